This is an optimization exercise on Yosys and OpenROAD, whose aim is small area and a short achievable clock period, not a production implementation. The RTL was checked by simulation tests, not by an equivalence proof against the original design. Order is by start time. A run may have started before the one above it ended, and the first run may already hold edits. Not every run is shown, and edits may drop behaviour that the tests do not exercise. Power figures rest on the tool's default switching activity, not on a simulated workload.

==> design/flow/design.v <==
`timescale 1ns/1ps
module parallel_accumulator (
    input  logic                   clk,
    input  logic                   rst,
    input  logic [16-1:0][32-1:0] in_values,
    input  logic [16-1:0][4-1:0]    in_ids,
    input  logic                   in_valid,
    input  logic [4-1:0][16-1:0]   in_dst_ids,
    input  logic [4-1:0][16-1:0] in_src_masks,
    input  logic [4-1:0] in_dst_valid,
    output logic [16-1:0][32-1:0] sums,
    output logic [16-1:0][4-1:0]    out_ids,
    output logic [16-1:0]   seg_end,
    output logic                   out_valid,
    output logic [4-1:0][16-1:0]   out_dst_ids,
    output logic [4-1:0][16-1:0] out_src_masks,
    output logic [4-1:0] out_dst_valid
);
    localparam int N = 16;
    localparam int W = 32;
    logic [N-1:0][W-1:0] v [5];
    logic [N-1:0][4-1:0] id [5];
    logic [N-1:0][W-1:0] vr [5];    
    logic [N-1:0][4-1:0] idr [5];
    logic [2:0] vld;
    logic [4-1:0][16-1:0] dst_ids_q [3];
    logic [4-1:0][16-1:0] masks_q [3];
    logic [4-1:0] dvalid_q [3];
    assign vr[0]  = in_values;
    assign idr[0] = in_ids;
    assign vr[1][0] = v[0][0];
    assign vr[1][1] = v[0][1] + (v[0][0] & {W{id[0][0] == id[0][1]}});
    assign vr[1][2] = v[0][2];
    assign vr[1][3] = v[0][3] + (v[0][2] & {W{id[0][2] == id[0][3]}});
    assign vr[1][4] = v[0][4];
    assign vr[1][5] = v[0][5] + (v[0][4] & {W{id[0][4] == id[0][5]}});
    assign vr[1][6] = v[0][6];
    assign vr[1][7] = v[0][7] + (v[0][6] & {W{id[0][6] == id[0][7]}});
    assign vr[1][8] = v[0][8];
    assign vr[1][9] = v[0][9] + (v[0][8] & {W{id[0][8] == id[0][9]}});
    assign vr[1][10] = v[0][10];
    assign vr[1][11] = v[0][11] + (v[0][10] & {W{id[0][10] == id[0][11]}});
    assign vr[1][12] = v[0][12];
    assign vr[1][13] = v[0][13] + (v[0][12] & {W{id[0][12] == id[0][13]}});
    assign vr[1][14] = v[0][14];
    assign vr[1][15] = v[0][15] + (v[0][14] & {W{id[0][14] == id[0][15]}});
    assign idr[1] = id[0];
    assign vr[2][0] = v[1][0];
    assign vr[2][1] = v[1][1];
    assign vr[2][2] = v[1][2] + (v[1][1] & {W{id[1][1] == id[1][2]}});
    assign vr[2][3] = v[1][3] + (v[1][1] & {W{id[1][1] == id[1][3]}});
    assign vr[2][4] = v[1][4];
    assign vr[2][5] = v[1][5];
    assign vr[2][6] = v[1][6] + (v[1][5] & {W{id[1][5] == id[1][6]}});
    assign vr[2][7] = v[1][7] + (v[1][5] & {W{id[1][5] == id[1][7]}});
    assign vr[2][8] = v[1][8];
    assign vr[2][9] = v[1][9];
    assign vr[2][10] = v[1][10] + (v[1][9] & {W{id[1][9] == id[1][10]}});
    assign vr[2][11] = v[1][11] + (v[1][9] & {W{id[1][9] == id[1][11]}});
    assign vr[2][12] = v[1][12];
    assign vr[2][13] = v[1][13];
    assign vr[2][14] = v[1][14] + (v[1][13] & {W{id[1][13] == id[1][14]}});
    assign vr[2][15] = v[1][15] + (v[1][13] & {W{id[1][13] == id[1][15]}});
    assign idr[2] = id[1];
    assign vr[3][0] = v[2][0];
    assign vr[3][1] = v[2][1];
    assign vr[3][2] = v[2][2];
    assign vr[3][3] = v[2][3];
    assign vr[3][4] = v[2][4] + (v[2][3] & {W{id[2][3] == id[2][4]}});
    assign vr[3][5] = v[2][5] + (v[2][3] & {W{id[2][3] == id[2][5]}});
    assign vr[3][6] = v[2][6] + (v[2][3] & {W{id[2][3] == id[2][6]}});
    assign vr[3][7] = v[2][7] + (v[2][3] & {W{id[2][3] == id[2][7]}});
    assign vr[3][8] = v[2][8];
    assign vr[3][9] = v[2][9];
    assign vr[3][10] = v[2][10];
    assign vr[3][11] = v[2][11];
    assign vr[3][12] = v[2][12] + (v[2][11] & {W{id[2][11] == id[2][12]}});
    assign vr[3][13] = v[2][13] + (v[2][11] & {W{id[2][11] == id[2][13]}});
    assign vr[3][14] = v[2][14] + (v[2][11] & {W{id[2][11] == id[2][14]}});
    assign vr[3][15] = v[2][15] + (v[2][11] & {W{id[2][11] == id[2][15]}});
    assign idr[3] = id[2];
    assign vr[4][0] = v[3][0];
    assign vr[4][1] = v[3][1];
    assign vr[4][2] = v[3][2];
    assign vr[4][3] = v[3][3];
    assign vr[4][4] = v[3][4];
    assign vr[4][5] = v[3][5];
    assign vr[4][6] = v[3][6];
    assign vr[4][7] = v[3][7];
    assign vr[4][8] = v[3][8] + (v[3][7] & {W{id[3][7] == id[3][8]}});
    assign vr[4][9] = v[3][9] + (v[3][7] & {W{id[3][7] == id[3][9]}});
    assign vr[4][10] = v[3][10] + (v[3][7] & {W{id[3][7] == id[3][10]}});
    assign vr[4][11] = v[3][11] + (v[3][7] & {W{id[3][7] == id[3][11]}});
    assign vr[4][12] = v[3][12] + (v[3][7] & {W{id[3][7] == id[3][12]}});
    assign vr[4][13] = v[3][13] + (v[3][7] & {W{id[3][7] == id[3][13]}});
    assign vr[4][14] = v[3][14] + (v[3][7] & {W{id[3][7] == id[3][14]}});
    assign vr[4][15] = v[3][15] + (v[3][7] & {W{id[3][7] == id[3][15]}});
    assign idr[4] = id[3];
    assign v[0]  = vr[0];
    assign id[0] = idr[0];
    assign v[4]  = vr[4];
    assign id[4] = idr[4];
    always_ff @(posedge clk) begin
        v[1]  <= vr[1];
        id[1] <= idr[1];
        v[2]  <= vr[2];
        id[2] <= idr[2];
        v[3]  <= vr[3];
        id[3] <= idr[3];
        dst_ids_q[0] <= in_dst_ids;
        masks_q[0]   <= in_src_masks;
        dvalid_q[0]  <= in_dst_valid;
        for (int s = 1; s < 3; s++) begin
            dst_ids_q[s] <= dst_ids_q[s - 1];
            masks_q[s]   <= masks_q[s - 1];
            dvalid_q[s]  <= dvalid_q[s - 1];
        end
    end
    always_ff @(posedge clk) begin
        if (rst) vld <= '0;
        else     vld <= {vld[1:0], in_valid};
    end
    assign sums          = v[4];
    assign out_ids       = id[4];
    assign out_valid     = vld[2];
    assign out_dst_ids   = dst_ids_q[2];
    assign out_src_masks = masks_q[2];
    assign out_dst_valid = dvalid_q[2];
    always_comb begin
        for (int i = 0; i < N - 1; i++) seg_end[i] = out_valid & (out_ids[i + 1] != out_ids[i]);
        seg_end[N - 1] = out_valid;
    end
endmodule
==> design/flow/run.sh <==
#!/bin/bash
# synth_recipe.tcl (not shown) runs the flow's synth.tcl, then flattens the netlist and writes it again
# the make line also repeats each setting of config.mk as NAME=value (left out here)
make -C /OpenROAD-flow-scripts/flow DESIGN_CONFIG=/design/flow/config.mk WORK_HOME=/design/flow/orfs CLKGATE_MAP_FILE= SYNTH_SCRIPT=/design/flow/synth_recipe.tcl finish
==> design/flow/config.mk <==
export PLATFORM = sky130hd
export DESIGN_NAME = parallel_accumulator
export DESIGN_NICKNAME = parallel_accumulator
export VERILOG_FILES = /design/flow/design.v
export SDC_FILE = /design/flow/constraint.sdc
export NUM_CORES = 4
export LEC_CHECK = 0
export CAP_MARGIN = 20
export CORE_MARGIN = 2
export CORE_UTILIZATION = 40
export SLEW_MARGIN = 20
==> design/flow/constraint.sdc <==
create_clock -name core_clock -period 4.5 [get_ports {clk}]
set_input_delay 0.9000 -clock core_clock [delete_from_list [all_inputs] [get_ports {clk}]]
set_output_delay 0.9000 -clock core_clock [all_outputs]
set_load 0.01 [all_outputs]
==> impl_metrics.csv, run 1 <==
group,metric,value,unit
global_routing,grt_pass1_vias,88324,
finish,fin_util,58.7,%
synth,synthArstFlopShare,0,%
setup_path,cp_max_fo,5,
setup_path,timing.critical_path.buf_inv,7,
job,maxCapViolCount,0,
setup_path,rr_endpoint,"v[3][508]",
setup_path,crit_cells,22,
placed_design,portBuffers,1435,
placed_design,dp_worst_setup_slack,-1.39,ns
finish,multi_input_area,0.0596,mm²
timing,skew,0.160,ns
die,ioPinCount,1436,
synth,synth-compound-area-share,17.1,%
min_path,min_path_type,"flop to flop",
placed_design,hpwl,380000,µm
placed_design,gp_congestion,1.02,
min_path,hp-start,"v[2][38]",
power,power_density,408,mW/mm²
die,rows,183,
global_routing,grt_pass1_wl,636000,µm
clock_tree,clk_path_buf_depth,3,
timing,tightestPinTransition,1.05,ns
power,vdd_drop_max,0.403,mV
clock_tree,cts-buffers-inserted,229,
detailed_routing,drtIter0Drc,6409,
timing,finalMaxSlewViolations,0,
synth,synth_xor_area_share,9.91,%
die,die_w,504,µm
setup_path,cp-end-kind,"output pin",
synth,ys_types,79,
setup_path,crit_type,"flop to output pin",
synth,synth_edf_count,0,
setup_path,cp.arrival,5.29,ns
finish,layout_commonest_cell,"dfxtp_1",
setup_path,regToRegStartpoint,"id[2][45]",
setup_path,r2r_cells,20,
clock_tree,cts_htree_levels,4,
status,so.violations,"setup timing",
timing,final-hold-violation-count,0,
status,status,"failed layout checks",
setup_path,cp-startpoint,"id[3][28]",
detailed_routing,via_count,88462,
clock_tree,cts_sinks,2127,
synth,synth_comb_area_leader,"compound AO/OA/AOI/OAI gates",
synth,synth_simple_gate_area_share,14.0,%
timing,fin_crit_sh,138,%
finish,final_nets,15014,
synth,netlist_area,0.100,mm²
detailed_routing,avgViaCountPerCell,5.24,
min_path,hold_end,"v[3][38]",
global_routing,grt_usage,34.6,%
clock_tree,cts_tree,"built",
timing,slew_headroom,30.1,%
clock_tree,cts.reportedPaths.clkPinSlew,0.06,ns
finish,regArea,0.0426,mm²
detailed_routing,first_pass_iters,6,
clock_tree,root_buffer,"clkbuf_16",
setup_path,critical_path.cell_chain,"buf_6 > buf_12 > xor2_4 > nor4_4 > buf_12 > buf_12 > and2_4 > ha_4 > fa_2 > a21o_1 > a311oi_2 > o31a_1 > o21a_1 > buf_6 > o211ai_1 > o211ai_1 > or3b_4 > nand4_1 > a31oi_1 > xnor2_1 > buf_4 > buf_6",
synth,syn-num-nets,11898,
timing,fin_ws,-1.69,ns
synth,synthAdderAreaFrac,13.0,%
min_path,whs_path_depth,0,
setup_path,reg2reg_slack,-0.14,ns
clock_tree,clkLatencyLatePin,0.95,ns
detailed_routing,detail-route-antenna-nets,0,
synth,yosysSeqAreaShare,42.5,%
die,dieArea,0.254,mm²
detailed_routing,drc,0,
global_routing,grt_start_max_net_pins,33,
timing,setup_viol,240,
power,cellLeakagePower,69.1,nW
die,core_area,0.249,mm²
setup_path,startpoint_type,"flop",
timing,grt_setup_unrepaired,"yes",
synth,synthFlopType,"dfxtp_1",
detailed_routing,finalWirelength,459000,µm
synth,synth-seq-cells,2127,
synth,synth.area.mux_share,0.0200,%
finish,drive_above_1_share,24.6,%
global_routing,antenna_found_initial,137,
global_routing,overflow,0,
synth,syn_inst,10163,
die,initial_core_util,40.3,%
finish,fillCellCount,21469,
synth,avgSynthCellArea,9.85,µm²
synth,yosys_warnings,8,
setup_path,required,3.60,ns
die,die_h,504,µm
clock_tree,cts_hold_buf,0,
detailed_routing,routedWlPerCell,27.2,µm
setup_path,slowest_stage,"or3b_4",
setup_path,slowest_delay,0.44,ns
timing,max_freq,161,MHz
setup_path,timing.critical_path.max_delay_family,"compound AO/OA/AOI/OAI gates",
finish,syn_to_final_growth,45.8,%
timing,period_minus_slack,6.19,ns
finish,final_cell_mix,"2119 x dfxtp_1, 1680 x buf_4, 1190 x clkdlybuf4s50_1, 952 x and2_1, 913 x ha_1",
## timing repair
item / in CTS / in global routing
setup endpoints to repair: 267 / 307
setup buffers: 174 / 83
pin swaps: 387 / 244
cloned: 9 / 0
resized for setup: 1871 / 214
## registers in the layout, summed over array words and instances, names as in the netlist
| name | cells |
|---|---|
| v | 1536 |
| dst_ids_q | 192 |
| id | 192 |
| masks_q | 192 |
| dvalid_q | 12 |
| vld | 3 |
## worst max path at each step
stage               slack (ns)   endpoint
floorplan                -0.05  sums[318]
global placement         -1.41  v[1][316]
detailed placement       -1.39  v[1][316]
CTS                      -1.68  sums[318]
global route             -1.84  sums[318]
finish                   -1.69  sums[318]
## cell usage after synthesis, types with 17 or more instances
cell	number	area (µm²)
a31oi_1	73	457
o31ai_1	49	368
and4_1	24	210
nor2b_1	110	688
xnor2_1	658	5760
and2_1	1029	6440
o41a_1	21	236
xor2_1	474	4150
a31o_2	36	315
o211ai_1	28	210
o21ai_1	40	200
nor2_1	379	1420
ha_1	992	12400
a211o_1	20	175
nand4_1	98	613
inv_1	195	732
o21a_1	91	683
nor3_1	81	405
or2_2	17	106
o21bai_1	141	1060
fa_1	32	641
nand3_1	162	811
or3_1	21	131
a21oi_1	866	4330
nor4_1	51	319
buf_4	257	1930
nand2_1	379	1420
a211oi_1	86	646
dfxtp_1	2127	42600
a21o_1	585	4390
and3_1	97	607
o21ai_0	381	1910
clkbuf_1	197	739
nand2b_1	101	632
## cells by family after synthesis
family,after synthesis
and+or+nand+nor,2578
DFF,2127
xor gates and xnor gates,1132
AOI/OAI and AO/OA,2646
adders and majority gates,1024
buffers and inverters,654
muxes,2
## per-stage QoR
| step | total power [W] | hold WS [ns] | TNS (ns) | instance area, µm² | instances |
|---|---|---|---|---|---|
| 5_1_grt | 0.0614 | 0.295 | -260.60 | 146000 | 16827 |
| 3_5_place_dp | 0.0380 | 0.312 | -167.09 | 130000 | 16178 |
| 3_3_place_gp | 0.0380 | 0.310 | -163.01 | 130000 | 16178 |
| 6_report | 0.0595 | 0.294 | -219.50 | 146000 | 16874 |
| 4_1_cts | 0.0594 | 0.284 | -212.96 | 144000 | 16746 |
| 2_1_floorplan | 0.0282 | 0.310 | -0.134 | 100000 | 10163 |
## metal layers
metal  part of all wire (%)  GRT usage, %
met3                    6.3          6.35
met1                     40          40.7
met2                     48          59.7
met5                  0.079             0
met4                    5.7          18.3
## report_power, final
group | switching, W | internal, W
registers | 0.00189 | 0.0208
clock network | 0.00859 | 0.0118
logic | 0.00866 | 0.00778
total | 0.0191 | 0.0404
## area by class of cell
cell class | instances | share of cell area [%]
diodes | 66 | 0.113
clock buffers | 294 | 4.36
clock inverters | 136 | 1.34
inverters | 195 | 0.501
multi-input cells | 7382 | 40.8
flip-flops and latches | 2127 | 29.2
well taps | 3330 | 2.85
repair buffers | 3344 | 20.8
==> inputs of run 2 (changes only) <==
==> design/flow/design.v (replaced) <==
`timescale 1ns/1ps
module parallel_accumulator (
    input  logic                   clk,
    input  logic                   rst,
    input  logic [16-1:0][32-1:0] in_values,
    input  logic [16-1:0][4-1:0]    in_ids,
    input  logic                   in_valid,
    input  logic [4-1:0][16-1:0]   in_dst_ids,
    input  logic [4-1:0][16-1:0] in_src_masks,
    input  logic [4-1:0] in_dst_valid,
    output logic [16-1:0][32-1:0] sums,
    output logic [16-1:0][4-1:0]    out_ids,
    output logic [16-1:0]   seg_end,
    output logic                   out_valid,
    output logic [4-1:0][16-1:0]   out_dst_ids,
    output logic [4-1:0][16-1:0] out_src_masks,
    output logic [4-1:0] out_dst_valid
);
    localparam int N = 16;
    localparam int W = 32;
    logic [N-1:0][W-1:0] v [5];
    logic [N-1:0][4-1:0] id [5];
    logic [N-1:0][W-1:0] vr [5];    
    logic [N-1:0][4-1:0] idr [5];
    logic [4:0] vld;
    logic [4-1:0][16-1:0] dst_ids_q [5];
    logic [4-1:0][16-1:0] masks_q [5];
    logic [4-1:0] dvalid_q [5];
    logic [N-1:0] fl [5];    
    logic [N-1:0] flr [5];
    assign vr[0]  = in_values;
    assign idr[0] = in_ids;
    assign vr[1][0] = v[0][0];
    assign vr[1][1] = v[0][1] + (v[0][0] & {W{fl[1][1]}});
    assign vr[1][2] = v[0][2];
    assign vr[1][3] = v[0][3] + (v[0][2] & {W{fl[1][3]}});
    assign vr[1][4] = v[0][4];
    assign vr[1][5] = v[0][5] + (v[0][4] & {W{fl[1][5]}});
    assign vr[1][6] = v[0][6];
    assign vr[1][7] = v[0][7] + (v[0][6] & {W{fl[1][7]}});
    assign vr[1][8] = v[0][8];
    assign vr[1][9] = v[0][9] + (v[0][8] & {W{fl[1][9]}});
    assign vr[1][10] = v[0][10];
    assign vr[1][11] = v[0][11] + (v[0][10] & {W{fl[1][11]}});
    assign vr[1][12] = v[0][12];
    assign vr[1][13] = v[0][13] + (v[0][12] & {W{fl[1][13]}});
    assign vr[1][14] = v[0][14];
    assign vr[1][15] = v[0][15] + (v[0][14] & {W{fl[1][15]}});
    assign idr[1] = id[0];
    always_comb begin
        flr[1] = '0;
        flr[1][1] = (in_ids[0] == in_ids[1]);
        flr[1][3] = (in_ids[2] == in_ids[3]);
        flr[1][5] = (in_ids[4] == in_ids[5]);
        flr[1][7] = (in_ids[6] == in_ids[7]);
        flr[1][9] = (in_ids[8] == in_ids[9]);
        flr[1][11] = (in_ids[10] == in_ids[11]);
        flr[1][13] = (in_ids[12] == in_ids[13]);
        flr[1][15] = (in_ids[14] == in_ids[15]);
    end
    assign vr[2][0] = v[1][0];
    assign vr[2][1] = v[1][1];
    assign vr[2][2] = v[1][2] + (v[1][1] & {W{fl[2][2]}});
    assign vr[2][3] = v[1][3] + (v[1][1] & {W{fl[2][3]}});
    assign vr[2][4] = v[1][4];
    assign vr[2][5] = v[1][5];
    assign vr[2][6] = v[1][6] + (v[1][5] & {W{fl[2][6]}});
    assign vr[2][7] = v[1][7] + (v[1][5] & {W{fl[2][7]}});
    assign vr[2][8] = v[1][8];
    assign vr[2][9] = v[1][9];
    assign vr[2][10] = v[1][10] + (v[1][9] & {W{fl[2][10]}});
    assign vr[2][11] = v[1][11] + (v[1][9] & {W{fl[2][11]}});
    assign vr[2][12] = v[1][12];
    assign vr[2][13] = v[1][13];
    assign vr[2][14] = v[1][14] + (v[1][13] & {W{fl[2][14]}});
    assign vr[2][15] = v[1][15] + (v[1][13] & {W{fl[2][15]}});
    assign idr[2] = id[1];
    always_comb begin
        flr[2] = '0;
        flr[2][2] = (in_ids[1] == in_ids[2]);
        flr[2][3] = (in_ids[1] == in_ids[3]);
        flr[2][6] = (in_ids[5] == in_ids[6]);
        flr[2][7] = (in_ids[5] == in_ids[7]);
        flr[2][10] = (in_ids[9] == in_ids[10]);
        flr[2][11] = (in_ids[9] == in_ids[11]);
        flr[2][14] = (in_ids[13] == in_ids[14]);
        flr[2][15] = (in_ids[13] == in_ids[15]);
    end
    assign vr[3][0] = v[2][0];
    assign vr[3][1] = v[2][1];
    assign vr[3][2] = v[2][2];
    assign vr[3][3] = v[2][3];
    assign vr[3][4] = v[2][4] + (v[2][3] & {W{fl[3][4]}});
    assign vr[3][5] = v[2][5] + (v[2][3] & {W{fl[3][5]}});
    assign vr[3][6] = v[2][6] + (v[2][3] & {W{fl[3][6]}});
    assign vr[3][7] = v[2][7] + (v[2][3] & {W{fl[3][7]}});
    assign vr[3][8] = v[2][8];
    assign vr[3][9] = v[2][9];
    assign vr[3][10] = v[2][10];
    assign vr[3][11] = v[2][11];
    assign vr[3][12] = v[2][12] + (v[2][11] & {W{fl[3][12]}});
    assign vr[3][13] = v[2][13] + (v[2][11] & {W{fl[3][13]}});
    assign vr[3][14] = v[2][14] + (v[2][11] & {W{fl[3][14]}});
    assign vr[3][15] = v[2][15] + (v[2][11] & {W{fl[3][15]}});
    assign idr[3] = id[2];
    always_comb begin
        flr[3] = '0;
        flr[3][4] = (in_ids[3] == in_ids[4]);
        flr[3][5] = (in_ids[3] == in_ids[5]);
        flr[3][6] = (in_ids[3] == in_ids[6]);
        flr[3][7] = (in_ids[3] == in_ids[7]);
        flr[3][12] = (in_ids[11] == in_ids[12]);
        flr[3][13] = (in_ids[11] == in_ids[13]);
        flr[3][14] = (in_ids[11] == in_ids[14]);
        flr[3][15] = (in_ids[11] == in_ids[15]);
    end
    assign vr[4][0] = v[3][0];
    assign vr[4][1] = v[3][1];
    assign vr[4][2] = v[3][2];
    assign vr[4][3] = v[3][3];
    assign vr[4][4] = v[3][4];
    assign vr[4][5] = v[3][5];
    assign vr[4][6] = v[3][6];
    assign vr[4][7] = v[3][7];
    assign vr[4][8] = v[3][8] + (v[3][7] & {W{fl[4][8]}});
    assign vr[4][9] = v[3][9] + (v[3][7] & {W{fl[4][9]}});
    assign vr[4][10] = v[3][10] + (v[3][7] & {W{fl[4][10]}});
    assign vr[4][11] = v[3][11] + (v[3][7] & {W{fl[4][11]}});
    assign vr[4][12] = v[3][12] + (v[3][7] & {W{fl[4][12]}});
    assign vr[4][13] = v[3][13] + (v[3][7] & {W{fl[4][13]}});
    assign vr[4][14] = v[3][14] + (v[3][7] & {W{fl[4][14]}});
    assign vr[4][15] = v[3][15] + (v[3][7] & {W{fl[4][15]}});
    assign idr[4] = id[3];
    always_comb begin
        flr[4] = '0;
        flr[4][8] = (in_ids[7] == in_ids[8]);
        flr[4][9] = (in_ids[7] == in_ids[9]);
        flr[4][10] = (in_ids[7] == in_ids[10]);
        flr[4][11] = (in_ids[7] == in_ids[11]);
        flr[4][12] = (in_ids[7] == in_ids[12]);
        flr[4][13] = (in_ids[7] == in_ids[13]);
        flr[4][14] = (in_ids[7] == in_ids[14]);
        flr[4][15] = (in_ids[7] == in_ids[15]);
    end
    logic [N-1:0] fq1_1;
    assign fl[1] = fq1_1;
    logic [N-1:0] fq2_1;
    logic [N-1:0] fq2_2;
    assign fl[2] = fq2_2;
    logic [N-1:0] fq3_1;
    logic [N-1:0] fq3_2;
    logic [N-1:0] fq3_3;
    assign fl[3] = fq3_3;
    logic [N-1:0] fq4_1;
    logic [N-1:0] fq4_2;
    logic [N-1:0] fq4_3;
    logic [N-1:0] fq4_4;
    assign fl[4] = fq4_4;
    always_ff @(posedge clk) begin
        fq1_1 <= flr[1];
        fq2_1 <= flr[2];
        fq2_2 <= fq2_1;
        fq3_1 <= flr[3];
        fq3_2 <= fq3_1;
        fq3_3 <= fq3_2;
        fq4_1 <= flr[4];
        fq4_2 <= fq4_1;
        fq4_3 <= fq4_2;
        fq4_4 <= fq4_3;
        v[0]  <= vr[0];
        id[0] <= idr[0];
        v[1]  <= vr[1];
        id[1] <= idr[1];
        v[2]  <= vr[2];
        id[2] <= idr[2];
        v[3]  <= vr[3];
        id[3] <= idr[3];
        v[4]  <= vr[4];
        id[4] <= idr[4];
        dst_ids_q[0] <= in_dst_ids;
        masks_q[0]   <= in_src_masks;
        dvalid_q[0]  <= in_dst_valid;
        for (int s = 1; s < 5; s++) begin
            dst_ids_q[s] <= dst_ids_q[s - 1];
            masks_q[s]   <= masks_q[s - 1];
            dvalid_q[s]  <= dvalid_q[s - 1];
        end
    end
    always_ff @(posedge clk) begin
        if (rst) vld <= '0;
        else     vld <= {vld[3:0], in_valid};
    end
    assign sums          = v[4];
    assign out_ids       = id[4];
    assign out_valid     = vld[4];
    assign out_dst_ids   = dst_ids_q[4];
    assign out_src_masks = masks_q[4];
    assign out_dst_valid = dvalid_q[4];
    always_comb begin
        for (int i = 0; i < N - 1; i++) seg_end[i] = out_valid & (out_ids[i + 1] != out_ids[i]);
        seg_end[N - 1] = out_valid;
    end
endmodule
==> run 2 against run 1 <==
Net effect:
- combinational power fell by 29%
- via count rose by 1.9%
- largest cell class is now sequential cells
- now clean on timing, DRC and antenna
- register-to-register slack improved by 0.33 ns
- clock skew fell by 0.062 ns
- sequential share of layout area rose by 16 points
==> impl_metrics.csv, run 2 <==
group,metric,value,unit
setup_path,cp-end-kind,"flop",
synth,yosysSeqAreaShare,56.7,%
setup_path,cp_max_fo,8,
synth,synthArstFlopShare,0,%
detailed_routing,finalWirelength,450000,µm
finish,regMostFlops,"v",
setup_path,startpoint_type,"flop",
timing,skew,0.0979,ns
timing,max_freq,232,MHz
finish,layout_commonest_cell,"dfxtp_1",
synth,netlist_area,0.128,mm²
placed_design,place_inst,17008,
die,die_h,570,µm
setup_path,crit_type,"flop to flop",
finish,syn_to_final_growth,26.3,%
timing,tightestPinTransition,1.11,ns
timing,setup_viol,0,
detailed_routing,detail-route-antenna-nets,0,
min_path,min_path_type,"flop to flop",
job,maxCapViolCount,0,
detailed_routing,first_pass_iters,6,
detailed_routing,avgViaCountPerCell,5.08,
die,rows,207,
placed_design,dp_worst_setup_slack,0.362,ns
die,core_area,0.318,mm²
synth,yosysMostFrequentCell,"dfxtp_1",
synth,syn_inst,11432,
min_path,whs_path_depth,0,
finish,largest_reg_flops,2560,
detailed_routing,drtIter0Drc,6111,
clock_tree,cts_tree,"built",
timing,fin_crit_sh,95.9,%
global_routing,antenna_found_initial,137,
placed_design,hpwl,367000,µm
clock_tree,ctsResizeCount,0,
clock_tree,cts_sinks,3625,
clock_tree,clkLatencyLatePin,0.96,ns
synth,synth-seq-cells,3625,
die,ioPinCount,1436,
placed_design,gp_congestion,0.950,
timing,grt_setup_unrepaired,"no",
clock_tree,root_buffer,"clkbuf_16",
setup_path,reg2reg_slack,0.19,ns
finish,stdcell_count,17754,
global_routing,grt_start_max_net_pins,33,
timing,fin_ws,0.186,ns
synth,avgSynthCellArea,11.2,µm²
placed_design,portBuffers,1435,
clock_tree,cts_setup_buffers,0,
clock_tree,cts_hold_buf,0,
synth,synth_edf_count,0,
synth,synth_largest_area_cell,"dfxtp_1",
timing,hold_slack,0.279,ns
finish,final_cell_mix,"3622 x dfxtp_1, 1435 x clkdlybuf4s50_1, 1033 x and2_1, 992 x ha_1, 806 x a21oi_1",
setup_path,rr_endpoint,"v[1][446]",
power,vdd_drop_max,0.488,mV
clock_tree,clk_path_buf_depth,4,
min_path,hold_end,"v[2][262]",
global_routing,grt_pass1_wl,630000,µm
timing,final-hold-violation-count,0,
clock_tree,cts_htree_levels,5,
timing,period_minus_slack,4.31,ns
clock_tree,cts.reportedPaths.clkPinSlew,0.06,ns
min_path,hp-start,"v[1][262]",
synth,yosys-top-cells-area,"dfxtp_1 57%, ha_1 9.7%, and2_1 5.0%",
synth,yosys_warnings,10,
synth,synthFlopType,"dfxtp_1",
setup_path,required,5.30,ns
finish,final_nets,14943,
synth,ys_types,81,
global_routing,grt_usage,26.8,%
power,power_density,512,mW/mm²
timing,fin_tns_setup,0,ns
global_routing,grt_pass1_vias,89355,
detailed_routing,routedWlPerCell,25.4,µm
setup_path,r2r_cells,13,
timing,finalMaxSlewViolations,0,
global_routing,overflow,0,
synth,yosysTopAreaCellShare,56.7,%
timing,slew_headroom,25.5,%
status,status,"timing/DRC/antenna clean",
setup_path,cp.arrival,5.11,ns
die,initial_core_util,40.2,%
clock_tree,cts-buffers-inserted,378,
die,dieArea,0.325,mm²
synth,syn-num-nets,13167,
setup_path,regToRegStartpoint,"fq1_1[13]",
die,die_w,570,µm
power,cellLeakagePower,73.5,nW
synth,synthTopCellsByCount,"3625 x dfxtp_1, 1033 x and2_1, 992 x ha_1, 806 x a21oi_1, 596 x xnor2_1",
detailed_routing,drc,0,
finish,drive_above_1_share,6.35,%
finish,stdcell_area,0.162,mm²
placed_design,dpl_cell_area,0.148,mm²
detailed_routing,via_count,90161,
-- run 2: cell types whose count changed in the layout (fill, tap and decap cells not counted), moves of 79 or more --
cell,before,now
buf_4,1680,167
dfxtp_1,2119,3622
buf_6,263,0
clkdlybuf4s50_1,1190,1435
clkbuf_16,230,378
o21ai_0,313,439
xor2_1,416,519
buf_12,100,5
a21oi_2,92,4
nor2_1,352,437
nand2_1,356,439
and2_1,952,1033
ha_1,913,992
-- run 2: cell type report --
type / count / area [µm²]
antenna: 57 / 143
clock buffer: 521 / 10700
clock inverter: 168 / 2540
fill: 27981 / 157000
inverter: 185 / 694
multi-input combinational: 7411 / 54100
sequential: 3625 / 72600
tap: 4180 / 5230
timing repair buffer: 1607 / 15700
-- run 2: how the worst max path moves through the flow --
| stage | cells after the start | endpoint | start | slack, ns |
|---|---|---|---|---|
| after floorplan | 14 | v[2][90] | fq2_2[2] | 1.07 |
| after global placement | 13 | v[3][158] | v[2][96] | 0.39 |
| final | 13 | v[1][446] | fq1_1[13] | 0.19 |
| after CTS | 13 | v[3][158] | v[2][96] | 0.34 |
| after global routing | 13 | v[1][446] | fq1_1[13] | 0.01 |
| after detailed placement | 13 | v[3][158] | v[2][96] | 0.36 |
-- run 2: critical path, cell delays in order, from the launching register on --
cell       delay, ns
dfxtp_1         0.36
and2_1          0.16
ha_1            0.21
fa_1            0.43
a21oi_1         0.18
o21bai_1        0.12
a2111oi_0       0.93
o31a_1          0.45
o31ai_1         0.16
nand2_1         0.24
o21ai_0         0.25
a211oi_1        0.37
o21ai_0         0.15
xor2_1          0.16
-- run 2: routing by layer --
metal  GRT usage, %  vias up  share of wire (%)
li1               -    43244                  -
met1           34.1    42923                 43
met2           44.1     3239                 46
met3           5.32      701                6.7
met4           11.3       54                4.5
met5              0        -              0.076
-- run 2: per-stage QoR --
| step | utilization, % | total power [W] |
|---|---|---|
| after floorplan | - | 0.0429 |
| after global placement | 46.6 | 0.0507 |
| after detailed placement | 46.6 | 0.0507 |
| after CTS | 50.8 | 0.0835 |
| after global routing | 50.8 | 0.0858 |
| final | 50.8 | 0.0828 |
-- run 2: logic make-up after synthesis --
| logic type | after synthesis | synth area share [%] |
|---|---|---|
| DFF | 3625 | 56.7 |
| buffers and inverters | 396 | 1.16 |
| muxes | 12 | 0.0938 |
| xor gates and xnor gates | 1115 | 7.62 |
| and+or+nand+nor | 2662 | 11.2 |
| adders and majority gates | 1024 | 10.2 |
| AOI/OAI and AO/OA | 2598 | 13.1 |
-- run 2: report_power, final --
part           internal (W)  switching [W]  total [W]
Sequential           0.0356        0.00285     0.0384
Combinational       0.00531        0.00640     0.0117
Clock                0.0192         0.0135     0.0327
==> run 3: too many edits to list; what changed since run 2 <==
design/flow/design.v: 203 -> 8514 lines; modules unchanged: 0
  parallel_accumulator: edited, 202 -> 8513 lines, shown in part
==> module parallel_accumulator as of run 3, first 68 of 8513 lines <==
module parallel_accumulator (
    input  logic                   clk,
    input  logic                   rst,
    input  logic [16-1:0][32-1:0] in_values,
    input  logic [16-1:0][4-1:0]    in_ids,
    input  logic                   in_valid,
    input  logic [4-1:0][16-1:0]   in_dst_ids,
    input  logic [4-1:0][16-1:0] in_src_masks,
    input  logic [4-1:0] in_dst_valid,
    output logic [16-1:0][32-1:0] sums,
    output logic [16-1:0][4-1:0]    out_ids,
    output logic [16-1:0]   seg_end,
    output logic                   out_valid,
    output logic [4-1:0][16-1:0]   out_dst_ids,
    output logic [4-1:0][16-1:0] out_src_masks,
    output logic [4-1:0] out_dst_valid
);
    localparam int W = 32;
    logic [5:0] vld;
    logic [4-1:0][16-1:0] dst_ids_q [6];
    logic [4-1:0][16-1:0] masks_q [6];
    logic [4-1:0] dvalid_q [6];
    logic [16-1:0][4-1:0] ids_q [6];
    logic g1_1;
    logic g1_3;
    logic g1_5;
    logic g1_7;
    logic g1_9;
    logic g1_11;
    logic g1_13;
    logic g1_15;
    logic g2_2;
    logic g2_3;
    logic g2_6;
    logic g2_7;
    logic g2_10;
    logic g2_11;
    logic g2_14;
    logic g2_15;
    logic g3_4;
    logic g3_5;
    logic g3_6;
    logic g3_7;
    logic g3_12;
    logic g3_13;
    logic g3_14;
    logic g3_15;
    logic g4_8;
    logic g4_9;
    logic g4_10;
    logic g4_11;
    logic g4_12;
    logic g4_13;
    logic g4_14;
    logic g4_15;
    logic [31:0][0:0] x1_1;
    logic [32:0] c1_1;
    logic in_values_1_5_5_q1;
    logic in_values_0_5_5_q1;
    logic g1_1_q1;
    logic c1_1_5_q1;
    logic in_values_1_6_6_q1;
    logic in_values_0_6_6_q1;
    logic in_values_1_7_7_q1;
    logic in_values_0_7_7_q1;
    logic in_values_1_8_8_q1;
    logic in_values_0_8_8_q1;
    logic in_values_1_9_9_q1;
--- a/design/flow/config.mk
+++ b/design/flow/config.mk
@@ -9,3 +9,5 @@
 export CORE_MARGIN = 2
-export CORE_UTILIZATION = 40
+export CORE_UTILIZATION = 60
+export CTS_BUF_LIST = sky130_fd_sc_hd__clkbuf_4 sky130_fd_sc_hd__clkbuf_8
+export CTS_CLUSTER_SIZE = 30
 export SLEW_MARGIN = 20
==> run 3 against run 2 <==
Net effect:
- largest cell class unchanged
- die area shrank 33%
- cell count fell by 23%
- first-iteration DRC count shrank 52%
- critical path type unchanged
- combinational power fell by 34%
- synthesized cell count shrank 23%
- hold slack got worse by 0.028 ns
==> impl_metrics.csv, run 3 <==
group,metric,value,unit
placed_design,hpwl,243000,µm
synth,synth-seq-cells,4566,
timing,skew,0.0708,ns
synth,netlist_area,0.128,mm²
synth,synth_comb_area_leader,"adder cells",
clock_tree,clkLatencyLatePin,1.08,ns
timing,max_freq,235,MHz
finish,reg_top3,"dst_ids_q: 384 flops, ids_q: 384 flops, masks_q: 384 flops",
synth,synthArstFlopShare,0,%
placed_design,dp_worst_setup_slack,-0.0365,ns
synth,synthTopCellsByCount,"4566 x dfxtp_1, 1332 x inv_1, 960 x fa_1, 513 x buf_4, 478 x nand2_1",
synth,yosysTopAreaCellShare,71.5,%
setup_path,reg2reg_slack,0.25,ns
setup_path,r2r_cells,14,
min_path,hp-start,"in_dst_ids[34]",
detailed_routing,drc,0,
synth,syn_inst,8753,
synth,yosysSeqAreaShare,71.5,%
timing,final-hold-violation-count,0,
global_routing,overflow,0,
timing,period_minus_slack,4.25,ns
clock_tree,cts_tree,"built",
synth,yosys_warnings,5,
setup_path,regToRegStartpoint,"g3_7_q5",
finish,layout_commonest_cell,"dfxtp_1",
global_routing,antenna_found_initial,157,
detailed_routing,finalWirelength,304000,µm
setup_path,slowest_delay,0.58,ns
placed_design,place_inst,12520,
clock_tree,ctsResizeCount,0,
min_path,hold_end,"dst_ids_q[0][34]",
clock_tree,cts_htree_levels,6,
finish,fillCellCount,13844,
timing,slew_headroom,29.6,%
setup_path,crit_type,"flop to flop",
finish,stdcell_count,13730,
setup_path,critical_path.cell_chain,"nand2_1 > fa_1 > inv_1 > nand2_1 > fa_1 > fa_1 > fa_1 > fa_1 > xor2_1 > xnor2_1 > xnor2_1 > xnor2_1 > xnor2_1 > xnor2_1",
synth,syn-num-nets,10456,
min_path,min_path_type,"primary input to flop",
synth,synth_xor_area_share,1.73,%
global_routing,grt_pass1_wl,434000,µm
clock_tree,cts_hold_buf,0,
synth,synth-compound-area-share,0.197,%
timing,fin_ws,0.248,ns
synth,synthFlopType,"dfxtp_1",
detailed_routing,first_pass_iters,5,
detailed_routing,routedWlPerCell,22.1,µm
timing,fin_crit_sh,94.5,%
setup_path,cp.arrival,5.20,ns
detailed_routing,via_count,61442,
finish,drive_above_1_share,11.2,%
clock_tree,cts.reportedPaths.clkPinSlew,0.07,ns
clock_tree,root_buffer,"clkbuf_8",
setup_path,cp-end-kind,"flop",
status,status,"timing/DRC/antenna clean",
setup_path,rr_endpoint,"x4_15_31_q6",
die,die_w,466,µm
detailed_routing,detail-route-antenna-nets,0,
die,rows,169,
die,core_area,0.212,mm²
clock_tree,clk_path_buf_depth,4,
synth,synth_simple_gate_area_share,4.26,%
global_routing,grt_usage,28.2,%
synth,yosys-top-cells-area,"dfxtp_1 71%, fa_1 15%, inv_1 3.9%",
finish,final_cell_mix,"4566 x dfxtp_1, 1435 x clkdlybuf4s50_1, 1332 x inv_1, 960 x fa_1, 848 x clkbuf_8",
detailed_routing,avgViaCountPerCell,4.48,
synth,yosysMostFrequentCell,"dfxtp_1",
finish,final_nets,12077,
setup_path,required,5.45,ns
synth,synth.area.mux_share,0.00783,%
synth,avgSynthCellArea,14.6,µm²
setup_path,timing.critical_path.max_delay_family,"adder cells",
setup_path,slowest_stage,"fa_1",
detailed_routing,drtIter0Drc,2945,
setup_path,startpoint_type,"flop",
power,power_density,571,mW/mm²
synth,synth_largest_area_cell,"dfxtp_1",
min_path,whs_path_depth,1,
synth,synth_edf_count,0,
placed_design,gp_congestion,0.955,
die,die_h,466,µm
placed_design,portBuffers,1435,
die,initial_core_util,60.4,%
timing,grt_setup_unrepaired,"no",
global_routing,grt_start_max_net_pins,18,
timing,tightestPinTransition,1.05,ns
setup_path,cp_max_fo,6,
clock_tree,cts-buffers-inserted,673,
job,maxCapViolCount,0,
die,ioPinCount,1436,
setup_path,timing.critical_path.buf_inv,1,
synth,ys_types,31,
global_routing,grt_pass1_vias,66302,
clock_tree,cts_setup_buffers,0,
timing,finalMaxSlewViolations,0,
clock_tree,cts_sinks,4566,
power,cellLeakagePower,68.9,nW
power,vdd_drop_max,0.605,mV
finish,syn_to_final_growth,22.5,%
timing,setup_viol,0,
die,dieArea,0.217,mm²
synth,synthAdderAreaFrac,15.3,%
## run 3: cell count changes after synthesis, moves of 191 or more
| cell | previous run | this run |
|---|---|---|
| nor2_1 | 437 | 1 |
| fa_1 | 32 | 960 |
| a21oi_1 | 806 | 1 |
| and2_1 | 1033 | 420 |
| ha_1 | 992 | 32 |
| clkbuf_1 | 203 | 12 |
| buf_4 | 1 | 513 |
| dfxtp_1 | 3625 | 4566 |
| inv_1 | 185 | 1332 |
| a21o_1 | 577 | 0 |
| xor2_1 | 519 | 200 |
| o21ai_0 | 439 | 4 |
| xnor2_1 | 596 | 41 |
## run 3: per-layer routing
| layer | share of wire [%] | GRT usage [%] | wire [µm] |
|---|---|---|---|
| met3 | 7.7 | 9.11 | 23500 |
| met2 | 49 | 46.7 | 148000 |
| met1 | 38 | 33.2 | 116000 |
| met5 | 0.20 | 0 | 599 |
| met4 | 5.1 | 13.7 | 15600 |
## run 3: report_power, final
part           total, W  internal (W)  switching (W)
Sequential       0.0472        0.0451        0.00213
Combinational   0.00778       0.00373        0.00405
Clock            0.0343        0.0195         0.0149
Total            0.0893        0.0683         0.0211
## run 3: metrics by stage
step	hold slack [ns]	util, %	total power, W	TNS, ns	instance area, µm²
after global routing	0.165	73.9	0.0928	0	157000
after CTS	0.142	73.9	0.0901	0	156000
final	0.251	73.9	0.0893	0	157000
after detailed placement	0.312	67.1	0.0559	-0.0463	142000
after global placement	0.309	67.1	0.0558	0	142000
after floorplan	0.310	-	0.0512	0	128000
## run 3: worst max-delay path by stage
stage | from | endpoint | slack, ns | cells after the start
after floorplan | g3_7_q5 | x4_15_31_q6 | 0.67 | 14
after global placement | in_ids[52] | x2_15_2_q1 | 0.002 | 10
after detailed placement | in_ids[53] | x2_15_2_q1 | -0.04 | 10
after CTS | g3_7_q5 | x4_15_31_q6 | 0.27 | 14
after global routing | g3_7_q5 | x4_15_31_q6 | 0.05 | 14
final | g3_7_q5 | x4_15_31_q6 | 0.25 | 14
## run 3: cell families (layout without fill, tap and decap cells)
logic type | Yosys count | in the layout
compound gates | 24 | 24
xor+xnor | 246 | 246
fa+ha+maj | 992 | 992
buf+inv | 1865 | 3982
flops | 4566 | 4566
mux | 1 | 1
other cells | 0 | 39
simple gates | 1059 | 1059
## run 3: final cells by class
type	instances	area, µm²	area share [%]
Antenna cell	39	97.6	0.0623
Clock buffer	1046	13200	8.40
Clock inverter	125	1180	0.751
Inverter	1333	5000	3.20
Multi-Input combinational cell	2322	27500	17.6
Sequential cell	4566	91400	58.4
Tap cell	2821	3530	2.25
Timing Repair Buffer	1478	14700	9.38
## run 3: worst reg2reg max path, delay by kind of cell (launching register included)
family | cells | cell delay [ns]
DFF | 1 | 0.49
adders and majority gates | 5 | 2.31
buffers and inverters | 1 | 0.20
and+or+nand+nor | 2 | 0.22
xor gates and xnor gates | 6 | 0.96
==> inputs of run 4 (changes only) <==
--- a/design/flow/config.mk
+++ b/design/flow/config.mk
@@ -9,5 +9,3 @@
 export CORE_MARGIN = 2
-export CORE_UTILIZATION = 60
-export CTS_BUF_LIST = sky130_fd_sc_hd__clkbuf_4 sky130_fd_sc_hd__clkbuf_8
-export CTS_CLUSTER_SIZE = 30
+export CORE_UTILIZATION = 40
 export SLEW_MARGIN = 20
==> run 4 against run 3 <==
Net effect:
- sequential power barely moved
- worst setup slack improved by 0.14 ns
- clock skew up 0.0026 ns
- critical endpoint unchanged
- largest power group unchanged
- highest routed layer unchanged
==> impl_metrics.csv, run 4 <==
group,metric,value,unit
detailed_routing,drc,0,
clock_tree,cts.reportedPaths.clkPinSlew,0.06,ns
power,power_density,589,mW/mm²
timing,finalMaxSlewViolations,0,
timing,grt_setup_unrepaired,"no",
power,vdd_drop_max,0.393,mV
placed_design,portBuffers,1435,
placed_design,hpwl,254000,µm
finish,layout_commonest_cell,"dfxtp_1",
clock_tree,clkLatencyLatePin,0.96,ns
die,die_h,569,µm
setup_path,timing.critical_path.max_delay_family,"adder cells",
setup_path,crit_type,"flop to flop",
synth,synthAdderAreaFrac,15.3,%
detailed_routing,first_pass_iters,5,
setup_path,cp_max_fo,5,
synth,yosysTopAreaCellShare,71.5,%
job,maxCapViolCount,0,
synth,synthFlopType,"dfxtp_1",
global_routing,overflow,0,
synth,yosysMostFrequentCell,"dfxtp_1",
detailed_routing,finalWirelength,315000,µm
synth,yosysSeqAreaShare,71.5,%
finish,syn_to_final_growth,25.0,%
global_routing,antenna_found_initial,170,
clock_tree,root_buffer,"clkbuf_16",
detailed_routing,detail-route-antenna-nets,0,
finish,final_nets,11864,
synth,ys_types,31,
die,die_w,569,µm
finish,final_cell_mix,"4566 x dfxtp_1, 1435 x clkdlybuf4s50_1, 1332 x inv_1, 960 x fa_1, 478 x nand2_1",
synth,synthTopCellsByCount,"4566 x dfxtp_1, 1332 x inv_1, 960 x fa_1, 513 x buf_4, 478 x nand2_1",
timing,final-hold-violation-count,0,
synth,synth_comb_area_leader,"adder cells",
finish,reg_top3,"dst_ids_q: 384 flops, ids_q: 384 flops, masks_q: 384 flops",
detailed_routing,via_count,59757,
setup_path,slowest_delay,0.55,ns
timing,slew_headroom,35.1,%
synth,synth_xor_area_share,1.73,%
die,rows,207,
timing,fin_tns_setup,0,ns
detailed_routing,avgViaCountPerCell,4.05,
setup_path,cp-end-kind,"flop",
synth,yosys-top-cells-area,"dfxtp_1 71%, fa_1 15%, inv_1 3.9%",
finish,stdcell_area,0.160,mm²
synth,synth.area.mux_share,0.00783,%
min_path,min_path_type,"flop to flop",
global_routing,grt_pass1_vias,64527,
clock_tree,cts_tree,"built",
synth,avgSynthCellArea,14.6,µm²
power,p_total,0.0941,W
synth,synth-seq-cells,4566,
timing,max_freq,243,MHz
timing,setup_viol,0,
synth,netlist_area,0.128,mm²
synth,yosys_warnings,5,
finish,drive_above_1_share,7.77,%
global_routing,grt_start_max_net_pins,18,
synth,synth_edf_count,0,
timing,period_minus_slack,4.11,ns
synth,syn-num-nets,10456,
clock_tree,cts_sinks,4566,
synth,syn_inst,8753,
clock_tree,cts_setup_buffers,0,
clock_tree,ctsResizeCount,0,
timing,tightestPinTransition,0.973,ns
global_routing,grt_usage,19.2,%
die,dieArea,0.324,mm²
status,status,"timing/DRC/antenna clean",
clock_tree,clk_path_buf_depth,4,
die,ioPinCount,1436,
synth,synthArstFlopShare,0,%
timing,skew,0.0734,ns
setup_path,timing.critical_path.buf_inv,1,
synth,synth_largest_area_cell,"dfxtp_1",
setup_path,slowest_stage,"fa_1",
synth,synth-compound-area-share,0.197,%
die,initial_core_util,40.2,%
setup_path,startpoint_type,"flop",
timing,fin_crit_sh,91.4,%
placed_design,gp_congestion,0.910,
global_routing,grt_pass1_wl,447000,µm
power,cellLeakagePower,69.0,nW
setup_path,critical_path.cell_chain,"nand2_1 > fa_1 > inv_1 > nand2_1 > fa_1 > fa_1 > fa_1 > fa_1 > xor2_1 > xnor2_1 > xnor2_1 > xnor2_1 > xnor2_1 > xnor2_1",
detailed_routing,routedWlPerCell,21.4,µm
placed_design,dpl_cell_area,0.144,mm²
clock_tree,cts_htree_levels,5,
die,core_area,0.318,mm²
setup_path,required,5.36,ns
detailed_routing,drtIter0Drc,2670,
synth,synth_simple_gate_area_share,4.26,%
setup_path,cp.arrival,4.98,ns
clock_tree,cts-buffers-inserted,437,
clock_tree,cts_hold_buf,0,
## run 4: cell count changes in the layout (fill, tap and decap cells not counted), sizes merged, moves of 8 or more
cell	previous run	this run
clkinvlp	14	35
clkinv	80	99
clkbuf	1046	584
bufinv	14	69
buf	43	66
diode	39	47
## run 4: cells by family (layout without fill, tap and decap cells)
group           Yosys count  after routing
flops                  4566           4566
mux                       1              1
compound gates           24             24
simple gates           1059           1059
xor+xnor                246            246
other cells               0             47
buf+inv                1865           3640
fa+ha+maj               992            992
## run 4: metal layers
metal | vias to the layer above | wire length, µm | GRT usage [%]
li1 | 27951 | - | -
met1 | 29243 | 130000 | 23.9
met2 | 1852 | 149000 | 31.7
met3 | 655 | 24100 | 5.71
met4 | 56 | 11500 | 6.89
met5 | - | 369 | 0
## run 4: area by class of cell
cell class	instances	area, µm²
inverters	1333	5000
well taps	4180	5230
repair buffers	1501	14900
diodes	47	118
fillers	26916	158000
clock inverters	222	3330
multi-input cells	2322	27600
flip-flops and latches	4566	91400
clock buffers	584	12400
## run 4: path summary, 6_finish.rpt
check                           slack [ns]          end  depth (start not counted)        from
worst max-delay path                  0.39  x4_15_31_q6                         14  x2_3_27_q5
worst min-delay path                  0.28    x3_5_8_q6                          0   x3_5_8_q5
worst max register to register        0.39  x4_15_31_q6                         14  x2_3_27_q5
worst min register to register        0.28    x3_5_8_q6                          0   x3_5_8_q5
## run 4: metrics by stage
step / setup slack [ns] / hold WS [ns] / cells / util (%)
floorplan: 0.672 / 0.310 / 8753 / -
CTS: 0.374 / 0.271 / 14708 / 50.2
finish: 0.387 / 0.277 / 14755 / 50.3
global route: 0.193 / 0.284 / 14725 / 50.2
detailed placement: 0.111 / 0.312 / 13902 / 45.3
global placement: 0.173 / 0.309 / 13902 / 45.3
## run 4: worst register-to-register path, stage by stage, from the launching register on
cell and delay [ns]:
dfxtp_1 0.34, nand2_1 0.08, fa_1 0.55, inv_1 0.32, nand2_1 0.12, fa_1 0.40, fa_1 0.42, fa_1 0.43
fa_1 0.42, xor2_1 0.16, xnor2_1 0.20, xnor2_1 0.16, xnor2_1 0.15, xnor2_1 0.16, xnor2_1 0.15
## run 4: report_power, final
group	total, W	internal, W	switching [W]	leakage (nW)
combinational	0.00790	0.00376	0.00414	23.0
clock	0.0390	0.0234	0.0156	7.61
sequential	0.0472	0.0451	0.00215	38.4
total	0.0941	0.0722	0.0219	69.0
==> run 5: too many edits to list; what changed since run 4 <==
design/flow/design.v: 8514 -> 10562 lines; modules unchanged: 0
  parallel_accumulator: edited, 8513 -> 10561 lines, shown in part
==> module parallel_accumulator, changes in run 5, first 64 of 7605 lines <==
@@ -57,8 +57,7 @@
     logic [32:0] c1_1;
-    logic in_values_1_5_5_q1;
-    logic in_values_0_5_5_q1;
-    logic g1_1_q1;
-    logic c1_1_5_q1;
+    logic [W-1:0] y1_1;    
     logic in_values_1_6_6_q1;
     logic in_values_0_6_6_q1;
+    logic g1_1_q1;
+    logic c1_1_6_q1;
     logic in_values_1_7_7_q1;
@@ -74,7 +73,3 @@
     logic in_values_1_12_12_q1;
-    logic in_values_1_12_12_q2;
     logic in_values_0_12_12_q1;
-    logic in_values_0_12_12_q2;
-    logic g1_1_q2;
-    logic c1_1_12_q2;
     logic in_values_1_13_13_q1;
@@ -83,2 +78,4 @@
     logic in_values_0_13_13_q2;
+    logic g1_1_q2;
+    logic c1_1_13_q2;
     logic in_values_1_14_14_q1;
@@ -101,14 +98,8 @@
     logic in_values_1_18_18_q2;
-    logic in_values_1_18_18_q3;
     logic in_values_0_18_18_q1;
     logic in_values_0_18_18_q2;
-    logic in_values_0_18_18_q3;
-    logic g1_1_q3;
-    logic c1_1_18_q3;
     logic in_values_1_19_19_q1;
     logic in_values_1_19_19_q2;
-    logic in_values_1_19_19_q3;
     logic in_values_0_19_19_q1;
     logic in_values_0_19_19_q2;
-    logic in_values_0_19_19_q3;
     logic in_values_1_20_20_q1;
@@ -119,2 +110,4 @@
     logic in_values_0_20_20_q3;
+    logic g1_1_q3;
+    logic c1_1_20_q3;
     logic in_values_1_21_21_q1;
@@ -146,3 +139,2 @@
     logic in_values_1_25_25_q3;
-    logic in_values_1_25_25_q4;
     logic in_values_0_25_25_q1;
@@ -150,5 +142,2 @@
     logic in_values_0_25_25_q3;
-    logic in_values_0_25_25_q4;
-    logic g1_1_q4;
-    logic c1_1_25_q4;
     logic in_values_1_26_26_q1;
@@ -161,2 +150,4 @@
     logic in_values_0_26_26_q4;
+    logic g1_1_q4;
+    logic c1_1_26_q4;
     logic in_values_1_27_27_q1;
@@ -197,3 +188,2 @@
     logic in_values_1_31_31_q4;
-    logic in_values_1_31_31_q5;
     logic in_values_0_31_31_q1;
--- a/design/flow/config.mk
+++ b/design/flow/config.mk
@@ -10,2 +10,3 @@
 export CORE_UTILIZATION = 40
+export CTS_CLUSTER_SIZE = 28
 export SLEW_MARGIN = 20
==> run 5 against run 4 <==
Net effect:
- clock skew grew 0.013 ns
- cell count is 8.1% lower
- highest routed layer unchanged
- critical endpoint is now c3_7_22_q4
- sequential cell count is 16 lower
- synthesized cell count is 13% lower
- register-to-register slack improved by 0.30 ns
- global-route usage is 0.62 points lower
- count of clock-buffer cells in the layout grew 14
- area after synthesis decreased by 2.8%
- clock power decreased by 4%
- die area decreased by 2.8%
- power down 2.4%
- still clean
==> impl_metrics.csv, run 5 <==
group,metric,value,unit
status,status,"timing/DRC/antenna clean",
setup_path,cp_common_cell,"fa_1",
finish,fillCellCount,25673,
job,maxCapViolCount,0,
global_routing,grt_usage,18.6,%
clock_tree,cts_htree_levels,5,
setup_path,required,5.25,ns
setup_path,startpoint_type,"flop",
synth,synth_edf_count,0,
clock_tree,root_buffer,"clkbuf_16",
synth,avgSynthCellArea,16.3,µm²
timing,max_freq,262,MHz
synth,synthTopCellsByCount,"4550 x dfxtp_1, 960 x fa_1, 697 x and2_1, 513 x buf_4, 206 x inv_1",
clock_tree,cts.reportedPaths.clkPinSlew,0.06,ns
detailed_routing,via_count,55226,
timing,tightestPinTransition,0.976,ns
setup_path,cp-end-kind,"flop",
die,core_area,0.309,mm²
timing,period_minus_slack,3.81,ns
setup_path,slowest_stage,"fa_1",
die,initial_core_util,40.2,%
placed_design,gp_congestion,0.909,
finish,final_nets,10747,
synth,yosys-top-cells-area,"dfxtp_1 73%, fa_1 15%, and2_1 3.5%",
global_routing,grt_start_max_net_pins,19,
timing,fin_crit_sh,84.7,%
synth,synthFlopType,"dfxtp_1",
clock_tree,clk_path_buf_depth,4,
detailed_routing,finalWirelength,295000,µm
clock_tree,cts_sinks,4550,
timing,skew,0.0862,ns
setup_path,cp_max_fo,8,
timing,finalMaxSlewViolations,0,
placed_design,portBuffers,1435,
clock_tree,cts_hold_buf,0,
timing,setup_viol,0,
global_routing,antenna_found_initial,110,
detailed_routing,routedWlPerCell,21.7,µm
synth,syn-num-nets,9311,
global_routing,grt_pass1_vias,60704,
detailed_routing,avgViaCountPerCell,4.07,
synth,synth_largest_area_cell,"dfxtp_1",
finish,fin_util,50.5,%
global_routing,grt_pass1_wl,422000,µm
setup_path,slowest_delay,0.72,ns
die,ioPinCount,1436,
power,p_sw,0.0212,W
clock_tree,cts-buffers-inserted,432,
synth,synthArstFlopShare,0,%
finish,reg_top3,"dst_ids_q: 384 flops, ids_q: 384 flops, masks_q: 384 flops",
synth,ys_types,21,
power,combPwrFrac,7.8,%
synth,synth-seq-cells,4550,
power,power_density,589,mW/mm²
synth,syn_inst,7608,
timing,slew_headroom,34.8,%
finish,syn_to_final_growth,25.4,%
global_routing,overflow,0,
clock_tree,cts_setup_buffers,0,
finish,drive_above_1_share,8.98,%
clock_tree,ctsResizeCount,0,
synth,yosysMostFrequentCell,"dfxtp_1",
finish,stdcell_area,0.156,mm²
synth,yosys_warnings,5,
timing,final-hold-violation-count,0,
placed_design,hpwl,237000,µm
power,seqPwrFrac,51.4,%
detailed_routing,drtIter0Drc,2362,
die,dieArea,0.315,mm²
setup_path,timing.critical_path.buf_inv,0,
setup_path,cp.arrival,4.56,ns
detailed_routing,first_pass_iters,7,
synth,yosysTopAreaCellShare,73.3,%
clock_tree,cts_tree,"built",
power,intPower,0.0707,W
die,rows,204,
finish,layout_commonest_cell,"dfxtp_1",
finish,final_cell_mix,"4550 x dfxtp_1, 1435 x clkdlybuf4s50_1, 960 x fa_1, 697 x and2_1, 435 x clkbuf_16",
power,p_clk_share,40.8,%
die,die_h,561,µm
die,die_w,561,µm
setup_path,crit_type,"flop to flop",
setup_path,critical_path.cell_chain,"nand2_1 > fa_1 > fa_1 > fa_1 > nor2b_1 > fa_1 > fa_1 > fa_1",
synth,netlist_area,0.124,mm²
detailed_routing,drc,0,
min_path,min_path_type,"flop to flop",
power,vdd_drop_max,0.372,mV
detailed_routing,detail-route-antenna-nets,0,
power,cellLeakagePower,65.7,nW
placed_design,dpl_cell_area,0.141,mm²
power,swShare,23.0,%
synth,yosysSeqAreaShare,73.3,%
setup_path,timing.critical_path.max_delay_family,"adder cells",
clock_tree,clkLatencyLatePin,0.96,ns
timing,grt_setup_unrepaired,"no",
run 5: cell count changes after synthesis, sizes merged, moves of 3 or more:
cell,before,now
nand2b,11,0
o21ai,4,0
and2,420,698
nand2,479,120
nor2b,105,204
dfxtp,4566,4550
inv,1332,206
nand3b,8,0
and3,3,0
xnor2,42,46
clkbuf,12,6
buf,520,525
nand3,0,9
run 5: area by class of cell:
type | instances | area (µm²) | area share (%)
flip-flops and latches | 4550 | 91100 | 58.4
multi-input cells | 2321 | 28400 | 18.2
repair buffers | 1533 | 15100 | 9.69
clock buffers | 598 | 12400 | 7.97
well taps | 4120 | 5150 | 3.31
clock inverters | 201 | 2790 | 1.79
inverters | 206 | 773 | 0.496
diodes | 36 | 90.1 | 0.0578
run 5: stage by stage:
step | TNS [ns] | power (W) | hold slack [ns] | worst slack (ns) | std cells
final | 0 | 0.0919 | 0.275 | 0.688 | 13565
after global placement | -3.39 | 0.0554 | 0.310 | -0.315 | 12730
after detailed placement | -3.21 | 0.0556 | 0.312 | -0.228 | 12730
after CTS | 0 | 0.0932 | 0.275 | 0.592 | 13529
after global routing | 0 | 0.0956 | 0.278 | 0.507 | 13542
after floorplan | 0 | 0.0508 | 0.310 | 0.507 | 7608
run 5: power by group through the flow:
| stage | Sequential, W | Clock (W) | Combinational (W) |
|---|---|---|---|
| 6_report | 0.0473 | 0.0375 | 0.00715 |
| 5_1_grt | 0.0477 | 0.0402 | 0.00772 |
| 3_3_place_gp | 0.0482 | 0 | 0.00728 |
| 3_5_place_dp | 0.0482 | 0 | 0.00735 |
| 2_1_floorplan | 0.0470 | 0 | 0.00384 |
| 4_1_cts | 0.0474 | 0.0384 | 0.00741 |
run 5: cell families (layout without fill, tap and decap cells):
group / Yosys count / after routing / synth area share (%)
DFF: 4550 / 4550 / 73.3
and+or+nand+nor: 1063 / 1063 / 5.18
adders and majority gates: 992 / 992 / 15.8
buffers and inverters: 737 / 2538 / 3.79
xor gates and xnor gates: 250 / 250 / 1.78
AOI/OAI and AO/OA: 16 / 16 / 0.142
other: 0 / 36 / 0
run 5: per-layer routing:
layer | wire length (µm) | track usage, % | up-vias
li1 | - | - | 25672
met1 | 118000 | 22.1 | 27451
met2 | 149000 | 32.7 | 1562
met3 | 19500 | 5.12 | 515
met4 | 8830 | 5.71 | 26
met5 | 176 | 0 | -
run 5: path summary, 6_finish.rpt:
kind         startpoint    endpoint  slack, ns  cells past startpoint
max             g2_3_q3  c3_7_22_q4       0.69                      8
min reg2reg   x3_5_5_q4   x3_5_5_q5       0.27                      0
max reg2reg     g2_3_q3  c3_7_22_q4       0.69                      8
min           x3_5_5_q4   x3_5_5_q5       0.27                      0
==> inputs of run 6 (changes only) <==
--- a/design/flow/config.mk
+++ b/design/flow/config.mk
@@ -9,3 +9,3 @@
 export CORE_MARGIN = 2
-export CORE_UTILIZATION = 40
+export CORE_UTILIZATION = 55
 export CTS_CLUSTER_SIZE = 28
==> run 6 against run 5 <==
Net effect:
- register-to-register slack worse by 0.02 ns
- area after synthesis unchanged
- sequential power about the same
- die area down 27%
- cell count down 8.7%
- critical endpoint is now x4_10_12_q3
- highest routed layer unchanged
==> impl_metrics.csv, run 6 <==
group,metric,value,unit
timing,skew,0.0680,ns
job,maxCapViolCount,0,
timing,tightestPinTransition,0.862,ns
timing,slew_headroom,42.0,%
setup_path,regToRegStartpoint,"g3_7_q2",
die,die_w,479,µm
timing,hold_slack,0.281,ns
die,rows,174,
setup_path,r2r_cells,8,
detailed_routing,detail-route-antenna-nets,0,
clock_tree,cts_tree,"built",
finish,final_cell_mix,"4550 x dfxtp_1, 1435 x clkdlybuf4s50_1, 960 x fa_1, 697 x and2_1, 431 x clkbuf_16",
setup_path,slowest_stage,"fa_1",
timing,grt_setup_unrepaired,"no",
timing,fin_ws,0.667,ns
detailed_routing,avgViaCountPerCell,4.44,
placed_design,gp_congestion,0.922,
finish,final_nets,10729,
min_path,whs_path_depth,0,
power,power_density,592,mW/mm²
global_routing,antenna_found_initial,120,
setup_path,cp_max_fo,9,
placed_design,place_inst,11588,
setup_path,cp.arrival,4.64,ns
die,initial_core_util,55.3,%
finish,stdcell_area,0.154,mm²
setup_path,startpoint_type,"flop",
detailed_routing,first_pass_iters,5,
die,die_h,479,µm
clock_tree,clk_path_buf_depth,4,
clock_tree,cts.reportedPaths.clkPinSlew,0.06,ns
setup_path,required,5.31,ns
synth,yosysTopAreaCellShare,73.3,%
power,p_clk_share,40.3,%
power,seqPwrFrac,51.8,%
synth,synthFlopType,"dfxtp_1",
synth,syn-num-nets,9311,
synth,syn_inst,7608,
die,dieArea,0.230,mm²
finish,reg_top3,"dst_ids_q: 384 flops, ids_q: 384 flops, masks_q: 384 flops",
min_path,hp-start,"x3_6_5_q5",
detailed_routing,routedWlPerCell,23.4,µm
clock_tree,cts-buffers-inserted,428,
setup_path,timing.critical_path.buf_inv,0,
finish,stdcell_count,12382,
timing,finalMaxSlewViolations,0,
finish,drive_above_1_share,8.46,%
clock_tree,root_buffer,"clkbuf_16",
synth,synthTopCellsByCount,"4550 x dfxtp_1, 960 x fa_1, 697 x and2_1, 513 x buf_4, 206 x inv_1",
global_routing,grt_pass1_vias,59537,
timing,period_minus_slack,3.83,ns
clock_tree,cts_htree_levels,5,
power,p_sw,0.0204,W
setup_path,critical_path.cell_chain,"nand2_1 > fa_1 > nor2b_1 > fa_1 > fa_1 > fa_1 > fa_1 > fa_1",
finish,syn_to_final_growth,23.8,%
placed_design,dpl_cell_area,0.139,mm²
synth,netlist_area,0.124,mm²
clock_tree,clkLatencyLatePin,0.99,ns
min_path,min_path_type,"flop to flop",
timing,max_freq,261,MHz
power,swShare,22.4,%
setup_path,reg2reg_slack,0.67,ns
die,ioPinCount,1436,
die,core_area,0.225,mm²
clock_tree,cts_sinks,4550,
detailed_routing,drc,0,
placed_design,hpwl,234000,µm
synth,synthArstFlopShare,0,%
status,status,"timing/DRC/antenna clean",
synth,avgSynthCellArea,16.3,µm²
synth,synth_largest_area_cell,"dfxtp_1",
global_routing,overflow,0,
setup_path,timing.critical_path.max_delay_family,"adder cells",
min_path,hold_end,"x3_6_5_q6",
power,vdd_drop_max,0.419,mV
clock_tree,cts_hold_buf,0,
synth,yosys_warnings,5,
global_routing,grt_pass1_wl,410000,µm
clock_tree,ctsResizeCount,0,
power,intPower,0.0707,W
timing,fin_crit_sh,85.2,%
timing,final-hold-violation-count,0,
detailed_routing,drtIter0Drc,2613,
synth,synth_edf_count,0,
setup_path,cp-end-kind,"flop",
power,cellLeakagePower,65.4,nW
detailed_routing,finalWirelength,289000,µm
global_routing,grt_usage,25.4,%
setup_path,crit_type,"flop to flop",
global_routing,grt_start_max_net_pins,18,
setup_path,rr_endpoint,"x4_10_12_q3",
timing,fin_tns_setup,0,ns
synth,yosysMostFrequentCell,"dfxtp_1",
placed_design,dp_worst_setup_slack,-0.222,ns
synth,yosysSeqAreaShare,73.3,%
synth,ys_types,21,
setup_path,cp_common_cell,"fa_1",
finish,layout_commonest_cell,"dfxtp_1",
clock_tree,cts_setup_buffers,0,
synth,yosys-top-cells-area,"dfxtp_1 73%, fa_1 15%, and2_1 3.5%",
synth,synth-seq-cells,4550,
timing,setup_viol,0,
detailed_routing,via_count,54990,
finish,fillCellCount,15581,
placed_design,portBuffers,1435,
setup_path,slowest_delay,0.87,ns
power,combPwrFrac,7.9,%
run 6: cell count changes in the layout (fill, tap and decap cells not counted), sizes merged:
cell | before | now
inv | 218 | 217
clkinvlp | 25 | 21
buf | 98 | 84
clkinv | 120 | 75
bufinv | 44 | 48
clkbuf | 598 | 606
diode | 36 | 33
run 6: worst max path at each step:
stage,start,endpoint,slack [ns],cells past startpoint
final,g3_7_q2,x4_10_12_q3,0.67,8
after global routing,g3_7_q2,x4_14_12_q3,0.42,8
after CTS,g3_7_q2,x4_10_12_q3,0.60,8
after detailed placement,in_ids[1],x3_5_1_q1,-0.22,12
after global placement,in_ids[1],x3_5_1_q1,-0.21,12
after floorplan,in_ids[47],x1_11_5_q1,0.51,10
run 6: logic make-up (layout without fill, tap and decap cells):
| group | count (synthesis) | in the layout | share of synthesized area, % |
|---|---|---|---|
| other | 0 | 33 | 0 |
| flip-flops | 4550 | 4550 | 73.3 |
| XOR/XNOR | 250 | 250 | 1.78 |
| adder cells (fa/ha/maj) | 992 | 992 | 15.8 |
| AND/OR/NAND/NOR | 1063 | 1063 | 5.18 |
| buffers and inverters | 737 | 2486 | 3.79 |
| AO/OA/AOI/OAI | 16 | 16 | 0.142 |
run 6: stage by stage:
step           power [W]  util, %
2_1_floorplan     0.0508        -
3_3_place_gp      0.0553     61.9
3_5_place_dp      0.0555     61.9
4_1_cts           0.0921     68.4
5_1_grt           0.0945     68.4
6_report          0.0911     68.5
run 6: worst reg2reg max path: stages (launching register included):
cell and delay, ns:
dfxtp_1 0.48, nand2_1 0.11, fa_1 0.87, nor2b_1 0.15, fa_1 0.45, fa_1 0.40
fa_1 0.40, fa_1 0.39, fa_1 0.46
run 6: final cells by class:
type / count / area, µm² / share of cell area, %
Antenna cell: 33 / 82.6 / 0.0537
Clock buffer: 606 / 12500 / 8.11
Clock inverter: 155 / 2230 / 1.45
Inverter: 206 / 773 / 0.503
Multi-Input combinational cell: 2321 / 28400 / 18.5
Sequential cell: 4550 / 91100 / 59.2
Tap cell: 2992 / 3740 / 2.43
Timing Repair Buffer: 1519 / 15000 / 9.75
run 6: layer usage:
| layer | wire length (µm) | global-route usage (%) | vias to the layer above |
|---|---|---|---|
| li1 | - | - | 25622 |
| met1 | 103000 | 27.5 | 27086 |
| met2 | 150000 | 45.3 | 1644 |
| met3 | 21700 | 8.09 | 590 |
| met4 | 13400 | 10.9 | 48 |
| met5 | 322 | 0 | - |
run 6: power by group through the flow:
stage	Clock (W)	Combinational, W	Sequential (W)
final	0.0367	0.00717	0.0472
after global routing	0.0391	0.00771	0.0476
after CTS	0.0374	0.00740	0.0473
after detailed placement	0	0.00734	0.0481
after global placement	0	0.00726	0.0481
after floorplan	0	0.00384	0.0470
==> inputs of run 7 (changes only) <==
--- a/design/flow/config.mk
+++ b/design/flow/config.mk
@@ -9,4 +9,3 @@
 export CORE_MARGIN = 2
-export CORE_UTILIZATION = 55
-export CTS_CLUSTER_SIZE = 28
+export CORE_UTILIZATION = 40
 export SLEW_MARGIN = 20
==> run 7 against run 6 <==
Net effect:
- sequential power about the same
- global-route usage decreased by 6.8 points
- area after synthesis unchanged
- non-clock buffer count increased by 14
- clock skew increased by 0.018 ns
- via count increased by 0.43%
- clock power increased by 2%
- critical path depth unchanged
- fmax increased by 0.53%
- largest power group unchanged
==> impl_metrics.csv, run 7 <==
group,metric,value,unit
synth,yosys_warnings,5,
power,power_density,589,mW/mm²
finish,final_nets,10747,
die,core_area,0.309,mm²
finish,drive_above_1_share,8.98,%
global_routing,overflow,0,
die,dieArea,0.315,mm²
clock_tree,ctsResizeCount,0,
placed_design,portBuffers,1435,
synth,synthArstFlopShare,0,%
finish,reg_top3,"dst_ids_q: 384 flops, ids_q: 384 flops, masks_q: 384 flops",
global_routing,grt_usage,18.6,%
placed_design,gp_congestion,0.909,
detailed_routing,first_pass_iters,7,
detailed_routing,via_count,55226,
global_routing,grt_pass1_wl,422000,µm
job,maxCapViolCount,0,
clock_tree,root_buffer,"clkbuf_16",
detailed_routing,drtIter0Drc,2362,
synth,ys_types,21,
power,p_sw,0.0212,W
timing,final-hold-violation-count,0,
detailed_routing,finalWirelength,295000,µm
power,vdd_drop_max,0.372,mV
timing,grt_setup_unrepaired,"no",
synth,yosys-top-cells-area,"dfxtp_1 73%, fa_1 15%, and2_1 3.5%",
min_path,min_path_type,"flop to flop",
timing,finalMaxSlewViolations,0,
timing,skew,0.0862,ns
setup_path,cp.arrival,4.56,ns
synth,avgSynthCellArea,16.3,µm²
power,combPwrFrac,7.8,%
setup_path,startpoint_type,"flop",
power,p_clk_share,40.8,%
detailed_routing,avgViaCountPerCell,4.07,
synth,synth-seq-cells,4550,
synth,synth_largest_area_cell,"dfxtp_1",
synth,synthFlopType,"dfxtp_1",
synth,synth_edf_count,0,
clock_tree,cts.reportedPaths.clkPinSlew,0.06,ns
finish,final_cell_mix,"4550 x dfxtp_1, 1435 x clkdlybuf4s50_1, 960 x fa_1, 697 x and2_1, 435 x clkbuf_16",
detailed_routing,detail-route-antenna-nets,0,
power,seqPwrFrac,51.4,%
die,initial_core_util,40.2,%
timing,period_minus_slack,3.81,ns
synth,syn-num-nets,9311,
timing,fin_crit_sh,84.7,%
finish,fillCellCount,25673,
timing,hold_slack,0.275,ns
timing,setup_viol,0,
power,intPower,0.0707,W
setup_path,required,5.25,ns
synth,yosysMostFrequentCell,"dfxtp_1",
synth,yosysSeqAreaShare,73.3,%
timing,slew_headroom,34.8,%
clock_tree,clk_path_buf_depth,4,
setup_path,cp-end-kind,"flop",
clock_tree,clkLatencyLatePin,0.96,ns
detailed_routing,routedWlPerCell,21.7,µm
global_routing,grt_pass1_vias,60704,
status,status,"timing/DRC/antenna clean",
finish,syn_to_final_growth,25.4,%
clock_tree,cts-buffers-inserted,432,
finish,layout_commonest_cell,"dfxtp_1",
global_routing,grt_start_max_net_pins,19,
synth,yosysTopAreaCellShare,73.3,%
placed_design,hpwl,237000,µm
die,rows,204,
detailed_routing,drc,0,
setup_path,slowest_delay,0.72,ns
setup_path,cp_max_fo,8,
setup_path,critical_path.cell_chain,"nand2_1 > fa_1 > fa_1 > fa_1 > nor2b_1 > fa_1 > fa_1 > fa_1",
timing,fin_ws,0.688,ns
setup_path,timing.critical_path.max_delay_family,"adder cells",
die,die_w,561,µm
timing,tightestPinTransition,0.976,ns
clock_tree,cts_tree,"built",
die,ioPinCount,1436,
clock_tree,cts_sinks,4550,
setup_path,timing.critical_path.buf_inv,0,
placed_design,dp_worst_setup_slack,-0.228,ns
power,swShare,23.0,%
global_routing,antenna_found_initial,110,
setup_path,cp_common_cell,"fa_1",
clock_tree,cts_setup_buffers,0,
setup_path,slowest_stage,"fa_1",
timing,max_freq,262,MHz
synth,syn_inst,7608,
clock_tree,cts_hold_buf,0,
synth,synthTopCellsByCount,"4550 x dfxtp_1, 960 x fa_1, 697 x and2_1, 513 x buf_4, 206 x inv_1",
setup_path,crit_type,"flop to flop",
die,die_h,561,µm
power,p_total,0.0919,W
clock_tree,cts_htree_levels,5,
synth,netlist_area,0.124,mm²
power,cellLeakagePower,65.7,nW
## run 7: cell counts after synthesis
Identical to the previous run, type by type.
## run 7: power by group through the flow
stage,sequential [W],combinational (W),clock [W]
final,0.0473,0.00715,0.0375
after global routing,0.0477,0.00772,0.0402
after CTS,0.0474,0.00741,0.0384
after detailed placement,0.0482,0.00735,0
after global placement,0.0482,0.00728,0
after floorplan,0.0470,0.00384,0
## run 7: worst paths after layout
path / startpoint / to / slack (ns) / cells after the start
min: x3_5_5_q4 / x3_5_5_q5 / 0.27 / 0
max: g2_3_q3 / c3_7_22_q4 / 0.69 / 8
max reg2reg: g2_3_q3 / c3_7_22_q4 / 0.69 / 8
min reg2reg: x3_5_5_q4 / x3_5_5_q5 / 0.27 / 0
## run 7: metal layers
metal	global-route usage (%)	part of all wire (%)	wire length (µm)
met3	5.12	6.6	19500
met1	22.1	40	118000
met2	32.7	50	149000
met4	5.71	3.0	8830
met5	0	0.060	176
## run 7: area by class of cell
class                           count  area (µm²)  area share [%]
Antenna cell                       36        90.1          0.0578
Clock buffer                      598       12400            7.97
Clock inverter                    201        2790            1.79
Inverter                          206         773           0.496
Multi-Input combinational cell   2321       28400            18.2
Sequential cell                  4550       91100            58.4
Tap cell                         4120        5150            3.31
Timing Repair Buffer             1533       15100            9.69
## run 7: through the flow
stage,setup TNS (ns),std cells,area (µm²),utilization [%]
finish,0,13565,156000,50.5
global route,0,13542,156000,50.4
CTS,0,13529,156000,50.4
detailed placement,-3.21,12730,141000,45.5
global placement,-3.39,12730,141000,45.5
floorplan,0,7608,124000,-
## run 7: kinds of logic (layout without fill, tap and decap cells)
family | after synthesis | after routing | share of synthesized area, %
flops | 4550 | 4550 | 73.3
simple gates | 1063 | 1063 | 5.18
fa+ha+maj | 992 | 992 | 15.8
buf+inv | 737 | 2538 | 3.79
xor+xnor | 250 | 250 | 1.78
compound gates | 16 | 16 | 0.142
other cells | 0 | 36 | 0
==> inputs of run 8 (changes only) <==
==> design/flow/flow/run.sh (new file) <==
#!/bin/bash
# The standard layout (standard.sh), with the port buffers made from the small buf_1 cell
# instead of the cell buffer_ports picks by default. Everything else is the standard flow.
set -euo pipefail
bash standard.sh "BUFFER_PORTS_ARGS=-buffer_cell sky130_fd_sc_hd__buf_1" finish > standard_flow.log 2>&1
==> design/flow/standard.sh (new file) <==
#!/bin/bash
# synth_recipe.tcl (not shown) runs the flow's synth.tcl, then flattens the netlist and writes it again
# the make line also repeats each setting of config.mk as NAME=value (left out here)
make -C /OpenROAD-flow-scripts/flow DESIGN_CONFIG=/design/flow/config.mk WORK_HOME=/design/flow/orfs CLKGATE_MAP_FILE= SYNTH_SCRIPT=/design/flow/synth_recipe.tcl "${@:-finish}"
--- a/design/flow/config.mk
+++ b/design/flow/config.mk
@@ -10,2 +10,4 @@
 export CORE_UTILIZATION = 40
+export CTS_CLUSTER_DIAMETER = 70
+export CTS_CLUSTER_SIZE = 22
 export SLEW_MARGIN = 20
removed: design/flow/run.sh
==> run 8 against run 7 <==
Net effect:
- via count fell by 1.5%
- non-clock buffer count rose by 65
- cell count fell by 2.8%
- register-to-register slack got worse by 0.06 ns
- highest routed layer unchanged
- largest power group unchanged
- count of clock-buffer cells in the layout fell by 321
- critical endpoint is now x2_7_23_q4
- worst setup slack got worse by 0.065 ns
- sequential cell count did not move
==> impl_metrics.csv, run 8 <==
group,metric,value,unit
clock_tree,cts.reportedPaths.clkPinSlew,0.08,ns
detailed_routing,drtIter0Drc,2609,
power,vdd_drop_max,0.378,mV
setup_path,critical_path.cell_chain,"and2_1 > fa_1 > fa_1 > fa_1 > fa_1 > fa_1 > fa_1 > fa_1",
detailed_routing,drc,0,
power,cellLeakagePower,58.5,nW
synth,synth-seq-cells,4550,
finish,reg_top3,"dst_ids_q: 384 flops, ids_q: 384 flops, masks_q: 384 flops",
timing,final-hold-violation-count,0,
finish,syn_to_final_growth,13.1,%
setup_path,crit_type,"flop to flop",
placed_design,portBuffers,1435,
power,power_density,553,mW/mm²
detailed_routing,routedWlPerCell,21.7,µm
setup_path,cp.arrival,4.63,ns
synth,syn-num-nets,9311,
placed_design,gp_congestion,0.936,
synth,yosysSeqAreaShare,73.3,%
global_routing,grt_start_max_net_pins,23,
die,initial_core_util,40.2,%
setup_path,startpoint_type,"flop",
timing,grt_setup_unrepaired,"no",
job,maxCapViolCount,0,
setup_path,slowest_stage,"dfxtp_1",
setup_path,cp_common_cell,"fa_1",
setup_path,cp_max_fo,8,
global_routing,overflow,0,
placed_design,hpwl,232000,µm
finish,final_cell_mix,"4550 x dfxtp_1, 1435 x buf_1, 960 x fa_1, 697 x and2_1, 270 x clkbuf_16",
synth,synth_edf_count,0,
timing,finalMaxSlewViolations,0,
clock_tree,clkLatencyLatePin,0.90,ns
finish,final_nets,10648,
synth,yosysTopAreaCellShare,73.3,%
detailed_routing,detail-route-antenna-nets,0,
die,die_h,561,µm
clock_tree,clk_path_buf_depth,4,
synth,netlist_area,0.124,mm²
timing,max_freq,258,MHz
die,rows,204,
status,status,"timing/DRC/antenna clean",
detailed_routing,via_count,54402,
die,ioPinCount,1436,
detailed_routing,first_pass_iters,5,
setup_path,cp-end-kind,"flop",
timing,fin_tns_setup,0,ns
setup_path,required,5.26,ns
synth,avgSynthCellArea,16.3,µm²
die,die_w,561,µm
setup_path,slowest_delay,0.48,ns
timing,skew,0.0526,ns
clock_tree,cts_setup_buffers,0,
finish,stdcell_area,0.140,mm²
synth,synthArstFlopShare,0,%
finish,drive_above_1_share,4.82,%
timing,fin_crit_sh,86.2,%
die,core_area,0.309,mm²
finish,layout_commonest_cell,"dfxtp_1",
finish,fin_util,45.5,%
synth,synthTopCellsByCount,"4550 x dfxtp_1, 960 x fa_1, 697 x and2_1, 513 x buf_4, 206 x inv_1",
global_routing,grt_pass1_vias,59503,
placed_design,dpl_cell_area,0.131,mm²
global_routing,grt_pass1_wl,409000,µm
synth,syn_inst,7608,
synth,synthFlopType,"dfxtp_1",
synth,ys_types,21,
synth,yosysMostFrequentCell,"dfxtp_1",
timing,slew_headroom,28.3,%
timing,setup_viol,0,
timing,tightestPinTransition,1.07,ns
detailed_routing,finalWirelength,287000,µm
global_routing,antenna_found_initial,84,
detailed_routing,avgViaCountPerCell,4.12,
synth,yosys_warnings,5,
die,dieArea,0.315,mm²
global_routing,grt_usage,18.0,%
clock_tree,root_buffer,"clkbuf_16",
clock_tree,cts-buffers-inserted,268,
synth,synth_largest_area_cell,"dfxtp_1",
clock_tree,cts_tree,"built",
min_path,min_path_type,"primary input to flop",
clock_tree,cts_htree_levels,5,
clock_tree,cts_sinks,4550,
timing,period_minus_slack,3.88,ns
synth,yosys-top-cells-area,"dfxtp_1 73%, fa_1 15%, and2_1 3.5%",
-- run 8: cell count changes in the layout (fill, tap and decap cells not counted), moves of 21 or more --
cell	previous run	this run
buf_1	0	1435
buf_4	98	63
bufinv_16	44	6
clkbuf_1	71	2
clkbuf_16	435	270
clkbuf_8	92	5
clkdlybuf4s50_1	1435	0
clkinv_2	86	2
clkinvlp_4	25	4
dlygate4sd3_1	0	100
-- run 8: what timing repair did --
item / in CTS / in global routing
resized for setup: 0 / 0
hold buffers: 100 / 0
hold endpoints to repair: 100 / 0
-- run 8: worst max-delay path: cells and delay by family (launching register included) --
family,cells,cell delay [ns]
flip-flops,1,0.48
adder cells (fa/ha/maj),7,3.02
AND/OR/NAND/NOR,1,0.26
-- run 8: routing by layer --
metal  vias to the layer above  GRT usage, %  part of all wire, %
met4                        16          6.41                  3.7
met5                         -             0                0.037
met2                      1499          31.6                   50
met1                     27200          21.9                   41
li1                      25197             -                    -
met3                       490          3.54                  5.4
-- run 8: report_power, final --
part / switching (W) / internal [W]
registers: 0.00228 / 0.0450
logic: 0.00338 / 0.00199
clock network: 0.0134 / 0.0117
-- run 8: area by class of cell --
cell class,instances,area [µm²]
diodes,39,97.6
clock buffers,277,6830
clock inverters,78,1210
fillers,27313,168000
inverters,206,773
multi-input cells,2321,28400
flip-flops and latches,4550,91100
well taps,4120,5150
repair buffers,1598,6860
-- run 8: kinds of logic after synthesis --
kind of cell / synth area share (%)
AOI/OAI and AO/OA: 0.142
xor gates and xnor gates: 1.78
adders and majority gates: 15.8
buffers and inverters: 3.79
DFF: 73.3
and+or+nand+nor: 5.18
-- run 8: final timing paths --
check | from | slack, ns | depth (start not counted) | endpoint
hold / removal | in_values[41] | 0.1 | 1 | in_values_1_9_9_q1
setup / recovery | g2_7_q3 | 0.62 | 8 | x2_7_23_q4
hold reg to reg | in_values_7_18_18_q1 | 0.29 | 0 | in_values_7_18_18_q2
setup reg to reg | g2_7_q3 | 0.62 | 8 | x2_7_23_q4
-- run 8: per-stage QoR --
step                      total power (W)  setup WS (ns)  std cells  hold WS (ns)
after floorplan                    0.0508          0.507       7608         0.310
after global placement             0.0536        -0.0276      12695         0.310
after detailed placement           0.0538       -0.00104      12695         0.312
after CTS                          0.0789          0.582      13150     0.0000400
after global routing               0.0810          0.572      13168        0.0318
final                              0.0777          0.623      13189        0.0970
==> inputs of run 9 (changes only) <==
==> design/flow/run.sh (new file) <==
#!/bin/bash
# synth_recipe.tcl (not shown) runs the flow's synth.tcl, then flattens the netlist and writes it again
# the make line also repeats each setting of config.mk as NAME=value (left out here)
make -C /OpenROAD-flow-scripts/flow DESIGN_CONFIG=/design/flow/config.mk WORK_HOME=/design/flow/orfs CLKGATE_MAP_FILE= SYNTH_SCRIPT=/design/flow/synth_recipe.tcl finish
removed: design/flow/flow/run.sh
removed: design/flow/standard.sh
==> run 9 against run 8 <==
Net effect:
- wire length grew 1.4%
- non-clock buffer count shrank 65
- power grew 1.3%
- core utilization grew 2.6 points
- synthesized cell count is the same
- hold slack gained 0.20 ns
- clock skew grew 0.011 ns
- area after synthesis is the same
- combinational power grew 33%
- critical path type is now primary input to flop
- highest routed layer unchanged
==> impl_metrics.csv, run 9 <==
group,metric,value,unit
min_path,hp-start,"x3_4_13_q4",
finish,final_nets,10577,
timing,period_minus_slack,3.81,ns
timing,fin_crit_sh,84.8,%
clock_tree,clkLatencyLatePin,0.89,ns
min_path,min_path_type,"flop to flop",
power,intPower,0.0599,W
die,dieArea,0.315,mm²
synth,yosysMostFrequentCell,"dfxtp_1",
global_routing,grt_pass1_wl,414000,µm
clock_tree,cts_setup_buffers,0,
timing,fin_ws,0.686,ns
clock_tree,cts_hold_buf,0,
min_path,hold_end,"x3_4_13_q5",
setup_path,startpoint_type,"primary input",
timing,fin_tns_setup,0,ns
synth,synthTopCellsByCount,"4550 x dfxtp_1, 960 x fa_1, 697 x and2_1, 513 x buf_4, 206 x inv_1",
detailed_routing,detail-route-antenna-nets,0,
clock_tree,cts_sinks,4550,
power,p_sw,0.0188,W
power,combPwrFrac,9.1,%
min_path,whs_path_depth,0,
clock_tree,cts_tree,"built",
clock_tree,cts-buffers-inserted,262,
synth,synth_edf_count,0,
setup_path,reg2reg_slack,0.69,ns
clock_tree,ctsResizeCount,0,
synth,yosysSeqAreaShare,73.3,%
synth,avgSynthCellArea,16.3,µm²
synth,ys_types,21,
detailed_routing,first_pass_iters,7,
synth,synth_largest_area_cell,"dfxtp_1",
timing,setup_viol,0,
die,core_area,0.309,mm²
synth,yosysTopAreaCellShare,73.3,%
clock_tree,cts_htree_levels,5,
power,p_clk_share,31.0,%
global_routing,grt_start_max_net_pins,23,
synth,yosys_warnings,5,
setup_path,cp-end-kind,"flop",
finish,layout_commonest_cell,"dfxtp_1",
setup_path,crit_type,"primary input to flop",
timing,slew_headroom,34.5,%
detailed_routing,drtIter0Drc,2527,
clock_tree,cts.reportedPaths.clkPinSlew,0.08,ns
timing,final-hold-violation-count,0,
die,rows,204,
clock_tree,root_buffer,"clkbuf_16",
synth,synthArstFlopShare,0,%
die,initial_core_util,40.2,%
power,seqPwrFrac,59.9,%
detailed_routing,via_count,53821,
timing,max_freq,262,MHz
timing,finalMaxSlewViolations,0,
setup_path,rr_endpoint,"x3_13_21_q4",
timing,tightestPinTransition,0.982,ns
timing,grt_setup_unrepaired,"no",
synth,yosys-top-cells-area,"dfxtp_1 73%, fa_1 15%, and2_1 3.5%",
power,power_density,531,mW/mm²
die,die_h,561,µm
global_routing,grt_usage,18.3,%
detailed_routing,routedWlPerCell,22.2,µm
placed_design,dp_worst_setup_slack,-0.228,ns
detailed_routing,avgViaCountPerCell,4.10,
timing,skew,0.0633,ns
status,status,"timing/DRC/antenna clean",
job,maxCapViolCount,0,
placed_design,gp_congestion,0.909,
placed_design,hpwl,237000,µm
power,vdd_drop_max,0.323,mV
placed_design,portBuffers,1435,
die,die_w,561,µm
setup_path,required,5.26,ns
timing,hold_slack,0.300,ns
synth,syn-num-nets,9311,
finish,syn_to_final_growth,19.4,%
setup_path,r2r_cells,10,
clock_tree,clk_path_buf_depth,4,
synth,netlist_area,0.124,mm²
setup_path,cp.arrival,4.57,ns
finish,final_cell_mix,"4550 x dfxtp_1, 1435 x clkdlybuf4s50_1, 960 x fa_1, 697 x and2_1, 267 x clkbuf_16",
detailed_routing,drc,0,
synth,syn_inst,7608,
global_routing,grt_pass1_vias,58963,
power,cellLeakagePower,62.0,nW
detailed_routing,finalWirelength,291000,µm
die,ioPinCount,1436,
synth,synth-seq-cells,4550,
global_routing,antenna_found_initial,108,
finish,drive_above_1_share,5.08,%
global_routing,overflow,0,
setup_path,cp_max_fo,5,
finish,reg_top3,"dst_ids_q: 384 flops, ids_q: 384 flops, masks_q: 384 flops",
power,swShare,23.9,%
setup_path,regToRegStartpoint,"g2_11_q3",
synth,synthFlopType,"dfxtp_1",
==> run 9: cell types whose count changed in the layout (fill, tap and decap cells not counted), moves of 4 or more <==
cell             change
dlygate4sd3_1      -100
clkinv_8             -8
clkdlybuf4s50_1   +1435
diode_2              +4
clkbuf_1             +4
bufinv_16            -4
inv_6                -7
buf_4               +35
buf_1             -1435
==> run 9: kinds of logic after synthesis <==
group,share of synthesized area [%]
flip-flops,73.3
AND/OR/NAND/NOR,5.18
adder cells (fa/ha/maj),15.8
buffers and inverters,3.79
XOR/XNOR,1.78
AO/OA/AOI/OAI,0.142
==> run 9: worst max-delay path, stage by stage <==
cell             delay, ns
clkdlybuf4s50_1       0.41
buf_4                 0.17
xor2_1                0.17
nor4_2                0.47
buf_4                 0.23
and2_1                0.14
ha_1                  0.16
fa_1                  0.45
and2_1                0.18
fa_1                  0.63
nand2_1               0.11
fa_1                  0.52
inv_1                 0.04
==> run 9: power groups by stage <==
stage	combinational [W]	clock, W	sequential, W
floorplan	0.00384	0	0.0470
global placement	0.00728	0	0.0482
detailed placement	0.00735	0	0.0482
CTS	0.00740	0.0252	0.0473
global route	0.00772	0.0267	0.0477
finish	0.00714	0.0244	0.0472
==> run 9: worst max-delay path by stage <==
stage                from          to  slack [ns]  cells after the start
4_1_cts           g2_7_q3  x2_7_23_q4        0.64                      8
2_1_floorplan  in_ids[47]  x1_11_5_q1        0.51                     10
3_3_place_gp    in_ids[1]   x3_5_1_q1       -0.32                     12
5_1_grt           g3_7_q2  x4_9_12_q3        0.53                      9
6_report       in_ids[33]  x3_13_1_q1        0.69                     13
3_5_place_dp   in_ids[33]  x3_13_1_q1       -0.23                     13
==> run 9: routing by layer <==
layer,GRT usage (%),routed length (µm),vias up,part of all wire (%)
li1,-,-,25063,-
met1,22.0,117000,26857,40
met2,32.3,146000,1391,50
met3,4.30,17200,482,5.9
met4,5.79,9810,28,3.4
met5,0,185,-,0.064
==> run 9: layout make-up <==
type | count | area, µm²
fill | 26356 | 160000
sequential | 4550 | 91100
multi-input combinational | 2321 | 28400
timing repair buffer | 1533 | 15100
clock buffer | 278 | 6770
tap | 4120 | 5150
clock inverter | 66 | 917
inverter | 206 | 773
antenna | 43 | 108
==> run 9: per-stage QoR <==
| step | utilization, % | std cells | instance area (µm²) | power [W] |
|---|---|---|---|---|
| CTS | 48.0 | 13074 | 148000 | 0.0799 |
| detailed placement | 45.5 | 12730 | 141000 | 0.0556 |
| finish | 48.0 | 13117 | 148000 | 0.0787 |
| global placement | 45.5 | 12730 | 141000 | 0.0554 |
| floorplan | - | 7608 | 124000 | 0.0508 |
| global route | 48.0 | 13087 | 148000 | 0.0821 |
==> inputs of run 10 (changes only) <==
==> design/flow/flow/run.sh (new file) <==
#!/bin/bash
# The standard layout (standard.sh), with the port buffers made from the small buf_1 cell
# instead of the cell buffer_ports picks by default. Everything else is the standard flow.
set -euo pipefail
bash standard.sh "BUFFER_PORTS_ARGS=-buffer_cell sky130_fd_sc_hd__buf_1" finish > standard_flow.log 2>&1
==> design/flow/standard.sh (new file) <==
#!/bin/bash
# synth_recipe.tcl (not shown) runs the flow's synth.tcl, then flattens the netlist and writes it again
# the make line also repeats each setting of config.mk as NAME=value (left out here)
make -C /OpenROAD-flow-scripts/flow DESIGN_CONFIG=/design/flow/config.mk WORK_HOME=/design/flow/orfs CLKGATE_MAP_FILE= SYNTH_SCRIPT=/design/flow/synth_recipe.tcl "${@:-finish}"
--- a/design/flow/config.mk
+++ b/design/flow/config.mk
@@ -12,2 +12,3 @@
 export CTS_CLUSTER_SIZE = 22
+export SETUP_SLACK_MARGIN = 1.0
 export SLEW_MARGIN = 20
removed: design/flow/run.sh
==> run 10 against run 9 <==
Net effect:
- still clean on timing, DRC and antenna
- clock power about the same
- clock skew decreased by 0.00098 ns
- design area decreased by 4.5%
- hold slack got worse by 0.20 ns
- worst setup slack improved by 0.35 ns
- power decreased by 1.4%
- critical path depth decreased by 5
- first-iteration DRC count increased by 5.5%
- fmax increased by 10%
- sequential cell count unchanged
- synthesized cell count unchanged
- critical endpoint is now x4_15_12_q3
- largest power group unchanged
==> impl_metrics.csv, run 10 <==
group,metric,value,unit
status,status,"timing/DRC/antenna clean",
setup_path,rr_endpoint,"x4_15_12_q3",
setup_path,regToRegStartpoint,"g4_15_q2",
synth,synth_largest_area_cell,"dfxtp_1",
finish,reg_top3,"dst_ids_q: 384 flops, ids_q: 384 flops, masks_q: 384 flops",
timing,final-hold-violation-count,0,
detailed_routing,avgViaCountPerCell,4.11,
min_path,hold_end,"in_values_2_14_14_q1",
synth,yosysMostFrequentCell,"dfxtp_1",
die,rows,204,
detailed_routing,finalWirelength,292000,µm
die,ioPinCount,1436,
timing,slew_headroom,22.1,%
timing,max_freq,289,MHz
setup_path,cp.arrival,4.28,ns
synth,synthFlopType,"dfxtp_1",
timing,skew,0.0623,ns
clock_tree,cts_sinks,4550,
synth,synth-seq-cells,4550,
placed_design,dp_worst_setup_slack,0.0978,ns
power,p_total,0.0776,W
detailed_routing,drc,0,
timing,setup_viol,0,
clock_tree,root_buffer,"clkbuf_16",
synth,synthTopCellsByCount,"4550 x dfxtp_1, 960 x fa_1, 697 x and2_1, 513 x buf_4, 206 x inv_1",
placed_design,hpwl,235000,µm
detailed_routing,first_pass_iters,5,
clock_tree,cts-buffers-inserted,264,
setup_path,r2r_cells,8,
global_routing,antenna_found_initial,97,
detailed_routing,drtIter0Drc,2666,
placed_design,portBuffers,1435,
clock_tree,cts.reportedPaths.clkPinSlew,0.09,ns
synth,netlist_area,0.124,mm²
die,die_h,561,µm
finish,syn_to_final_growth,14.1,%
clock_tree,cts_tree,"built",
timing,fin_crit_sh,77.0,%
setup_path,required,5.32,ns
synth,yosys_warnings,5,
synth,yosysSeqAreaShare,73.3,%
detailed_routing,via_count,54265,
clock_tree,cts_htree_levels,5,
power,vdd_drop_max,0.384,mV
timing,tightestPinTransition,1.16,ns
global_routing,grt_start_max_net_pins,23,
finish,fillCellCount,27098,
min_path,whs_path_depth,1,
finish,layout_commonest_cell,"dfxtp_1",
synth,yosys-top-cells-area,"dfxtp_1 73%, fa_1 15%, and2_1 3.5%",
die,core_area,0.309,mm²
setup_path,reg2reg_slack,1.03,ns
min_path,hp-start,"in_values[78]",
power,power_density,547,mW/mm²
timing,finalMaxSlewViolations,0,
placed_design,gp_congestion,0.899,
synth,ys_types,21,
setup_path,cp-end-kind,"flop",
clock_tree,clkLatencyLatePin,0.90,ns
die,die_w,561,µm
die,initial_core_util,40.2,%
synth,syn-num-nets,9311,
clock_tree,clk_path_buf_depth,4,
timing,hold_slack,0.0991,ns
detailed_routing,detail-route-antenna-nets,0,
setup_path,startpoint_type,"flop",
detailed_routing,routedWlPerCell,22.1,µm
global_routing,overflow,0,
power,cellLeakagePower,58.4,nW
finish,final_cell_mix,"4463 x dfxtp_1, 1435 x buf_1, 727 x fa_1, 684 x and2_1, 265 x clkbuf_16",
global_routing,grt_pass1_wl,414000,µm
synth,syn_inst,7608,
setup_path,crit_type,"flop to flop",
synth,synth_edf_count,0,
global_routing,grt_usage,18.3,%
synth,yosysTopAreaCellShare,73.3,%
timing,grt_setup_unrepaired,"yes",
die,dieArea,0.315,mm²
setup_path,cp_max_fo,8,
job,maxCapViolCount,0,
synth,avgSynthCellArea,16.3,µm²
synth,synthArstFlopShare,0,%
finish,final_nets,10689,
min_path,min_path_type,"primary input to flop",
timing,fin_ws,1.03,ns
timing,fin_tns_setup,0,ns
timing,period_minus_slack,3.47,ns
global_routing,grt_pass1_vias,59167,
finish,drive_above_1_share,8.97,%
==> run 10: worst max path at each step <==
stage | from | end | slack [ns] | depth (start not counted)
after CTS | x2_3_8_q2 | x4_15_12_q3 | 0.91 | 9
after global placement | in_ids[49] | x2_14_3_q1 | 0.09 | 13
final | g4_15_q2 | x4_15_12_q3 | 1.03 | 8
after global routing | x2_3_8_q2 | x4_11_12_q3 | 0.99 | 10
after detailed placement | in_ids[49] | x2_15_3_q1 | 0.1 | 12
after floorplan | in_ids[53] | x2_14_3_q1 | 0.69 | 12
==> run 10: logic make-up (layout without fill, tap and decap cells) <==
kind of cell,after synthesis,in the layout,synth area share (%)
AO/OA/AOI/OAI,16,16,0.142
XOR/XNOR,250,250,1.78
adder cells (fa/ha/maj),992,992,15.8
buffers and inverters,737,2191,3.79
flip-flops,4550,4550,73.3
other,0,36,0
AND/OR/NAND/NOR,1063,1063,5.18
==> run 10: stage by stage <==
step / util (%) / area (µm²) / instances
floorplan: - / 124000 / 7608
global placement: 42.6 / 131000 / 12691
detailed placement: 42.6 / 131000 / 12691
CTS: 45.7 / 141000 / 13175
global route: 45.9 / 142000 / 13195
finish: 45.9 / 142000 / 13218
==> run 10: power breakdown <==
part / switching [W] / leakage (nW) / internal, W
combinational: 0.00352 / 16.2 / 0.00217
sequential: 0.00226 / 38.4 / 0.0450
clock: 0.0134 / 3.82 / 0.0113
==> run 10: final cells by class <==
type                    count  area [µm²]  area share (%)
flip-flops and latches   4550       91300            64.4
multi-input cells        2321       29200            20.6
clock inverters            69        1170           0.824
diodes                     36        90.1          0.0636
repair buffers           1643        7320            5.16
inverters                 206         773           0.546
clock buffers             273        6700            4.73
well taps                4120        5150            3.64
==> run 10: timing repair <==
| action | in CTS | in global routing |
|---|---|---|
| setup endpoints to repair | 169 | 95 |
| pin swaps | 25 | 24 |
| setup buffers | 21 | 7 |
| endpoints found under the hold margin | 121 | 0 |
| gates cloned | 0 | 0 |
| hold buffers | 121 | 0 |
| resized for setup | 231 | 137 |
==> run 10: worst max-delay path, stage by stage, from the launching register on <==
cell,delay (ns)
dfxtp_4,0.39
and2_1,0.18
fa_1,0.39
fa_2,0.39
fa_1,0.40
fa_1,0.41
fa_2,0.37
fa_2,0.38
fa_2,0.52
==> run 10: metal layers <==
layer | vias to the layer above | global-route usage [%] | wire length [µm]
met5 | - | 0 | 144
met4 | 24 | 5.48 | 9130
met3 | 434 | 4.00 | 16900
met2 | 1443 | 32.6 | 148000
met1 | 27095 | 22.1 | 118000
li1 | 25269 | - | -
==> run 11: too many edits to list; what changed since run 10 <==
design/flow/design.v: 10562 -> 9474 lines; modules unchanged: 0
  parallel_accumulator: edited, 10561 -> 9473 lines, shown in part
==> module parallel_accumulator, changes in run 11, first 60 of 12420 lines <==
@@ -18,7 +18,7 @@
     localparam int W = 32;
-    logic [5:0] vld;
-    logic [4-1:0][16-1:0] dst_ids_q [6];
-    logic [4-1:0][16-1:0] masks_q [6];
-    logic [4-1:0] dvalid_q [6];
-    logic [16-1:0][4-1:0] ids_q [6];
+    logic [4:0] vld;
+    logic [4-1:0][16-1:0] dst_ids_q [5];
+    logic [4-1:0][16-1:0] masks_q [5];
+    logic [4-1:0] dvalid_q [5];
+    logic [16-1:0][4-1:0] ids_q [5];
     logic g1_1;
@@ -58,10 +58,6 @@
     logic [W-1:0] y1_1;    
-    logic in_values_1_6_6_q1;
-    logic in_values_0_6_6_q1;
-    logic g1_1_q1;
-    logic c1_1_6_q1;
-    logic in_values_1_7_7_q1;
-    logic in_values_0_7_7_q1;
     logic in_values_1_8_8_q1;
     logic in_values_0_8_8_q1;
+    logic g1_1_q1;
+    logic c1_1_8_q1;
     logic in_values_1_9_9_q1;
@@ -75,11 +71,5 @@
     logic in_values_1_13_13_q1;
-    logic in_values_1_13_13_q2;
     logic in_values_0_13_13_q1;
-    logic in_values_0_13_13_q2;
-    logic g1_1_q2;
-    logic c1_1_13_q2;
     logic in_values_1_14_14_q1;
-    logic in_values_1_14_14_q2;
     logic in_values_0_14_14_q1;
-    logic in_values_0_14_14_q2;
     logic in_values_1_15_15_q1;
@@ -88,2 +78,4 @@
     logic in_values_0_15_15_q2;
+    logic g1_1_q2;
+    logic c1_1_15_q2;
     logic in_values_1_16_16_q1;
@@ -106,20 +98,12 @@
     logic in_values_1_20_20_q2;
-    logic in_values_1_20_20_q3;
     logic in_values_0_20_20_q1;
     logic in_values_0_20_20_q2;
-    logic in_values_0_20_20_q3;
-    logic g1_1_q3;
-    logic c1_1_20_q3;
     logic in_values_1_21_21_q1;
     logic in_values_1_21_21_q2;
-    logic in_values_1_21_21_q3;
     logic in_values_0_21_21_q1;
     logic in_values_0_21_21_q2;
-    logic in_values_0_21_21_q3;
     logic in_values_1_22_22_q1;
     logic in_values_1_22_22_q2;
-    logic in_values_1_22_22_q3;
--- a/design/flow/config.mk
+++ b/design/flow/config.mk
@@ -12,3 +12,2 @@
 export CTS_CLUSTER_SIZE = 22
-export SETUP_SLACK_MARGIN = 1.0
 export SLEW_MARGIN = 20
==> run 11 against run 10 <==
Net effect:
- cell count down 11%
- combinational power down 2%
- sequential share of layout area down 2.9 points
- critical path depth up 2
- hold slack worse by 0.0030 ns
- register-to-register slack worse by 0.73 ns
- wire length down 7.9%
- non-clock buffer count up 27
- critical path type unchanged
- largest cell class unchanged
- largest power group unchanged
==> impl_metrics.csv, run 11 <==
group,metric,value,unit
die,die_w,527,µm
power,p_total,0.0655,W
setup_path,timing.critical_path.max_delay_family,"adder cells",
timing,fin_ws,0.303,ns
setup_path,rr_endpoint,"x4_13_15_q3",
clock_tree,cts_hold_buf,119,
die,core_area,0.271,mm²
detailed_routing,routedWlPerCell,22.8,µm
job,maxCapViolCount,0,
setup_path,slowest_stage,"fa_1",
synth,yosysMostFrequentCell,"dfxtp_1",
setup_path,reg2reg_slack,0.30,ns
detailed_routing,first_pass_iters,5,
setup_path,cp-end-kind,"flop",
detailed_routing,via_count,49521,
setup_path,crit_path_end,"x4_13_15_q3",
clock_tree,cts.reportedPaths.clkPinSlew,0.08,ns
setup_path,critical_path.cell_chain,"nand2_1 > fa_1 > inv_1 > fa_1 > and2_1 > fa_1 > fa_1 > fa_1 > fa_1 > fa_1",
timing,finalMaxSlewViolations,0,
die,rows,191,
setup_path,startpoint_type,"flop",
finish,fin_util,45.6,%
setup_path,cp_common_cell,"fa_1",
power,power_density,529,mW/mm²
finish,reg_top3,"dst_ids_q: 320 flops, ids_q: 320 flops, masks_q: 320 flops",
synth,synthFlopType,"dfxtp_1",
global_routing,grt_pass1_wl,381000,µm
detailed_routing,drtIter0Drc,2138,
timing,skew,0.0515,ns
setup_path,timing.critical_path.buf_inv,1,
synth,ys_types,25,
clock_tree,cts_setup_buffers,0,
synth,avgSynthCellArea,16.1,µm²
detailed_routing,avgViaCountPerCell,4.19,
detailed_routing,drc,0,
setup_path,cp.arrival,4.96,ns
timing,slew_headroom,28.8,%
clock_tree,root_buffer,"clkbuf_16",
synth,yosysSeqAreaShare,69.7,%
finish,final_cell_mix,"3809 x dfxtp_1, 1435 x buf_1, 960 x fa_1, 824 x and2_1, 216 x clkbuf_16",
synth,synth_edf_count,0,
finish,final_nets,9856,
synth,synthTopCellsByCount,"3809 x dfxtp_1, 960 x fa_1, 824 x and2_1, 513 x buf_4, 207 x xor2_1",
setup_path,regToRegStartpoint,"x2_3_10_q2",
clock_tree,ctsResizeCount,0,
synth,yosysTopAreaCellShare,69.7,%
setup_path,crit_cells,10,
die,die_h,527,µm
synth,yosys-top-cells-area,"dfxtp_1 70%, fa_1 18%, and2_1 4.7%",
min_path,min_path_type,"primary input to flop",
synth,syn-num-nets,8501,
timing,fin_crit_sh,93.3,%
clock_tree,cts_sinks,3809,
detailed_routing,detail-route-antenna-nets,0,
placed_design,portBuffers,1435,
clock_tree,clk_path_buf_depth,4,
min_path,whs_path_depth,1,
synth,synthArstFlopShare,0,%
power,cellLeakagePower,51.8,nW
timing,period_minus_slack,4.20,ns
clock_tree,cts_tree,"built",
detailed_routing,finalWirelength,269000,µm
global_routing,grt_start_max_net_pins,23,
setup_path,cp_max_fo,9,
synth,netlist_area,0.109,mm²
setup_path,r2r_cells,10,
clock_tree,clkLatencyLatePin,0.90,ns
status,status,"timing/DRC/antenna clean",
placed_design,dp_worst_setup_slack,-0.376,ns
finish,syn_to_final_growth,13.2,%
timing,setup_viol,0,
synth,synth_largest_area_cell,"dfxtp_1",
clock_tree,cts-buffers-inserted,214,
placed_design,hpwl,221000,µm
die,initial_core_util,40.3,%
synth,syn_inst,6798,
timing,grt_setup_unrepaired,"no",
timing,tightestPinTransition,1.06,ns
synth,yosys_warnings,5,
setup_path,required,5.26,ns
finish,fillCellCount,24066,
die,dieArea,0.278,mm²
setup_path,cp-startpoint,"x2_3_10_q2",
timing,max_freq,238,MHz
global_routing,overflow,0,
placed_design,gp_congestion,0.902,
synth,synth-seq-cells,3809,
global_routing,antenna_found_initial,65,
power,vdd_drop_max,0.358,mV
global_routing,grt_pass1_vias,54145,
clock_tree,cts_htree_levels,4,
die,ioPinCount,1436,
finish,layout_commonest_cell,"dfxtp_1",
setup_path,slowest_delay,0.69,ns
timing,final-hold-violation-count,0,
global_routing,grt_usage,19.2,%
finish,drive_above_1_share,5.19,%
setup_path,crit_type,"flop to flop",
[run 11: worst reg2reg max path, delay by kind of cell (launching register included)]
kind / cells / cell delay, ns
buffers and inverters: 1 / 0.08
flip-flops: 1 / 0.41
AND/OR/NAND/NOR: 2 / 0.40
adder cells (fa/ha/maj): 7 / 3.18
[run 11: where the power goes]
part	internal, W	switching [W]	leakage, nW	total [W]
combinational	0.00205	0.00351	16.7	0.00556
clock	0.00938	0.0110	3.11	0.0204
sequential	0.0376	0.00197	32.1	0.0396
total	0.0491	0.0165	51.8	0.0655
[run 11: cell type report]
cell class / instances / area [µm²] / area share (%)
sequential: 3809 / 76300 / 61.6
inverter: 138 / 518 / 0.418
antenna: 20 / 50.0 / 0.0404
timing repair buffer: 1670 / 7450 / 6.02
clock buffer: 230 / 5550 / 4.48
tap: 3570 / 4470 / 3.61
clock inverter: 53 / 820 / 0.662
multi-input combinational: 2320 / 28700 / 23.2
[run 11: cell families (layout without fill, tap and decap cells)]
kind of cell | after synthesis | after routing | synth area share (%)
xor+xnor | 248 | 248 | 2.03
fa+ha+maj | 992 | 992 | 17.9
flops | 3809 | 3809 | 69.7
simple gates | 1059 | 1059 | 6.04
compound gates | 21 | 21 | 0.189
other cells | 0 | 20 | 0
buf+inv | 669 | 2091 | 4.07
[run 11: worst min path at each step]
stage,start,to,slack (ns)
after floorplan,dst_ids_q[0][0],dst_ids_q[1][0],0.31
after global placement,masks_q[3][59],masks_q[4][59],0.31
after detailed placement,dst_ids_q[0][11],dst_ids_q[1][11],0.31
after CTS,in_values[144],in_values_4_16_16_q1,0.00007
after global routing,in_dst_ids[58],dst_ids_q[0][58],0.02
final,in_values[496],in_values_15_16_16_q1,0.1
[run 11: per-layer routing]
layer / track usage, % / part of all wire, %
met3: 4.49 / 6.0
met1: 23.3 / 40
met4: 6.55 / 3.6
met2: 33.3 / 50
met5: 0 / 0.070
[run 11: per-stage QoR]
step | setup TNS [ns] | instance area [µm²] | hold slack, ns | instances
floorplan | -0.0140 | 109000 | 0.310 | 6798
global placement | -2.08 | 116000 | 0.310 | 11388
detailed placement | -3.26 | 116000 | 0.312 | 11388
CTS | 0 | 124000 | 0.0000745 | 11790
global route | 0 | 124000 | 0.0169 | 11800
finish | 0 | 124000 | 0.0961 | 11810
==> inputs of run 12 (changes only) <==
--- a/design/flow/design.v
+++ b/design/flow/design.v
@@ -993,6 +993,8 @@
     logic x1_1_14_q2;
+    logic in_values_2_20_20_q3;
+    logic x1_1_20_q3;
+    logic g2_2_q3;
+    logic c2_2_20_q3;
     logic in_values_2_21_21_q3;
     logic x1_1_21_q3;
-    logic g2_2_q3;
-    logic c2_2_21_q3;
     logic in_values_2_22_22_q3;
@@ -1017,5 +1019,6 @@
     logic x1_3_14_q2;
-    logic x1_3_21_q3;
+    logic x1_3_20_q3;
     logic g2_3_q3;
-    logic c2_3_21_q3;
+    logic c2_3_20_q3;
+    logic x1_3_21_q3;
     logic x1_3_22_q3;
@@ -1042,6 +1045,8 @@
     logic x1_5_14_q2;
+    logic in_values_6_20_20_q3;
+    logic x1_5_20_q3;
+    logic g2_6_q3;
+    logic c2_6_20_q3;
     logic in_values_6_21_21_q3;
     logic x1_5_21_q3;
-    logic g2_6_q3;
-    logic c2_6_21_q3;
     logic in_values_6_22_22_q3;
@@ -1066,5 +1071,6 @@
     logic x1_7_14_q2;
-    logic x1_7_21_q3;
+    logic x1_7_20_q3;
     logic g2_7_q3;
-    logic c2_7_21_q3;
+    logic c2_7_20_q3;
+    logic x1_7_21_q3;
     logic x1_7_22_q3;
@@ -1091,6 +1097,8 @@
     logic x1_9_14_q2;
+    logic in_values_10_20_20_q3;
+    logic x1_9_20_q3;
+    logic g2_10_q3;
+    logic c2_10_20_q3;
     logic in_values_10_21_21_q3;
     logic x1_9_21_q3;
-    logic g2_10_q3;
-    logic c2_10_21_q3;
     logic in_values_10_22_22_q3;
@@ -1115,5 +1123,6 @@
     logic x1_11_14_q2;
-    logic x1_11_21_q3;
+    logic x1_11_20_q3;
     logic g2_11_q3;
-    logic c2_11_21_q3;
+    logic c2_11_20_q3;
+    logic x1_11_21_q3;
     logic x1_11_22_q3;
@@ -1140,6 +1149,8 @@
     logic x1_13_14_q2;
+    logic in_values_14_20_20_q3;
+    logic x1_13_20_q3;
+    logic g2_14_q3;
+    logic c2_14_20_q3;
     logic in_values_14_21_21_q3;
     logic x1_13_21_q3;
-    logic g2_14_q3;
-    logic c2_14_21_q3;
     logic in_values_14_22_22_q3;
@@ -1164,5 +1175,6 @@
     logic x1_15_14_q2;
-    logic x1_15_21_q3;
+    logic x1_15_20_q3;
     logic g2_15_q3;
-    logic c2_15_21_q3;
+    logic c2_15_20_q3;
+    logic x1_15_21_q3;
     logic x1_15_22_q3;
@@ -1201,3 +1213,2 @@
     logic in_values_4_20_20_q3;
-    logic x2_3_20_q3;
     logic in_values_4_21_21_q3;
@@ -1230,3 +1241,2 @@
     logic x1_5_19_q3;
-    logic x1_5_20_q3;
     logic x1_5_25_q4;
@@ -1252,3 +1262,2 @@
     logic x2_6_19_q3;
-    logic x2_6_20_q3;
     logic x2_6_25_q4;
@@ -1274,3 +1283,2 @@
     logic x2_7_19_q3;
-    logic x2_7_20_q3;
     logic x2_7_25_q4;
@@ -1309,3 +1317,2 @@
     logic in_values_12_20_20_q3;
-    logic x2_11_20_q3;
     logic in_values_12_21_21_q3;
@@ -1338,3 +1345,2 @@
     logic x1_13_19_q3;
-    logic x1_13_20_q3;
     logic x1_13_25_q4;
@@ -1360,3 +1366,2 @@
     logic x2_14_19_q3;
-    logic x2_14_20_q3;
     logic x2_14_25_q4;
@@ -1382,3 +1387,2 @@
     logic x2_15_19_q3;
-    logic x2_15_20_q3;
     logic x2_15_25_q4;
@@ -1414,6 +1418,8 @@
     logic in_values_8_14_14_q2;
+    logic in_values_8_15_15_q3;
+    logic x3_7_15_q3;
+    logic g4_8_q3;
+    logic c4_8_15_q3;
     logic in_values_8_16_16_q3;
     logic x3_7_16_q3;
-    logic g4_8_q3;
-    logic c4_8_16_q3;
     logic in_values_8_17_17_q3;
@@ -1436,6 +1442,8 @@
     logic in_values_8_29_29_q4;
+    logic in_values_8_30_30_q5;
+    logic x3_7_30_q5;
+    logic g4_8_q5;
+    logic c4_8_30_q5;
     logic in_values_8_31_31_q5;
     logic x3_7_31_q5;
-    logic g4_8_q5;
-    logic c4_8_31_q5;
     logic [31:0][0:0] x4_9;
@@ -1456,5 +1464,6 @@
     logic x1_9_12_q2;
-    logic x1_9_16_q3;
+    logic x1_9_15_q3;
     logic g4_9_q3;
-    logic c4_9_16_q3;
+    logic c4_9_15_q3;
+    logic x1_9_16_q3;
     logic x1_9_17_q3;
@@ -1462,3 +1471,2 @@
     logic x1_9_19_q3;
-    logic x1_9_20_q3;
     logic x1_9_23_q4;
@@ -1470,5 +1478,6 @@
     logic x1_9_27_q4;
-    logic x1_9_31_q5;
+    logic x1_9_30_q5;
     logic g4_9_q5;
-    logic c4_9_31_q5;
+    logic c4_9_30_q5;
+    logic x1_9_31_q5;
     logic [31:0][0:0] x4_10;
@@ -1489,5 +1498,6 @@
     logic x2_10_12_q2;
-    logic x2_10_16_q3;
+    logic x2_10_15_q3;
     logic g4_10_q3;
-    logic c4_10_16_q3;
+    logic c4_10_15_q3;
+    logic x2_10_16_q3;
     logic x2_10_17_q3;
@@ -1495,3 +1505,2 @@
     logic x2_10_19_q3;
-    logic x2_10_20_q3;
     logic x2_10_23_q4;
@@ -1503,5 +1512,6 @@
     logic x2_10_27_q4;
-    logic x2_10_31_q5;
+    logic x2_10_30_q5;
     logic g4_10_q5;
-    logic c4_10_31_q5;
+    logic c4_10_30_q5;
+    logic x2_10_31_q5;
     logic [31:0][0:0] x4_11;
@@ -1517,5 +1527,6 @@
     logic x2_11_9_q2;
-    logic x2_11_16_q3;
+    logic x2_11_15_q3;
     logic g4_11_q3;
-    logic c4_11_16_q3;
+    logic c4_11_15_q3;
+    logic x2_11_16_q3;
     logic x2_11_17_q3;
@@ -1525,5 +1536,6 @@
     logic x2_11_24_q4;
-    logic x2_11_31_q5;
+    logic x2_11_30_q5;
     logic g4_11_q5;
-    logic c4_11_31_q5;
+    logic c4_11_30_q5;
+    logic x2_11_31_q5;
     logic [31:0][0:0] x4_12;
@@ -1539,5 +1551,6 @@
     logic x3_12_9_q2;
-    logic x3_12_16_q3;
+    logic x3_12_15_q3;
     logic g4_12_q3;
-    logic c4_12_16_q3;
+    logic c4_12_15_q3;
+    logic x3_12_16_q3;
     logic x3_12_17_q3;
@@ -1547,5 +1560,6 @@
     logic x3_12_24_q4;
-    logic x3_12_31_q5;
+    logic x3_12_30_q5;
     logic g4_12_q5;
-    logic c4_12_31_q5;
+    logic c4_12_30_q5;
+    logic x3_12_31_q5;
     logic [31:0][0:0] x4_13;
@@ -1561,5 +1575,6 @@
     logic x3_13_9_q2;
-    logic x3_13_16_q3;
+    logic x3_13_15_q3;
     logic g4_13_q3;
-    logic c4_13_16_q3;
+    logic c4_13_15_q3;
+    logic x3_13_16_q3;
     logic x3_13_17_q3;
@@ -1569,5 +1584,6 @@
     logic x3_13_24_q4;
-    logic x3_13_31_q5;
+    logic x3_13_30_q5;
     logic g4_13_q5;
-    logic c4_13_31_q5;
+    logic c4_13_30_q5;
+    logic x3_13_31_q5;
     logic [31:0][0:0] x4_14;
@@ -1583,5 +1599,6 @@
     logic x3_14_9_q2;
-    logic x3_14_16_q3;
+    logic x3_14_15_q3;
     logic g4_14_q3;
-    logic c4_14_16_q3;
+    logic c4_14_15_q3;
+    logic x3_14_16_q3;
     logic x3_14_17_q3;
@@ -1591,5 +1608,6 @@
     logic x3_14_24_q4;
-    logic x3_14_31_q5;
+    logic x3_14_30_q5;
     logic g4_14_q5;
-    logic c4_14_31_q5;
+    logic c4_14_30_q5;
+    logic x3_14_31_q5;
     logic [31:0][0:0] x4_15;
@@ -1605,5 +1623,6 @@
     logic x3_15_9_q2;
-    logic x3_15_16_q3;
+    logic x3_15_15_q3;
     logic g4_15_q3;
-    logic c4_15_16_q3;
+    logic c4_15_15_q3;
+    logic x3_15_16_q3;
     logic x3_15_17_q3;
@@ -1613,5 +1632,6 @@
     logic x3_15_24_q4;
-    logic x3_15_31_q5;
+    logic x3_15_30_q5;
     logic g4_15_q5;
-    logic c4_15_31_q5;
+    logic c4_15_30_q5;
+    logic x3_15_31_q5;
     logic in_values_0_0_0_q1;
@@ -1802,3 +1822,2 @@
     logic x1_1_19_q5;
-    logic x1_1_20_q3;
     logic x1_1_20_q4;
@@ -1901,3 +1920,2 @@
     logic x2_2_19_q5;
-    logic x2_2_20_q3;
     logic x2_2_20_q4;
@@ -2327,3 +2345,2 @@
     logic x3_7_14_q5;
-    logic x3_7_15_q3;
     logic x3_7_15_q4;
@@ -2351,3 +2368,2 @@
     logic x3_7_29_q5;
-    logic x3_7_30_q5;
     logic x4_8_0_q2;
@@ -2405,3 +2421,2 @@
     logic x4_8_14_q5;
-    logic x4_8_15_q3;
     logic x4_8_15_q4;
@@ -2429,3 +2444,2 @@
     logic x4_8_29_q5;
-    logic x4_8_30_q5;
     logic x4_9_0_q2;
@@ -2483,3 +2497,2 @@
     logic x4_9_14_q5;
-    logic x4_9_15_q3;
     logic x4_9_15_q4;
@@ -2507,3 +2520,2 @@
     logic x4_9_29_q5;
-    logic x4_9_30_q5;
     logic x4_10_0_q2;
@@ -2561,3 +2573,2 @@
     logic x4_10_14_q5;
-    logic x4_10_15_q3;
     logic x4_10_15_q4;
@@ -2585,3 +2596,2 @@
     logic x4_10_29_q5;
-    logic x4_10_30_q5;
     logic x4_11_0_q2;
@@ -2639,3 +2649,2 @@
     logic x4_11_14_q5;
-    logic x4_11_15_q3;
     logic x4_11_15_q4;
@@ -2663,3 +2672,2 @@
     logic x4_11_29_q5;
-    logic x4_11_30_q5;
     logic x4_12_0_q2;
@@ -2717,3 +2725,2 @@
     logic x4_12_14_q5;
-    logic x4_12_15_q3;
     logic x4_12_15_q4;
@@ -2741,3 +2748,2 @@
     logic x4_12_29_q5;
-    logic x4_12_30_q5;
     logic x4_13_0_q2;
@@ -2795,3 +2801,2 @@
     logic x4_13_14_q5;
-    logic x4_13_15_q3;
     logic x4_13_15_q4;
@@ -2819,3 +2824,2 @@
     logic x4_13_29_q5;
-    logic x4_13_30_q5;
     logic x4_14_0_q2;
@@ -2873,3 +2877,2 @@
     logic x4_14_14_q5;
-    logic x4_14_15_q3;
     logic x4_14_15_q4;
@@ -2897,3 +2900,2 @@
     logic x4_14_29_q5;
-    logic x4_14_30_q5;
     logic x4_15_0_q2;
@@ -2951,3 +2953,2 @@
     logic x4_15_14_q5;
-    logic x4_15_15_q3;
     logic x4_15_15_q4;
@@ -2975,3 +2976,2 @@
     logic x4_15_29_q5;
-    logic x4_15_30_q5;
     assign g1_1 = (in_ids[0] == in_ids[1]);
@@ -3845,8 +3845,8 @@
     assign c2_2[20] = ~((~in_values_2_19_19_q2 & ~y2_2[19]) | (~in_values_2_19_19_q2 & ~c2_2[19]) | (~y2_2[19] & ~c2_2[19]));
-    assign y2_2[20] = x1_1[20] & g2_2_q2;
-    assign x2_2[20] = ~(~in_values_2_20_20_q2 ^ y2_2[20] ^ c2_2[20]);
-    assign c2_2[21] = ~((~in_values_2_20_20_q2 & ~y2_2[20]) | (~in_values_2_20_20_q2 & ~c2_2[20]) | (~y2_2[20] & ~c2_2[20]));
+    assign y2_2[20] = x1_1_20_q3 & g2_2_q3;
+    assign x2_2[20] = ~(~in_values_2_20_20_q3 ^ y2_2[20] ^ c2_2_20_q3);
+    assign c2_2[21] = ~((~in_values_2_20_20_q3 & ~y2_2[20]) | (~in_values_2_20_20_q3 & ~c2_2_20_q3) | (~y2_2[20] & ~c2_2_20_q3));
     assign y2_2[21] = x1_1_21_q3 & g2_2_q3;
-    assign x2_2[21] = ~(~in_values_2_21_21_q3 ^ y2_2[21] ^ c2_2_21_q3);
-    assign c2_2[22] = ~((~in_values_2_21_21_q3 & ~y2_2[21]) | (~in_values_2_21_21_q3 & ~c2_2_21_q3) | (~y2_2[21] & ~c2_2_21_q3));
+    assign x2_2[21] = ~(~in_values_2_21_21_q3 ^ y2_2[21] ^ c2_2[21]);
+    assign c2_2[22] = ~((~in_values_2_21_21_q3 & ~y2_2[21]) | (~in_values_2_21_21_q3 & ~c2_2[21]) | (~y2_2[21] & ~c2_2[21]));
     assign y2_2[22] = x1_1_22_q3 & g2_2_q3;
@@ -3942,8 +3942,8 @@
     assign c2_3[20] = ~((~x1_3[19] & ~y2_3[19]) | (~x1_3[19] & ~c2_3[19]) | (~y2_3[19] & ~c2_3[19]));
-    assign y2_3[20] = x1_1[20] & g2_3_q2;
-    assign x2_3[20] = ~(~x1_3[20] ^ y2_3[20] ^ c2_3[20]);
-    assign c2_3[21] = ~((~x1_3[20] & ~y2_3[20]) | (~x1_3[20] & ~c2_3[20]) | (~y2_3[20] & ~c2_3[20]));
+    assign y2_3[20] = x1_1_20_q3 & g2_3_q3;
+    assign x2_3[20] = ~(~x1_3_20_q3 ^ y2_3[20] ^ c2_3_20_q3);
+    assign c2_3[21] = ~((~x1_3_20_q3 & ~y2_3[20]) | (~x1_3_20_q3 & ~c2_3_20_q3) | (~y2_3[20] & ~c2_3_20_q3));
     assign y2_3[21] = x1_1_21_q3 & g2_3_q3;
-    assign x2_3[21] = ~(~x1_3_21_q3 ^ y2_3[21] ^ c2_3_21_q3);
-    assign c2_3[22] = ~((~x1_3_21_q3 & ~y2_3[21]) | (~x1_3_21_q3 & ~c2_3_21_q3) | (~y2_3[21] & ~c2_3_21_q3));
+    assign x2_3[21] = ~(~x1_3_21_q3 ^ y2_3[21] ^ c2_3[21]);
+    assign c2_3[22] = ~((~x1_3_21_q3 & ~y2_3[21]) | (~x1_3_21_q3 & ~c2_3[21]) | (~y2_3[21] & ~c2_3[21]));
     assign y2_3[22] = x1_1_22_q3 & g2_3_q3;
@@ -4039,8 +4039,8 @@
     assign c2_6[20] = ~((~in_values_6_19_19_q2 & ~y2_6[19]) | (~in_values_6_19_19_q2 & ~c2_6[19]) | (~y2_6[19] & ~c2_6[19]));
-    assign y2_6[20] = x1_5[20] & g2_6_q2;
-    assign x2_6[20] = ~(~in_values_6_20_20_q2 ^ y2_6[20] ^ c2_6[20]);
-    assign c2_6[21] = ~((~in_values_6_20_20_q2 & ~y2_6[20]) | (~in_values_6_20_20_q2 & ~c2_6[20]) | (~y2_6[20] & ~c2_6[20]));
+    assign y2_6[20] = x1_5_20_q3 & g2_6_q3;
+    assign x2_6[20] = ~(~in_values_6_20_20_q3 ^ y2_6[20] ^ c2_6_20_q3);
+    assign c2_6[21] = ~((~in_values_6_20_20_q3 & ~y2_6[20]) | (~in_values_6_20_20_q3 & ~c2_6_20_q3) | (~y2_6[20] & ~c2_6_20_q3));
     assign y2_6[21] = x1_5_21_q3 & g2_6_q3;
-    assign x2_6[21] = ~(~in_values_6_21_21_q3 ^ y2_6[21] ^ c2_6_21_q3);
-    assign c2_6[22] = ~((~in_values_6_21_21_q3 & ~y2_6[21]) | (~in_values_6_21_21_q3 & ~c2_6_21_q3) | (~y2_6[21] & ~c2_6_21_q3));
+    assign x2_6[21] = ~(~in_values_6_21_21_q3 ^ y2_6[21] ^ c2_6[21]);
+    assign c2_6[22] = ~((~in_values_6_21_21_q3 & ~y2_6[21]) | (~in_values_6_21_21_q3 & ~c2_6[21]) | (~y2_6[21] & ~c2_6[21]));
     assign y2_6[22] = x1_5_22_q3 & g2_6_q3;
@@ -4136,8 +4136,8 @@
     assign c2_7[20] = ~((~x1_7[19] & ~y2_7[19]) | (~x1_7[19] & ~c2_7[19]) | (~y2_7[19] & ~c2_7[19]));
-    assign y2_7[20] = x1_5[20] & g2_7_q2;
-    assign x2_7[20] = ~(~x1_7[20] ^ y2_7[20] ^ c2_7[20]);
-    assign c2_7[21] = ~((~x1_7[20] & ~y2_7[20]) | (~x1_7[20] & ~c2_7[20]) | (~y2_7[20] & ~c2_7[20]));
+    assign y2_7[20] = x1_5_20_q3 & g2_7_q3;
+    assign x2_7[20] = ~(~x1_7_20_q3 ^ y2_7[20] ^ c2_7_20_q3);
+    assign c2_7[21] = ~((~x1_7_20_q3 & ~y2_7[20]) | (~x1_7_20_q3 & ~c2_7_20_q3) | (~y2_7[20] & ~c2_7_20_q3));
     assign y2_7[21] = x1_5_21_q3 & g2_7_q3;
-    assign x2_7[21] = ~(~x1_7_21_q3 ^ y2_7[21] ^ c2_7_21_q3);
-    assign c2_7[22] = ~((~x1_7_21_q3 & ~y2_7[21]) | (~x1_7_21_q3 & ~c2_7_21_q3) | (~y2_7[21] & ~c2_7_21_q3));
+    assign x2_7[21] = ~(~x1_7_21_q3 ^ y2_7[21] ^ c2_7[21]);
+    assign c2_7[22] = ~((~x1_7_21_q3 & ~y2_7[21]) | (~x1_7_21_q3 & ~c2_7[21]) | (~y2_7[21] & ~c2_7[21]));
     assign y2_7[22] = x1_5_22_q3 & g2_7_q3;
@@ -4233,8 +4233,8 @@
     assign c2_10[20] = ~((~in_values_10_19_19_q2 & ~y2_10[19]) | (~in_values_10_19_19_q2 & ~c2_10[19]) | (~y2_10[19] & ~c2_10[19]));
-    assign y2_10[20] = x1_9[20] & g2_10_q2;
-    assign x2_10[20] = ~(~in_values_10_20_20_q2 ^ y2_10[20] ^ c2_10[20]);
-    assign c2_10[21] = ~((~in_values_10_20_20_q2 & ~y2_10[20]) | (~in_values_10_20_20_q2 & ~c2_10[20]) | (~y2_10[20] & ~c2_10[20]));
+    assign y2_10[20] = x1_9_20_q3 & g2_10_q3;
+    assign x2_10[20] = ~(~in_values_10_20_20_q3 ^ y2_10[20] ^ c2_10_20_q3);
+    assign c2_10[21] = ~((~in_values_10_20_20_q3 & ~y2_10[20]) | (~in_values_10_20_20_q3 & ~c2_10_20_q3) | (~y2_10[20] & ~c2_10_20_q3));
     assign y2_10[21] = x1_9_21_q3 & g2_10_q3;
-    assign x2_10[21] = ~(~in_values_10_21_21_q3 ^ y2_10[21] ^ c2_10_21_q3);
-    assign c2_10[22] = ~((~in_values_10_21_21_q3 & ~y2_10[21]) | (~in_values_10_21_21_q3 & ~c2_10_21_q3) | (~y2_10[21] & ~c2_10_21_q3));
+    assign x2_10[21] = ~(~in_values_10_21_21_q3 ^ y2_10[21] ^ c2_10[21]);
+    assign c2_10[22] = ~((~in_values_10_21_21_q3 & ~y2_10[21]) | (~in_values_10_21_21_q3 & ~c2_10[21]) | (~y2_10[21] & ~c2_10[21]));
     assign y2_10[22] = x1_9_22_q3 & g2_10_q3;
@@ -4330,8 +4330,8 @@
     assign c2_11[20] = ~((~x1_11[19] & ~y2_11[19]) | (~x1_11[19] & ~c2_11[19]) | (~y2_11[19] & ~c2_11[19]));
-    assign y2_11[20] = x1_9[20] & g2_11_q2;
-    assign x2_11[20] = ~(~x1_11[20] ^ y2_11[20] ^ c2_11[20]);
-    assign c2_11[21] = ~((~x1_11[20] & ~y2_11[20]) | (~x1_11[20] & ~c2_11[20]) | (~y2_11[20] & ~c2_11[20]));
+    assign y2_11[20] = x1_9_20_q3 & g2_11_q3;
+    assign x2_11[20] = ~(~x1_11_20_q3 ^ y2_11[20] ^ c2_11_20_q3);
+    assign c2_11[21] = ~((~x1_11_20_q3 & ~y2_11[20]) | (~x1_11_20_q3 & ~c2_11_20_q3) | (~y2_11[20] & ~c2_11_20_q3));
     assign y2_11[21] = x1_9_21_q3 & g2_11_q3;
-    assign x2_11[21] = ~(~x1_11_21_q3 ^ y2_11[21] ^ c2_11_21_q3);
-    assign c2_11[22] = ~((~x1_11_21_q3 & ~y2_11[21]) | (~x1_11_21_q3 & ~c2_11_21_q3) | (~y2_11[21] & ~c2_11_21_q3));
+    assign x2_11[21] = ~(~x1_11_21_q3 ^ y2_11[21] ^ c2_11[21]);
+    assign c2_11[22] = ~((~x1_11_21_q3 & ~y2_11[21]) | (~x1_11_21_q3 & ~c2_11[21]) | (~y2_11[21] & ~c2_11[21]));
     assign y2_11[22] = x1_9_22_q3 & g2_11_q3;
@@ -4427,8 +4427,8 @@
     assign c2_14[20] = ~((~in_values_14_19_19_q2 & ~y2_14[19]) | (~in_values_14_19_19_q2 & ~c2_14[19]) | (~y2_14[19] & ~c2_14[19]));
-    assign y2_14[20] = x1_13[20] & g2_14_q2;
-    assign x2_14[20] = ~(~in_values_14_20_20_q2 ^ y2_14[20] ^ c2_14[20]);
-    assign c2_14[21] = ~((~in_values_14_20_20_q2 & ~y2_14[20]) | (~in_values_14_20_20_q2 & ~c2_14[20]) | (~y2_14[20] & ~c2_14[20]));
+    assign y2_14[20] = x1_13_20_q3 & g2_14_q3;
+    assign x2_14[20] = ~(~in_values_14_20_20_q3 ^ y2_14[20] ^ c2_14_20_q3);
+    assign c2_14[21] = ~((~in_values_14_20_20_q3 & ~y2_14[20]) | (~in_values_14_20_20_q3 & ~c2_14_20_q3) | (~y2_14[20] & ~c2_14_20_q3));
     assign y2_14[21] = x1_13_21_q3 & g2_14_q3;
-    assign x2_14[21] = ~(~in_values_14_21_21_q3 ^ y2_14[21] ^ c2_14_21_q3);
-    assign c2_14[22] = ~((~in_values_14_21_21_q3 & ~y2_14[21]) | (~in_values_14_21_21_q3 & ~c2_14_21_q3) | (~y2_14[21] & ~c2_14_21_q3));
+    assign x2_14[21] = ~(~in_values_14_21_21_q3 ^ y2_14[21] ^ c2_14[21]);
+    assign c2_14[22] = ~((~in_values_14_21_21_q3 & ~y2_14[21]) | (~in_values_14_21_21_q3 & ~c2_14[21]) | (~y2_14[21] & ~c2_14[21]));
     assign y2_14[22] = x1_13_22_q3 & g2_14_q3;
@@ -4524,8 +4524,8 @@
     assign c2_15[20] = ~((~x1_15[19] & ~y2_15[19]) | (~x1_15[19] & ~c2_15[19]) | (~y2_15[19] & ~c2_15[19]));
-    assign y2_15[20] = x1_13[20] & g2_15_q2;
-    assign x2_15[20] = ~(~x1_15[20] ^ y2_15[20] ^ c2_15[20]);
-    assign c2_15[21] = ~((~x1_15[20] & ~y2_15[20]) | (~x1_15[20] & ~c2_15[20]) | (~y2_15[20] & ~c2_15[20]));
+    assign y2_15[20] = x1_13_20_q3 & g2_15_q3;
+    assign x2_15[20] = ~(~x1_15_20_q3 ^ y2_15[20] ^ c2_15_20_q3);
+    assign c2_15[21] = ~((~x1_15_20_q3 & ~y2_15[20]) | (~x1_15_20_q3 & ~c2_15_20_q3) | (~y2_15[20] & ~c2_15_20_q3));
     assign y2_15[21] = x1_13_21_q3 & g2_15_q3;
-    assign x2_15[21] = ~(~x1_15_21_q3 ^ y2_15[21] ^ c2_15_21_q3);
-    assign c2_15[22] = ~((~x1_15_21_q3 & ~y2_15[21]) | (~x1_15_21_q3 & ~c2_15_21_q3) | (~y2_15[21] & ~c2_15_21_q3));
+    assign x2_15[21] = ~(~x1_15_21_q3 ^ y2_15[21] ^ c2_15[21]);
+    assign c2_15[22] = ~((~x1_15_21_q3 & ~y2_15[21]) | (~x1_15_21_q3 & ~c2_15[21]) | (~y2_15[21] & ~c2_15[21]));
     assign y2_15[22] = x1_13_22_q3 & g2_15_q3;
@@ -4621,3 +4621,3 @@
     assign c3_4[20] = ~((~in_values_4_19_19_q3 & ~y3_4[19]) | (~in_values_4_19_19_q3 & ~c3_4[19]) | (~y3_4[19] & ~c3_4[19]));
-    assign y3_4[20] = x2_3_20_q3 & g3_4_q3;
+    assign y3_4[20] = x2_3[20] & g3_4_q3;
     assign x3_4[20] = ~(~in_values_4_20_20_q3 ^ y3_4[20] ^ c3_4[20]);
@@ -4718,3 +4718,3 @@
     assign c3_5[20] = ~((~x1_5_19_q3 & ~y3_5[19]) | (~x1_5_19_q3 & ~c3_5[19]) | (~y3_5[19] & ~c3_5[19]));
-    assign y3_5[20] = x2_3_20_q3 & g3_5_q3;
+    assign y3_5[20] = x2_3[20] & g3_5_q3;
     assign x3_5[20] = ~(~x1_5_20_q3 ^ y3_5[20] ^ c3_5[20]);
@@ -4815,5 +4815,5 @@
     assign c3_6[20] = ~((~x2_6_19_q3 & ~y3_6[19]) | (~x2_6_19_q3 & ~c3_6[19]) | (~y3_6[19] & ~c3_6[19]));
-    assign y3_6[20] = x2_3_20_q3 & g3_6_q3;
-    assign x3_6[20] = ~(~x2_6_20_q3 ^ y3_6[20] ^ c3_6[20]);
-    assign c3_6[21] = ~((~x2_6_20_q3 & ~y3_6[20]) | (~x2_6_20_q3 & ~c3_6[20]) | (~y3_6[20] & ~c3_6[20]));
+    assign y3_6[20] = x2_3[20] & g3_6_q3;
+    assign x3_6[20] = ~(~x2_6[20] ^ y3_6[20] ^ c3_6[20]);
+    assign c3_6[21] = ~((~x2_6[20] & ~y3_6[20]) | (~x2_6[20] & ~c3_6[20]) | (~y3_6[20] & ~c3_6[20]));
     assign y3_6[21] = x2_3[21] & g3_6_q3;
@@ -4912,5 +4912,5 @@
     assign c3_7[20] = ~((~x2_7_19_q3 & ~y3_7[19]) | (~x2_7_19_q3 & ~c3_7[19]) | (~y3_7[19] & ~c3_7[19]));
-    assign y3_7[20] = x2_3_20_q3 & g3_7_q3;
-    assign x3_7[20] = ~(~x2_7_20_q3 ^ y3_7[20] ^ c3_7[20]);
-    assign c3_7[21] = ~((~x2_7_20_q3 & ~y3_7[20]) | (~x2_7_20_q3 & ~c3_7[20]) | (~y3_7[20] & ~c3_7[20]));
+    assign y3_7[20] = x2_3[20] & g3_7_q3;
+    assign x3_7[20] = ~(~x2_7[20] ^ y3_7[20] ^ c3_7[20]);
+    assign c3_7[21] = ~((~x2_7[20] & ~y3_7[20]) | (~x2_7[20] & ~c3_7[20]) | (~y3_7[20] & ~c3_7[20]));
     assign y3_7[21] = x2_3[21] & g3_7_q3;
@@ -5009,3 +5009,3 @@
     assign c3_12[20] = ~((~in_values_12_19_19_q3 & ~y3_12[19]) | (~in_values_12_19_19_q3 & ~c3_12[19]) | (~y3_12[19] & ~c3_12[19]));
-    assign y3_12[20] = x2_11_20_q3 & g3_12_q3;
+    assign y3_12[20] = x2_11[20] & g3_12_q3;
     assign x3_12[20] = ~(~in_values_12_20_20_q3 ^ y3_12[20] ^ c3_12[20]);
@@ -5106,3 +5106,3 @@
     assign c3_13[20] = ~((~x1_13_19_q3 & ~y3_13[19]) | (~x1_13_19_q3 & ~c3_13[19]) | (~y3_13[19] & ~c3_13[19]));
-    assign y3_13[20] = x2_11_20_q3 & g3_13_q3;
+    assign y3_13[20] = x2_11[20] & g3_13_q3;
     assign x3_13[20] = ~(~x1_13_20_q3 ^ y3_13[20] ^ c3_13[20]);
@@ -5203,5 +5203,5 @@
     assign c3_14[20] = ~((~x2_14_19_q3 & ~y3_14[19]) | (~x2_14_19_q3 & ~c3_14[19]) | (~y3_14[19] & ~c3_14[19]));
-    assign y3_14[20] = x2_11_20_q3 & g3_14_q3;
-    assign x3_14[20] = ~(~x2_14_20_q3 ^ y3_14[20] ^ c3_14[20]);
-    assign c3_14[21] = ~((~x2_14_20_q3 & ~y3_14[20]) | (~x2_14_20_q3 & ~c3_14[20]) | (~y3_14[20] & ~c3_14[20]));
+    assign y3_14[20] = x2_11[20] & g3_14_q3;
+    assign x3_14[20] = ~(~x2_14[20] ^ y3_14[20] ^ c3_14[20]);
+    assign c3_14[21] = ~((~x2_14[20] & ~y3_14[20]) | (~x2_14[20] & ~c3_14[20]) | (~y3_14[20] & ~c3_14[20]));
     assign y3_14[21] = x2_11[21] & g3_14_q3;
@@ -5300,5 +5300,5 @@
     assign c3_15[20] = ~((~x2_15_19_q3 & ~y3_15[19]) | (~x2_15_19_q3 & ~c3_15[19]) | (~y3_15[19] & ~c3_15[19]));
-    assign y3_15[20] = x2_11_20_q3 & g3_15_q3;
-    assign x3_15[20] = ~(~x2_15_20_q3 ^ y3_15[20] ^ c3_15[20]);
-    assign c3_15[21] = ~((~x2_15_20_q3 & ~y3_15[20]) | (~x2_15_20_q3 & ~c3_15[20]) | (~y3_15[20] & ~c3_15[20]));
+    assign y3_15[20] = x2_11[20] & g3_15_q3;
+    assign x3_15[20] = ~(~x2_15[20] ^ y3_15[20] ^ c3_15[20]);
+    assign c3_15[21] = ~((~x2_15[20] & ~y3_15[20]) | (~x2_15[20] & ~c3_15[20]) | (~y3_15[20] & ~c3_15[20]));
     assign y3_15[21] = x2_11[21] & g3_15_q3;
@@ -5382,8 +5382,8 @@
     assign c4_8[15] = ~((~in_values_8_14_14_q2 & ~y4_8[14]) | (~in_values_8_14_14_q2 & ~c4_8[14]) | (~y4_8[14] & ~c4_8[14]));
-    assign y4_8[15] = x3_7[15] & g4_8_q2;
-    assign x4_8[15] = ~(~in_values_8_15_15_q2 ^ y4_8[15] ^ c4_8[15]);
-    assign c4_8[16] = ~((~in_values_8_15_15_q2 & ~y4_8[15]) | (~in_values_8_15_15_q2 & ~c4_8[15]) | (~y4_8[15] & ~c4_8[15]));
+    assign y4_8[15] = x3_7_15_q3 & g4_8_q3;
+    assign x4_8[15] = ~(~in_values_8_15_15_q3 ^ y4_8[15] ^ c4_8_15_q3);
+    assign c4_8[16] = ~((~in_values_8_15_15_q3 & ~y4_8[15]) | (~in_values_8_15_15_q3 & ~c4_8_15_q3) | (~y4_8[15] & ~c4_8_15_q3));
     assign y4_8[16] = x3_7_16_q3 & g4_8_q3;
-    assign x4_8[16] = ~(~in_values_8_16_16_q3 ^ y4_8[16] ^ c4_8_16_q3);
-    assign c4_8[17] = ~((~in_values_8_16_16_q3 & ~y4_8[16]) | (~in_values_8_16_16_q3 & ~c4_8_16_q3) | (~y4_8[16] & ~c4_8_16_q3));
+    assign x4_8[16] = ~(~in_values_8_16_16_q3 ^ y4_8[16] ^ c4_8[16]);
+    assign c4_8[17] = ~((~in_values_8_16_16_q3 & ~y4_8[16]) | (~in_values_8_16_16_q3 & ~c4_8[16]) | (~y4_8[16] & ~c4_8[16]));
     assign y4_8[17] = x3_7_17_q3 & g4_8_q3;
@@ -5427,8 +5427,8 @@
     assign c4_8[30] = ~((~in_values_8_29_29_q4 & ~y4_8[29]) | (~in_values_8_29_29_q4 & ~c4_8[29]) | (~y4_8[29] & ~c4_8[29]));
-    assign y4_8[30] = x3_7[30] & g4_8_q4;
-    assign x4_8[30] = ~(~in_values_8_30_30_q4 ^ y4_8[30] ^ c4_8[30]);
-    assign c4_8[31] = ~((~in_values_8_30_30_q4 & ~y4_8[30]) | (~in_values_8_30_30_q4 & ~c4_8[30]) | (~y4_8[30] & ~c4_8[30]));
+    assign y4_8[30] = x3_7_30_q5 & g4_8_q5;
+    assign x4_8[30] = ~(~in_values_8_30_30_q5 ^ y4_8[30] ^ c4_8_30_q5);
+    assign c4_8[31] = ~((~in_values_8_30_30_q5 & ~y4_8[30]) | (~in_values_8_30_30_q5 & ~c4_8_30_q5) | (~y4_8[30] & ~c4_8_30_q5));
     assign y4_8[31] = x3_7_31_q5 & g4_8_q5;
-    assign x4_8[31] = ~(~in_values_8_31_31_q5 ^ y4_8[31] ^ c4_8_31_q5);
-    assign c4_8[32] = ~((~in_values_8_31_31_q5 & ~y4_8[31]) | (~in_values_8_31_31_q5 & ~c4_8_31_q5) | (~y4_8[31] & ~c4_8_31_q5));
+    assign x4_8[31] = ~(~in_values_8_31_31_q5 ^ y4_8[31] ^ c4_8[31]);
+    assign c4_8[32] = ~((~in_values_8_31_31_q5 & ~y4_8[31]) | (~in_values_8_31_31_q5 & ~c4_8[31]) | (~y4_8[31] & ~c4_8[31]));
     assign c4_9[0] = 1'b0;
@@ -5479,8 +5479,8 @@
     assign c4_9[15] = ~((~x1_9_14_q2 & ~y4_9[14]) | (~x1_9_14_q2 & ~c4_9[14]) | (~y4_9[14] & ~c4_9[14]));
-    assign y4_9[15] = x3_7[15] & g4_9_q2;
-    assign x4_9[15] = ~(~x1_9[15] ^ y4_9[15] ^ c4_9[15]);
-    assign c4_9[16] = ~((~x1_9[15] & ~y4_9[15]) | (~x1_9[15] & ~c4_9[15]) | (~y4_9[15] & ~c4_9[15]));
+    assign y4_9[15] = x3_7_15_q3 & g4_9_q3;
+    assign x4_9[15] = ~(~x1_9_15_q3 ^ y4_9[15] ^ c4_9_15_q3);
+    assign c4_9[16] = ~((~x1_9_15_q3 & ~y4_9[15]) | (~x1_9_15_q3 & ~c4_9_15_q3) | (~y4_9[15] & ~c4_9_15_q3));
     assign y4_9[16] = x3_7_16_q3 & g4_9_q3;
-    assign x4_9[16] = ~(~x1_9_16_q3 ^ y4_9[16] ^ c4_9_16_q3);
-    assign c4_9[17] = ~((~x1_9_16_q3 & ~y4_9[16]) | (~x1_9_16_q3 & ~c4_9_16_q3) | (~y4_9[16] & ~c4_9_16_q3));
+    assign x4_9[16] = ~(~x1_9_16_q3 ^ y4_9[16] ^ c4_9[16]);
+    assign c4_9[17] = ~((~x1_9_16_q3 & ~y4_9[16]) | (~x1_9_16_q3 & ~c4_9[16]) | (~y4_9[16] & ~c4_9[16]));
     assign y4_9[17] = x3_7_17_q3 & g4_9_q3;
@@ -5524,8 +5524,8 @@
     assign c4_9[30] = ~((~x1_9_29_q4 & ~y4_9[29]) | (~x1_9_29_q4 & ~c4_9[29]) | (~y4_9[29] & ~c4_9[29]));
-    assign y4_9[30] = x3_7[30] & g4_9_q4;
-    assign x4_9[30] = ~(~x1_9[30] ^ y4_9[30] ^ c4_9[30]);
-    assign c4_9[31] = ~((~x1_9[30] & ~y4_9[30]) | (~x1_9[30] & ~c4_9[30]) | (~y4_9[30] & ~c4_9[30]));
+    assign y4_9[30] = x3_7_30_q5 & g4_9_q5;
+    assign x4_9[30] = ~(~x1_9_30_q5 ^ y4_9[30] ^ c4_9_30_q5);
+    assign c4_9[31] = ~((~x1_9_30_q5 & ~y4_9[30]) | (~x1_9_30_q5 & ~c4_9_30_q5) | (~y4_9[30] & ~c4_9_30_q5));
     assign y4_9[31] = x3_7_31_q5 & g4_9_q5;
-    assign x4_9[31] = ~(~x1_9_31_q5 ^ y4_9[31] ^ c4_9_31_q5);
-    assign c4_9[32] = ~((~x1_9_31_q5 & ~y4_9[31]) | (~x1_9_31_q5 & ~c4_9_31_q5) | (~y4_9[31] & ~c4_9_31_q5));
+    assign x4_9[31] = ~(~x1_9_31_q5 ^ y4_9[31] ^ c4_9[31]);
+    assign c4_9[32] = ~((~x1_9_31_q5 & ~y4_9[31]) | (~x1_9_31_q5 & ~c4_9[31]) | (~y4_9[31] & ~c4_9[31]));
     assign c4_10[0] = 1'b0;
@@ -5576,8 +5576,8 @@
     assign c4_10[15] = ~((~x2_10[14] & ~y4_10[14]) | (~x2_10[14] & ~c4_10[14]) | (~y4_10[14] & ~c4_10[14]));
-    assign y4_10[15] = x3_7[15] & g4_10_q2;
-    assign x4_10[15] = ~(~x2_10[15] ^ y4_10[15] ^ c4_10[15]);
-    assign c4_10[16] = ~((~x2_10[15] & ~y4_10[15]) | (~x2_10[15] & ~c4_10[15]) | (~y4_10[15] & ~c4_10[15]));
+    assign y4_10[15] = x3_7_15_q3 & g4_10_q3;
+    assign x4_10[15] = ~(~x2_10_15_q3 ^ y4_10[15] ^ c4_10_15_q3);
+    assign c4_10[16] = ~((~x2_10_15_q3 & ~y4_10[15]) | (~x2_10_15_q3 & ~c4_10_15_q3) | (~y4_10[15] & ~c4_10_15_q3));
     assign y4_10[16] = x3_7_16_q3 & g4_10_q3;
-    assign x4_10[16] = ~(~x2_10_16_q3 ^ y4_10[16] ^ c4_10_16_q3);
-    assign c4_10[17] = ~((~x2_10_16_q3 & ~y4_10[16]) | (~x2_10_16_q3 & ~c4_10_16_q3) | (~y4_10[16] & ~c4_10_16_q3));
+    assign x4_10[16] = ~(~x2_10_16_q3 ^ y4_10[16] ^ c4_10[16]);
+    assign c4_10[17] = ~((~x2_10_16_q3 & ~y4_10[16]) | (~x2_10_16_q3 & ~c4_10[16]) | (~y4_10[16] & ~c4_10[16]));
     assign y4_10[17] = x3_7_17_q3 & g4_10_q3;
@@ -5592,4 +5592,4 @@
     assign y4_10[20] = x3_7[20] & g4_10_q3;
-    assign x4_10[20] = ~(~x2_10_20_q3 ^ y4_10[20] ^ c4_10[20]);
-    assign c4_10[21] = ~((~x2_10_20_q3 & ~y4_10[20]) | (~x2_10_20_q3 & ~c4_10[20]) | (~y4_10[20] & ~c4_10[20]));
+    assign x4_10[20] = ~(~x2_10[20] ^ y4_10[20] ^ c4_10[20]);
+    assign c4_10[21] = ~((~x2_10[20] & ~y4_10[20]) | (~x2_10[20] & ~c4_10[20]) | (~y4_10[20] & ~c4_10[20]));
     assign y4_10[21] = x3_7[21] & g4_10_q3;
@@ -5621,8 +5621,8 @@
     assign c4_10[30] = ~((~x2_10[29] & ~y4_10[29]) | (~x2_10[29] & ~c4_10[29]) | (~y4_10[29] & ~c4_10[29]));
-    assign y4_10[30] = x3_7[30] & g4_10_q4;
-    assign x4_10[30] = ~(~x2_10[30] ^ y4_10[30] ^ c4_10[30]);
-    assign c4_10[31] = ~((~x2_10[30] & ~y4_10[30]) | (~x2_10[30] & ~c4_10[30]) | (~y4_10[30] & ~c4_10[30]));
+    assign y4_10[30] = x3_7_30_q5 & g4_10_q5;
+    assign x4_10[30] = ~(~x2_10_30_q5 ^ y4_10[30] ^ c4_10_30_q5);
+    assign c4_10[31] = ~((~x2_10_30_q5 & ~y4_10[30]) | (~x2_10_30_q5 & ~c4_10_30_q5) | (~y4_10[30] & ~c4_10_30_q5));
     assign y4_10[31] = x3_7_31_q5 & g4_10_q5;
-    assign x4_10[31] = ~(~x2_10_31_q5 ^ y4_10[31] ^ c4_10_31_q5);
-    assign c4_10[32] = ~((~x2_10_31_q5 & ~y4_10[31]) | (~x2_10_31_q5 & ~c4_10_31_q5) | (~y4_10[31] & ~c4_10_31_q5));
+    assign x4_10[31] = ~(~x2_10_31_q5 ^ y4_10[31] ^ c4_10[31]);
+    assign c4_10[32] = ~((~x2_10_31_q5 & ~y4_10[31]) | (~x2_10_31_q5 & ~c4_10[31]) | (~y4_10[31] & ~c4_10[31]));
     assign c4_11[0] = 1'b0;
@@ -5673,8 +5673,8 @@
     assign c4_11[15] = ~((~x2_11[14] & ~y4_11[14]) | (~x2_11[14] & ~c4_11[14]) | (~y4_11[14] & ~c4_11[14]));
-    assign y4_11[15] = x3_7[15] & g4_11_q2;
-    assign x4_11[15] = ~(~x2_11[15] ^ y4_11[15] ^ c4_11[15]);
-    assign c4_11[16] = ~((~x2_11[15] & ~y4_11[15]) | (~x2_11[15] & ~c4_11[15]) | (~y4_11[15] & ~c4_11[15]));
+    assign y4_11[15] = x3_7_15_q3 & g4_11_q3;
+    assign x4_11[15] = ~(~x2_11_15_q3 ^ y4_11[15] ^ c4_11_15_q3);
+    assign c4_11[16] = ~((~x2_11_15_q3 & ~y4_11[15]) | (~x2_11_15_q3 & ~c4_11_15_q3) | (~y4_11[15] & ~c4_11_15_q3));
     assign y4_11[16] = x3_7_16_q3 & g4_11_q3;
-    assign x4_11[16] = ~(~x2_11_16_q3 ^ y4_11[16] ^ c4_11_16_q3);
-    assign c4_11[17] = ~((~x2_11_16_q3 & ~y4_11[16]) | (~x2_11_16_q3 & ~c4_11_16_q3) | (~y4_11[16] & ~c4_11_16_q3));
+    assign x4_11[16] = ~(~x2_11_16_q3 ^ y4_11[16] ^ c4_11[16]);
+    assign c4_11[17] = ~((~x2_11_16_q3 & ~y4_11[16]) | (~x2_11_16_q3 & ~c4_11[16]) | (~y4_11[16] & ~c4_11[16]));
     assign y4_11[17] = x3_7_17_q3 & g4_11_q3;
@@ -5689,4 +5689,4 @@
     assign y4_11[20] = x3_7[20] & g4_11_q3;
-    assign x4_11[20] = ~(~x2_11_20_q3 ^ y4_11[20] ^ c4_11[20]);
-    assign c4_11[21] = ~((~x2_11_20_q3 & ~y4_11[20]) | (~x2_11_20_q3 & ~c4_11[20]) | (~y4_11[20] & ~c4_11[20]));
+    assign x4_11[20] = ~(~x2_11[20] ^ y4_11[20] ^ c4_11[20]);
+    assign c4_11[21] = ~((~x2_11[20] & ~y4_11[20]) | (~x2_11[20] & ~c4_11[20]) | (~y4_11[20] & ~c4_11[20]));
     assign y4_11[21] = x3_7[21] & g4_11_q3;
@@ -5718,8 +5718,8 @@
     assign c4_11[30] = ~((~x2_11[29] & ~y4_11[29]) | (~x2_11[29] & ~c4_11[29]) | (~y4_11[29] & ~c4_11[29]));
-    assign y4_11[30] = x3_7[30] & g4_11_q4;
-    assign x4_11[30] = ~(~x2_11[30] ^ y4_11[30] ^ c4_11[30]);
-    assign c4_11[31] = ~((~x2_11[30] & ~y4_11[30]) | (~x2_11[30] & ~c4_11[30]) | (~y4_11[30] & ~c4_11[30]));
+    assign y4_11[30] = x3_7_30_q5 & g4_11_q5;
+    assign x4_11[30] = ~(~x2_11_30_q5 ^ y4_11[30] ^ c4_11_30_q5);
+    assign c4_11[31] = ~((~x2_11_30_q5 & ~y4_11[30]) | (~x2_11_30_q5 & ~c4_11_30_q5) | (~y4_11[30] & ~c4_11_30_q5));
     assign y4_11[31] = x3_7_31_q5 & g4_11_q5;
-    assign x4_11[31] = ~(~x2_11_31_q5 ^ y4_11[31] ^ c4_11_31_q5);
-    assign c4_11[32] = ~((~x2_11_31_q5 & ~y4_11[31]) | (~x2_11_31_q5 & ~c4_11_31_q5) | (~y4_11[31] & ~c4_11_31_q5));
+    assign x4_11[31] = ~(~x2_11_31_q5 ^ y4_11[31] ^ c4_11[31]);
+    assign c4_11[32] = ~((~x2_11_31_q5 & ~y4_11[31]) | (~x2_11_31_q5 & ~c4_11[31]) | (~y4_11[31] & ~c4_11[31]));
     assign c4_12[0] = 1'b0;
@@ -5770,8 +5770,8 @@
     assign c4_12[15] = ~((~x3_12[14] & ~y4_12[14]) | (~x3_12[14] & ~c4_12[14]) | (~y4_12[14] & ~c4_12[14]));
-    assign y4_12[15] = x3_7[15] & g4_12_q2;
-    assign x4_12[15] = ~(~x3_12[15] ^ y4_12[15] ^ c4_12[15]);
-    assign c4_12[16] = ~((~x3_12[15] & ~y4_12[15]) | (~x3_12[15] & ~c4_12[15]) | (~y4_12[15] & ~c4_12[15]));
+    assign y4_12[15] = x3_7_15_q3 & g4_12_q3;
+    assign x4_12[15] = ~(~x3_12_15_q3 ^ y4_12[15] ^ c4_12_15_q3);
+    assign c4_12[16] = ~((~x3_12_15_q3 & ~y4_12[15]) | (~x3_12_15_q3 & ~c4_12_15_q3) | (~y4_12[15] & ~c4_12_15_q3));
     assign y4_12[16] = x3_7_16_q3 & g4_12_q3;
-    assign x4_12[16] = ~(~x3_12_16_q3 ^ y4_12[16] ^ c4_12_16_q3);
-    assign c4_12[17] = ~((~x3_12_16_q3 & ~y4_12[16]) | (~x3_12_16_q3 & ~c4_12_16_q3) | (~y4_12[16] & ~c4_12_16_q3));
+    assign x4_12[16] = ~(~x3_12_16_q3 ^ y4_12[16] ^ c4_12[16]);
+    assign c4_12[17] = ~((~x3_12_16_q3 & ~y4_12[16]) | (~x3_12_16_q3 & ~c4_12[16]) | (~y4_12[16] & ~c4_12[16]));
     assign y4_12[17] = x3_7_17_q3 & g4_12_q3;
@@ -5815,8 +5815,8 @@
     assign c4_12[30] = ~((~x3_12[29] & ~y4_12[29]) | (~x3_12[29] & ~c4_12[29]) | (~y4_12[29] & ~c4_12[29]));
-    assign y4_12[30] = x3_7[30] & g4_12_q4;
-    assign x4_12[30] = ~(~x3_12[30] ^ y4_12[30] ^ c4_12[30]);
-    assign c4_12[31] = ~((~x3_12[30] & ~y4_12[30]) | (~x3_12[30] & ~c4_12[30]) | (~y4_12[30] & ~c4_12[30]));
+    assign y4_12[30] = x3_7_30_q5 & g4_12_q5;
+    assign x4_12[30] = ~(~x3_12_30_q5 ^ y4_12[30] ^ c4_12_30_q5);
+    assign c4_12[31] = ~((~x3_12_30_q5 & ~y4_12[30]) | (~x3_12_30_q5 & ~c4_12_30_q5) | (~y4_12[30] & ~c4_12_30_q5));
     assign y4_12[31] = x3_7_31_q5 & g4_12_q5;
-    assign x4_12[31] = ~(~x3_12_31_q5 ^ y4_12[31] ^ c4_12_31_q5);
-    assign c4_12[32] = ~((~x3_12_31_q5 & ~y4_12[31]) | (~x3_12_31_q5 & ~c4_12_31_q5) | (~y4_12[31] & ~c4_12_31_q5));
+    assign x4_12[31] = ~(~x3_12_31_q5 ^ y4_12[31] ^ c4_12[31]);
+    assign c4_12[32] = ~((~x3_12_31_q5 & ~y4_12[31]) | (~x3_12_31_q5 & ~c4_12[31]) | (~y4_12[31] & ~c4_12[31]));
     assign c4_13[0] = 1'b0;
@@ -5867,8 +5867,8 @@
     assign c4_13[15] = ~((~x3_13[14] & ~y4_13[14]) | (~x3_13[14] & ~c4_13[14]) | (~y4_13[14] & ~c4_13[14]));
-    assign y4_13[15] = x3_7[15] & g4_13_q2;
-    assign x4_13[15] = ~(~x3_13[15] ^ y4_13[15] ^ c4_13[15]);
-    assign c4_13[16] = ~((~x3_13[15] & ~y4_13[15]) | (~x3_13[15] & ~c4_13[15]) | (~y4_13[15] & ~c4_13[15]));
+    assign y4_13[15] = x3_7_15_q3 & g4_13_q3;
+    assign x4_13[15] = ~(~x3_13_15_q3 ^ y4_13[15] ^ c4_13_15_q3);
+    assign c4_13[16] = ~((~x3_13_15_q3 & ~y4_13[15]) | (~x3_13_15_q3 & ~c4_13_15_q3) | (~y4_13[15] & ~c4_13_15_q3));
     assign y4_13[16] = x3_7_16_q3 & g4_13_q3;
-    assign x4_13[16] = ~(~x3_13_16_q3 ^ y4_13[16] ^ c4_13_16_q3);
-    assign c4_13[17] = ~((~x3_13_16_q3 & ~y4_13[16]) | (~x3_13_16_q3 & ~c4_13_16_q3) | (~y4_13[16] & ~c4_13_16_q3));
+    assign x4_13[16] = ~(~x3_13_16_q3 ^ y4_13[16] ^ c4_13[16]);
+    assign c4_13[17] = ~((~x3_13_16_q3 & ~y4_13[16]) | (~x3_13_16_q3 & ~c4_13[16]) | (~y4_13[16] & ~c4_13[16]));
     assign y4_13[17] = x3_7_17_q3 & g4_13_q3;
@@ -5912,8 +5912,8 @@
     assign c4_13[30] = ~((~x3_13[29] & ~y4_13[29]) | (~x3_13[29] & ~c4_13[29]) | (~y4_13[29] & ~c4_13[29]));
-    assign y4_13[30] = x3_7[30] & g4_13_q4;
-    assign x4_13[30] = ~(~x3_13[30] ^ y4_13[30] ^ c4_13[30]);
-    assign c4_13[31] = ~((~x3_13[30] & ~y4_13[30]) | (~x3_13[30] & ~c4_13[30]) | (~y4_13[30] & ~c4_13[30]));
+    assign y4_13[30] = x3_7_30_q5 & g4_13_q5;
+    assign x4_13[30] = ~(~x3_13_30_q5 ^ y4_13[30] ^ c4_13_30_q5);
+    assign c4_13[31] = ~((~x3_13_30_q5 & ~y4_13[30]) | (~x3_13_30_q5 & ~c4_13_30_q5) | (~y4_13[30] & ~c4_13_30_q5));
     assign y4_13[31] = x3_7_31_q5 & g4_13_q5;
-    assign x4_13[31] = ~(~x3_13_31_q5 ^ y4_13[31] ^ c4_13_31_q5);
-    assign c4_13[32] = ~((~x3_13_31_q5 & ~y4_13[31]) | (~x3_13_31_q5 & ~c4_13_31_q5) | (~y4_13[31] & ~c4_13_31_q5));
+    assign x4_13[31] = ~(~x3_13_31_q5 ^ y4_13[31] ^ c4_13[31]);
+    assign c4_13[32] = ~((~x3_13_31_q5 & ~y4_13[31]) | (~x3_13_31_q5 & ~c4_13[31]) | (~y4_13[31] & ~c4_13[31]));
     assign c4_14[0] = 1'b0;
@@ -5964,8 +5964,8 @@
     assign c4_14[15] = ~((~x3_14[14] & ~y4_14[14]) | (~x3_14[14] & ~c4_14[14]) | (~y4_14[14] & ~c4_14[14]));
-    assign y4_14[15] = x3_7[15] & g4_14_q2;
-    assign x4_14[15] = ~(~x3_14[15] ^ y4_14[15] ^ c4_14[15]);
-    assign c4_14[16] = ~((~x3_14[15] & ~y4_14[15]) | (~x3_14[15] & ~c4_14[15]) | (~y4_14[15] & ~c4_14[15]));
+    assign y4_14[15] = x3_7_15_q3 & g4_14_q3;
+    assign x4_14[15] = ~(~x3_14_15_q3 ^ y4_14[15] ^ c4_14_15_q3);
+    assign c4_14[16] = ~((~x3_14_15_q3 & ~y4_14[15]) | (~x3_14_15_q3 & ~c4_14_15_q3) | (~y4_14[15] & ~c4_14_15_q3));
     assign y4_14[16] = x3_7_16_q3 & g4_14_q3;
-    assign x4_14[16] = ~(~x3_14_16_q3 ^ y4_14[16] ^ c4_14_16_q3);
-    assign c4_14[17] = ~((~x3_14_16_q3 & ~y4_14[16]) | (~x3_14_16_q3 & ~c4_14_16_q3) | (~y4_14[16] & ~c4_14_16_q3));
+    assign x4_14[16] = ~(~x3_14_16_q3 ^ y4_14[16] ^ c4_14[16]);
+    assign c4_14[17] = ~((~x3_14_16_q3 & ~y4_14[16]) | (~x3_14_16_q3 & ~c4_14[16]) | (~y4_14[16] & ~c4_14[16]));
     assign y4_14[17] = x3_7_17_q3 & g4_14_q3;
@@ -6009,8 +6009,8 @@
     assign c4_14[30] = ~((~x3_14[29] & ~y4_14[29]) | (~x3_14[29] & ~c4_14[29]) | (~y4_14[29] & ~c4_14[29]));
-    assign y4_14[30] = x3_7[30] & g4_14_q4;
-    assign x4_14[30] = ~(~x3_14[30] ^ y4_14[30] ^ c4_14[30]);
-    assign c4_14[31] = ~((~x3_14[30] & ~y4_14[30]) | (~x3_14[30] & ~c4_14[30]) | (~y4_14[30] & ~c4_14[30]));
+    assign y4_14[30] = x3_7_30_q5 & g4_14_q5;
+    assign x4_14[30] = ~(~x3_14_30_q5 ^ y4_14[30] ^ c4_14_30_q5);
+    assign c4_14[31] = ~((~x3_14_30_q5 & ~y4_14[30]) | (~x3_14_30_q5 & ~c4_14_30_q5) | (~y4_14[30] & ~c4_14_30_q5));
     assign y4_14[31] = x3_7_31_q5 & g4_14_q5;
-    assign x4_14[31] = ~(~x3_14_31_q5 ^ y4_14[31] ^ c4_14_31_q5);
-    assign c4_14[32] = ~((~x3_14_31_q5 & ~y4_14[31]) | (~x3_14_31_q5 & ~c4_14_31_q5) | (~y4_14[31] & ~c4_14_31_q5));
+    assign x4_14[31] = ~(~x3_14_31_q5 ^ y4_14[31] ^ c4_14[31]);
+    assign c4_14[32] = ~((~x3_14_31_q5 & ~y4_14[31]) | (~x3_14_31_q5 & ~c4_14[31]) | (~y4_14[31] & ~c4_14[31]));
     assign c4_15[0] = 1'b0;
@@ -6061,8 +6061,8 @@
     assign c4_15[15] = ~((~x3_15[14] & ~y4_15[14]) | (~x3_15[14] & ~c4_15[14]) | (~y4_15[14] & ~c4_15[14]));
-    assign y4_15[15] = x3_7[15] & g4_15_q2;
-    assign x4_15[15] = ~(~x3_15[15] ^ y4_15[15] ^ c4_15[15]);
-    assign c4_15[16] = ~((~x3_15[15] & ~y4_15[15]) | (~x3_15[15] & ~c4_15[15]) | (~y4_15[15] & ~c4_15[15]));
+    assign y4_15[15] = x3_7_15_q3 & g4_15_q3;
+    assign x4_15[15] = ~(~x3_15_15_q3 ^ y4_15[15] ^ c4_15_15_q3);
+    assign c4_15[16] = ~((~x3_15_15_q3 & ~y4_15[15]) | (~x3_15_15_q3 & ~c4_15_15_q3) | (~y4_15[15] & ~c4_15_15_q3));
     assign y4_15[16] = x3_7_16_q3 & g4_15_q3;
-    assign x4_15[16] = ~(~x3_15_16_q3 ^ y4_15[16] ^ c4_15_16_q3);
-    assign c4_15[17] = ~((~x3_15_16_q3 & ~y4_15[16]) | (~x3_15_16_q3 & ~c4_15_16_q3) | (~y4_15[16] & ~c4_15_16_q3));
+    assign x4_15[16] = ~(~x3_15_16_q3 ^ y4_15[16] ^ c4_15[16]);
+    assign c4_15[17] = ~((~x3_15_16_q3 & ~y4_15[16]) | (~x3_15_16_q3 & ~c4_15[16]) | (~y4_15[16] & ~c4_15[16]));
     assign y4_15[17] = x3_7_17_q3 & g4_15_q3;
@@ -6106,8 +6106,8 @@
     assign c4_15[30] = ~((~x3_15[29] & ~y4_15[29]) | (~x3_15[29] & ~c4_15[29]) | (~y4_15[29] & ~c4_15[29]));
-    assign y4_15[30] = x3_7[30] & g4_15_q4;
-    assign x4_15[30] = ~(~x3_15[30] ^ y4_15[30] ^ c4_15[30]);
-    assign c4_15[31] = ~((~x3_15[30] & ~y4_15[30]) | (~x3_15[30] & ~c4_15[30]) | (~y4_15[30] & ~c4_15[30]));
+    assign y4_15[30] = x3_7_30_q5 & g4_15_q5;
+    assign x4_15[30] = ~(~x3_15_30_q5 ^ y4_15[30] ^ c4_15_30_q5);
+    assign c4_15[31] = ~((~x3_15_30_q5 & ~y4_15[30]) | (~x3_15_30_q5 & ~c4_15_30_q5) | (~y4_15[30] & ~c4_15_30_q5));
     assign y4_15[31] = x3_7_31_q5 & g4_15_q5;
-    assign x4_15[31] = ~(~x3_15_31_q5 ^ y4_15[31] ^ c4_15_31_q5);
-    assign c4_15[32] = ~((~x3_15_31_q5 & ~y4_15[31]) | (~x3_15_31_q5 & ~c4_15_31_q5) | (~y4_15[31] & ~c4_15_31_q5));
+    assign x4_15[31] = ~(~x3_15_31_q5 ^ y4_15[31] ^ c4_15[31]);
+    assign c4_15[32] = ~((~x3_15_31_q5 & ~y4_15[31]) | (~x3_15_31_q5 & ~c4_15[31]) | (~y4_15[31] & ~c4_15[31]));
     assign sums[0][0:0] = in_values_0_0_0_q5;
@@ -6398,3 +6398,3 @@
     assign sums[8][29:29] = x4_8_29_q5;
-    assign sums[8][30:30] = x4_8_30_q5;
+    assign sums[8][30:30] = x4_8[30];
     assign sums[8][31:31] = x4_8[31];
@@ -6430,3 +6430,3 @@
     assign sums[9][29:29] = x4_9_29_q5;
-    assign sums[9][30:30] = x4_9_30_q5;
+    assign sums[9][30:30] = x4_9[30];
     assign sums[9][31:31] = x4_9[31];
@@ -6462,3 +6462,3 @@
     assign sums[10][29:29] = x4_10_29_q5;
-    assign sums[10][30:30] = x4_10_30_q5;
+    assign sums[10][30:30] = x4_10[30];
     assign sums[10][31:31] = x4_10[31];
@@ -6494,3 +6494,3 @@
     assign sums[11][29:29] = x4_11_29_q5;
-    assign sums[11][30:30] = x4_11_30_q5;
+    assign sums[11][30:30] = x4_11[30];
     assign sums[11][31:31] = x4_11[31];
@@ -6526,3 +6526,3 @@
     assign sums[12][29:29] = x4_12_29_q5;
-    assign sums[12][30:30] = x4_12_30_q5;
+    assign sums[12][30:30] = x4_12[30];
     assign sums[12][31:31] = x4_12[31];
@@ -6558,3 +6558,3 @@
     assign sums[13][29:29] = x4_13_29_q5;
-    assign sums[13][30:30] = x4_13_30_q5;
+    assign sums[13][30:30] = x4_13[30];
     assign sums[13][31:31] = x4_13[31];
@@ -6590,3 +6590,3 @@
     assign sums[14][29:29] = x4_14_29_q5;
-    assign sums[14][30:30] = x4_14_30_q5;
+    assign sums[14][30:30] = x4_14[30];
     assign sums[14][31:31] = x4_14[31];
@@ -6622,3 +6622,3 @@
     assign sums[15][29:29] = x4_15_29_q5;
-    assign sums[15][30:30] = x4_15_30_q5;
+    assign sums[15][30:30] = x4_15[30];
     assign sums[15][31:31] = x4_15[31];
@@ -7535,6 +7535,8 @@
         x1_1_14_q2 <= x1_1[14];
+        in_values_2_20_20_q3 <= in_values_2_20_20_q2;
+        x1_1_20_q3 <= x1_1[20];
+        g2_2_q3 <= g2_2_q2;
+        c2_2_20_q3 <= c2_2[20];
         in_values_2_21_21_q3 <= in_values_2_21_21_q2;
         x1_1_21_q3 <= x1_1[21];
-        g2_2_q3 <= g2_2_q2;
-        c2_2_21_q3 <= c2_2[21];
         in_values_2_22_22_q3 <= in_values_2_22_22_q2;
@@ -7556,5 +7558,6 @@
         x1_3_14_q2 <= x1_3[14];
-        x1_3_21_q3 <= x1_3[21];
+        x1_3_20_q3 <= x1_3[20];
         g2_3_q3 <= g2_3_q2;
-        c2_3_21_q3 <= c2_3[21];
+        c2_3_20_q3 <= c2_3[20];
+        x1_3_21_q3 <= x1_3[21];
         x1_3_22_q3 <= x1_3[22];
@@ -7578,6 +7581,8 @@
         x1_5_14_q2 <= x1_5[14];
+        in_values_6_20_20_q3 <= in_values_6_20_20_q2;
+        x1_5_20_q3 <= x1_5[20];
+        g2_6_q3 <= g2_6_q2;
+        c2_6_20_q3 <= c2_6[20];
         in_values_6_21_21_q3 <= in_values_6_21_21_q2;
         x1_5_21_q3 <= x1_5[21];
-        g2_6_q3 <= g2_6_q2;
-        c2_6_21_q3 <= c2_6[21];
         in_values_6_22_22_q3 <= in_values_6_22_22_q2;
@@ -7599,5 +7604,6 @@
         x1_7_14_q2 <= x1_7[14];
-        x1_7_21_q3 <= x1_7[21];
+        x1_7_20_q3 <= x1_7[20];
         g2_7_q3 <= g2_7_q2;
-        c2_7_21_q3 <= c2_7[21];
+        c2_7_20_q3 <= c2_7[20];
+        x1_7_21_q3 <= x1_7[21];
         x1_7_22_q3 <= x1_7[22];
@@ -7621,6 +7627,8 @@
         x1_9_14_q2 <= x1_9[14];
+        in_values_10_20_20_q3 <= in_values_10_20_20_q2;
+        x1_9_20_q3 <= x1_9[20];
+        g2_10_q3 <= g2_10_q2;
+        c2_10_20_q3 <= c2_10[20];
         in_values_10_21_21_q3 <= in_values_10_21_21_q2;
         x1_9_21_q3 <= x1_9[21];
-        g2_10_q3 <= g2_10_q2;
-        c2_10_21_q3 <= c2_10[21];
         in_values_10_22_22_q3 <= in_values_10_22_22_q2;
@@ -7642,5 +7650,6 @@
         x1_11_14_q2 <= x1_11[14];
-        x1_11_21_q3 <= x1_11[21];
+        x1_11_20_q3 <= x1_11[20];
         g2_11_q3 <= g2_11_q2;
-        c2_11_21_q3 <= c2_11[21];
+        c2_11_20_q3 <= c2_11[20];
+        x1_11_21_q3 <= x1_11[21];
         x1_11_22_q3 <= x1_11[22];
@@ -7664,6 +7673,8 @@
         x1_13_14_q2 <= x1_13[14];
+        in_values_14_20_20_q3 <= in_values_14_20_20_q2;
+        x1_13_20_q3 <= x1_13[20];
+        g2_14_q3 <= g2_14_q2;
+        c2_14_20_q3 <= c2_14[20];
         in_values_14_21_21_q3 <= in_values_14_21_21_q2;
         x1_13_21_q3 <= x1_13[21];
-        g2_14_q3 <= g2_14_q2;
-        c2_14_21_q3 <= c2_14[21];
         in_values_14_22_22_q3 <= in_values_14_22_22_q2;
@@ -7685,5 +7696,6 @@
         x1_15_14_q2 <= x1_15[14];
-        x1_15_21_q3 <= x1_15[21];
+        x1_15_20_q3 <= x1_15[20];
         g2_15_q3 <= g2_15_q2;
-        c2_15_21_q3 <= c2_15[21];
+        c2_15_20_q3 <= c2_15[20];
+        x1_15_21_q3 <= x1_15[21];
         x1_15_22_q3 <= x1_15[22];
@@ -7719,3 +7731,2 @@
         in_values_4_20_20_q3 <= in_values_4_20_20_q2;
-        x2_3_20_q3 <= x2_3[20];
         in_values_4_21_21_q3 <= in_values_4_21_21_q2;
@@ -7745,3 +7756,2 @@
         x1_5_19_q3 <= x1_5[19];
-        x1_5_20_q3 <= x1_5[20];
         x1_5_25_q4 <= x1_5[25];
@@ -7764,3 +7774,2 @@
         x2_6_19_q3 <= x2_6[19];
-        x2_6_20_q3 <= x2_6[20];
         x2_6_25_q4 <= x2_6[25];
@@ -7783,3 +7792,2 @@
         x2_7_19_q3 <= x2_7[19];
-        x2_7_20_q3 <= x2_7[20];
         x2_7_25_q4 <= x2_7[25];
@@ -7815,3 +7823,2 @@
         in_values_12_20_20_q3 <= in_values_12_20_20_q2;
-        x2_11_20_q3 <= x2_11[20];
         in_values_12_21_21_q3 <= in_values_12_21_21_q2;
@@ -7841,3 +7848,2 @@
         x1_13_19_q3 <= x1_13[19];
-        x1_13_20_q3 <= x1_13[20];
         x1_13_25_q4 <= x1_13[25];
@@ -7860,3 +7866,2 @@
         x2_14_19_q3 <= x2_14[19];
-        x2_14_20_q3 <= x2_14[20];
         x2_14_25_q4 <= x2_14[25];
@@ -7879,3 +7884,2 @@
         x2_15_19_q3 <= x2_15[19];
-        x2_15_20_q3 <= x2_15[20];
         x2_15_25_q4 <= x2_15[25];
@@ -7908,6 +7912,8 @@
         in_values_8_14_14_q2 <= in_values_8_14_14_q1;
+        in_values_8_15_15_q3 <= in_values_8_15_15_q2;
+        x3_7_15_q3 <= x3_7[15];
+        g4_8_q3 <= g4_8_q2;
+        c4_8_15_q3 <= c4_8[15];
         in_values_8_16_16_q3 <= in_values_8_16_16_q2;
         x3_7_16_q3 <= x3_7[16];
-        g4_8_q3 <= g4_8_q2;
-        c4_8_16_q3 <= c4_8[16];
         in_values_8_17_17_q3 <= in_values_8_17_17_q2;
@@ -7930,6 +7936,8 @@
         in_values_8_29_29_q4 <= in_values_8_29_29_q3;
+        in_values_8_30_30_q5 <= in_values_8_30_30_q4;
+        x3_7_30_q5 <= x3_7[30];
+        g4_8_q5 <= g4_8_q4;
+        c4_8_30_q5 <= c4_8[30];
         in_values_8_31_31_q5 <= in_values_8_31_31_q4;
         x3_7_31_q5 <= x3_7[31];
-        g4_8_q5 <= g4_8_q4;
-        c4_8_31_q5 <= c4_8[31];
         x1_9_0_q1 <= x1_9[0];
@@ -7947,5 +7955,6 @@
         x1_9_12_q2 <= x1_9[12];
-        x1_9_16_q3 <= x1_9[16];
+        x1_9_15_q3 <= x1_9[15];
         g4_9_q3 <= g4_9_q2;
-        c4_9_16_q3 <= c4_9[16];
+        c4_9_15_q3 <= c4_9[15];
+        x1_9_16_q3 <= x1_9[16];
         x1_9_17_q3 <= x1_9[17];
@@ -7953,3 +7962,2 @@
         x1_9_19_q3 <= x1_9[19];
-        x1_9_20_q3 <= x1_9[20];
         x1_9_23_q4 <= x1_9[23];
@@ -7961,5 +7969,6 @@
         x1_9_27_q4 <= x1_9[27];
-        x1_9_31_q5 <= x1_9[31];
+        x1_9_30_q5 <= x1_9[30];
         g4_9_q5 <= g4_9_q4;
-        c4_9_31_q5 <= c4_9[31];
+        c4_9_30_q5 <= c4_9[30];
+        x1_9_31_q5 <= x1_9[31];
         x2_10_0_q1 <= x2_10[0];
@@ -7977,5 +7986,6 @@
         x2_10_12_q2 <= x2_10[12];
-        x2_10_16_q3 <= x2_10[16];
+        x2_10_15_q3 <= x2_10[15];
         g4_10_q3 <= g4_10_q2;
-        c4_10_16_q3 <= c4_10[16];
+        c4_10_15_q3 <= c4_10[15];
+        x2_10_16_q3 <= x2_10[16];
         x2_10_17_q3 <= x2_10[17];
@@ -7983,3 +7993,2 @@
         x2_10_19_q3 <= x2_10[19];
-        x2_10_20_q3 <= x2_10[20];
         x2_10_23_q4 <= x2_10[23];
@@ -7991,5 +8000,6 @@
         x2_10_27_q4 <= x2_10[27];
-        x2_10_31_q5 <= x2_10[31];
+        x2_10_30_q5 <= x2_10[30];
         g4_10_q5 <= g4_10_q4;
-        c4_10_31_q5 <= c4_10[31];
+        c4_10_30_q5 <= c4_10[30];
+        x2_10_31_q5 <= x2_10[31];
         x2_11_0_q1 <= x2_11[0];
@@ -8002,5 +8012,6 @@
         x2_11_9_q2 <= x2_11[9];
-        x2_11_16_q3 <= x2_11[16];
+        x2_11_15_q3 <= x2_11[15];
         g4_11_q3 <= g4_11_q2;
-        c4_11_16_q3 <= c4_11[16];
+        c4_11_15_q3 <= c4_11[15];
+        x2_11_16_q3 <= x2_11[16];
         x2_11_17_q3 <= x2_11[17];
@@ -8010,5 +8021,6 @@
         x2_11_24_q4 <= x2_11[24];
-        x2_11_31_q5 <= x2_11[31];
+        x2_11_30_q5 <= x2_11[30];
         g4_11_q5 <= g4_11_q4;
-        c4_11_31_q5 <= c4_11[31];
+        c4_11_30_q5 <= c4_11[30];
+        x2_11_31_q5 <= x2_11[31];
         x3_12_0_q1 <= x3_12[0];
@@ -8021,5 +8033,6 @@
         x3_12_9_q2 <= x3_12[9];
-        x3_12_16_q3 <= x3_12[16];
+        x3_12_15_q3 <= x3_12[15];
         g4_12_q3 <= g4_12_q2;
-        c4_12_16_q3 <= c4_12[16];
+        c4_12_15_q3 <= c4_12[15];
+        x3_12_16_q3 <= x3_12[16];
         x3_12_17_q3 <= x3_12[17];
@@ -8029,5 +8042,6 @@
         x3_12_24_q4 <= x3_12[24];
-        x3_12_31_q5 <= x3_12[31];
+        x3_12_30_q5 <= x3_12[30];
         g4_12_q5 <= g4_12_q4;
-        c4_12_31_q5 <= c4_12[31];
+        c4_12_30_q5 <= c4_12[30];
+        x3_12_31_q5 <= x3_12[31];
         x3_13_0_q1 <= x3_13[0];
@@ -8040,5 +8054,6 @@
         x3_13_9_q2 <= x3_13[9];
-        x3_13_16_q3 <= x3_13[16];
+        x3_13_15_q3 <= x3_13[15];
         g4_13_q3 <= g4_13_q2;
-        c4_13_16_q3 <= c4_13[16];
+        c4_13_15_q3 <= c4_13[15];
+        x3_13_16_q3 <= x3_13[16];
         x3_13_17_q3 <= x3_13[17];
@@ -8048,5 +8063,6 @@
         x3_13_24_q4 <= x3_13[24];
-        x3_13_31_q5 <= x3_13[31];
+        x3_13_30_q5 <= x3_13[30];
         g4_13_q5 <= g4_13_q4;
-        c4_13_31_q5 <= c4_13[31];
+        c4_13_30_q5 <= c4_13[30];
+        x3_13_31_q5 <= x3_13[31];
         x3_14_0_q1 <= x3_14[0];
@@ -8059,5 +8075,6 @@
         x3_14_9_q2 <= x3_14[9];
-        x3_14_16_q3 <= x3_14[16];
+        x3_14_15_q3 <= x3_14[15];
         g4_14_q3 <= g4_14_q2;
-        c4_14_16_q3 <= c4_14[16];
+        c4_14_15_q3 <= c4_14[15];
+        x3_14_16_q3 <= x3_14[16];
         x3_14_17_q3 <= x3_14[17];
@@ -8067,5 +8084,6 @@
         x3_14_24_q4 <= x3_14[24];
-        x3_14_31_q5 <= x3_14[31];
+        x3_14_30_q5 <= x3_14[30];
         g4_14_q5 <= g4_14_q4;
-        c4_14_31_q5 <= c4_14[31];
+        c4_14_30_q5 <= c4_14[30];
+        x3_14_31_q5 <= x3_14[31];
         x3_15_0_q1 <= x3_15[0];
@@ -8078,5 +8096,6 @@
         x3_15_9_q2 <= x3_15[9];
-        x3_15_16_q3 <= x3_15[16];
+        x3_15_15_q3 <= x3_15[15];
         g4_15_q3 <= g4_15_q2;
-        c4_15_16_q3 <= c4_15[16];
+        c4_15_15_q3 <= c4_15[15];
+        x3_15_16_q3 <= x3_15[16];
         x3_15_17_q3 <= x3_15[17];
@@ -8086,5 +8105,6 @@
         x3_15_24_q4 <= x3_15[24];
-        x3_15_31_q5 <= x3_15[31];
+        x3_15_30_q5 <= x3_15[30];
         g4_15_q5 <= g4_15_q4;
-        c4_15_31_q5 <= c4_15[31];
+        c4_15_30_q5 <= c4_15[30];
+        x3_15_31_q5 <= x3_15[31];
         in_values_0_0_0_q1 <= in_values[0][0:0];
@@ -8275,3 +8295,2 @@
         x1_1_19_q5 <= x1_1_19_q4;
-        x1_1_20_q3 <= x1_1[20];
         x1_1_20_q4 <= x1_1_20_q3;
@@ -8374,4 +8393,3 @@
         x2_2_19_q5 <= x2_2_19_q4;
-        x2_2_20_q3 <= x2_2[20];
-        x2_2_20_q4 <= x2_2_20_q3;
+        x2_2_20_q4 <= x2_2[20];
         x2_2_20_q5 <= x2_2_20_q4;
@@ -8466,3 +8484,3 @@
         x2_3_19_q5 <= x2_3_19_q4;
-        x2_3_20_q4 <= x2_3_20_q3;
+        x2_3_20_q4 <= x2_3[20];
         x2_3_20_q5 <= x2_3_20_q4;
@@ -8800,3 +8818,2 @@
         x3_7_14_q5 <= x3_7_14_q4;
-        x3_7_15_q3 <= x3_7[15];
         x3_7_15_q4 <= x3_7_15_q3;
@@ -8824,3 +8841,2 @@
         x3_7_29_q5 <= x3_7[29];
-        x3_7_30_q5 <= x3_7[30];
         x4_8_0_q2 <= x4_8[0];
@@ -8878,4 +8894,3 @@
         x4_8_14_q5 <= x4_8_14_q4;
-        x4_8_15_q3 <= x4_8[15];
-        x4_8_15_q4 <= x4_8_15_q3;
+        x4_8_15_q4 <= x4_8[15];
         x4_8_15_q5 <= x4_8_15_q4;
@@ -8902,3 +8917,2 @@
         x4_8_29_q5 <= x4_8[29];
-        x4_8_30_q5 <= x4_8[30];
         x4_9_0_q2 <= x4_9[0];
@@ -8956,4 +8970,3 @@
         x4_9_14_q5 <= x4_9_14_q4;
-        x4_9_15_q3 <= x4_9[15];
-        x4_9_15_q4 <= x4_9_15_q3;
+        x4_9_15_q4 <= x4_9[15];
         x4_9_15_q5 <= x4_9_15_q4;
@@ -8980,3 +8993,2 @@
         x4_9_29_q5 <= x4_9[29];
-        x4_9_30_q5 <= x4_9[30];
         x4_10_0_q2 <= x4_10[0];
@@ -9034,4 +9046,3 @@
         x4_10_14_q5 <= x4_10_14_q4;
-        x4_10_15_q3 <= x4_10[15];
-        x4_10_15_q4 <= x4_10_15_q3;
+        x4_10_15_q4 <= x4_10[15];
         x4_10_15_q5 <= x4_10_15_q4;
@@ -9058,3 +9069,2 @@
         x4_10_29_q5 <= x4_10[29];
-        x4_10_30_q5 <= x4_10[30];
         x4_11_0_q2 <= x4_11[0];
@@ -9112,4 +9122,3 @@
         x4_11_14_q5 <= x4_11_14_q4;
-        x4_11_15_q3 <= x4_11[15];
-        x4_11_15_q4 <= x4_11_15_q3;
+        x4_11_15_q4 <= x4_11[15];
         x4_11_15_q5 <= x4_11_15_q4;
@@ -9136,3 +9145,2 @@
         x4_11_29_q5 <= x4_11[29];
-        x4_11_30_q5 <= x4_11[30];
         x4_12_0_q2 <= x4_12[0];
@@ -9190,4 +9198,3 @@
         x4_12_14_q5 <= x4_12_14_q4;
-        x4_12_15_q3 <= x4_12[15];
-        x4_12_15_q4 <= x4_12_15_q3;
+        x4_12_15_q4 <= x4_12[15];
         x4_12_15_q5 <= x4_12_15_q4;
@@ -9214,3 +9221,2 @@
         x4_12_29_q5 <= x4_12[29];
-        x4_12_30_q5 <= x4_12[30];
         x4_13_0_q2 <= x4_13[0];
@@ -9268,4 +9274,3 @@
         x4_13_14_q5 <= x4_13_14_q4;
-        x4_13_15_q3 <= x4_13[15];
-        x4_13_15_q4 <= x4_13_15_q3;
+        x4_13_15_q4 <= x4_13[15];
         x4_13_15_q5 <= x4_13_15_q4;
@@ -9292,3 +9297,2 @@
         x4_13_29_q5 <= x4_13[29];
-        x4_13_30_q5 <= x4_13[30];
         x4_14_0_q2 <= x4_14[0];
@@ -9346,4 +9350,3 @@
         x4_14_14_q5 <= x4_14_14_q4;
-        x4_14_15_q3 <= x4_14[15];
-        x4_14_15_q4 <= x4_14_15_q3;
+        x4_14_15_q4 <= x4_14[15];
         x4_14_15_q5 <= x4_14_15_q4;
@@ -9370,3 +9373,2 @@
         x4_14_29_q5 <= x4_14[29];
-        x4_14_30_q5 <= x4_14[30];
         x4_15_0_q2 <= x4_15[0];
@@ -9424,4 +9426,3 @@
         x4_15_14_q5 <= x4_15_14_q4;
-        x4_15_15_q3 <= x4_15[15];
-        x4_15_15_q4 <= x4_15_15_q3;
+        x4_15_15_q4 <= x4_15[15];
         x4_15_15_q5 <= x4_15_15_q4;
@@ -9448,3 +9449,2 @@
         x4_15_29_q5 <= x4_15[29];
-        x4_15_30_q5 <= x4_15[30];
         ids_q[0]     <= in_ids;
--- a/design/flow/config.mk
+++ b/design/flow/config.mk
@@ -10,4 +10,4 @@
 export CORE_UTILIZATION = 40
-export CTS_CLUSTER_DIAMETER = 70
-export CTS_CLUSTER_SIZE = 22
+export CTS_CLUSTER_DIAMETER = 80
+export CTS_CLUSTER_SIZE = 26
 export SLEW_MARGIN = 20
==> run 12 against run 11 <==
Net effect:
- worst setup slack better by 0.052 ns
- power shrank 2.9%
- wire length down 0.87%
- fmax grew 1.3%
==> impl_metrics.csv, run 12 <==
group,metric,value,unit
synth,yosysTopAreaCellShare,69.8,%
synth,synth_largest_area_cell,"dfxtp_1",
detailed_routing,drtIter0Drc,2339,
setup_path,r2r_cells,9,
setup_path,reg2reg_slack,0.35,ns
die,rows,191,
placed_design,portBuffers,1435,
finish,drive_above_1_share,4.65,%
die,core_area,0.271,mm²
timing,skew,0.0570,ns
power,p_total,0.0637,W
timing,final-hold-violation-count,0,
synth,netlist_area,0.109,mm²
min_path,hold_end,"in_values_9_18_18_q1",
global_routing,grt_pass1_wl,377000,µm
setup_path,cp.arrival,4.91,ns
finish,regArea,0.0763,mm²
min_path,hp-start,"in_values[306]",
timing,setup_viol,0,
status,status,"timing/DRC/antenna clean",
finish,reg_top3,"dst_ids_q: 320 flops, ids_q: 320 flops, masks_q: 320 flops",
power,power_density,522,mW/mm²
setup_path,startpoint_type,"flop",
timing,slew_headroom,30.1,%
detailed_routing,drc,0,
global_routing,grt_start_max_net_pins,27,
job,maxCapViolCount,0,
finish,multi_input_area,0.0288,mm²
global_routing,grt_pass1_vias,53557,
timing,tightestPinTransition,1.04,ns
synth,synth_edf_count,0,
synth,yosysSeqAreaShare,69.8,%
setup_path,rr_endpoint,"x3_15_17_q3",
die,ioPinCount,1436,
timing,grt_setup_unrepaired,"no",
detailed_routing,detail-route-antenna-nets,0,
power,cellLeakagePower,50.9,nW
finish,final_cell_mix,"3809 x dfxtp_1, 1435 x buf_1, 960 x fa_1, 853 x and2_1, 198 x xor2_1",
clock_tree,root_buffer,"clkbuf_16",
timing,finalMaxSlewViolations,0,
timing,max_freq,241,MHz
synth,synthArstFlopShare,0,%
global_routing,grt_usage,19.0,%
clock_tree,clk_path_buf_depth,4,
detailed_routing,avgViaCountPerCell,4.18,
die,dieArea,0.277,mm²
clock_tree,cts_sinks,3809,
die,die_h,527,µm
clock_tree,clkLatencyLatePin,0.90,ns
timing,period_minus_slack,4.15,ns
synth,synthTopCellsByCount,"3809 x dfxtp_1, 960 x fa_1, 853 x and2_1, 514 x buf_4, 206 x xor2_1",
clock_tree,cts-buffers-inserted,182,
synth,syn_inst,6772,
finish,fillCellCount,24100,
setup_path,required,5.27,ns
synth,yosysMostFrequentCell,"dfxtp_1",
die,die_w,527,µm
min_path,min_path_type,"primary input to flop",
detailed_routing,first_pass_iters,5,
detailed_routing,finalWirelength,266000,µm
synth,syn-num-nets,8475,
min_path,whs_path_depth,1,
synth,avgSynthCellArea,16.1,µm²
placed_design,hpwl,220000,µm
synth,yosys_warnings,5,
setup_path,cp_max_fo,9,
timing,hold_slack,0.0834,ns
detailed_routing,via_count,48801,
setup_path,cp-end-kind,"flop",
clock_tree,cts_tree,"built",
clock_tree,cts_htree_levels,4,
clock_tree,cts.reportedPaths.clkPinSlew,0.10,ns
finish,syn_to_final_growth,11.6,%
setup_path,crit_type,"flop to flop",
global_routing,antenna_found_initial,76,
synth,synthFlopType,"dfxtp_1",
setup_path,regToRegStartpoint,"g3_15_q2",
finish,final_nets,9708,
clock_tree,ctsResizeCount,0,
timing,fin_crit_sh,92.1,%
global_routing,overflow,0,
finish,layout_commonest_cell,"dfxtp_1",
synth,synth-seq-cells,3809,
detailed_routing,routedWlPerCell,22.8,µm
placed_design,gp_congestion,0.905,
die,initial_core_util,40.3,%
synth,ys_types,20,
synth,yosys-top-cells-area,"dfxtp_1 70%, fa_1 18%, and2_1 4.9%",
power,vdd_drop_max,0.386,mV
[run 12: changes by cell type in the layout (fill, tap and decap cells not counted), sizes merged, moves of 20 or more]
cell         change
dlygate4sd3     -78
inv             -40
clkbuf          -37
and2            +30
diode           +21
nor2b           -20
[run 12: report_power, final]
part | total, W | internal, W | switching, W
registers | 0.0396 | 0.0376 | 0.00201
logic | 0.00539 | 0.00199 | 0.00340
clock network | 0.0186 | 0.00795 | 0.0107
[run 12: cell families after synthesis]
group,share of synthesized area (%)
simple gates,6.12
flops,69.8
xor+xnor,2.01
compound gates,0.171
buf+inv,3.99
fa+ha+maj,17.9
[run 12: worst max-delay path, stage by stage (launching register included)]
cell	delay, ns
dfxtp_1	0.47
and2_1	0.25
fa_1	0.40
fa_1	0.39
fa_1	0.42
fa_1	0.41
fa_1	0.44
fa_1	0.42
fa_1	0.41
fa_1	0.43
[run 12: area by class of cell]
type                    instances  share of cell area, %
inverters                     112                  0.345
repair buffers               1580                   5.40
diodes                         41                 0.0841
well taps                    3570                   3.66
multi-input cells            2320                   23.6
flip-flops and latches       3809                   62.5
clock inverters                49                  0.594
clock buffers                 193                   3.84
[run 12: layer usage]
metal | share of wire [%] | GRT usage [%] | vias up
met5 | 0.041 | 0 | -
met4 | 3.5 | 6.52 | 18
met3 | 6.4 | 4.38 | 407
met2 | 51 | 33.4 | 1349
met1 | 40 | 22.8 | 24504
li1 | - | - | 22523
[run 12: worst max-delay path by stage]
| stage | end | start | cells after the start | slack (ns) |
|---|---|---|---|---|
| 2_1_floorplan | x1_11_7_q1 | in_ids[44] | 12 | -0.01 |
| 3_3_place_gp | x1_9_7_q1 | in_ids[32] | 13 | -0.26 |
| 3_5_place_dp | x1_9_7_q1 | in_ids[32] | 13 | -0.33 |
| 4_1_cts | x1_3_22_q3 | g1_3_q2 | 9 | 0.34 |
| 5_1_grt | x1_3_22_q3 | g1_3_q2 | 9 | 0.24 |
| 6_report | x3_15_17_q3 | g3_15_q2 | 9 | 0.35 |
[run 12: timing repair]
action / in CTS / in global routing
setup buffers: 0 / 0
hold buffers: 41 / 0
endpoints found under the hold margin: 41 / 0
[run 12: metrics by stage]
step	setup TNS [ns]	cell area [µm²]	setup slack (ns)	util [%]	instances
after CTS	0	122000	0.335	44.9	11633
final	0	122000	0.355	45.0	11674
after floorplan	-0.0142	109000	-0.0142	-	6772
after global placement	-2.44	116000	-0.262	42.8	11350
after detailed placement	-4.42	116000	-0.330	42.8	11350
after global routing	0	122000	0.244	45.0	11653
==> inputs of run 13 (changes only) <==
--- a/design/flow/config.mk
+++ b/design/flow/config.mk
@@ -12,2 +12,3 @@
 export CTS_CLUSTER_SIZE = 26
+export SETUP_SLACK_MARGIN = 2.0
 export SLEW_MARGIN = 20
==> run 13 against run 12 <==
Net effect:
- power rose by 2.9%
- design area rose by 5.7%
- cell count rose by 1.4%
- die area did not move
- non-clock buffer count rose by 159
- combinational power rose by 23%
- sequential cell count did not move
- wire length rose by 3.5%
- register-to-register slack improved by 0.38 ns
- sequential power barely moved
- largest power group unchanged
==> impl_metrics.csv, run 13 <==
group,metric,value,unit
status,status,"timing/DRC/antenna clean",
die,rows,191,
synth,synthFlopType,"dfxtp_1",
synth,synth_edf_count,0,
finish,multi_input_area,0.0325,mm²
finish,syn_to_final_growth,17.9,%
timing,period_minus_slack,3.76,ns
synth,synth-seq-cells,3809,
synth,yosys-top-cells-area,"dfxtp_1 70%, fa_1 18%, and2_1 4.9%",
placed_design,dpl_cell_area,0.117,mm²
detailed_routing,routedWlPerCell,23.3,µm
detailed_routing,drtIter0Drc,2288,
global_routing,grtUsageMet1,22.9,%
synth,yosysMostFrequentCell,"dfxtp_1",
timing,tightestPinTransition,1.04,ns
timing,setup_viol,0,
timing,fin_ws,0.735,ns
synth,synthArstFlopShare,0,%
finish,regArea,0.0769,mm²
placed_design,gp_congestion,0.890,
die,ioPinCount,1436,
setup_path,cp-end-kind,"flop",
finish,fillCellCount,23497,
detailed_routing,first_pass_iters,4,
global_routing,grt_start_max_net_pins,27,
global_routing,overflow,0,
finish,stdcell_area,0.129,mm²
global_routing,gr-max-usage-layer,"met2",
setup_path,crit_type,"flop to flop",
detailed_routing,via_count,49575,
setup_path,slowest_stage,"fa_2",
die,die_h,527,µm
clock_tree,cts.reportedPaths.clkPinSlew,0.10,ns
synth,yosysTopAreaCellShare,69.8,%
detailed_routing,avgViaCountPerCell,4.19,
setup_path,critical_path.cell_chain,"buf_12 > and2_4 > fa_2 > fa_2 > fa_2 > fa_2 > fa_2 > fa_2 > fa_2 > fa_2",
die,initial_core_util,40.3,%
clock_tree,cts-buffers-inserted,187,
die,dieArea,0.277,mm²
finish,final_nets,9872,
global_routing,grt_pass1_vias,54703,
setup_path,slowest_delay,0.52,ns
setup_path,cp.arrival,4.59,ns
synth,avgSynthCellArea,16.1,µm²
setup_path,required,5.32,ns
clock_tree,cts_htree_levels,4,
clock_tree,root_buffer,"clkbuf_16",
global_routing,grtUsageMet3,4.73,%
timing,fin_crit_sh,83.7,%
global_routing,met2_usage,35.0,%
power,p_total,0.0655,W
clock_tree,cts_tree,"built",
clock_tree,cts_sinks,3809,
finish,drive_above_1_share,27.6,%
timing,final-hold-violation-count,0,
global_routing,grt_pass1_wl,387000,µm
die,die_w,527,µm
placed_design,portBuffers,1435,
placed_design,hpwl,224000,µm
global_routing,antenna_found_initial,81,
die,core_area,0.271,mm²
detailed_routing,detail-route-antenna-nets,0,
finish,layout_commonest_cell,"dfxtp_1",
setup_path,cp_max_fo,5,
global_routing,grt_usage,19.6,%
finish,final_cell_mix,"3550 x dfxtp_1, 1262 x buf_1, 900 x fa_2, 642 x and2_1, 229 x buf_4",
timing,slew_headroom,30.3,%
power,power_density,508,mW/mm²
synth,yosysSeqAreaShare,69.8,%
timing,hold_slack,0.0927,ns
timing,skew,0.0630,ns
synth,syn_inst,6772,
timing,grt_setup_unrepaired,"yes",
power,cellLeakagePower,51.8,nW
min_path,min_path_type,"primary input to flop",
synth,yosys_warnings,5,
timing,fin_tns_setup,0,ns
finish,reg_top3,"dst_ids_q: 320 flops, ids_q: 320 flops, masks_q: 320 flops",
timing,max_freq,266,MHz
timing,finalMaxSlewViolations,0,
setup_path,startpoint_type,"flop",
placed_design,dp_worst_setup_slack,-0.135,ns
detailed_routing,finalWirelength,276000,µm
synth,synth_largest_area_cell,"dfxtp_1",
detailed_routing,drc,0,
clock_tree,clkLatencyLatePin,0.89,ns
synth,syn-num-nets,8475,
synth,ys_types,20,
setup_path,cp_common_cell,"fa_2",
job,maxCapViolCount,0,
synth,netlist_area,0.109,mm²
power,vdd_drop_max,0.387,mV
synth,synthTopCellsByCount,"3809 x dfxtp_1, 960 x fa_1, 853 x and2_1, 514 x buf_4, 206 x xor2_1",
clock_tree,clk_path_buf_depth,4,
## run 13: timing repair
item                                     CTS  global route
endpoints found under the setup margin   730           577
resized for setup                       1368           223
cloned                                     2             0
endpoints found under the hold margin     10             0
pin swaps                                199           148
setup buffers                            173            26
hold buffers                              10             0
## run 13: metrics by stage
stage | util, % | cells
floorplan | - | 6772
global placement | 43.3 | 11339
detailed placement | 43.3 | 11339
CTS | 47.2 | 11779
global route | 47.5 | 11817
finish | 47.5 | 11833
## run 13: worst paths after layout
| path | startpoint | to | slack, ns | depth (start not counted) |
|---|---|---|---|---|
| worst min-delay path | in_values[106] | in_values_3_10_10_q1 | 0.09 | 1 |
| worst min register to register | x3_5_15_q4 | x3_5_15_q5 | 0.29 | 0 |
| worst max-delay path | x3_7_15_q3 | x4_8_22_q4 | 0.74 | 10 |
| worst max register to register | x3_7_15_q3 | x4_8_22_q4 | 0.74 | 10 |
## run 13: layout make-up
cell class / instances / area share (%)
Clock buffer: 206 / 3.83
Sequential cell: 3809 / 59.6
Inverter: 112 / 0.326
Multi-Input combinational cell: 2320 / 25.2
Clock inverter: 49 / 0.613
Tap cell: 3570 / 3.47
Antenna cell: 28 / 0.0544
Timing Repair Buffer: 1739 / 6.87
## run 13: power breakdown
group / switching, W / total (W) / internal [W] / leakage, nW
logic: 0.00382 / 0.00665 / 0.00283 / 16.9
clock network: 0.0108 / 0.0192 / 0.00836 / 2.77
registers: 0.00202 / 0.0397 / 0.0376 / 32.1
total: 0.0167 / 0.0655 / 0.0488 / 51.8
## run 13: cells by family after synthesis
| group | after synthesis | synth area share (%) |
|---|---|---|
| flip-flops | 3809 | 69.8 |
| AND/OR/NAND/NOR | 1063 | 6.12 |
| adder cells (fa/ha/maj) | 992 | 17.9 |
| buffers and inverters | 643 | 3.99 |
| XOR/XNOR | 248 | 2.01 |
| AO/OA/AOI/OAI | 17 | 0.171 |
## run 13: layer usage
| metal | share of wire [%] | wire (µm) |
|---|---|---|
| met4 | 3.7 | 10300 |
| met5 | 0.079 | 217 |
| met2 | 51 | 142000 |
| met1 | 38 | 106000 |
| met3 | 6.3 | 17500 |
## run 13: critical path, delay by kind of cell (launching register included)
family                   cells  cell delay, ns
flip-flops                   1            0.37
AND/OR/NAND/NOR              1            0.16
adder cells (fa/ha/maj)      8            3.06
buffers and inverters        1            0.14
==> inputs of run 14 (changes only) <==
==> design/flow/design.v: back to that of run 5 <==
==> run 14 against run 13 <==
Net effect:
- still clean on timing, DRC and antenna
- cell count increased by 13%
- power increased by 16%
- global-route usage fell by 1.3 points
- clock power up 15%
- sequential power increased by 19%
- synthesized cell count increased by 12%
- worst setup slack gained 0.41 ns
- first-iteration DRC count grew 3.2%
- count of clock-buffer cells in the layout up 23
- wire length rose by 5.8%
- sequential share of layout area is 3.1 points higher
==> impl_metrics.csv, run 14 <==
group,metric,value,unit
die,die_w,561,µm
clock_tree,root_buffer,"clkbuf_16",
power,p_sw,0.0188,W
synth,syn-num-nets,9311,
setup_path,rr_endpoint,"x3_6_14_q3",
setup_path,cp-end-kind,"flop",
status,status,"timing/DRC/antenna clean",
setup_path,cp_max_fo,4,
setup_path,regToRegStartpoint,"x2_3_8_q2",
synth,avgSynthCellArea,16.3,µm²
min_path,whs_path_depth,1,
setup_path,cp.arrival,4.18,ns
clock_tree,cts-buffers-inserted,218,
min_path,min_path_type,"primary input to flop",
setup_path,reg2reg_slack,1.15,ns
finish,final_nets,10830,
global_routing,grt_pass1_wl,415000,µm
clock_tree,cts_sinks,4550,
power,intPower,0.0571,W
detailed_routing,finalWirelength,292000,µm
timing,skew,0.0555,ns
synth,synthArstFlopShare,0,%
power,seqPwrFrac,62.3,%
synth,synthFlopType,"dfxtp_1",
detailed_routing,avgViaCountPerCell,4.10,
power,p_total,0.0760,W
synth,yosysSeqAreaShare,73.3,%
timing,period_minus_slack,3.35,ns
detailed_routing,detail-route-antenna-nets,0,
die,core_area,0.309,mm²
global_routing,grt_usage,18.3,%
die,initial_core_util,40.2,%
min_path,hp-start,"in_src_masks[5]",
timing,tightestPinTransition,1.16,ns
clock_tree,clk_path_buf_depth,4,
synth,syn_inst,7608,
placed_design,portBuffers,1435,
placed_design,hpwl,232000,µm
die,ioPinCount,1436,
global_routing,antenna_found_initial,75,
finish,final_cell_mix,"4240 x dfxtp_1, 1256 x buf_1, 907 x fa_2, 479 x and2_1, 225 x buf_4",
clock_tree,clkLatencyLatePin,0.92,ns
job,maxCapViolCount,0,
setup_path,startpoint_type,"flop",
finish,syn_to_final_growth,17.9,%
timing,slew_headroom,21.8,%
timing,hold_slack,0.0871,ns
power,cellLeakagePower,58.9,nW
detailed_routing,routedWlPerCell,21.9,µm
synth,synth-seq-cells,4550,
clock_tree,cts.reportedPaths.clkPinSlew,0.10,ns
detailed_routing,drc,0,
synth,yosys-top-cells-area,"dfxtp_1 73%, fa_1 15%, and2_1 3.5%",
synth,yosysMostFrequentCell,"dfxtp_1",
min_path,hold_end,"masks_q[0][5]",
synth,synth_largest_area_cell,"dfxtp_1",
power,combPwrFrac,8.7,%
setup_path,r2r_cells,9,
setup_path,crit_type,"flop to flop",
power,swShare,24.8,%
timing,grt_setup_unrepaired,"yes",
timing,setup_viol,0,
finish,layout_commonest_cell,"dfxtp_1",
clock_tree,cts_htree_levels,4,
power,power_density,519,mW/mm²
global_routing,grt_pass1_vias,60221,
placed_design,gp_congestion,0.907,
clock_tree,cts_tree,"built",
synth,synthTopCellsByCount,"4550 x dfxtp_1, 960 x fa_1, 697 x and2_1, 513 x buf_4, 206 x inv_1",
timing,fin_tns_setup,0,ns
detailed_routing,drtIter0Drc,2361,
die,rows,204,
detailed_routing,first_pass_iters,5,
global_routing,grt_start_max_net_pins,28,
synth,netlist_area,0.124,mm²
synth,ys_types,21,
synth,synth_edf_count,0,
timing,finalMaxSlewViolations,0,
synth,yosys_warnings,5,
timing,max_freq,298,MHz
finish,reg_top3,"dst_ids_q: 384 flops, ids_q: 384 flops, masks_q: 384 flops",
detailed_routing,via_count,54610,
timing,final-hold-violation-count,0,
die,die_h,561,µm
setup_path,required,5.33,ns
timing,fin_crit_sh,74.5,%
power,p_clk_share,29.0,%
global_routing,overflow,0,
die,dieArea,0.315,mm²
finish,drive_above_1_share,26.1,%
synth,yosysTopAreaCellShare,73.3,%
power,vdd_drop_max,0.377,mV
## run 14: cell count changes after synthesis, sizes merged, moves of 2 or more
| cell | before | now |
|---|---|---|
| dfxtp | 3809 | 4550 |
| and2 | 854 | 698 |
| nor2b | 85 | 204 |
| inv | 112 | 206 |
| nand2 | 82 | 120 |
| xnor2 | 40 | 46 |
| xor2 | 206 | 203 |
| buf | 527 | 525 |
| clkbuf | 4 | 6 |
## run 14: stage by stage
step           utilization [%]  instances  instance area (µm²)  setup WS, ns
2_1_floorplan                -       7608               127000         0.689
3_3_place_gp              43.5      12679               134000         0.134
3_5_place_dp              43.5      12679               134000        0.0851
4_1_cts                   47.2      13287               146000          1.10
5_1_grt                   47.4      13316               146000          1.09
6_report                  47.4      13332               146000          1.15
## run 14: cell type report
| class | instances | area, µm² |
|---|---|---|
| Fill cell | 26606 | 162000 |
| Multi-Input combinational cell | 2321 | 32400 |
| Sequential cell | 4550 | 91800 |
| Antenna cell | 20 | 50.0 |
| Clock inverter | 56 | 853 |
| Inverter | 206 | 781 |
| Timing Repair Buffer | 1830 | 9830 |
| Clock buffer | 229 | 5580 |
| Tap cell | 4120 | 5150 |
## run 14: worst max-delay path by stage
stage | start | end | slack, ns | cells after the start
final | x2_3_8_q2 | x3_6_14_q3 | 1.15 | 9
after global routing | x2_3_8_q2 | x3_6_14_q3 | 1.09 | 9
after floorplan | in_ids[53] | x2_14_3_q1 | 0.69 | 12
after CTS | x2_3_8_q2 | x4_10_12_q3 | 1.10 | 9
after global placement | in_ids[32] | x3_13_1_q1 | 0.13 | 12
after detailed placement | in_ids[32] | x3_15_1_q1 | 0.09 | 11
## run 14: timing repair
| action | CTS | global route |
|---|---|---|
| pin swaps | 175 | 112 |
| endpoints found under the hold margin | 131 | 0 |
| setup buffers | 192 | 25 |
| cloned | 0 | 0 |
| hold buffers | 131 | 0 |
| resized for setup | 845 | 162 |
| setup endpoints to repair | 724 | 543 |
## run 14: cell families (layout without fill, tap and decap cells)
logic type	count (synthesis)	in the layout	share of synthesized area, %
compound gates	16	16	0.142
xor+xnor	250	250	1.78
fa+ha+maj	992	992	15.8
buf+inv	737	2321	3.79
flops	4550	4550	73.3
other cells	0	20	0
simple gates	1063	1063	5.18
## run 14: worst max-delay path, cell delays in order, from the launching register on
cell	delay (ns)
dfxtp_4	0.38
buf_4	0.14
and2_4	0.13
fa_2	0.33
fa_2	0.37
fa_2	0.37
fa_2	0.35
fa_2	0.35
fa_2	0.35
fa_2	0.52
## run 14: power by group through the flow
stage	Sequential (W)	Combinational, W	Clock, W
floorplan	0.0470	0.00415	0
global placement	0.0484	0.00569	0
detailed placement	0.0484	0.00577	0
CTS	0.0475	0.00672	0.0228
global route	0.0478	0.00724	0.0243
finish	0.0473	0.00657	0.0221
## run 14: layer usage
layer | up-vias | global-route usage, % | wire (µm)
li1 | 25492 | - | -
met1 | 27267 | 21.9 | 117000
met2 | 1372 | 32.6 | 148000
met3 | 453 | 4.06 | 16200
met4 | 26 | 5.47 | 9940
met5 | - | 0 | 168
==> inputs of run 15 (changes only) <==
==> design/flow/design.v: back to that of run 12 <==
--- a/design/flow/config.mk
+++ b/design/flow/config.mk
@@ -12,3 +12,3 @@
 export CTS_CLUSTER_SIZE = 26
-export SETUP_SLACK_MARGIN = 2.0
+export SETUP_SLACK_MARGIN = 1.0
 export SLEW_MARGIN = 20
==> run 15 against run 14 <==
Net effect:
- first-iteration DRC count fell by 6.7%
- clock power fell by 15%
- sequential power fell by 16%
- non-clock buffer count fell by 189
- worst setup slack got worse by 0.37 ns
- still clean on timing, DRC and antenna
- sequential cell count fell by 741
- global-route usage rose by 1.0 points
- hold slack improved by 0.011 ns
- sequential share of layout area fell by 1.6 points
- combinational power fell by 6.2%
==> impl_metrics.csv, run 15 <==
group,metric,value,unit
setup_path,rr_endpoint,"x4_13_22_q4",
timing,tightestPinTransition,0.905,ns
timing,fin_ws,0.782,ns
clock_tree,cts_sinks,3809,
clock_tree,root_buffer,"clkbuf_16",
finish,syn_to_final_growth,14.6,%
die,dieArea,0.277,mm²
status,status,"timing/DRC/antenna clean",
die,ioPinCount,1436,
setup_path,crit_type,"flop to flop",
timing,grt_setup_unrepaired,"yes",
global_routing,antenna_found_initial,78,
setup_path,reg2reg_slack,0.78,ns
placed_design,dp_worst_setup_slack,-0.154,ns
detailed_routing,detail-route-antenna-nets,0,
synth,syn-num-nets,8475,
setup_path,cp.arrival,4.54,ns
setup_path,cp_max_fo,6,
clock_tree,cts_tree,"built",
synth,syn_inst,6772,
synth,synthArstFlopShare,0,%
clock_tree,cts_hold_buf,0,
detailed_routing,via_count,49057,
setup_path,required,5.32,ns
detailed_routing,finalWirelength,271000,µm
detailed_routing,drc,0,
finish,reg_top3,"dst_ids_q: 320 flops, ids_q: 320 flops, masks_q: 320 flops",
synth,synth_largest_area_cell,"dfxtp_1",
detailed_routing,first_pass_iters,5,
detailed_routing,drtIter0Drc,2203,
power,cellLeakagePower,50.7,nW
placed_design,portBuffers,1435,
synth,synthAdderAreaFrac,17.9,%
synth,ys_types,20,
clock_tree,cts_htree_levels,4,
finish,fin_util,46.2,%
setup_path,regToRegStartpoint,"x3_7_15_q3",
setup_path,r2r_cells,10,
setup_path,startpoint_type,"flop",
detailed_routing,avgViaCountPerCell,4.19,
power,power_density,514,mW/mm²
global_routing,grt_pass1_wl,382000,µm
timing,final-hold-violation-count,0,
timing,setup_viol,0,
synth,yosysMostFrequentCell,"dfxtp_1",
detailed_routing,routedWlPerCell,23.1,µm
min_path,min_path_type,"primary input to flop",
clock_tree,clkLatencyLatePin,0.89,ns
timing,hold_slack,0.0979,ns
placed_design,gp_congestion,0.912,
synth,yosys_warnings,5,
timing,slew_headroom,39.1,%
timing,finalMaxSlewViolations,0,
die,die_h,527,µm
synth,netlist_area,0.109,mm²
timing,fin_tns_setup,0,ns
synth,yosysTopAreaCellShare,69.8,%
placed_design,hpwl,221000,µm
min_path,hold_end,"in_values_12_26_26_q1",
synth,yosys-top-cells-area,"dfxtp_1 70%, fa_1 18%, and2_1 4.9%",
global_routing,grt_usage,19.3,%
finish,final_nets,9771,
synth,synth_edf_count,0,
synth,synthTopCellsByCount,"3809 x dfxtp_1, 960 x fa_1, 853 x and2_1, 514 x buf_4, 206 x xor2_1",
min_path,hp-start,"in_values[410]",
die,core_area,0.271,mm²
die,rows,191,
synth,synth_xor_area_share,2.01,%
clock_tree,cts-buffers-inserted,184,
die,initial_core_util,40.3,%
global_routing,grt_start_max_net_pins,27,
finish,final_cell_mix,"3688 x dfxtp_1, 1386 x buf_1, 794 x and2_1, 623 x fa_2, 337 x fa_1",
setup_path,cp-end-kind,"flop",
timing,max_freq,269,MHz
synth,synth_comb_area_leader,"adder cells",
finish,drive_above_1_share,17.2,%
timing,fin_crit_sh,82.6,%
synth,synth-seq-cells,3809,
synth,synth-compound-area-share,0.171,%
synth,synth_simple_gate_area_share,6.12,%
synth,avgSynthCellArea,16.1,µm²
timing,period_minus_slack,3.72,ns
die,die_w,527,µm
power,vdd_drop_max,0.378,mV
clock_tree,cts.reportedPaths.clkPinSlew,0.10,ns
synth,synth.area.mux_share,0,%
min_path,whs_path_depth,1,
job,maxCapViolCount,0,
power,p_total,0.0644,W
clock_tree,clk_path_buf_depth,4,
global_routing,overflow,0,
synth,yosysSeqAreaShare,69.8,%
finish,layout_commonest_cell,"dfxtp_1",
synth,synthFlopType,"dfxtp_1",
timing,skew,0.0448,ns
global_routing,grt_pass1_vias,53566,
finish,fillCellCount,23940,
run 15: cell types whose count changed in the layout (fill, tap and decap cells not counted), moves of 67 or more:
cell | before | now
and2_1 | 479 | 794
buf_1 | 1256 | 1386
dlygate4sd3_1 | 131 | 0
dfxtp_1 | 4240 | 3688
nor2b_1 | 145 | 78
dfxtp_2 | 172 | 35
and2_4 | 219 | 59
fa_1 | 53 | 337
fa_2 | 907 | 623
run 15: final cells by class:
cell class	count	area [µm²]	share of cell area (%)
Clock buffer	196	4740	3.78
Inverter	112	420	0.336
Sequential cell	3809	76600	61.1
Timing Repair Buffer	1641	7290	5.82
Clock inverter	49	674	0.538
Antenna cell	24	60.1	0.0479
Multi-Input combinational cell	2320	31000	24.8
Tap cell	3570	4470	3.56
run 15: metrics by stage:
step	instances	cell area [µm²]
2_1_floorplan	6772	111000
3_3_place_gp	11342	117000
3_5_place_dp	11342	117000
4_1_cts	11678	125000
5_1_grt	11704	125000
6_report	11721	125000
run 15: how the worst max path moves through the flow:
stage,start,endpoint,slack (ns),cells after the start
final,x3_7_15_q3,x4_13_22_q4,0.78,10
after floorplan,in_ids[54],x2_14_4_q1,0.29,13
after global routing,x3_7_15_q3,x4_14_22_q4,0.69,10
after detailed placement,in_ids[35],x3_14_2_q1,-0.15,11
after CTS,x3_7_15_q3,x4_14_22_q4,0.74,10
after global placement,in_ids[33],x3_14_2_q1,-0.09,12
run 15: critical path: stages, from the launching register on:
cell	delay, ns
dfxtp_4	0.39
buf_6	0.14
and2_4	0.13
fa_2	0.35
fa_2	0.35
fa_2	0.37
fa_2	0.36
fa_2	0.36
fa_2	0.36
fa_2	0.35
fa_2	0.51
run 15: layer usage:
layer	part of all wire (%)	vias up	track usage (%)
met5	0.045	-	0
met4	3.0	18	5.17
met3	5.9	379	4.31
met2	51	1307	34.7
met1	40	24745	23.2
li1	-	22608	-
run 15: logic make-up (layout without fill, tap and decap cells):
| family | after synthesis | count (layout) |
|---|---|---|
| AO/OA/AOI/OAI | 17 | 17 |
| flip-flops | 3809 | 3809 |
| AND/OR/NAND/NOR | 1063 | 1063 |
| buffers and inverters | 643 | 1998 |
| adder cells (fa/ha/maj) | 992 | 992 |
| XOR/XNOR | 248 | 248 |
| other | 0 | 24 |
run 15: power by group:
| part | total (W) | switching [W] | internal, W |
|---|---|---|---|
| clock | 0.0187 | 0.0107 | 0.00791 |
| sequential | 0.0396 | 0.00196 | 0.0376 |
| combinational | 0.00616 | 0.00370 | 0.00245 |
run 15: timing repair:
action / 4_1_cts / 5_1_grt
setup endpoints to repair: 240 / 185
endpoints found under the hold margin: 0 / 0
setup buffers: 90 / 19
pin swaps: 91 / 95
resized for setup: 523 / 188
gates cloned: 1 / 0
==> inputs of run 16 (changes only) <==
--- a/design/flow/config.mk
+++ b/design/flow/config.mk
@@ -9,3 +9,3 @@
 export CORE_MARGIN = 2
-export CORE_UTILIZATION = 40
+export CORE_UTILIZATION = 75
 export CTS_CLUSTER_DIAMETER = 80
==> run 16 against run 15 <==
Net effect:
- synthesized cell count unchanged
- area after synthesis is the same
- the flow now stops in I/O pin placement (3_2_place_iop)
==> impl_metrics.csv, run 16 <==
group,metric,value,unit
synth,yosys_warnings,5,
synth,synth_edf_count,0,
synth,synthFlopType,"dfxtp_1",
synth,ys_types,20,
synth,yosysMostFrequentCell,"dfxtp_1",
synth,yosysSeqAreaShare,69.8,%
synth,yosysTopAreaCellShare,69.8,%
synth,avgSynthCellArea,16.1,µm²
die,die_w,386,µm
synth,yosys-top-cells-area,"dfxtp_1 70%, fa_1 18%, and2_1 4.9%",
die,rows,140,
die,die_h,386,µm
synth,netlist_area,0.109,mm²
synth,synth-seq-cells,3809,
synth,syn-num-nets,8475,
status,status,"did not finish",
status,haltStage,"I/O pin placement (3_2_place_iop)",
synth,synth_largest_area_cell,"dfxtp_1",
status,tool.error,"[ERROR PPL-0024] Number of IO pins (1436) exceeds maximum number of available positions (1394). Increase the die perimeter from 1543.04um to 1952.96um.",
die,initial_core_util,75.3,%
synth,synthArstFlopShare,0,%
synth,syn_inst,6772,
synth,synthTopCellsByCount,"3809 x dfxtp_1, 960 x fa_1, 853 x and2_1, 514 x buf_4, 206 x xor2_1",
[run 16: cell counts after synthesis]
Identical to the previous run, type by type.
[run 16: kinds of logic after synthesis]
logic type / count (synthesis) / share of synthesized area [%]
compound gates: 17 / 0.171
xor+xnor: 248 / 2.01
fa+ha+maj: 992 / 17.9
buf+inv: 643 / 3.99
flops: 3809 / 69.8
simple gates: 1063 / 6.12
==> inputs of run 17 (changes only) <==
--- a/design/flow/config.mk
+++ b/design/flow/config.mk
@@ -9,6 +9,6 @@
 export CORE_MARGIN = 2
-export CORE_UTILIZATION = 75
+export CORE_UTILIZATION = 60
 export CTS_CLUSTER_DIAMETER = 80
 export CTS_CLUSTER_SIZE = 26
-export SETUP_SLACK_MARGIN = 1.0
+export SETUP_SLACK_MARGIN = 1.3
 export SLEW_MARGIN = 20
==> run 17 against run 16 <==
Net effect:
- now clean on timing, DRC and antenna
- synthesized cell count stayed put
- area after synthesis is the same
==> impl_metrics.csv, run 17 <==
group,metric,value,unit
power,cellLeakagePower,50.6,nW
synth,avgSynthCellArea,16.1,µm²
clock_tree,cts_sinks,3809,
global_routing,antenna_found_initial,98,
finish,reg_top3,"dst_ids_q: 320 flops, ids_q: 320 flops, masks_q: 320 flops",
synth,synthFlopType,"dfxtp_1",
timing,slew_headroom,47.7,%
global_routing,grt_usage,28.7,%
clock_tree,clk_path_buf_depth,3,
global_routing,grt_pass1_vias,52572,
detailed_routing,avgViaCountPerCell,4.68,
synth,ys_types,20,
setup_path,crit_type,"flop to flop",
synth,synth-seq-cells,3809,
synth,yosysSeqAreaShare,69.8,%
clock_tree,cts_tree,"built",
die,die_h,431,µm
synth,synth_largest_area_cell,"dfxtp_1",
clock_tree,cts-buffers-inserted,169,
placed_design,portBuffers,1435,
finish,layout_commonest_cell,"dfxtp_1",
status,status,"timing/DRC/antenna clean",
power,p_total,0.0632,W
synth,yosysTopAreaCellShare,69.8,%
die,die_w,431,µm
power,seqPwrFrac,62.9,%
finish,fin_util,69.0,%
detailed_routing,first_pass_iters,4,
clock_tree,root_buffer,"clkbuf_16",
power,combPwrFrac,9.9,%
timing,period_minus_slack,3.64,ns
synth,synthArstFlopShare,0,%
timing,max_freq,275,MHz
timing,tightestPinTransition,0.777,ns
synth,netlist_area,0.109,mm²
placed_design,hpwl,217000,µm
power,p_sw,0.0160,W
power,swShare,25.3,%
die,rows,156,
global_routing,grt_start_max_net_pins,27,
die,core_area,0.181,mm²
detailed_routing,via_count,49204,
setup_path,regToRegStartpoint,"x3_7_15_q3",
setup_path,cp-end-kind,"flop",
synth,syn-num-nets,8475,
timing,fin_ws,0.863,ns
power,intPower,0.0472,W
die,ioPinCount,1436,
placed_design,dp_worst_setup_slack,-0.0703,ns
min_path,hp-start,"in_values[125]",
timing,fin_crit_sh,80.8,%
finish,drive_above_1_share,21.9,%
detailed_routing,finalWirelength,265000,µm
timing,finalMaxSlewViolations,0,
finish,syn_to_final_growth,14.2,%
timing,hold_slack,0.122,ns
timing,setup_viol,0,
setup_path,cp_max_fo,9,
timing,final-hold-violation-count,0,
finish,final_nets,9793,
timing,grt_setup_unrepaired,"yes",
synth,syn_inst,6772,
setup_path,cp.arrival,4.43,ns
clock_tree,cts_htree_levels,4,
power,power_density,507,mW/mm²
job,maxCapViolCount,0,
detailed_routing,detail-route-antenna-nets,0,
placed_design,gp_congestion,0.920,
detailed_routing,drtIter0Drc,2305,
setup_path,required,5.30,ns
synth,yosys_warnings,5,
die,dieArea,0.186,mm²
detailed_routing,drc,0,
clock_tree,clkLatencyLatePin,0.86,ns
timing,skew,0.0237,ns
power,p_clk_share,27.2,%
power,vdd_drop_max,0.449,mV
synth,synth_edf_count,0,
synth,yosysMostFrequentCell,"dfxtp_1",
synth,yosys-top-cells-area,"dfxtp_1 70%, fa_1 18%, and2_1 4.9%",
global_routing,overflow,0,
die,initial_core_util,60.4,%
setup_path,cp-startpoint,"x3_7_15_q3",
setup_path,startpoint_type,"flop",
synth,synthTopCellsByCount,"3809 x dfxtp_1, 960 x fa_1, 853 x and2_1, 514 x buf_4, 206 x xor2_1",
clock_tree,cts.reportedPaths.clkPinSlew,0.09,ns
detailed_routing,routedWlPerCell,25.2,µm
min_path,min_path_type,"primary input to flop",
global_routing,grt_pass1_wl,369000,µm
finish,final_cell_mix,"3661 x dfxtp_1, 1362 x buf_1, 837 x fa_2, 718 x and2_1, 200 x buf_4",
-- run 17: cell counts after synthesis --
No cell type changed its count.
-- run 17: logic make-up (layout without fill, tap and decap cells) --
group	after synthesis	count (layout)	share of synthesized area, %
flops	3809	3809	69.8
simple gates	1063	1063	6.12
fa+ha+maj	992	992	17.9
buf+inv	643	1995	3.99
xor+xnor	248	248	2.01
compound gates	17	17	0.171
other cells	0	22	0
-- run 17: final timing paths --
check / slack [ns] / end / cells past startpoint
worst max-delay path: 0.86 / x4_12_22_q4 / 9
worst min-delay path: 0.12 / in_values_3_29_29_q1 / 1
worst max register to register: 0.86 / x4_12_22_q4 / 9
worst min register to register: 0.32 / dst_ids_q[3][16] / 0
-- run 17: layer usage --
layer	share of wire (%)	global-route usage, %	vias up
met5	0.039	0	-
met4	6.6	15.8	18
met3	4.7	5.39	555
met2	53	51.9	1336
met1	36	31.7	24667
li1	-	-	22628
-- run 17: repair_timing --
action / 4_1_cts / 5_1_grt
endpoints found under the hold margin: 0 / 0
gates resized for setup: 937 / 190
pin swaps: 153 / 119
setup buffers: 139 / 27
endpoints found under the setup margin: 341 / 292
hold buffers: 0 / 0
-- run 17: power by group through the flow --
stage	Clock [W]	Combinational [W]	Sequential (W)
final	0.0172	0.00627	0.0398
after global routing	0.0187	0.00680	0.0400
after CTS	0.0175	0.00628	0.0398
after detailed placement	0	0.00546	0.0407
after global placement	0	0.00535	0.0406
after floorplan	0	0.00396	0.0393
-- run 17: per-stage QoR --
stage / cells / TNS (ns) / instance area, µm²
global route: 10507 / 0 / 125000
global placement: 10123 / -0.0267 / 116000
floorplan: 6772 / 0 / 111000
finish: 10516 / 0 / 125000
detailed placement: 10123 / -0.184 / 116000
CTS: 10467 / 0 / 124000
-- run 17: critical path: stages (launching register included) --
cell	delay, ns
dfxtp_4	0.41
and2_4	0.18
fa_2	0.33
fa_2	0.36
fa_2	0.38
fa_2	0.35
fa_2	0.34
fa_2	0.36
fa_2	0.35
fa_2	0.52
-- run 17: final cells by class --
cell class                      count  area (µm²)
Antenna cell                       22        55.1
Clock buffer                      173        4300
Clock inverter                     32         398
Fill cell                       12619       56200
Inverter                          112         420
Multi-Input combinational cell   2320       32100
Sequential cell                  3809       76700
Tap cell                         2370        2970
Timing Repair Buffer             1678        7930
==> inputs of run 18 (changes only) <==
--- a/design/flow/config.mk
+++ b/design/flow/config.mk
@@ -12,3 +12,3 @@
 export CTS_CLUSTER_SIZE = 26
-export SETUP_SLACK_MARGIN = 1.3
+export SETUP_SLACK_MARGIN = 1.0
 export SLEW_MARGIN = 20
==> run 18 against run 17 <==
Net effect:
- area after synthesis unchanged
- core utilization is 1.4 points lower
- register-to-register slack about the same
- synthesized cell count stayed put
- clock skew is 0.0041 ns higher
- highest routed layer unchanged
- critical path type unchanged
- first-iteration DRC count is 6.9% higher
- worst setup slack got worse by 0.0073 ns
==> impl_metrics.csv, run 18 <==
group,metric,value,unit
clock_tree,clk_path_buf_depth,3,
synth,syn-num-nets,8475,
synth,synthTopCellsByCount,"3809 x dfxtp_1, 960 x fa_1, 853 x and2_1, 514 x buf_4, 206 x xor2_1",
status,status,"timing/DRC/antenna clean",
finish,final_cell_mix,"3690 x dfxtp_1, 1382 x buf_1, 827 x and2_1, 533 x fa_2, 427 x fa_1",
finish,final_nets,9701,
clock_tree,cts_tree,"built",
die,rows,156,
power,cellLeakagePower,50.2,nW
min_path,hp-start,"in_values[189]",
setup_path,regToRegStartpoint,"x3_7_15_q3",
finish,drive_above_1_share,14.6,%
power,intPower,0.0471,W
detailed_routing,drtIter0Drc,2464,
detailed_routing,drc,0,
detailed_routing,finalWirelength,265000,µm
die,core_area,0.181,mm²
power,seqPwrFrac,63.2,%
power,p_clk_share,27.5,%
detailed_routing,routedWlPerCell,25.4,µm
setup_path,reg2reg_slack,0.86,ns
power,combPwrFrac,9.2,%
synth,syn_inst,6772,
min_path,whs_path_depth,1,
timing,setup_viol,0,
clock_tree,cts.reportedPaths.clkPinSlew,0.09,ns
timing,fin_crit_sh,81.0,%
timing,max_freq,274,MHz
timing,grt_setup_unrepaired,"yes",
synth,ys_types,20,
finish,multi_input_area,0.0307,mm²
power,power_density,514,mW/mm²
setup_path,slowest_delay,0.51,ns
synth,synth_largest_area_cell,"dfxtp_1",
detailed_routing,avgViaCountPerCell,4.69,
job,maxCapViolCount,0,
placed_design,hpwl,222000,µm
detailed_routing,first_pass_iters,5,
placed_design,portBuffers,1435,
global_routing,grt_usage,28.6,%
min_path,hold_end,"in_values_5_29_29_q1",
synth,avgSynthCellArea,16.1,µm²
die,dieArea,0.186,mm²
global_routing,overflow,0,
die,die_h,431,µm
setup_path,timing.critical_path.max_delay_family,"adder cells",
setup_path,r2r_cells,10,
finish,fillCellCount,12966,
global_routing,grt_pass1_vias,51998,
global_routing,antenna_found_initial,99,
global_routing,grt_start_max_net_pins,27,
power,p_sw,0.0158,W
finish,reg_top3,"dst_ids_q: 320 flops, ids_q: 320 flops, masks_q: 320 flops",
detailed_routing,via_count,48970,
synth,synth_edf_count,0,
clock_tree,clkLatencyLatePin,0.85,ns
finish,syn_to_final_growth,11.9,%
synth,yosysTopAreaCellShare,69.8,%
die,die_w,431,µm
timing,period_minus_slack,3.64,ns
min_path,min_path_type,"primary input to flop",
setup_path,cp_max_fo,6,
timing,slew_headroom,41.1,%
setup_path,timing.critical_path.buf_inv,1,
power,swShare,25.1,%
power,p_total,0.0629,W
die,ioPinCount,1436,
timing,finalMaxSlewViolations,0,
placed_design,gp_congestion,0.947,
clock_tree,root_buffer,"clkbuf_16",
setup_path,slowest_stage,"fa_2",
clock_tree,cts-buffers-inserted,170,
setup_path,cp_common_cell,"fa_2",
synth,yosysMostFrequentCell,"dfxtp_1",
synth,yosys_warnings,5,
setup_path,crit_type,"flop to flop",
synth,yosys-top-cells-area,"dfxtp_1 70%, fa_1 18%, and2_1 4.9%",
setup_path,critical_path.cell_chain,"buf_6 > and2_1 > fa_2 > fa_2 > fa_2 > fa_2 > fa_2 > fa_2 > fa_2 > fa_2",
setup_path,crit_cells,10,
clock_tree,cts_htree_levels,4,
synth,netlist_area,0.109,mm²
global_routing,grt_pass1_wl,368000,µm
synth,yosysSeqAreaShare,69.8,%
detailed_routing,detail-route-antenna-nets,0,
setup_path,cp.arrival,4.43,ns
die,initial_core_util,60.4,%
synth,synthFlopType,"dfxtp_1",
placed_design,dpl_cell_area,0.116,mm²
setup_path,startpoint_type,"flop",
synth,synth-seq-cells,3809,
timing,skew,0.0278,ns
setup_path,rr_endpoint,"x4_9_22_q4",
setup_path,cp-end-kind,"flop",
setup_path,required,5.29,ns
finish,stdcell_area,0.122,mm²
clock_tree,cts_sinks,3809,
timing,final-hold-violation-count,0,
power,vdd_drop_max,0.413,mV
finish,regArea,0.0766,mm²
timing,tightestPinTransition,0.883,ns
synth,synthArstFlopShare,0,%
finish,layout_commonest_cell,"dfxtp_1",
-- run 18: cell count changes in the layout (fill, tap and decap cells not counted), sizes merged --
cell / change
bufinv: +2
diode: +4
clkbuf: +29
inv: -6
clkinv: +6
buf: -120
-- run 18: layout make-up --
type                            instances  share of cell area (%)
Timing Repair Buffer                 1585                    5.50
Sequential cell                      3809                    62.7
Tap cell                             2370                    2.43
Inverter                              112                   0.344
Clock buffer                          175                    3.54
Clock inverter                         34                   0.397
Antenna cell                           26                  0.0532
Multi-Input combinational cell       2320                    25.1
-- run 18: worst max path at each step --
stage	from	to
2_1_floorplan	in_ids[54]	x2_14_4_q1
3_3_place_gp	in_ids[16]	x2_7_4_q1
3_5_place_dp	in_ids[33]	x3_14_2_q1
4_1_cts	x3_7_15_q3	x4_14_22_q4
5_1_grt	x3_7_15_q3	x4_14_22_q4
6_report	x3_7_15_q3	x4_9_22_q4
-- run 18: per-stage QoR --
stage	util (%)	TNS (ns)	hold slack (ns)	setup WS (ns)	instances
after floorplan	-	0	0.310	0.291	6772
after global placement	63.8	-0.114	0.309	-0.0418	10118
after detailed placement	63.8	-0.438	0.312	-0.104	10118
after CTS	67.2	0	0.0401	0.833	10381
after global routing	67.6	0	0.0695	0.773	10417
final	67.6	0	0.129	0.856	10431
-- run 18: logic make-up after synthesis --
group | count (synthesis) | share of synthesized area (%)
DFF | 3809 | 69.8
adders and majority gates | 992 | 17.9
buffers and inverters | 643 | 3.99
AOI/OAI and AO/OA | 17 | 0.171
xor gates and xnor gates | 248 | 2.01
and+or+nand+nor | 1063 | 6.12
-- run 18: power groups by stage --
stage                     sequential, W  clock [W]  combinational [W]
final                            0.0398     0.0173            0.00582
after global routing             0.0401     0.0188            0.00630
after CTS                        0.0398     0.0176            0.00586
after detailed placement         0.0406          0            0.00556
after global placement           0.0406          0            0.00545
after floorplan                  0.0393          0            0.00394
-- run 18: routing by layer --
metal	wire length [µm]	track usage (%)	vias to the layer above
met5	93	0	-
met4	16600	15.6	14
met2	140000	51.5	1370
li1	-	-	22447
met1	95200	32.0	24643
met3	13300	5.45	496
-- run 18: worst reg2reg max path: stages, from the launching register on --
cell	delay, ns
dfxtp_4	0.39
buf_6	0.15
and2_1	0.15
fa_2	0.34
fa_2	0.34
fa_2	0.34
fa_2	0.34
fa_2	0.34
fa_2	0.35
fa_2	0.34
fa_2	0.51
-- run 18: repair_timing --
action / in CTS / in global routing
pin swaps: 35 / 57
resized for setup: 351 / 217
endpoints found under the setup margin: 201 / 166
setup buffers: 54 / 24
hold buffers: 0 / 0
hold endpoints to repair: 0 / 0
==> inputs of run 19 (changes only) <==
--- a/design/flow/config.mk
+++ b/design/flow/config.mk
@@ -9,3 +9,3 @@
 export CORE_MARGIN = 2
-export CORE_UTILIZATION = 60
+export CORE_UTILIZATION = 65
 export CTS_CLUSTER_DIAMETER = 80
==> run 19 against run 18 <==
Net effect:
- core utilization up 5.4 points
- cell count down 1.5%
- worst setup slack worse by 0.028 ns
- synthesized cell count unchanged
- die area down 7.6%
- critical path type unchanged
==> impl_metrics.csv, run 19 <==
group,metric,value,unit
synth,synthArstFlopShare,0,%
finish,final_nets,9716,
timing,final-hold-violation-count,0,
finish,fillCellCount,10905,
synth,synthFlopType,"dfxtp_1",
setup_path,cp-end-kind,"flop",
placed_design,hpwl,228000,µm
synth,yosysMostFrequentCell,"dfxtp_1",
global_routing,grt_usage,32.1,%
synth,syn_inst,6772,
timing,fin_tns_setup,0,ns
die,rows,150,
setup_path,required,5.30,ns
die,die_w,414,µm
power,vdd_drop_max,0.470,mV
synth,yosysSeqAreaShare,69.8,%
power,cellLeakagePower,50.2,nW
timing,setup_viol,0,
status,status,"timing/DRC/antenna clean",
detailed_routing,finalWirelength,273000,µm
clock_tree,clk_path_buf_depth,3,
setup_path,startpoint_type,"flop",
global_routing,overflow,0,
synth,yosys-top-cells-area,"dfxtp_1 70%, fa_1 18%, and2_1 4.9%",
synth,synth_edf_count,0,
clock_tree,cts_sinks,3809,
setup_path,crit_type,"flop to flop",
finish,reg_top3,"dst_ids_q: 320 flops, ids_q: 320 flops, masks_q: 320 flops",
clock_tree,clkLatencyLatePin,0.86,ns
clock_tree,cts-buffers-inserted,168,
finish,drive_above_1_share,14.5,%
finish,layout_commonest_cell,"dfxtp_1",
synth,synth_largest_area_cell,"dfxtp_1",
setup_path,cp_max_fo,5,
synth,synthTopCellsByCount,"3809 x dfxtp_1, 960 x fa_1, 853 x and2_1, 514 x buf_4, 206 x xor2_1",
synth,synth-seq-cells,3809,
global_routing,antenna_found_initial,86,
clock_tree,root_buffer,"clkbuf_16",
detailed_routing,avgViaCountPerCell,4.82,
clock_tree,cts.reportedPaths.clkPinSlew,0.09,ns
job,maxCapViolCount,0,
finish,fin_util,73.0,%
detailed_routing,drtIter0Drc,2749,
detailed_routing,first_pass_iters,5,
setup_path,cp.arrival,4.47,ns
timing,grt_setup_unrepaired,"yes",
placed_design,portBuffers,1435,
timing,finalMaxSlewViolations,0,
die,core_area,0.167,mm²
power,power_density,516,mW/mm²
synth,ys_types,20,
global_routing,grt_pass1_vias,52583,
timing,period_minus_slack,3.67,ns
die,die_h,414,µm
detailed_routing,via_count,49525,
global_routing,grt_pass1_wl,379000,µm
finish,syn_to_final_growth,11.6,%
die,ioPinCount,1436,
die,initial_core_util,65.4,%
timing,skew,0.0315,ns
timing,hold_slack,0.124,ns
min_path,min_path_type,"primary input to flop",
die,dieArea,0.171,mm²
synth,yosysTopAreaCellShare,69.8,%
timing,tightestPinTransition,0.913,ns
timing,fin_crit_sh,81.6,%
clock_tree,cts_htree_levels,4,
synth,yosys_warnings,5,
detailed_routing,detail-route-antenna-nets,0,
detailed_routing,drc,0,
power,p_total,0.0629,W
finish,final_cell_mix,"3683 x dfxtp_1, 1390 x buf_1, 830 x and2_1, 517 x fa_2, 443 x fa_1",
synth,netlist_area,0.109,mm²
synth,avgSynthCellArea,16.1,µm²
global_routing,grt_start_max_net_pins,27,
synth,syn-num-nets,8475,
timing,max_freq,272,MHz
clock_tree,cts_tree,"built",
detailed_routing,routedWlPerCell,26.6,µm
timing,slew_headroom,39.1,%
placed_design,gp_congestion,1.03,
## run 19: logic make-up after synthesis
logic type | count (synthesis) | synth area share, %
DFF | 3809 | 69.8
buffers and inverters | 643 | 3.99
and+or+nand+nor | 1063 | 6.12
AOI/OAI and AO/OA | 17 | 0.171
xor gates and xnor gates | 248 | 2.01
adders and majority gates | 992 | 17.9
## run 19: final timing paths
check | cells past startpoint | slack, ns | endpoint | start
max | 10 | 0.83 | x4_12_22_q4 | x3_7_15_q3
min | 1 | 0.12 | dst_ids_q[0][1] | in_dst_ids[1]
max reg2reg | 10 | 0.83 | x4_12_22_q4 | x3_7_15_q3
min reg2reg | 0 | 0.31 | in_values_8_22_22_q2 | in_values_8_22_22_q1
## run 19: worst max-delay path, stage by stage, from the launching register on
cell     delay, ns
dfxtp_4       0.39
buf_12        0.13
and2_4        0.13
fa_2          0.33
fa_2          0.35
fa_2          0.35
fa_2          0.35
fa_2          0.36
fa_2          0.36
fa_2          0.35
fa_2          0.53
## run 19: layout make-up
| type | instances | area [µm²] | area share (%) |
|---|---|---|---|
| Sequential cell | 3809 | 76600 | 62.8 |
| Antenna cell | 22 | 55.1 | 0.0451 |
| Clock inverter | 30 | 429 | 0.352 |
| Tap cell | 2204 | 2760 | 2.26 |
| Timing Repair Buffer | 1602 | 6800 | 5.58 |
| Clock buffer | 172 | 4250 | 3.48 |
| Inverter | 112 | 420 | 0.345 |
| Multi-Input combinational cell | 2320 | 30600 | 25.1 |
## run 19: metrics by stage
stage,instances,instance area [µm²],setup slack [ns]
final,10271,122000,0.828
after global routing,10263,122000,0.730
after CTS,10217,121000,0.804
after detailed placement,9960,115000,-0.121
after global placement,9960,115000,-0.0390
after floorplan,6772,111000,0.291
## run 19: report_power, final
group,internal (W),switching [W]
Clock,0.00709,0.0100
Sequential,0.0376,0.00223
Combinational,0.00226,0.00370
Total,0.0470,0.0159
## run 19: repair_timing
| item | in CTS | in global routing |
|---|---|---|
| resized for setup | 344 | 201 |
| hold buffers | 0 | 0 |
| endpoints found under the hold margin | 0 | 0 |
| pin swaps | 46 | 55 |
| setup buffers | 55 | 32 |
| endpoints found under the setup margin | 205 | 170 |
## run 19: layer usage
layer  global-route usage (%)  vias up  share of wire [%]  wire length, µm
li1                         -    22472                  -                -
met1                     35.2    24830                 35            95600
met2                     55.3     1612                 51           138000
met3                     6.17      593                5.3            14500
met4                     24.2       18                9.0            24600
met5                        0        -              0.037              100
==> inputs of run 20 (changes only) <==
--- a/design/flow/config.mk
+++ b/design/flow/config.mk
@@ -9,6 +9,6 @@
 export CORE_MARGIN = 2
-export CORE_UTILIZATION = 65
+export CORE_UTILIZATION = 60
 export CTS_CLUSTER_DIAMETER = 80
 export CTS_CLUSTER_SIZE = 26
-export SETUP_SLACK_MARGIN = 1.0
+export SETUP_SLACK_MARGIN = 0.8
 export SLEW_MARGIN = 20
==> run 20 against run 19 <==
Net effect:
- still clean on timing, DRC and antenna
- critical path depth is 1 lower
- hold slack worse by 0.0085 ns
- die area is 8.3% higher
- first-iteration DRC count is 9.9% lower
- combinational power is 7.0% lower
- critical path type unchanged
- largest power group unchanged
- highest routed layer unchanged
==> impl_metrics.csv, run 20 <==
group,metric,value,unit
finish,drive_above_1_share,10.1,%
clock_tree,cts.reportedPaths.clkPinSlew,0.10,ns
synth,synth_largest_area_cell,"dfxtp_1",
timing,setup_viol,0,
global_routing,grt_usage,28.5,%
setup_path,crit_type,"flop to flop",
clock_tree,cts-buffers-inserted,170,
global_routing,overflow,0,
finish,stdcell_count,10382,
power,power_density,518,mW/mm²
min_path,min_path_type,"primary input to flop",
finish,fin_util,66.9,%
finish,final_cell_mix,"3735 x dfxtp_1, 1435 x buf_1, 838 x and2_1, 636 x fa_1, 324 x fa_2",
timing,period_minus_slack,3.66,ns
global_routing,grt_pass1_vias,51733,
timing,skew,0.0297,ns
timing,slew_headroom,34.5,%
die,core_area,0.181,mm²
global_routing,grt_pass1_wl,365000,µm
detailed_routing,finalWirelength,263000,µm
detailed_routing,drc,0,
setup_path,cp.arrival,4.38,ns
placed_design,gp_congestion,1.00,
power,p_total,0.0627,W
detailed_routing,routedWlPerCell,25.4,µm
finish,multi_input_area,0.0301,mm²
synth,yosysMostFrequentCell,"dfxtp_1",
placed_design,dp_worst_setup_slack,-0.0512,ns
synth,syn-num-nets,8475,
clock_tree,clk_path_buf_depth,3,
synth,yosysSeqAreaShare,69.8,%
setup_path,cp_max_fo,9,
timing,max_freq,273,MHz
detailed_routing,drtIter0Drc,2478,
power,vdd_drop_max,0.414,mV
die,die_w,431,µm
synth,synthTopCellsByCount,"3809 x dfxtp_1, 960 x fa_1, 853 x and2_1, 514 x buf_4, 206 x xor2_1",
die,ioPinCount,1436,
power,cellLeakagePower,50.1,nW
die,initial_core_util,60.4,%
die,dieArea,0.186,mm²
finish,final_nets,9659,
clock_tree,root_buffer,"clkbuf_16",
job,maxCapViolCount,0,
finish,regArea,0.0765,mm²
clock_tree,cts_sinks,3809,
finish,syn_to_final_growth,10.7,%
finish,layout_commonest_cell,"dfxtp_1",
detailed_routing,first_pass_iters,5,
status,status,"timing/DRC/antenna clean",
setup_path,cp-end-kind,"flop",
synth,synth-seq-cells,3809,
clock_tree,clkLatencyLatePin,0.86,ns
detailed_routing,avgViaCountPerCell,4.70,
synth,yosys_warnings,5,
timing,finalMaxSlewViolations,0,
synth,synthFlopType,"dfxtp_1",
synth,synthArstFlopShare,0,%
timing,hold_slack,0.116,ns
detailed_routing,via_count,48765,
synth,avgSynthCellArea,16.1,µm²
die,rows,156,
synth,netlist_area,0.109,mm²
placed_design,portBuffers,1435,
synth,syn_inst,6772,
clock_tree,cts_tree,"built",
clock_tree,cts_htree_levels,4,
synth,ys_types,20,
clock_tree,cts_hold_buf,0,
timing,final-hold-violation-count,0,
timing,fin_ws,0.840,ns
finish,reg_top3,"dst_ids_q: 320 flops, ids_q: 320 flops, masks_q: 320 flops",
placed_design,place_inst,10131,
global_routing,antenna_found_initial,95,
finish,fillCellCount,13227,
placed_design,hpwl,221000,µm
synth,yosys-top-cells-area,"dfxtp_1 70%, fa_1 18%, and2_1 4.9%",
timing,fin_crit_sh,81.3,%
synth,synth_edf_count,0,
detailed_routing,detail-route-antenna-nets,0,
synth,yosysTopAreaCellShare,69.8,%
timing,tightestPinTransition,0.981,ns
global_routing,grt_start_max_net_pins,27,
setup_path,required,5.22,ns
timing,grt_setup_unrepaired,"yes",
setup_path,startpoint_type,"flop",
die,die_h,431,µm
[run 20: area by class of cell]
type	instances	area share, %
Antenna cell	22	0.0455
Clock buffer	174	3.54
Clock inverter	32	0.407
Inverter	112	0.347
Multi-Input combinational cell	2320	24.8
Sequential cell	3809	63.2
Tap cell	2370	2.45
Timing Repair Buffer	1543	5.18
[run 20: cell families after synthesis]
group	Yosys count	synth area share [%]
and+or+nand+nor	1063	6.12
DFF	3809	69.8
buffers and inverters	643	3.99
adders and majority gates	992	17.9
xor gates and xnor gates	248	2.01
AOI/OAI and AO/OA	17	0.171
[run 20: report_power, final]
part | switching, W | internal, W
Combinational | 0.00345 | 0.00210
Sequential | 0.00217 | 0.0376
Clock | 0.0101 | 0.00725
[run 20: final timing paths]
check / start / cells after the start / end / slack (ns)
setup reg to reg: x3_7_0_q1 / 9 / x4_13_7_q2 / 0.84
setup / recovery: x3_7_0_q1 / 9 / x4_13_7_q2 / 0.84
hold / removal: in_dst_ids[29] / 1 / dst_ids_q[0][29] / 0.12
hold reg to reg: x3_5_3_q2 / 0 / x3_5_3_q3 / 0.32
[run 20: what timing repair did]
item,in CTS,in global routing
gates cloned,0,0
gates resized for setup,263,88
endpoints found under the setup margin,110,85
pin swaps,7,16
setup buffers,7,16
hold endpoints to repair,0,0
[run 20: metrics by stage]
| stage | cell area, µm² | setup TNS [ns] |
|---|---|---|
| 3_5_place_dp | 115000 | -0.135 |
| 4_1_cts | 121000 | 0 |
| 3_3_place_gp | 115000 | -0.0250 |
| 2_1_floorplan | 110000 | 0 |
| 5_1_grt | 121000 | 0 |
| 6_report | 121000 | 0 |
[run 20: per-layer routing]
metal  vias up  share of wire [%]  GRT usage (%)
met5         -              0.057              0
met4        22                6.5           15.7
met3       506                4.9           5.08
met2      1378                 53           51.3
met1     24488                 36           31.9
li1      22371                  -              -
[run 20: worst max-delay path: stages (launching register included)]
cell and delay (ns):
dfxtp_4 0.40, and2_1 0.15, ha_1 0.19, fa_1 0.39, fa_2 0.40, fa_1 0.40, fa_2 0.35, fa_2 0.35
fa_2 0.40, fa_1 0.49

[separate check: timing with driven ports]
How much do the figures lean on ideal ports? The routed layouts below were timed once more, with nothing changed but the port constraints.
Step 1 sets driving cells, clkbuf_16 on the clock port and buf_2 on the other inputs (assumed; they add their load-dependent delay and slew).
Step 2 moves the port delays by t, midway between the first and last clock arrival at a register: inputs arrive t later, outputs are due t later. That takes back most of the time a late clock gives input paths.
a / b / c = ideal ports / drivers / drivers and shift; a / b = the first two.
run | t (ns) | setup slack, ns | hold slack, ns | pins driven straight from the clock port
run 1 | 0.978 | -1.692 / -1.799 / -1.050 | 0.294 / 0.294 / 0.294 | 1
run 2 | 1.026 | 0.186 / 0.186 / 0.186 | 0.279 / 0.279 / 0.279 | 1
run 3 | 1.149 | 0.248 / 0.248 / -0.069 | 0.251 / 0.177 / 0.281 | 1
run 4 | 1.024 | 0.387 / 0.387 / 0.215 | 0.277 / 0.277 / 0.277 | 1
run 5 | 1.020 | 0.688 / 0.603 / -0.236 | 0.275 / 0.275 / 0.275 | 1
run 6 | 1.058 | 0.667 / 0.667 / -0.275 | 0.281 / 0.266 / 0.281 | 1
run 7 | 1.020 | 0.688 / 0.603 / -0.236 | 0.275 / 0.275 / 0.275 | 1
run 8 | 0.961 | 0.623 / 0.623 / -0.046 | 0.097 / 0.021 / 0.290 | 1
run 9 | 0.965 | 0.686 / 0.687 / -0.199 | 0.300 / 0.300 / 0.300 | 1
run 10 | 0.972 | 1.034 / 1.034 / 0.166 | 0.099 / 0.019 / 0.286 | 1
run 11 | 0.981 | 0.303 / 0.303 / -0.418 | 0.096 / 0.016 / 0.294 | 1
run 12 | 0.973 | 0.355 / 0.355 / -0.401 | 0.083 / 0.006 / 0.306 | 1
run 13 | 0.957 | 0.735 / 0.735 / -0.016 | 0.093 / 0.021 / 0.293 | 1
run 14 | 0.991 | 1.149 / 1.149 / 0.303 | 0.087 / 0.011 / 0.303 | 1
run 15 | 0.969 | 0.782 / 0.782 / -0.022 | 0.098 / 0.018 / 0.317 | 1
run 17 | 0.944 | 0.863 / 0.863 / -0.006 | 0.122 / 0.050 / 0.316 | 1
run 18 | 0.938 | 0.856 / 0.856 / 0.044 | 0.129 / 0.057 / 0.320 | 1
run 19 | 0.941 | 0.828 / 0.828 / -0.043 | 0.124 / 0.050 / 0.314 | 1
run 20 | 0.948 | 0.840 / 0.840 / -0.028 | 0.116 / 0.048 / 0.317 | 1
Met with ideal ports but missed after step 2: setup timing in 13 of these runs. The setup slack of run 6, which loses most, moves by 0.000 ns with the drivers and by -0.942 ns with both steps.
